From an optimization exercise on the open Yosys and OpenROAD flow, aimed at small area and a short achievable clock period; shortcuts taken in it are not production practice. In this exercise RTL edits were held to simulation tests only and were not proved equivalent to the original. Runs are listed by start time; runs that overlapped did not see each other's results, and the first one shown may already differ from the original design. Not every run is shown, and edits may drop behaviour that the tests do not exercise. Power is estimated from default activity; no workload was simulated.

## design/flow/run.sh

```bash
#!/bin/bash
# synth_recipe.tcl (not shown) runs the flow's synth.tcl, then flattens the netlist and writes it again
# the make line also repeats each setting of config.mk as NAME=value (left out here)
make -C /OpenROAD-flow-scripts/flow DESIGN_CONFIG=/design/flow/config.mk WORK_HOME=/design/flow/orfs CLKGATE_MAP_FILE= SYNTH_SCRIPT=/design/flow/synth_recipe.tcl finish
```

## design/flow/config.mk

```make
export PLATFORM = sky130hd
export DESIGN_NAME = ex_stage_top
export DESIGN_NICKNAME = ex_stage_top
export VERILOG_FILES = /design/flow/design.v
export SDC_FILE = /design/flow/constraint.sdc
export NUM_CORES = 4
export LEC_CHECK = 0
export CAP_MARGIN = 35
export CORE_MARGIN = 2
export CORE_UTILIZATION = 30
export PLACE_DENSITY = 0.45
export SETUP_SLACK_MARGIN = 0.4
export SLEW_MARGIN = 35
```

## design/flow/constraint.sdc

```tcl
create_clock -name core_clock -period 12.0 [get_ports {clk}]
set_input_delay 2.4000 -clock core_clock [delete_from_list [all_inputs] [get_ports {clk}]]
set_output_delay 2.4000 -clock core_clock [all_outputs]
set_load 0.01 [all_outputs]
```

## design/flow/design.v

```verilog
`timescale 1ns/1ps
package core_pkg;
	typedef struct packed {
		logic [6:0] funct7;
		logic [4:0] rs2;
		logic [4:0] rs1;
		logic [2:0] funct3;
		logic [4:0] rd;
		logic [6:0] opcode;
	} r_fmt_t;
	typedef struct packed {
		logic       imm12;
		logic [5:0] imm10_5;
		logic [4:0] rs2;
		logic [4:0] rs1;
		logic [2:0] funct3;
		logic [3:0] imm4_1;
		logic       imm11;  
		logic [6:0] opcode;
	} b_fmt_t;
	typedef union packed {
		r_fmt_t r;
		b_fmt_t b;
	} instr_u;
	localparam logic [6:0] OPC_OP     = 7'b0110011;
	localparam logic [6:0] OPC_BRANCH = 7'b1100011;
	localparam logic [2:0] F3_ADD_SUB = 3'b000;
	localparam logic [2:0] F3_XOR     = 3'b100;
	localparam logic [2:0] F3_OR      = 3'b110;
	localparam logic [2:0] F3_AND     = 3'b111;
	localparam logic [2:0] F3_BEQ     = 3'b000;
	localparam logic [2:0] F3_BNE     = 3'b001;
	localparam logic [6:0] F7_BASE = 7'b0000000;
	localparam logic [6:0] F7_SUB  = 7'b0100000;  
	typedef enum logic [2:0] {
		OP_NONE,
		OP_ADD,
		OP_SUB,
		OP_AND,
		OP_OR,
		OP_XOR,
		OP_BEQ,
		OP_BNE
	} lane_op_e;
	typedef logic [$clog2(4 + 1)-1:0] thread_id_t;
	localparam thread_id_t TID_IDLE = thread_id_t'(4);
	typedef struct packed {
		logic                valid;
		logic [32-1:0] pc;
		instr_u     ins;
		logic [32-1:0] op1;  
		logic [32-1:0] op2;  
	} decode_bundle_t;
	typedef decode_bundle_t queue_entry_t;  
	typedef struct packed {
		logic                wen;
		logic [4:0]          rd;
		logic [32-1:0] data;
	} wb_t;
	typedef struct packed {
		logic                en;
		logic [32-1:0] addr;
	} jump_t;
	typedef struct packed {
		queue_entry_t entry;
		thread_id_t   tid;
	} lane_issue_t;
	typedef struct packed {
		logic       valid;
		thread_id_t tid;
		wb_t        wb;
		jump_t      jump;
	} lane_result_t;
	localparam int TID_W   = $clog2(4 + 1);
	localparam int ENTRY_W = 1 + 4 * 32;
	localparam int WB_W    = 1 + 5 + 32;
	localparam int JUMP_W  = 1 + 32;
	localparam int ISSUE_W = ENTRY_W + TID_W;
	localparam int RES_W   = 1 + TID_W + WB_W + JUMP_W;
endpackage
`timescale 1ns/1ps
module issue_queue (
	input  logic                     clk,
	input  logic                     rst,
	input  core_pkg::decode_bundle_t decode,
	input  logic                     dispatched,
	input  core_pkg::wb_t            wb,
	input  logic                     jump_en,
	output core_pkg::queue_entry_t   head,
	output core_pkg::queue_entry_t   bypass_entry,
	output logic                     empty
);
	localparam int DEPTH = 3;
	localparam int EW    = core_pkg::ENTRY_W;
	logic [DEPTH*EW-1:0]    q;
	logic [DEPTH*EW-1:0]    fq;      
	logic [DEPTH*EW-1:0]    sh;      
	logic [DEPTH*EW-1:0]    q_next;
	logic [DEPTH*EW-1:0]    q_rst;   
	core_pkg::queue_entry_t incoming;
	core_pkg::queue_entry_t e;
	logic                   fwd;
	logic                   dup;
	logic                   bypass;
	logic                   placed;
	always_comb begin
		fwd = wb.wen && wb.rd != 5'd0;
		for (int i = 0; i < DEPTH; i++) begin
			e = q[i*EW +: EW];
			if (fwd && e.ins.r.rs1 == wb.rd) e.op1 = wb.data;
			if (fwd && e.ins.r.rs2 == wb.rd) e.op2 = wb.data;
			fq[i*EW +: EW] = e;
		end
		e = decode;
		if (fwd && e.ins.r.rs1 == wb.rd) e.op1 = wb.data;
		if (fwd && e.ins.r.rs2 == wb.rd) e.op2 = wb.data;
		incoming = e;
		dup = 1'b0;
		for (int i = 0; i < DEPTH; i++) begin
			e = q[i*EW +: EW];
			if (e.valid && e.pc == decode.pc) begin
				dup = 1'b1;
			end
		end
		e = q[0 +: EW];
		bypass = dispatched && !e.valid;  
		for (int i = 0; i < DEPTH - 1; i++) begin
			sh[i*EW +: EW] = dispatched ? fq[(i+1)*EW +: EW] : fq[i*EW +: EW];
		end
		e = fq[(DEPTH-1)*EW +: EW];
		if (dispatched) e.valid = 1'b0;
		sh[(DEPTH-1)*EW +: EW] = e;
		q_next = sh;
		placed = 1'b0;
		for (int i = 0; i < DEPTH; i++) begin
			e = sh[i*EW +: EW];
			if (!placed && !e.valid && decode.valid && !dup && !bypass) begin
				q_next[i*EW +: EW] = incoming;
				placed = 1'b1;
			end
		end
		for (int i = 0; i < DEPTH; i++) begin
			e = q_next[i*EW +: EW];
			if (jump_en) e.valid = 1'b0;  
			q_next[i*EW +: EW] = e;
			e = q[i*EW +: EW];
			e.valid = 1'b0;
			q_rst[i*EW +: EW] = e;
		end
	end
	always_ff @(posedge clk) begin
		if (!rst) begin
			q <= q_rst;  
		end else begin
			q <= q_next;
		end
	end
	always_comb begin
		head               = fq[0 +: EW];
		empty              = !head.valid;
		head.valid         = head.valid && !jump_en;
		bypass_entry       = incoming;
		bypass_entry.valid = incoming.valid && !jump_en;
	end
endmodule
`timescale 1ns/1ps
module lane_select (
	input  logic [4*core_pkg::ENTRY_W-1:0] bypass,   
	input  logic [4*core_pkg::ENTRY_W-1:0] heads,    
	input  logic [4-1:0]                   empty,
	input  logic [3*core_pkg::TID_W-1:0]     dispatch_sel,
	output logic [3*core_pkg::ISSUE_W-1:0]   issue,    
	output logic [4-1:0]                   dispatched
);
	localparam int EW = core_pkg::ENTRY_W;
	localparam int SW = $clog2(4);
	core_pkg::thread_id_t  sel;
	logic [SW-1:0]         slot;
	core_pkg::lane_issue_t li;
	always_comb begin
		dispatched = '0;
		for (int l = 0; l < 3; l++) begin
			sel    = dispatch_sel[l*core_pkg::TID_W +: core_pkg::TID_W];
			slot   = sel[SW-1:0];
			li     = '0;  
			li.tid = sel;
			if (sel != core_pkg::TID_IDLE) begin
				if (empty[slot]) begin
					li.entry = bypass[slot*EW +: EW];
				end else begin
					li.entry = heads[slot*EW +: EW];
				end
				dispatched[slot] = 1'b1;
			end
			issue[l*core_pkg::ISSUE_W +: core_pkg::ISSUE_W] = li;
		end
	end
endmodule
`timescale 1ns/1ps
module exec_lane (
	input  core_pkg::lane_issue_t  issue,
	output core_pkg::lane_result_t result
);
	core_pkg::instr_u     ins;
	core_pkg::lane_op_e   op;
	logic [32-1:0] op1;
	logic [32-1:0] op2;
	logic [32-1:0] b_imm;
	logic [32-1:0] alu_out;
	logic                taken;
	logic                is_branch;
	assign ins   = issue.entry.ins;
	assign op1   = issue.entry.op1;
	assign op2   = issue.entry.op2;
	assign b_imm = {{(32 - 12){ins.b.imm12}}, ins.b.imm11, ins.b.imm10_5,
		ins.b.imm4_1, 1'b0};
	always_comb begin
		op = core_pkg::OP_NONE;
		case (ins.r.opcode)
			core_pkg::OPC_OP: begin
				case ({ins.r.funct7, ins.r.funct3})
					{core_pkg::F7_BASE, core_pkg::F3_ADD_SUB}: op = core_pkg::OP_ADD;
					{core_pkg::F7_SUB, core_pkg::F3_ADD_SUB}:  op = core_pkg::OP_SUB;
					{core_pkg::F7_BASE, core_pkg::F3_AND}:     op = core_pkg::OP_AND;
					{core_pkg::F7_BASE, core_pkg::F3_OR}:      op = core_pkg::OP_OR;
					{core_pkg::F7_BASE, core_pkg::F3_XOR}:     op = core_pkg::OP_XOR;
					default:                                 op = core_pkg::OP_NONE;
				endcase
			end
			core_pkg::OPC_BRANCH: begin
				if (ins.b.funct3 == core_pkg::F3_BEQ) begin
					op = core_pkg::OP_BEQ;
				end else if (ins.b.funct3 == core_pkg::F3_BNE) begin
					op = core_pkg::OP_BNE;
				end
			end
			default: op = core_pkg::OP_NONE;  
		endcase
	end
	always_comb begin
		alu_out = '0;
		taken   = 1'b0;
		case (op)
			core_pkg::OP_ADD: alu_out = op1 + op2;
			core_pkg::OP_SUB: alu_out = op1 - op2;
			core_pkg::OP_AND: alu_out = op1 & op2;
			core_pkg::OP_OR:  alu_out = op1 | op2;
			core_pkg::OP_XOR: alu_out = op1 ^ op2;
			core_pkg::OP_BEQ: taken = (op1 == op2);
			core_pkg::OP_BNE: taken = (op1 != op2);
			default:         alu_out = '0;
		endcase
	end
	assign is_branch = (op == core_pkg::OP_BEQ) || (op == core_pkg::OP_BNE);
	always_comb begin
		result           = '0;
		result.valid     = issue.entry.valid && (op != core_pkg::OP_NONE);
		result.tid       = issue.tid;
		result.wb.wen    = result.valid && !is_branch && (ins.r.rd != 5'd0);  
		result.wb.rd     = ins.r.rd;
		result.wb.data   = alu_out;
		result.jump.en   = result.valid && taken;
		result.jump.addr = issue.entry.pc + b_imm;
	end
endmodule
`timescale 1ns/1ps
module result_route (
	input  logic                                      clk,
	input  logic                                      rst,
	input  logic [3*core_pkg::RES_W-1:0]    results,  
	output logic [4*core_pkg::WB_W-1:0]   wb,       
	output logic [4*core_pkg::JUMP_W-1:0] jump      
);
	localparam int SW = $clog2(4);
	logic [SW-1:0]                              slot;
	core_pkg::lane_result_t                     r;
	logic [4*core_pkg::WB_W-1:0]   wb_next;
	logic [4*core_pkg::JUMP_W-1:0] jump_next;
	always_comb begin
		wb_next   = '0;
		jump_next = '0;
		r         = '0;
		slot      = '0;
		if (rst) begin
			for (int l = 0; l < 3; l++) begin
				r    = results[l*core_pkg::RES_W +: core_pkg::RES_W];
				slot = r.tid[SW-1:0];
				if (r.valid) begin  
					wb_next[slot*core_pkg::WB_W +: core_pkg::WB_W]       = r.wb;
					jump_next[slot*core_pkg::JUMP_W +: core_pkg::JUMP_W] = r.jump;
				end
			end
		end
	end
	always_ff @(posedge clk) begin
		wb   <= wb_next;
		jump <= jump_next;
	end
endmodule
`timescale 1ns/1ps
module ex_stage (
	input  logic                                          clk,
	input  logic                                          rst,
	input  logic [4*core_pkg::ENTRY_W-1:0]  decode,
	input  logic [3*core_pkg::TID_W-1:0]      dispatch_sel,
	output logic [4*core_pkg::WB_W-1:0]     wb,
	output logic [4*core_pkg::JUMP_W-1:0]   jump
);
	localparam int EW = core_pkg::ENTRY_W;
	logic [4*EW-1:0]                  heads;
	logic [4*EW-1:0]                  bypass;
	logic [4-1:0]                     empty;
	logic [4-1:0]                     dispatched;
	logic [3*core_pkg::ISSUE_W-1:0]     issue;
	logic [3*core_pkg::RES_W-1:0]       results;
	for (genvar t = 0; t < 4; t++) begin : g_queue
		core_pkg::jump_t j;
		assign j = jump[t*core_pkg::JUMP_W +: core_pkg::JUMP_W];
		issue_queue i_queue (
			.clk          (clk),
			.rst          (rst),
			.decode       (decode[t*EW +: EW]),
			.dispatched   (dispatched[t]),
			.wb           (wb[t*core_pkg::WB_W +: core_pkg::WB_W]),  
			.jump_en      (j.en),                                    
			.head         (heads[t*EW +: EW]),
			.bypass_entry (bypass[t*EW +: EW]),
			.empty        (empty[t])
		);
	end
	lane_select i_select (
		.bypass       (bypass),
		.heads        (heads),
		.empty        (empty),
		.dispatch_sel (dispatch_sel),
		.issue        (issue),
		.dispatched   (dispatched)
	);
	for (genvar l = 0; l < 3; l++) begin : g_lane
		exec_lane i_lane (
			.issue  (issue[l*core_pkg::ISSUE_W +: core_pkg::ISSUE_W]),
			.result (results[l*core_pkg::RES_W +: core_pkg::RES_W])
		);
	end
	result_route i_route (
		.clk     (clk),
		.rst     (rst),
		.results (results),
		.wb      (wb),
		.jump    (jump)
	);
endmodule
`timescale 1ns/1ps
module ex_stage_top (
	input  logic         clk,
	input  logic         rst,           
	input  logic [3:0]   dec_valid,
	input  logic [127:0] dec_pc,
	input  logic [127:0] dec_ins,
	input  logic [127:0] dec_op1,
	input  logic [127:0] dec_op2,
	input  logic [8:0]   dispatch_sel,  
	output logic [3:0]   wb_wen,
	output logic [19:0]  wb_rd,
	output logic [127:0] wb_data,
	output logic [3:0]   jump_en,
	output logic [127:0] jump_addr
);
	logic [4*core_pkg::ENTRY_W-1:0] decode;
	logic [4*core_pkg::WB_W-1:0]    wb;
	logic [4*core_pkg::JUMP_W-1:0]  jump;
	core_pkg::decode_bundle_t                     d;
	core_pkg::wb_t                                w;
	core_pkg::jump_t                              j;
	always_comb begin
		for (int t = 0; t < 4; t++) begin
			d.valid = dec_valid[t];
			d.pc    = dec_pc[t*32 +: 32];
			d.ins   = dec_ins[t*32 +: 32];
			d.op1   = dec_op1[t*32 +: 32];
			d.op2   = dec_op2[t*32 +: 32];
			decode[t*core_pkg::ENTRY_W +: core_pkg::ENTRY_W] = d;
			w = wb[t*core_pkg::WB_W +: core_pkg::WB_W];
			j = jump[t*core_pkg::JUMP_W +: core_pkg::JUMP_W];
			wb_wen[t]             = w.wen;
			wb_rd[t*5 +: 5]       = w.rd;
			wb_data[t*32 +: 32]   = w.data;
			jump_en[t]            = j.en;
			jump_addr[t*32 +: 32] = j.addr;
		end
	end
	ex_stage i_stage (
		.clk          (clk),
		.rst          (rst),
		.decode       (decode),
		.dispatch_sel (dispatch_sel),
		.wb           (wb),
		.jump         (jump)
	);
endmodule
```

==> impl_metrics.py, run 1 <==
metrics = {
    "yosys": {
        "synth_area_sq_mm": 0.1559,
        "synth_warnings": 5,
        "ys.flop_type": "edfxtp_1",
        "ys_top_cells_by_area": "edfxtp_1 30%, mux4_2 9.6%, mux2i_1 7.8%, nand2_1 6.0%, a21oi_1 4.2%",
        "synth_enable_flop_cells": 1536,
        "ys_types": 131,
        "synth-seq-cells": 1832,
        "synth.avg_cell_area_sq_um": 8.987,
        "async_flop_share_pct": 0,
        "synth_top_area_cell": "edfxtp_1",
        "syn_inst": 17350,
        "yosysTopAreaCellShare_pct": 29.58,
        "ys_seq_area_share_pct": 33.38,
    },
    "power": {
        "pwr-share-seq_pct": 29.6,
        "p_int_w": 0.01504,
        "p_leak_nw": 67.73,
        "powerDensity_mw_per_mm2": 135.4,
        "p_sw_w": 0.01069,
        "p_sw_share_pct": 41.54,
        "p_total_w": 0.02574,
        "clkPwrFrac_pct": 29.2,
        "comb_power_share_pct": 41.2,
        "vdd_drop_max_mv": 0.1622,
    },
    "critical_path": {
        "setup.worst_path.start_class": "primary input",
        "crit_fanout": 21,
        "worstSetupPathType": "in -> reg",
        "cp-end-kind": "flop",
        "worstPathRequired_ns": 12.84,
        "arrival_ns": 12.09,
    },
    "finish": {
        "area_growth_pct": 21.88,
        "multi_input_area_sq_mm": 0.09714,
        "drive_gt1_share_pct": 18.73,
        "instances_no_fill": 25804,
        "layout_common_cells": "2485 x nand2_1, 1536 x edfxtp_1, 1536 x buf_4",
        "fillers": 53441,
        "final_common_cell": "nand2_1",
        "finish.instance_area_sq_mm": 0.1900,
        "fin_util_pct": 36.74,
        "final_nets": 19496,
        "seqCellArea_sq_mm": 0.05210,
    },
    "detailed_routing": {
        "viasPerCell": 6.391,
        "first_iter_violations": 26214,
        "drt-pass1-iter-count": 7,
        "wirelength_um": 1140000,
        "vias": 164923,
        "drc": 0,
        "ant_nets": 0,
        "wl_per_cell_um": 44.16,
    },
    "run_status": {
        "outcome": "finished clean",
    },
    "sta": {
        "hold_viol_final": 0,
        "finalSetupViolations": 0,
        "hold_slack_ns": 0.5254,
        "post-route-min-period_ns": 11.25,
        "rsz0062_at_grt": "false",
        "fin_crit_sh_pct": 93.77,
        "fin_skew_ns": 0.09385,
        "slew_headroom_pct": 22.36,
        "tightest_slew_ns": 1.152,
        "max_freq_mhz": 88.87,
        "slew_viol_final": 0,
    },
    "placement": {
        "hpwlAfterDp_um": 901700,
        "placedCellCount": 25231,
        "io_buffers": 810,
        "place_congestion": 1.082,
        "placed_area_sq_mm": 0.1815,
    },
    "global_route": {
        "grt_pass1_wl_um": 1472000,
        "grt_max_degree": 183,
        "grt_pass1_vias": 149457,
        "grt_use_total_pct": 41.38,
        "antenna_found_initial": 234,
        "overflow": 0,
    },
    "floorplan": {
        "die_w_um": 724.9,
        "rows": 264,
        "die_y_um": 724.9,
        "core_sq_mm": 0.5173,
        "die-area_sq_mm": 0.5255,
        "io_pins": 811,
        "start_util_pct": 30.14,
    },
    "cts": {
        "cts_buffers": 240,
        "clkSinkCount": 1832,
        "ctsHoldBuffers": 0,
        "postCtsSetupBuffers": 0,
        "h-tree-depth": 4,
        "cts_resized": 0,
        "clkTransAtPathRegs_ns": 0.07,
        "cts_root_buf": "clkbuf_16",
        "clk_latency_ns": 1.03,
        "cts_tree": "done",
        "clk_path_buf_depth": 4,
    },
    "job": {
        "drv_cap": 0,
    },
    "hold_path": {
        "hold_path_class": "reg -> reg",
    },
}
-- logic make-up (layout without fill, tap and decap cells) --
| family | count (synthesis) | after routing | synth area share (%) |
|---|---|---|---|
| buf+inv | 2122 | 3536 | 5.255 |
| simple gates | 5600 | 5600 | 16.10 |
| xor+xnor | 688 | 688 | 3.865 |
| compound gates | 4499 | 4499 | 18.33 |
| mux | 2204 | 2204 | 19.78 |
| fa+ha+maj | 405 | 405 | 3.293 |
| other cells | 0 | 124 | 0 |
| flops | 1832 | 1832 | 33.38 |
-- power by group through the flow --
stage	sequential, W	combinational, W	clock [W]
after floorplan	0.00766	0.00519	0
after global placement	0.00772	0.0100	0
after detailed placement	0.00774	0.0100	0
after CTS	0.00760	0.0100	0.00759
after global routing	0.00764	0.0108	0.00779
final	0.00761	0.0106	0.00752
-- synth_stat cells (73+ instances only) --
library cell and count:
o221ai_1 104, o211ai_1 168, o22ai_1 158, a31oi_1 112, xnor2_1 452, or2_2 150, or3_1 73, mux2_2 312
a21oi_1 1319, mux4_2 666, xor2_1 236, clkbuf_1 1184, buf_1 202, nand2_1 2491, nand3_1 671, inv_1 635
and2_1 84, ha_1 396, nand4_1 163, nor2_1 1172, a211oi_1 116, nor4_1 150, a21o_1 110, a22oi_1 154
nand2b_1 90, dfxtp_1 296, nor3_1 283, o21ai_0 1236, edfxtp_1 1536, mux2i_1 1213
-- flip-flops by register name, summed over array words and instances, names as in the netlist --
| register | cells |
|---|---|
| i_stage.i_route.wb | 152 |
| i_stage.i_route.jump | 132 |
| i_stage.g_queue.i_queue.q | 1548 |
-- layer usage --
layer,wire [um],global-route usage (%)
met5,882,0.2086
met1,460500,54.38
met4,81330,24.29
met3,155800,17.89
met2,441100,55.66
-- final cells by class --
type,instances,share of cell area (%)
inverter,648,1.285
timing repair buffer,2446,11.36
clock inverter,135,0.7084
sequential,1832,27.41
antenna,124,0.1633
clock buffer,307,3.401
multi-input combinational,13396,51.11
tap,6916,4.553
-- per-stage QoR --
step / TNS (ns) / setup slack (ns)
finish: 0 / 0.7482
global route: 0 / 0.7181
CTS: 0 / 1.223
detailed placement: 0 / 0.2372
global placement: -0.2806 / -0.09695
floorplan: 0 / 0.6272
-- worst max-delay path, stage by stage --
cell             delay, ns
clkdlybuf4s50_1       0.53
xnor2_1               0.15
nand3_1               0.16
nor4_4                0.60
buf_12                0.27
buf_4                 0.28
mux2_2                0.40
mux4_2                0.45
o21ai_1               0.80
nor2_1                0.33
ha_1                  0.39
or3_1                 0.37
or3_1                 0.35
a311oi_1              0.59
o311ai_1              0.27
nand4b_1              0.30
a41oi_1               0.24
o211a_1               0.30
a2111oi_2             0.60
buf_4                 0.27
o22ai_1               0.19
buf_4                 0.23
nor2_1                0.35
buf_4                 0.21
buf_4                 0.10
o31ai_1               0.15
a211oi_1              0.51
o21ai_0               0.18
-- final timing paths --
path	startpoint	to	slack, ns	depth (start not counted)
hold / removal	i_stage.g_queue[2].i_queue.q[205]$_DFFE_PP_	i_stage.g_queue[2].i_queue.q[76]$_DFFE_PP_	0.53	2
hold reg to reg	i_stage.g_queue[2].i_queue.q[205]$_DFFE_PP_	i_stage.g_queue[2].i_queue.q[76]$_DFFE_PP_	0.53	2
setup / recovery	dec_ins[19]	i_stage.i_route.wb[26]$_SDFF_PN0_	0.75	28
setup reg to reg	i_stage.i_route.wb[108]$_SDFF_PN0_	i_stage.i_route.wb[65]$_SDFF_PN0_	1.44	31
==> inputs of run 2 (changes only) <==
==> design/flow/design.v (replaced) <==
`timescale 1ns/1ps
module ex_stage_top (
	input  logic         clk,
	input  logic         rst,           
	input  logic [3:0]   dec_valid,
	input  logic [127:0] dec_pc,
	input  logic [127:0] dec_ins,
	input  logic [127:0] dec_op1,
	input  logic [127:0] dec_op2,
	input  logic [8:0]   dispatch_sel,  
	output logic [3:0]   wb_wen,
	output logic [19:0]  wb_rd,
	output logic [127:0] wb_data,
	output logic [3:0]   jump_en,
	output logic [127:0] jump_addr
);
	logic [3:0] issue;
	always_comb begin
		issue = '0;
		for (int l = 0; l < 3; l++) begin
			if (dispatch_sel[3*l +: 3] != 3'd4) issue[dispatch_sel[3*l +: 2]] = 1'b1;
		end
	end
	for (genvar t = 0; t < 4; t++) begin : g_thread
		ex_thread i_thread (
			.clk       (clk),
			.rst       (rst),
			.issue     (issue[t]),
			.dec_valid (dec_valid[t]),
			.dec_pc    (dec_pc[32*t +: 32]),
			.dec_ins   (dec_ins[32*t +: 32]),
			.dec_op1   (dec_op1[32*t +: 32]),
			.dec_op2   (dec_op2[32*t +: 32]),
			.wb_wen    (wb_wen[t]),
			.wb_rd     (wb_rd[5*t +: 5]),
			.wb_data   (wb_data[32*t +: 32]),
			.jump_en   (jump_en[t]),
			.jump_addr (jump_addr[32*t +: 32])
		);
	end
endmodule
module ex_thread (
	input  logic        clk,
	input  logic        rst,
	input  logic        issue,
	input  logic        dec_valid,
	input  logic [31:0] dec_pc,
	input  logic [31:0] dec_ins,
	input  logic [31:0] dec_op1,
	input  logic [31:0] dec_op2,
	output logic        wb_wen,
	output logic [4:0]  wb_rd,
	output logic [31:0] wb_data,
	output logic        jump_en,
	output logic [31:0] jump_addr
);
	localparam logic [2:0] K_NONE = 3'd0, K_ADD = 3'd1, K_SUB = 3'd2, K_XOR = 3'd3,
		K_OR = 3'd4, K_AND = 3'd5, K_BEQ = 3'd6, K_BNE = 3'd7;
	logic [2:0]       q_v;
	logic [2:0][2:0] q_k;
	logic [2:0][31:0] q_pc;
	logic [2:0][4:0] q_rd;  
	logic [2:0][6:0] q_f7;  
	logic [2:0][4:0] q_rs1;
	logic [2:0][4:0] q_rs2;
	logic [2:0][31:0] q_a;
	logic [2:0][31:0] q_b;
	logic        r_wen, r_jen;
	logic [4:0]  r_rd;
	logic [31:0] r_val;
	assign wb_wen    = r_wen;
	assign wb_rd     = r_rd;
	assign wb_data   = r_val;
	assign jump_en   = r_jen;
	assign jump_addr = r_val;
	logic [2:0]  in_k;
	logic [31:0] in_a, in_b;
	logic [6:0]  opc;
	logic [2:0]  f3;
	logic [6:0]  f7;
	assign opc = dec_ins[6:0];
	assign f3  = dec_ins[14:12];
	assign f7  = dec_ins[31:25];
	always_comb begin
		in_k = K_NONE;
		if (opc == 7'b0110011 && dec_ins[11:7] != 5'd0) begin
			case ({f7, f3})
				{7'h00, 3'b000}: in_k = K_ADD;
				{7'h20, 3'b000}: in_k = K_SUB;
				{7'h00, 3'b100}: in_k = K_XOR;
				{7'h00, 3'b110}: in_k = K_OR;
				{7'h00, 3'b111}: in_k = K_AND;
				default:         in_k = K_NONE;
			endcase
		end else if (opc == 7'b1100011) begin
			if (f3 == 3'b000) in_k = K_BEQ;
			else if (f3 == 3'b001) in_k = K_BNE;
		end
	end
	assign in_a = (r_wen && dec_ins[19:15] == r_rd) ? r_val : dec_op1;
	assign in_b = (r_wen && dec_ins[24:20] == r_rd) ? r_val : dec_op2;
	logic [2:0][31:0] f_a;
	logic [2:0][31:0] f_b;
	always_comb begin
		for (int i = 0; i < 3; i++) begin
			f_a[i] = (r_wen && q_rs1[i] == r_rd) ? r_val : q_a[i];
			f_b[i] = (r_wen && q_rs2[i] == r_rd) ? r_val : q_b[i];
		end
	end
	logic        e_v;
	logic [2:0]  e_k;
	logic [31:0] e_pc, e_a, e_b;
	logic [4:0]  e_rd;
	logic [6:0]  e_f7;
	always_comb begin
		if (q_v[0]) begin
			e_k  = q_k[0];
			e_pc = q_pc[0];
			e_rd = q_rd[0];
			e_f7 = q_f7[0];
			e_a  = f_a[0];
			e_b  = f_b[0];
		end else begin
			e_k  = in_k;
			e_pc = dec_pc;
			e_rd = dec_ins[11:7];
			e_f7 = f7;
			e_a  = in_a;
			e_b  = in_b;
		end
		e_v = (q_v[0] || dec_valid) && !r_jen;  
	end
	logic [31:0] alu, tgt;
	logic        is_br, taken;
	always_comb begin
		case (e_k)
			K_ADD:   alu = e_a + e_b;
			K_SUB:   alu = e_a - e_b;
			K_XOR:   alu = e_a ^ e_b;
			K_OR:    alu = e_a | e_b;
			default: alu = e_a & e_b;
		endcase
		tgt   = e_pc + {{20{e_f7[6]}}, e_rd[0], e_f7[5:0], e_rd[4:1], 1'b0};
		is_br = e_k[2] && e_k[1];
		taken = (e_a == e_b) ^ e_k[0];
	end
	always_ff @(posedge clk) begin
		r_wen <= rst && issue && e_v && e_k != K_NONE && !is_br;
		r_jen <= rst && issue && e_v && is_br && taken;
		r_rd  <= e_rd;
		r_val <= is_br ? tgt : alu;
	end
	logic       dup, shift, store, flush;
	logic [2:0] s_v;
	always_comb begin
		dup = 1'b0;
		for (int i = 0; i < 3; i++) begin
			if (q_v[i] && q_pc[i] == dec_pc) dup = 1'b1;
		end
		shift = issue && q_v[0];
		store = dec_valid && !dup && !(issue && !q_v[0]);
		flush = !rst || r_jen;
		s_v[0] = shift ? q_v[1] : q_v[0];
		s_v[1] = shift ? q_v[2] : q_v[1];
		s_v[2] = shift ? 1'b0   : q_v[2];
	end
	always_ff @(posedge clk) begin
		q_v[0] <= !flush && (s_v[0] || store);
		q_v[1] <= !flush && (s_v[1] || (store && s_v[0]));
		q_v[2] <= !flush && (s_v[2] || (store && s_v[1]));
	end
	for (genvar i = 0; i < 3; i++) begin : g_entry
		always_ff @(posedge clk) begin
			if (!s_v[i]) begin
				q_k[i]   <= in_k;
				q_pc[i]  <= dec_pc;
				q_rd[i]  <= dec_ins[11:7];
				q_f7[i]  <= f7;
				q_rs1[i] <= dec_ins[19:15];
				q_rs2[i] <= dec_ins[24:20];
				q_a[i]   <= in_a;
				q_b[i]   <= in_b;
			end else if (i < 2 && shift) begin
				q_k[i]   <= q_k[(i+1)%3];
				q_pc[i]  <= q_pc[(i+1)%3];
				q_rd[i]  <= q_rd[(i+1)%3];
				q_f7[i]  <= q_f7[(i+1)%3];
				q_rs1[i] <= q_rs1[(i+1)%3];
				q_rs2[i] <= q_rs2[(i+1)%3];
				q_a[i]   <= f_a[(i+1)%3];
				q_b[i]   <= f_b[(i+1)%3];
			end else begin
				q_a[i]   <= f_a[i];
				q_b[i]   <= f_b[i];
			end
		end
	end
endmodule
==> impl_metrics.py, run 2 <==
metrics = {
    "run_status": {
        "outcome": "finished clean",
    },
    "floorplan": {
        "start_util_pct": 30.15,
        "die_w_um": 604.9,
        "die_y_um": 604.9,
        "core_sq_mm": 0.3592,
        "die-area_sq_mm": 0.3659,
        "rows": 220,
        "io_pins": 811,
    },
    "sta": {
        "tns_ns": 0,
        "slew_viol_final": 0,
        "rsz0062_at_grt": "false",
        "fin_crit_sh_pct": 63.72,
        "tightest_slew_ns": 0.9808,
        "finalSetupViolations": 0,
        "fin_skew_ns": 0.08175,
        "slew_headroom_pct": 34.61,
        "max_freq_mhz": 130.8,
        "hold_slack_ns": 0.4913,
        "hold_viol_final": 0,
        "post-route-min-period_ns": 7.647,
    },
    "detailed_routing": {
        "wl_per_cell_um": 26.64,
        "viasPerCell": 5.462,
        "first_iter_violations": 7385,
        "drt-pass1-iter-count": 7,
        "drc": 0,
        "vias": 93150,
        "ant_nets": 0,
        "wirelength_um": 454400,
    },
    "finish": {
        "area_growth_pct": 16.61,
        "final_nets": 13162,
        "drive_gt1_share_pct": 8.451,
        "finish.instance_area_sq_mm": 0.1263,
        "layout_common_cells": "1423 x nand2_1, 1209 x mux2i_1, 931 x dfxtp_1",
        "top_regs": "g_thread.i_thread.q_a x384, g_thread.i_thread.q_b x384, g_thread.i_thread.q_pc x384",
        "fillers": 36366,
        "final_common_cell": "nand2_1",
    },
    "global_route": {
        "grt_use_total_pct": 23.80,
        "overflow": 0,
        "grt_max_degree": 103,
        "grt_pass1_wl_um": 654700,
        "antenna_found_initial": 67,
        "grt_pass1_vias": 91713,
    },
    "critical_path": {
        "critPathMaxStageDelay_ns": 0.65,
        "reg2reg_to": "g_thread[0].i_thread.r_val[20]$_DFF_P_",
        "r2r-start": "g_thread[0].i_thread.r_rd[2]$_DFF_P_",
        "cp.depth": 19,
        "crit_top_cell": "o21bai_1",
        "cp_slowest_cell": "a2111oi_4",
        "worstPathRequired_ns": 12.76,
        "setup.worst_path.start_class": "primary input",
        "cp-end-kind": "flop",
        "timing.critical_path.buf_inv": 2,
        "arrival_ns": 8.41,
        "crit_start": "dec_ins[17]",
        "crit_fanout": 34,
        "critPathCapture": "g_thread[0].i_thread.r_val[20]$_DFF_P_",
        "path_delay_family": "compound AO/OA/AOI/OAI gates",
        "reg2reg_depth": 18,
        "cp_cell_sequence": "clkdlybuf4s50_1 -> xor2_1 -> nor4_1 -> and3_2 -> buf_4 -> mux2i_1 -> nand2_1 -> and2_1 -> ha_1 -> o21bai_1 -> a2111oi_4 -> o211ai_1 -> a21boi_1 -> o31a_1 -> o21bai_1 -> a21o_1 -> a2111oi_2 -> o221a_2 -> o21ai_0",
        "worstSetupPathType": "in -> reg",
        "r2r_slack_ns": 5.57,
    },
    "yosys": {
        "syn_inst": 12029,
        "ys.flop_type": "dfxtp_1",
        "synth_warnings": 2,
        "synth.avg_cell_area_sq_um": 9.005,
        "synth_enable_flop_cells": 684,
        "synth_common_cells": "1443 x nand2_1, 1220 x mux2i_1, 936 x dfxtp_1, 870 x nor2_1, 758 x o21ai_0",
        "synth_area_sq_mm": 0.1083,
        "ys_top_cells_by_area": "edfxtp_1 19%, dfxtp_1 17%, mux2i_1 11%, ha_1 6.2%, nand2_1 5.0%",
        "yosysTopAreaCellShare_pct": 18.96,
        "synth-seq-cells": 1620,
        "ys_types": 116,
        "ys_seq_area_share_pct": 36.26,
        "synthMostInstantiatedCell": "nand2_1",
        "async_flop_share_pct": 0,
        "synth_top_area_cell": "edfxtp_1",
    },
    "cts": {
        "clkTransAtPathRegs_ns": 0.06,
        "cts_resized": 0,
        "clk_latency_ns": 0.93,
        "postCtsSetupBuffers": 0,
        "clk_path_buf_depth": 4,
        "clkSinkCount": 1620,
        "cts_buffers": 208,
        "ctsHoldBuffers": 0,
        "h-tree-depth": 4,
        "cts_root_buf": "clkbuf_16",
        "cts_tree": "done",
    },
    "hold_path": {
        "hold_depth": 2,
        "hold_path_class": "reg -> reg",
    },
    "power": {
        "powerDensity_mw_per_mm2": 142.4,
        "vdd_drop_max_mv": 0.1095,
        "p_leak_nw": 47.51,
    },
    "placement": {
        "hpwlAfterDp_um": 318500,
        "io_buffers": 810,
        "placed_area_sq_mm": 0.1192,
        "place_congestion": 0.9157,
    },
    "job": {
        "drv_cap": 0,
    },
}
## run 2: changes by cell type after synthesis, moves of 362 or more
cell,change
a21oi_1,-832
o22a_1,+362
nand3_1,-577
mux4_2,-666
edfxtp_1,-852
nand2_1,-1048
o21ai_0,-478
dfxtp_1,+640
clkbuf_1,-462
## run 2: tightest hold or removal path: cells and delay by family (launching register included)
family           cells  cell delay, ns
flip-flops           1            0.32
AO/OA/AOI/OAI        1            0.06
AND/OR/NAND/NOR      1            0.07
## run 2: layout make-up
| type | count | area, sq um | share of cell area (%) |
|---|---|---|---|
| Antenna cell | 23 | 57.56 | 0.04557 |
| Clock buffer | 286 | 5934 | 4.698 |
| Clock inverter | 96 | 1044 | 0.8261 |
| Inverter | 419 | 1573 | 1.245 |
| Multi-Input combinational cell | 8873 | 63020 | 49.90 |
| Sequential cell | 1620 | 39290 | 31.11 |
| Tap cell | 4773 | 5972 | 4.728 |
| Timing Repair Buffer | 965 | 9412 | 7.451 |
## run 2: worst min-delay path by stage
stage / from / end
after floorplan: g_thread[1].i_thread.q_a[64]$_DFF_P_ / g_thread[1].i_thread.q_a[64]$_DFF_P_
after global placement: g_thread[1].i_thread.q_a[90]$_DFF_P_ / g_thread[1].i_thread.q_a[90]$_DFF_P_
after detailed placement: g_thread[3].i_thread.q_a[92]$_DFF_P_ / g_thread[3].i_thread.q_a[92]$_DFF_P_
after CTS: g_thread[3].i_thread.q_a[92]$_DFF_P_ / g_thread[3].i_thread.q_a[92]$_DFF_P_
after global routing: g_thread[3].i_thread.q_rd[9]$_DFFE_PP_ / g_thread[3].i_thread.q_rd[4]$_DFFE_PP_
final: g_thread[3].i_thread.q_a[91]$_DFF_P_ / g_thread[3].i_thread.q_a[91]$_DFF_P_
## run 2: kinds of logic (layout without fill, tap and decap cells)
logic type,Yosys count,after routing,synth area share (%)
AOI/OAI and AO/OA,2834,2834,17.55
buffers and inverters,1536,1766,6.034
and+or+nand+nor,3226,3226,13.24
DFF,1620,1620,36.26
adders and majority gates,548,548,6.413
muxes,1555,1555,14.76
other,0,23,0
xor gates and xnor gates,710,710,5.741
## run 2: through the flow
stage | util [%] | power [W] | worst slack, ns | std cells
final | 35.16 | 0.01799 | 4.353 | 17055
after global routing | 35.16 | 0.01878 | 4.076 | 17047
after CTS | 35.11 | 0.01815 | 4.557 | 17027
after global placement | 33.13 | 0.01154 | 3.359 | 16643
after detailed placement | 33.17 | 0.01156 | 3.544 | 16645
after floorplan | - | 0.009666 | 5.233 | 12029
## run 2: per-layer routing
layer / share of wire [%] / track usage [%] / vias up
met2: 47 / 39.46 / 2972
li1: - / - / 43102
met1: 45 / 32.28 / 46439
met5: 0.047 / 0 / -
met3: 5.1 / 2.809 / 603
met4: 3.2 / 7.124 / 34
## run 2: power breakdown
| part | switching, W | leakage [nW] | internal [W] | total, W |
|---|---|---|---|---|
| Clock | 0.00275 | 3.44 | 0.00376 | 0.00651 |
| Sequential | 0.000619 | 15.2 | 0.00624 | 0.00686 |
| Combinational | 0.00275 | 28.9 | 0.00187 | 0.00462 |
==> inputs of run 3 (changes only) <==
--- a/design/flow/design.v
+++ b/design/flow/design.v
@@ -57,21 +57,38 @@
 	localparam logic [2:0] K_NONE = 3'd0, K_ADD = 3'd1, K_SUB = 3'd2, K_XOR = 3'd3,
 		K_OR = 3'd4, K_AND = 3'd5, K_BEQ = 3'd6, K_BNE = 3'd7;
+	logic [2:0]       h;
 	logic [2:0]       q_v;
-	logic [2:0][2:0] q_k;
+	logic [2:0][2:0]  q_k;
 	logic [2:0][31:0] q_pc;
-	logic [2:0][4:0] q_rd;  
-	logic [2:0][6:0] q_f7;  
-	logic [2:0][4:0] q_rs1;
-	logic [2:0][4:0] q_rs2;
+	logic [2:0][4:0]  q_rd;   
+	logic [2:0][6:0]  q_f7;   
+	logic [2:0][4:0]  q_rs1;
+	logic [2:0][4:0]  q_rs2;
 	logic [2:0][31:0] q_a;
 	logic [2:0][31:0] q_b;
-	logic        r_wen, r_jen;
+	logic        r_wen, r_br, r_bne, r_cin;
 	logic [4:0]  r_rd;
-	logic [31:0] r_val;
+	logic [31:0] r_p, r_g;
+	logic [31:0] r_val;  
+	logic        r_jen;
+	always_comb begin
+		logic [31:0] gg, pp;
+		gg = r_g;
+		pp = r_p;
+		gg[0] = r_g[0] | (r_p[0] & r_cin);
+		for (int d = 1; d < 32; d = d * 2) begin
+			for (int i = 31; i >= d; i--) begin
+				gg[i] = gg[i] | (pp[i] & gg[i-d]);
+				pp[i] = pp[i] & pp[i-d];
+			end
+		end
+		r_val = r_p ^ {gg[30:0], r_cin};
+		r_jen = r_br && ((r_p == 32'd0) ^ r_bne);
+	end
 	assign wb_wen    = r_wen;
 	assign wb_rd     = r_rd;
 	assign wb_data   = r_val;
 	assign jump_en   = r_jen;
-	assign jump_addr = r_val;
+	assign jump_addr = r_g;
 	logic [2:0]  in_k;
 	logic [31:0] in_a, in_b;
@@ -100,12 +117,12 @@
 	assign in_a = (r_wen && dec_ins[19:15] == r_rd) ? r_val : dec_op1;
 	assign in_b = (r_wen && dec_ins[24:20] == r_rd) ? r_val : dec_op2;
-	logic [2:0][31:0] f_a;
-	logic [2:0][31:0] f_b;
-	always_comb begin
-		for (int i = 0; i < 3; i++) begin
-			f_a[i] = (r_wen && q_rs1[i] == r_rd) ? r_val : q_a[i];
-			f_b[i] = (r_wen && q_rs2[i] == r_rd) ? r_val : q_b[i];
-		end
-	end
+	logic [2:0] m_a, m_b;
+	always_comb begin
+		for (int i = 0; i < 3; i++) begin
+			m_a[i] = r_wen && q_rs1[i] == r_rd;
+			m_b[i] = r_wen && q_rs2[i] == r_rd;
+		end
+	end
+	logic        empty;
 	logic        e_v;
 	logic [2:0]  e_k;
@@ -113,12 +130,29 @@
 	logic [4:0]  e_rd;
 	logic [6:0]  e_f7;
-	always_comb begin
-		if (q_v[0]) begin
-			e_k  = q_k[0];
-			e_pc = q_pc[0];
-			e_rd = q_rd[0];
-			e_f7 = q_f7[0];
-			e_a  = f_a[0];
-			e_b  = f_b[0];
+	logic [2:0]  hk;
+	logic [31:0] hpc, ha, hb;
+	logic [4:0]  hrd;
+	logic [6:0]  hf7;
+	logic        hma, hmb;
+	always_comb begin
+		hk = '0; hpc = '0; hrd = '0; hf7 = '0; ha = '0; hb = '0; hma = 1'b0; hmb = 1'b0;
+		for (int i = 0; i < 3; i++) begin
+			hk  = hk  | ({3{h[i]}}  & q_k[i]);
+			hpc = hpc | ({32{h[i]}} & q_pc[i]);
+			hrd = hrd | ({5{h[i]}}  & q_rd[i]);
+			hf7 = hf7 | ({7{h[i]}}  & q_f7[i]);
+			ha  = ha  | ({32{h[i]}} & q_a[i]);
+			hb  = hb  | ({32{h[i]}} & q_b[i]);
+			hma = hma | (h[i] & m_a[i]);
+			hmb = hmb | (h[i] & m_b[i]);
+		end
+		empty = q_v == 3'b000;
+		if (!empty) begin
+			e_k  = hk;
+			e_pc = hpc;
+			e_rd = hrd;
+			e_f7 = hf7;
+			e_a  = hma ? r_val : ha;
+			e_b  = hmb ? r_val : hb;
 		end else begin
 			e_k  = in_k;
@@ -129,28 +163,55 @@
 			e_b  = in_b;
 		end
-		e_v = (q_v[0] || dec_valid) && !r_jen;  
-	end
-	logic [31:0] alu, tgt;
-	logic        is_br, taken;
-	always_comb begin
-		case (e_k)
-			K_ADD:   alu = e_a + e_b;
-			K_SUB:   alu = e_a - e_b;
-			K_XOR:   alu = e_a ^ e_b;
-			K_OR:    alu = e_a | e_b;
-			default: alu = e_a & e_b;
-		endcase
-		tgt   = e_pc + {{20{e_f7[6]}}, e_rd[0], e_f7[5:0], e_rd[4:1], 1'b0};
+		e_v = (!empty || dec_valid) && !r_jen;  
+	end
+	logic [31:0] tgt, bx;
+	logic [12:0] imm, lg, lp, cg, cp;
+	logic [18:0] ones, zers;
+	logic        inc, dec;
+	logic        is_br, sub, is_as;
+	always_comb begin
+		sub   = e_k == K_SUB;
+		is_as = e_k == K_ADD || e_k == K_SUB;
 		is_br = e_k[2] && e_k[1];
-		taken = (e_a == e_b) ^ e_k[0];
+		bx    = e_b ^ {32{sub}};
+		imm  = {e_f7[6], e_rd[0], e_f7[5:0], e_rd[4:1], 1'b0};
+		lg   = e_pc[12:0] & imm;
+		lp   = e_pc[12:0] ^ imm;
+		cg   = lg;
+		cp   = lp;
+		for (int d = 1; d < 13; d = d * 2) begin
+			for (int i = 12; i >= d; i--) begin
+				cg[i] = cg[i] | (cp[i] & cg[i-d]);
+				cp[i] = cp[i] & cp[i-d];
+			end
+		end
+		ones = e_pc[31:13];
+		zers = ~e_pc[31:13];
+		for (int d = 1; d < 19; d = d * 2) begin
+			for (int i = 18; i >= d; i--) begin
+				ones[i] = ones[i] & ones[i-d];
+				zers[i] = zers[i] & zers[i-d];
+			end
+		end
+		inc  = cg[12] && !imm[12];
+		dec  = !cg[12] && imm[12];
+		tgt  = {e_pc[31:13] ^ (({19{inc}} & {ones[17:0], 1'b1}) | ({19{dec}} & {zers[17:0], 1'b1})),
+			lp ^ {cg[11:0], 1'b0}};
 	end
 	always_ff @(posedge clk) begin
 		r_wen <= rst && issue && e_v && e_k != K_NONE && !is_br;
-		r_jen <= rst && issue && e_v && is_br && taken;
+		r_br  <= rst && issue && e_v && is_br;
+		r_bne <= e_k[0];
+		r_cin <= sub;
 		r_rd  <= e_rd;
-		r_val <= is_br ? tgt : alu;
+		case (e_k)
+			K_OR:    r_p <= e_a | e_b;
+			K_AND:   r_p <= e_a & e_b;
+			default: r_p <= e_a ^ bx;
+		endcase
+		r_g <= is_br ? tgt : ({32{is_as}} & e_a & bx);
 	end
 	logic       dup, shift, store, flush;
-	logic [2:0] s_v;
+	logic [2:0] s_v, h_n, tail;
 	always_comb begin
 		dup = 1'b0;
@@ -158,19 +219,26 @@
 			if (q_v[i] && q_pc[i] == dec_pc) dup = 1'b1;
 		end
-		shift = issue && q_v[0];
-		store = dec_valid && !dup && !(issue && !q_v[0]);
+		shift = issue && !empty;
+		s_v   = shift ? (q_v & ~h) : q_v;         
+		h_n   = shift ? {h[1:0], h[2]} : h;
+		for (int i = 0; i < 3; i++) begin
+			tail[i] = (s_v == 3'b000) ? h_n[i] : (!s_v[i] && s_v[(i+2)%3]);
+		end
+		store = dec_valid && !dup && !(issue && empty);
 		flush = !rst || r_jen;
-		s_v[0] = shift ? q_v[1] : q_v[0];
-		s_v[1] = shift ? q_v[2] : q_v[1];
-		s_v[2] = shift ? 1'b0   : q_v[2];
 	end
 	always_ff @(posedge clk) begin
-		q_v[0] <= !flush && (s_v[0] || store);
-		q_v[1] <= !flush && (s_v[1] || (store && s_v[0]));
-		q_v[2] <= !flush && (s_v[2] || (store && s_v[1]));
+		h   <= !rst ? 3'b001 : h_n;
+		q_v <= flush ? 3'b000 : (s_v | ({3{store}} & tail));
 	end
 	for (genvar i = 0; i < 3; i++) begin : g_entry
+		logic ld, fa, fb, ha_, hb_;
+		assign ld  = !s_v[i];
+		assign fa  = s_v[i] && m_a[i];
+		assign fb  = s_v[i] && m_b[i];
+		assign ha_ = s_v[i] && !m_a[i];
+		assign hb_ = s_v[i] && !m_b[i];
 		always_ff @(posedge clk) begin
-			if (!s_v[i]) begin
+			if (ld) begin
 				q_k[i]   <= in_k;
 				q_pc[i]  <= dec_pc;
@@ -179,19 +247,7 @@
 				q_rs1[i] <= dec_ins[19:15];
 				q_rs2[i] <= dec_ins[24:20];
-				q_a[i]   <= in_a;
-				q_b[i]   <= in_b;
-			end else if (i < 2 && shift) begin
-				q_k[i]   <= q_k[(i+1)%3];
-				q_pc[i]  <= q_pc[(i+1)%3];
-				q_rd[i]  <= q_rd[(i+1)%3];
-				q_f7[i]  <= q_f7[(i+1)%3];
-				q_rs1[i] <= q_rs1[(i+1)%3];
-				q_rs2[i] <= q_rs2[(i+1)%3];
-				q_a[i]   <= f_a[(i+1)%3];
-				q_b[i]   <= f_b[(i+1)%3];
-			end else begin
-				q_a[i]   <= f_a[i];
-				q_b[i]   <= f_b[i];
-			end
+			end
+			q_a[i] <= ({32{ld}} & in_a) | ({32{fa}} & r_val) | ({32{ha_}} & q_a[i]);
+			q_b[i] <= ({32{ld}} & in_b) | ({32{fb}} & r_val) | ({32{hb_}} & q_b[i]);
 		end
 	end
==> impl_metrics.py, run 3 <==
metrics = {
    "yosys": {
        "ys_top_cells_by_area": "dfxtp_1 23%, edfxtp_1 22%, a21oi_1 7.6%, o22ai_1 5.4%, xnor2_1 5.3%",
        "ys.flop_type": "dfxtp_1",
        "syn_inst": 10429,
        "synth_top_area_cell": "dfxtp_1",
        "async_flop_share_pct": 0,
        "yosysTopAreaCellShare_pct": 23.10,
        "ys_seq_area_share_pct": 44.96,
        "synth_common_cells": "1422 x a21oi_1, 1084 x dfxtp_1, 810 x o22ai_1, 808 x nand2_1, 706 x clkbuf_1",
        "synth_enable_flop_cells": 684,
        "synth_warnings": 2,
        "synthMostInstantiatedCell": "a21oi_1",
        "ys_types": 108,
        "synth.avg_cell_area_sq_um": 9.010,
        "synth_area_sq_mm": 0.09396,
        "synth-seq-cells": 1768,
    },
    "power": {
        "p_leak_nw": 41.25,
        "vdd_drop_max_mv": 0.1303,
        "powerDensity_mw_per_mm2": 251.9,
        "p_total_w": 0.02859,
    },
    "cts": {
        "clkSinkCount": 1768,
        "h-tree-depth": 4,
        "cts_resized": 0,
        "clk_path_buf_depth": 4,
        "clk_latency_ns": 0.92,
        "cts_root_buf": "clkbuf_16",
        "cts_buffers": 215,
        "clkTransAtPathRegs_ns": 0.06,
        "cts_tree": "done",
        "ctsHoldBuffers": 0,
        "postCtsSetupBuffers": 0,
    },
    "job": {
        "drv_cap": 0,
    },
    "sta": {
        "fin_skew_ns": 0.05470,
        "slew_viol_final": 0,
        "hold_slack_ns": 0.4945,
        "max_freq_mhz": 127.5,
        "rsz0062_at_grt": "false",
        "hold_viol_final": 0,
        "post-route-min-period_ns": 7.841,
        "finalSetupViolations": 0,
        "fin_crit_sh_pct": 65.35,
        "tightest_slew_ns": 1.085,
        "slew_headroom_pct": 27.16,
        "tns_ns": 0,
    },
    "global_route": {
        "grt_pass1_wl_um": 645400,
        "grt_use_total_pct": 27.55,
        "grt_pass1_vias": 86606,
        "overflow": 0,
        "antenna_found_initial": 76,
        "grt_max_degree": 110,
    },
    "critical_path": {
        "timing.critical_path.buf_inv": 2,
        "worstSetupPathType": "reg -> out",
        "cp_cell_sequence": "ha_1 -> or2_2 -> ha_1 -> o211ai_1 -> a21oi_1 -> o31ai_1 -> a21o_1 -> o31a_1 -> o31ai_1 -> a2111o_1 -> and3_1 -> nor2_1 -> inv_1 -> clkdlybuf4s50_1",
        "cp_slowest_cell": "clkdlybuf4s50_1",
        "setup.worst_path.start_class": "flop",
        "cp-end-kind": "output pin",
        "worstPathRequired_ns": 9.60,
        "arrival_ns": 5.44,
        "path_delay_family": "compound AO/OA/AOI/OAI gates",
        "crit_fanout": 7,
        "critPathMaxStageDelay_ns": 0.50,
    },
    "finish": {
        "area_growth_pct": 20.80,
        "drive_gt1_share_pct": 7.393,
        "top_regs": "g_thread.i_thread.q_a x384, g_thread.i_thread.q_b x384, g_thread.i_thread.q_pc x384",
        "final_nets": 11405,
        "fin_util_pct": 36.42,
        "final_common_cell": "a21oi_1",
        "layout_common_cells": "1419 x a21oi_1, 1072 x dfxtp_1, 810 x o22ai_1",
    },
    "detailed_routing": {
        "wirelength_um": 460400,
        "ant_nets": 0,
        "first_iter_violations": 12034,
        "vias": 91650,
        "drt-pass1-iter-count": 11,
        "drc": 0,
        "viasPerCell": 6.049,
        "wl_per_cell_um": 30.38,
    },
    "run_status": {
        "outcome": "finished clean",
    },
    "floorplan": {
        "die-area_sq_mm": 0.3177,
        "die_w_um": 563.6,
        "io_pins": 811,
        "core_sq_mm": 0.3116,
        "start_util_pct": 30.15,
        "die_y_um": 563.6,
        "rows": 205,
    },
    "placement": {
        "io_buffers": 810,
        "hpwlAfterDp_um": 318500,
        "place_congestion": 0.9255,
    },
    "hold_path": {
        "hold_path_class": "reg -> reg",
    },
}
run 3: cell types whose count changed after synthesis, sizes merged, moves of 226 or more:
cell    before   now
a21oi      489  1425
a222oi       4   449
buf        394   141
ha         536    66
mux2       335    17
mux2i     1220   179
nand2     1449   811
o21ai      781   555
o22a       410     0
o22ai      329   810
run 3: cells by family after synthesis:
family | after synthesis | synth area share [%]
AOI/OAI and AO/OA | 4023 | 27.28
and+or+nand+nor | 2370 | 11.65
DFF | 1768 | 44.96
buffers and inverters | 1112 | 4.705
xor gates and xnor gates | 890 | 8.336
muxes | 196 | 2.115
adders and majority gates | 70 | 0.9641
run 3: final timing paths:
| kind | cells after the start | slack (ns) | from | endpoint |
|---|---|---|---|---|
| hold reg to reg | 1 | 0.49 | g_thread[1].i_thread.q_a[69]$_DFF_P_ | g_thread[1].i_thread.q_a[69]$_DFF_P_ |
| hold / removal | 1 | 0.49 | g_thread[1].i_thread.q_a[69]$_DFF_P_ | g_thread[1].i_thread.q_a[69]$_DFF_P_ |
| setup / recovery | 14 | 4.16 | g_thread[2].i_thread.r_p[0]$_DFF_P_ | wb_data[94] |
| setup reg to reg | 30 | 4.66 | g_thread[3].i_thread.q_v[0]$_SDFF_PP0_ | g_thread[3].i_thread.r_g[31]$_DFF_P_ |
run 3: report_power, final:
part / leakage, nW / switching, W / total, W / internal (W)
sequential: 16.3 / 0.00130 / 0.00863 / 0.00733
clock: 3.47 / 0.00285 / 0.00673 / 0.00388
combinational: 21.4 / 0.00876 / 0.0132 / 0.00448
run 3: final cells by class:
class                   count  area, sq um
fillers                 31288       198100
multi-input cells        7549        48090
flip-flops and latches   1768        42290
repair buffers           1018         9824
clock buffers             312         6076
well taps                4140         5180
clock inverters            81         1018
inverters                 256        960.9
diodes                     28        70.07
run 3: stage by stage:
step	setup slack [ns]	instance area, sq um	cells
6_report	4.159	113500	15152
3_5_place_dp	3.379	106200	14728
5_1_grt	3.645	113500	15135
2_1_floorplan	4.926	93960	10429
3_3_place_gp	3.550	105800	14724
4_1_cts	4.220	113300	15121
run 3: layer usage:
| layer | share of wire (%) | global-route usage (%) | wire length, um | vias up |
|---|---|---|---|---|
| met4 | 5.2 | 12.88 | 23880 | 66 |
| met5 | 0.095 | 0 | 436 | - |
| met3 | 10 | 5.851 | 46370 | 891 |
| met1 | 41 | 37.05 | 189500 | 45278 |
| li1 | - | - | - | 40247 |
| met2 | 43 | 42.04 | 200200 | 5168 |
==> inputs of run 4 (changes only) <==
--- a/design/flow/design.v
+++ b/design/flow/design.v
@@ -67,28 +67,19 @@
 	logic [2:0][31:0] q_a;
 	logic [2:0][31:0] q_b;
-	logic        r_wen, r_br, r_bne, r_cin;
+	logic        r_wen, r_jen, r_cin;
 	logic [4:0]  r_rd;
 	logic [31:0] r_p, r_g;
 	logic [31:0] r_val;  
-	logic        r_jen;
-	always_comb begin
-		logic [31:0] gg, pp;
-		gg = r_g;
-		pp = r_p;
-		gg[0] = r_g[0] | (r_p[0] & r_cin);
-		for (int d = 1; d < 32; d = d * 2) begin
-			for (int i = 31; i >= d; i--) begin
-				gg[i] = gg[i] | (pp[i] & gg[i-d]);
-				pp[i] = pp[i] & pp[i-d];
-			end
-		end
-		r_val = r_p ^ {gg[30:0], r_cin};
-		r_jen = r_br && ((r_p == 32'd0) ^ r_bne);
-	end
+	pg_add i_add (
+		.p   (r_p),
+		.g   (r_g),
+		.cin (r_cin),
+		.s   (r_val)
+	);
 	assign wb_wen    = r_wen;
 	assign wb_rd     = r_rd;
 	assign wb_data   = r_val;
 	assign jump_en   = r_jen;
-	assign jump_addr = r_g;
+	assign jump_addr = r_val;
 	logic [2:0]  in_k;
 	logic [31:0] in_a, in_b;
@@ -165,9 +156,6 @@
 		e_v = (!empty || dec_valid) && !r_jen;  
 	end
-	logic [31:0] tgt, bx;
-	logic [12:0] imm, lg, lp, cg, cp;
-	logic [18:0] ones, zers;
-	logic        inc, dec;
-	logic        is_br, sub, is_as;
+	logic [31:0] bx, x, imm;
+	logic        is_br, sub, is_as, eq;
 	always_comb begin
 		sub   = e_k == K_SUB;
@@ -175,40 +163,20 @@
 		is_br = e_k[2] && e_k[1];
 		bx    = e_b ^ {32{sub}};
-		imm  = {e_f7[6], e_rd[0], e_f7[5:0], e_rd[4:1], 1'b0};
-		lg   = e_pc[12:0] & imm;
-		lp   = e_pc[12:0] ^ imm;
-		cg   = lg;
-		cp   = lp;
-		for (int d = 1; d < 13; d = d * 2) begin
-			for (int i = 12; i >= d; i--) begin
-				cg[i] = cg[i] | (cp[i] & cg[i-d]);
-				cp[i] = cp[i] & cp[i-d];
-			end
-		end
-		ones = e_pc[31:13];
-		zers = ~e_pc[31:13];
-		for (int d = 1; d < 19; d = d * 2) begin
-			for (int i = 18; i >= d; i--) begin
-				ones[i] = ones[i] & ones[i-d];
-				zers[i] = zers[i] & zers[i-d];
-			end
-		end
-		inc  = cg[12] && !imm[12];
-		dec  = !cg[12] && imm[12];
-		tgt  = {e_pc[31:13] ^ (({19{inc}} & {ones[17:0], 1'b1}) | ({19{dec}} & {zers[17:0], 1'b1})),
-			lp ^ {cg[11:0], 1'b0}};
+		x     = e_a ^ bx;
+		eq    = x == 32'd0;  
+		imm   = {{20{e_f7[6]}}, e_rd[0], e_f7[5:0], e_rd[4:1], 1'b0};
 	end
 	always_ff @(posedge clk) begin
 		r_wen <= rst && issue && e_v && e_k != K_NONE && !is_br;
-		r_br  <= rst && issue && e_v && is_br;
-		r_bne <= e_k[0];
+		r_jen <= rst && issue && e_v && is_br && (eq ^ e_k[0]);
 		r_cin <= sub;
 		r_rd  <= e_rd;
 		case (e_k)
-			K_OR:    r_p <= e_a | e_b;
-			K_AND:   r_p <= e_a & e_b;
-			default: r_p <= e_a ^ bx;
+			K_OR:         r_p <= e_a | e_b;
+			K_AND:        r_p <= e_a & e_b;
+			K_BEQ, K_BNE: r_p <= e_pc ^ imm;
+			default:      r_p <= x;
 		endcase
-		r_g <= is_br ? tgt : ({32{is_as}} & e_a & bx);
+		r_g <= is_br ? (e_pc & imm) : ({32{is_as}} & e_a & bx);
 	end
 	logic       dup, shift, store, flush;
@@ -253,2 +221,22 @@
 	end
 endmodule
+module pg_add (
+	input  logic [31:0] p,
+	input  logic [31:0] g,
+	input  logic        cin,
+	output logic [31:0] s
+);
+	always_comb begin
+		logic [31:0] gg, pp;
+		gg = g;
+		pp = p;
+		gg[0] = g[0] | (p[0] & cin);
+		for (int d = 1; d < 32; d = d * 2) begin
+			for (int i = 31; i >= d; i--) begin
+				gg[i] = gg[i] | (pp[i] & gg[i-d]);
+				pp[i] = pp[i] & pp[i-d];
+			end
+		end
+		s = p ^ {gg[30:0], cin};
+	end
+endmodule
--- a/design/flow/config.mk
+++ b/design/flow/config.mk
@@ -12,2 +12,3 @@
 export SETUP_SLACK_MARGIN = 0.4
 export SLEW_MARGIN = 35
+export SYNTH_HIERARCHICAL = 1
==> impl_metrics.py, run 4 <==
metrics = {
    "floorplan": {
        "die-area_sq_mm": 0.3103,
        "core_sq_mm": 0.3050,
        "start_util_pct": 30.08,
        "io_pins": 811,
        "die_w_um": 557.1,
        "die_y_um": 557.1,
        "rows": 203,
    },
    "sta": {
        "fin_crit_sh_pct": 59.35,
        "slew_headroom_pct": 28.17,
        "hold_slack_ns": 0.4909,
        "fin_skew_ns": 0.05006,
        "max_freq_mhz": 140.4,
        "tightest_slew_ns": 1.074,
        "finalSetupViolations": 0,
        "slew_viol_final": 0,
        "hold_viol_final": 0,
        "post-route-min-period_ns": 7.122,
        "rsz0062_at_grt": "false",
        "tns_ns": 0,
    },
    "cts": {
        "postCtsSetupBuffers": 0,
        "cts_tree": "done",
        "clk_path_buf_depth": 4,
        "ctsHoldBuffers": 0,
        "cts_resized": 0,
        "cts_buffers": 210,
        "clkTransAtPathRegs_ns": 0.07,
        "h-tree-depth": 4,
        "clkSinkCount": 1760,
        "clk_latency_ns": 0.90,
        "cts_root_buf": "clkbuf_16",
    },
    "critical_path": {
        "reg2reg_to": "g_thread[2].i_thread.r_jen$_DFF_P_",
        "crit_fanout": 10,
        "critPathCapture": "wb_data[28]",
        "setup.worst_path.start_class": "flop",
        "reg2reg_depth": 20,
        "r2r-start": "g_thread[2].i_thread.r_p[0]$_DFF_P_",
        "cp-end-kind": "output pin",
        "worstSetupPathType": "reg -> out",
        "arrival_ns": 4.72,
        "r2r_slack_ns": 6.76,
        "crit_start": "g_thread[0].i_thread.r_p[0]$_DFF_P_",
        "worstPathRequired_ns": 9.60,
    },
    "global_route": {
        "grt_pass1_wl_um": 596200,
        "grt_use_total_pct": 25.79,
        "overflow": 0,
        "antenna_found_initial": 68,
        "grt_pass1_vias": 81304,
        "grt_max_degree": 87,
    },
    "yosys": {
        "synth_area_sq_mm": 0.09176,
        "synth_warnings": 9,
        "synth.avg_cell_area_sq_um": 9.224,
        "syn_inst": 9948,
    },
    "hold_path": {
        "hold_path_class": "reg -> reg",
    },
    "finish": {
        "drive_gt1_share_pct": 9.729,
        "area_growth_pct": 20.75,
        "top_regs": "g_thread.i_thread.q_a x384, g_thread.i_thread.q_b x384, g_thread.i_thread.q_pc x384",
        "final_common_cell": "nor2_1",
        "final_nets": 10993,
        "fillers": 30619,
        "layout_common_cells": "2104 x nor2_1, 1064 x dfxtp_1, 888 x o22ai_1",
        "seqCellArea_sq_mm": 0.04213,
        "multi_input_area_sq_mm": 0.04587,
    },
    "detailed_routing": {
        "vias": 85074,
        "wl_per_cell_um": 28.70,
        "ant_nets": 0,
        "drc": 0,
        "first_iter_violations": 10847,
        "drt-pass1-iter-count": 10,
        "viasPerCell": 5.815,
        "wirelength_um": 419900,
    },
    "power": {
        "p_leak_nw": 40.65,
        "powerDensity_mw_per_mm2": 259.0,
        "vdd_drop_max_mv": 0.1702,
    },
    "placement": {
        "place_congestion": 0.9116,
        "hpwlAfterDp_um": 293700,
        "io_buffers": 810,
    },
    "run_status": {
        "outcome": "finished clean",
    },
    "job": {
        "drv_cap": 0,
    },
}
-- run 4: routing by layer --
| layer | wire length (um) | track usage (%) | vias to the layer above |
|---|---|---|---|
| li1 | - | - | 38045 |
| met1 | 179500 | 34.98 | 42159 |
| met2 | 192600 | 41.47 | 4151 |
| met3 | 34280 | 4.723 | 653 |
| met4 | 13160 | 7.713 | 66 |
| met5 | 404 | 0 | - |
-- run 4: area by class of cell --
cell class                 count  area share [%]
multi-input combinational   7177           41.40
sequential                  1760           38.02
inverter                     115          0.3896
clock inverter                97          0.9067
clock buffer                 286           5.268
tap                         4100           4.630
timing repair buffer        1070           9.338
antenna                       24         0.05420
-- run 4: power breakdown --
| group | leakage [nW] | switching (W) | total [W] | internal (W) |
|---|---|---|---|---|
| combinational | 21.0 | 0.00887 | 0.0140 | 0.00510 |
| clock | 3.38 | 0.00275 | 0.00648 | 0.00373 |
| sequential | 16.3 | 0.000989 | 0.00825 | 0.00726 |
| total | 40.7 | 0.0126 | 0.0287 | 0.0161 |
-- run 4: critical path, cell delays in order, from the launching register on --
cell             delay, ns
dfxtp_1               0.31
ha_1                  0.20
or2_2                 0.30
ha_1                  0.22
o211ai_2              0.24
a211oi_2              0.15
o21ai_1               0.31
a311oi_1              0.21
or4_1                 0.57
a21oi_2               0.19
xnor2_2               0.12
buf_4                 0.27
clkdlybuf4s50_1       0.72
-- run 4: worst min-delay path by stage --
stage                                                       to  cells after the start                                 start  slack [ns]
after floorplan            g_thread[0].i_thread.q_a[0]$_DFF_P_                      2   g_thread[0].i_thread.q_a[0]$_DFF_P_        0.46
after global placement     g_thread[2].i_thread.q_a[3]$_DFF_P_                      2   g_thread[2].i_thread.q_a[3]$_DFF_P_        0.47
after detailed placement  g_thread[3].i_thread.q_a[75]$_DFF_P_                      2  g_thread[3].i_thread.q_a[75]$_DFF_P_        0.48
after CTS                 g_thread[3].i_thread.q_a[75]$_DFF_P_                      2  g_thread[3].i_thread.q_a[75]$_DFF_P_        0.49
after global routing      g_thread[0].i_thread.q_a[85]$_DFF_P_                      2  g_thread[0].i_thread.q_a[85]$_DFF_P_        0.51
final                     g_thread[1].i_thread.q_a[85]$_DFF_P_                      2  g_thread[1].i_thread.q_a[85]$_DFF_P_        0.49
-- run 4: metrics by stage --
stage | instances | setup slack, ns | utilization, % | power, W | instance area (sq um)
after CTS | 14598 | 4.668 | 36.25 | 0.02863 | 110600
after floorplan | 9948 | 6.465 | - | 0.01602 | 91760
after detailed placement | 14215 | 4.669 | 34.00 | 0.02209 | 103700
after global placement | 14202 | 4.737 | 33.83 | 0.02189 | 103200
after global routing | 14615 | 4.623 | 36.31 | 0.02996 | 110800
final | 14629 | 4.878 | 36.32 | 0.02870 | 110800
==> inputs of run 5 (changes only) <==
--- a/design/flow/config.mk
+++ b/design/flow/config.mk
@@ -8,6 +8,6 @@
 export CAP_MARGIN = 35
 export CORE_MARGIN = 2
-export CORE_UTILIZATION = 30
-export PLACE_DENSITY = 0.45
+export CORE_UTILIZATION = 50
+export PLACE_DENSITY = 0.62
 export SETUP_SLACK_MARGIN = 0.4
 export SLEW_MARGIN = 35
==> impl_metrics.py, run 5 <==
metrics = {
    "sta": {
        "fin_crit_sh_pct": 59.82,
        "hold_viol_final": 0,
        "tns_ns": 0,
        "finalSetupViolations": 0,
        "tightest_slew_ns": 1.049,
        "fin_skew_ns": 0.03245,
        "max_freq_mhz": 139.3,
        "timing.final.ws_setup_ns": 4.822,
        "slew_headroom_pct": 30.02,
        "slew_viol_final": 0,
        "post-route-min-period_ns": 7.178,
        "rsz0062_at_grt": "false",
    },
    "finish": {
        "final_common_cell": "nor2_1",
        "layout_common_cells": "2103 x nor2_1, 1063 x dfxtp_1, 888 x o22ai_1",
        "final_nets": 10992,
        "top_regs": "g_thread.i_thread.q_a x384, g_thread.i_thread.q_b x384, g_thread.i_thread.q_pc x384",
        "fillers": 15741,
        "area_growth_pct": 17.87,
        "multi_input_area_sq_mm": 0.04553,
        "finish.instance_area_sq_mm": 0.1082,
        "seqCellArea_sq_mm": 0.04213,
        "drive_gt1_share_pct": 9.228,
    },
    "detailed_routing": {
        "drc": 0,
        "viasPerCell": 6.666,
        "wl_per_cell_um": 29.13,
        "vias": 86232,
        "ant_nets": 0,
        "first_iter_violations": 13316,
        "wirelength_um": 376900,
        "drt-pass1-iter-count": 10,
    },
    "floorplan": {
        "io_pins": 811,
        "core_sq_mm": 0.1827,
        "die_y_um": 432.4,
        "die-area_sq_mm": 0.1870,
        "rows": 157,
        "start_util_pct": 50.23,
        "die_w_um": 432.4,
    },
    "critical_path": {
        "cp_slowest_cell": "nor4b_2",
        "critPathCapture": "wb_data[126]",
        "reg2reg_to": "g_thread[3].i_thread.r_jen$_DFF_P_",
        "cp-end-kind": "output pin",
        "crit_fanout": 4,
        "critPathMaxStageDelay_ns": 0.76,
        "r2r-start": "g_thread[3].i_thread.r_p[0]$_DFF_P_",
        "cp.depth": 11,
        "cp_cell_sequence": "ha_1 -> or2_2 -> ha_1 -> o211ai_2 -> a211oi_2 -> nor3_4 -> a21oi_1 -> o21a_1 -> o2111a_1 -> nor4b_2 -> clkdlybuf4s50_1",
        "crit_start": "g_thread[3].i_thread.r_p[0]$_DFF_P_",
        "crit_top_cell": "ha_1",
        "reg2reg_depth": 20,
        "arrival_ns": 4.78,
        "worstPathRequired_ns": 9.60,
        "worstSetupPathType": "reg -> out",
        "r2r_slack_ns": 6.60,
        "setup.worst_path.start_class": "flop",
        "timing.critical_path.buf_inv": 1,
        "path_delay_family": "simple AND/OR/NAND/NOR gates",
    },
    "cts": {
        "cts_root_buf": "clkbuf_16",
        "cts_tree": "done",
        "clkSinkCount": 1760,
        "clkTransAtPathRegs_ns": 0.07,
        "clk_latency_ns": 0.88,
        "ctsHoldBuffers": 0,
        "postCtsSetupBuffers": 0,
        "clk_path_buf_depth": 3,
        "cts_buffers": 192,
        "h-tree-depth": 4,
        "cts_resized": 0,
    },
    "placement": {
        "placed_area_sq_mm": 0.1014,
        "pre_cts_slack_ns": 4.534,
        "place_congestion": 0.9726,
        "hpwlAfterDp_um": 262500,
        "io_buffers": 810,
    },
    "yosys": {
        "synth_area_sq_mm": 0.09176,
        "syn_inst": 9948,
        "synth.avg_cell_area_sq_um": 9.224,
        "synth_warnings": 9,
    },
    "global_route": {
        "grt_max_degree": 94,
        "grt_use_total_pct": 38.53,
        "grt_pass1_vias": 79301,
        "grt_pass1_wl_um": 542300,
        "antenna_found_initial": 64,
        "overflow": 0,
    },
    "power": {
        "vdd_drop_max_mv": 0.1654,
        "p_leak_nw": 40.44,
        "powerDensity_mw_per_mm2": 260.6,
    },
    "hold_path": {
        "hold_path_class": "reg -> reg",
    },
    "job": {
        "drv_cap": 0,
    },
    "run_status": {
        "outcome": "finished clean",
    },
}
[run 5: area by class of cell]
cell class,instances,area share [%]
multi-input combinational,7177,42.10
inverter,115,0.3991
sequential,1760,38.95
timing repair buffer,1087,9.662
antenna,51,0.1180
tap,2385,2.759
clock inverter,82,0.8780
clock buffer,280,5.137
[run 5: worst min-delay path by stage]
| stage | endpoint | start | depth (start not counted) |
|---|---|---|---|
| floorplan | g_thread[0].i_thread.q_a[0]$_DFF_P_ | g_thread[0].i_thread.q_a[0]$_DFF_P_ | 2 |
| global placement | g_thread[2].i_thread.q_a[31]$_DFF_P_ | g_thread[2].i_thread.q_a[31]$_DFF_P_ | 2 |
| detailed placement | g_thread[2].i_thread.q_a[25]$_DFF_P_ | g_thread[2].i_thread.q_a[25]$_DFF_P_ | 2 |
| CTS | g_thread[2].i_thread.q_a[64]$_DFF_P_ | g_thread[2].i_thread.q_a[64]$_DFF_P_ | 2 |
| global route | g_thread[2].i_thread.q_a[64]$_DFF_P_ | g_thread[2].i_thread.q_a[64]$_DFF_P_ | 2 |
| finish | g_thread[0].i_thread.q_a[77]$_DFF_P_ | g_thread[0].i_thread.q_a[77]$_DFF_P_ | 2 |
[run 5: metrics by stage]
step / hold slack, ns / total power (W) / utilization, % / std cells
floorplan: 0.4600 / 0.01602 / - / 9948
global placement: 0.4707 / 0.02146 / 55.24 / 12492
detailed placement: 0.4798 / 0.02165 / 55.49 / 12516
CTS: 0.4940 / 0.02780 / 59.05 / 12878
global route: 0.5139 / 0.02919 / 59.19 / 12929
finish: 0.4939 / 0.02819 / 59.20 / 12937
[run 5: worst reg2reg max path, stage by stage (launching register included)]
cell      delay (ns)
dfxtp_1         0.33
ha_1            0.23
or2_2           0.30
ha_1            0.23
o211ai_2        0.28
a211oi_2        0.16
nor3_4          0.29
a21oi_1         0.15
o21a_1          0.24
o2111a_1        0.25
nor4b_2         0.76
buf_4           0.35
nand3_1         0.11
a21oi_1         0.17
a221o_1         0.26
xnor2_1         0.24
nand2_1         0.08
and4bb_1        0.27
o22ai_1         0.10
nor4_2          0.32
mux2i_1         0.20
[run 5: per-layer routing]
metal,routed length [um],GRT usage (%)
met4,21550,21.02
met1,146800,51.34
met5,144,0
met2,167900,58.83
met3,40580,7.628
[run 5: where the power goes]
group	switching [W]	internal (W)
Sequential	0.000999	0.00726
Clock	0.00257	0.00360
Combinational	0.00871	0.00505
Total	0.0123	0.0159
==> inputs of run 6 (changes only) <==
==> design/flow/flow/run.sh (new file) <==
#!/bin/bash
# Standard synthesis, then the standard flow's own layout with two changes: port buffers
# of a plain buffer cell (not the slow delay buffer buffer_ports picks by
# itself), and timing repair aimed at a tighter setup margin.
set -euo pipefail
bash standard.sh synth > synth.log 2>&1
bash standard.sh finish SETUP_SLACK_MARGIN=6.5 "BUFFER_PORTS_ARGS=-buffer_cell sky130_fd_sc_hd__buf_2" > layout.log 2>&1
==> design/flow/standard.sh (new file) <==
#!/bin/bash
# synth_recipe.tcl (not shown) runs the flow's synth.tcl, then flattens the netlist and writes it again
# the make line also repeats each setting of config.mk as NAME=value (left out here)
make -C /OpenROAD-flow-scripts/flow DESIGN_CONFIG=/design/flow/config.mk WORK_HOME=/design/flow/orfs CLKGATE_MAP_FILE= SYNTH_SCRIPT=/design/flow/synth_recipe.tcl "${@:-finish}"
--- a/design/flow/config.mk
+++ b/design/flow/config.mk
@@ -8,6 +8,6 @@
 export CAP_MARGIN = 35
 export CORE_MARGIN = 2
-export CORE_UTILIZATION = 50
-export PLACE_DENSITY = 0.62
+export CORE_UTILIZATION = 30
+export PLACE_DENSITY = 0.45
 export SETUP_SLACK_MARGIN = 0.4
 export SLEW_MARGIN = 35
removed: design/flow/run.sh
==> impl_metrics.py, run 6 <==
metrics = {
    "run_status": {
        "outcome": "finished clean",
    },
    "placement": {
        "place_congestion": 0.9234,
        "placedCellCount": 14241,
        "pre_cts_slack_ns": 5.450,
        "hpwlAfterDp_um": 291200,
        "io_buffers": 810,
        "placed_area_sq_mm": 0.09955,
    },
    "sta": {
        "fin_crit_sh_pct": 51.07,
        "slew_viol_final": 0,
        "post-route-min-period_ns": 6.128,
        "max_freq_mhz": 163.2,
        "hold_viol_final": 0,
        "slew_headroom_pct": 32.80,
        "timing.final.ws_setup_ns": 5.872,
        "tightest_slew_ns": 1.008,
        "finalSetupViolations": 0,
        "rsz0062_at_grt": "true",
        "fin_skew_ns": 0.05617,
        "tns_ns": 0,
    },
    "detailed_routing": {
        "first_iter_violations": 10654,
        "viasPerCell": 5.806,
        "vias": 86776,
        "wirelength_um": 425800,
        "drt-pass1-iter-count": 8,
        "drc": 0,
        "ant_nets": 0,
        "wl_per_cell_um": 28.49,
    },
    "cts": {
        "cts_root_buf": "clkbuf_16",
        "clkSinkCount": 1760,
        "clkTransAtPathRegs_ns": 0.06,
        "h-tree-depth": 4,
        "ctsHoldBuffers": 0,
        "clk_path_buf_depth": 4,
        "clk_latency_ns": 0.91,
        "cts_buffers": 213,
        "cts_tree": "done",
    },
    "floorplan": {
        "die_w_um": 557.1,
        "start_util_pct": 30.08,
        "io_pins": 811,
        "rows": 203,
        "die_y_um": 557.1,
        "die-area_sq_mm": 0.3103,
        "core_sq_mm": 0.3050,
    },
    "yosys": {
        "synth_warnings": 9,
        "synth_area_sq_mm": 0.09176,
        "syn_inst": 9948,
        "synth.avg_cell_area_sq_um": 9.224,
    },
    "critical_path": {
        "worstSetupPathType": "reg -> out",
        "arrival_ns": 3.73,
        "setup.worst_path.start_class": "flop",
        "cp-end-kind": "output pin",
        "crit_fanout": 4,
        "worstPathRequired_ns": 9.60,
    },
    "global_route": {
        "grt_use_total_pct": 26.00,
        "grt_pass1_wl_um": 601300,
        "grt_pass1_vias": 81577,
        "overflow": 0,
        "antenna_found_initial": 121,
        "grt_max_degree": 85,
    },
    "finish": {
        "finish.instance_area_sq_mm": 0.1121,
        "drive_gt1_share_pct": 21.44,
        "fin_util_pct": 36.76,
        "final_common_cell": "nor2_1",
        "top_regs": "g_thread.i_thread.q_a x384, g_thread.i_thread.q_b x384, g_thread.i_thread.q_pc x384",
        "instances_no_fill": 14945,
        "area_growth_pct": 22.19,
        "fillers": 30697,
        "layout_common_cells": "2088 x nor2_1, 1017 x dfxtp_1, 888 x o22ai_1",
        "final_nets": 11269,
    },
    "power": {
        "p_leak_nw": 42.98,
        "powerDensity_mw_per_mm2": 269.1,
        "vdd_drop_max_mv": 0.1769,
    },
    "job": {
        "drv_cap": 0,
    },
    "hold_path": {
        "hold_path_class": "reg -> reg",
    },
}
[run 6: cell types whose count changed in the layout (fill, tap and decap cells not counted), sizes merged]
| cell | previous run | this run |
|---|---|---|
| clkinv | 51 | 72 |
| clkinvlp | 6 | 10 |
| diode | 51 | 60 |
| clkbuf | 281 | 292 |
| clkdlybuf4s50 | 809 | 0 |
| clkdlybuf4s15 | 0 | 1 |
| inv | 122 | 113 |
| bufinv | 18 | 19 |
| buf | 277 | 1341 |
[run 6: worst max-delay path, cell delays in order, from the launching register on]
cell and delay, ns:
dfxtp_2 0.34, ha_4 0.15, or2_4 0.23, ha_4 0.17, o211ai_4 0.20, a211oi_4 0.13
o21ai_2 0.21, a311oi_2 0.17, or4_4 0.56, a21oi_4 0.15, xnor2_2 0.13, buf_6 0.21
buf_6 0.15
[run 6: per-layer routing]
metal | GRT usage, % | part of all wire, % | vias to the layer above
met5 | 0 | 0.12 | -
met4 | 8.162 | 3.4 | 86
met3 | 5.125 | 8.6 | 745
met2 | 41.22 | 46 | 4298
met1 | 35.39 | 42 | 43035
li1 | - | - | 38612
[run 6: per-stage QoR]
stage | power [W] | hold WS, ns
2_1_floorplan | 0.01601 | 0.4600
3_3_place_gp | 0.02094 | 0.4701
3_5_place_dp | 0.02106 | 0.4795
4_1_cts | 0.02930 | 0.4941
5_1_grt | 0.03143 | 0.5178
6_report | 0.03017 | 0.4915
[run 6: cell type report]
class	count	area (sq um)	share of cell area, %
multi-input cells	7177	47540	42.40
flip-flops and latches	1760	42200	37.64
repair buffers	1343	9583	8.546
clock buffers	291	5938	5.296
well taps	4100	5130	4.575
clock inverters	99	1140	1.017
inverters	115	445.4	0.3972
diodes	60	150.1	0.1339
[run 6: worst paths after layout]
| check | slack [ns] | cells past startpoint | endpoint | from |
|---|---|---|---|---|
| setup / recovery | 5.87 | 12 | wb_data[28] | g_thread[0].i_thread.r_cin$_DFF_P_ |
| hold / removal | 0.49 | 2 | g_thread[0].i_thread.q_a[92]$_DFF_P_ | g_thread[0].i_thread.q_a[92]$_DFF_P_ |
| setup reg to reg | 6.92 | 19 | g_thread[2].i_thread.r_jen$_DFF_P_ | g_thread[2].i_thread.r_p[0]$_DFF_P_ |
| hold reg to reg | 0.49 | 2 | g_thread[0].i_thread.q_a[92]$_DFF_P_ | g_thread[0].i_thread.q_a[92]$_DFF_P_ |
[run 6: what timing repair did]
action                                 in CTS  in global routing
pin swaps                                 143                126
resized for setup                         441                243
endpoints found under the hold margin       0                  0
setup endpoints to repair                 186                299
cloned                                      0                  2
setup buffers                             152                 94
[run 6: report_power, final]
group | internal [W] | total [W] | switching, W
Sequential | 0.00728 | 0.00841 | 0.00112
Clock | 0.00388 | 0.00666 | 0.00279
Combinational | 0.00571 | 0.0151 | 0.00939
==> inputs of run 7 (changes only) <==
--- a/design/flow/design.v
+++ b/design/flow/design.v
@@ -69,9 +69,12 @@
 	logic        r_wen, r_jen, r_cin;
 	logic [4:0]  r_rd;
-	logic [31:0] r_p, r_g;
+	logic [31:0] r_s0, r_s1;
+	logic [2:0]  r_bg, r_bp;
 	logic [31:0] r_val;  
-	pg_add i_add (
-		.p   (r_p),
-		.g   (r_g),
+	cs_sel i_sel (
+		.s0  (r_s0),
+		.s1  (r_s1),
+		.bg  (r_bg),
+		.bp  (r_bp),
 		.cin (r_cin),
 		.s   (r_val)
@@ -156,27 +159,40 @@
 		e_v = (!empty || dec_valid) && !r_jen;  
 	end
-	logic [31:0] bx, x, imm;
-	logic        is_br, sub, is_as, eq;
-	always_comb begin
-		sub   = e_k == K_SUB;
-		is_as = e_k == K_ADD || e_k == K_SUB;
-		is_br = e_k[2] && e_k[1];
-		bx    = e_b ^ {32{sub}};
-		x     = e_a ^ bx;
-		eq    = x == 32'd0;  
+	logic [31:0] x, imm, p, g, s0, s1;
+	logic [3:0]  bg, bp;
+	logic        f_add, f_sub, f_xor, f_or, f_and, f_br, eq;
+	always_comb begin
+		f_add = e_k == K_ADD;
+		f_sub = e_k == K_SUB;
+		f_xor = e_k == K_XOR;
+		f_or  = e_k == K_OR;
+		f_and = e_k == K_AND;
+		f_br  = e_k == K_BEQ || e_k == K_BNE;
 		imm   = {{20{e_f7[6]}}, e_rd[0], e_f7[5:0], e_rd[4:1], 1'b0};
+		x     = e_a ^ e_b;
+		eq    = x == 32'd0;
+		p = ({32{f_add | f_xor}} & x) | ({32{f_sub}} & ~x) | ({32{f_or}} & (e_a | e_b))
+			| ({32{f_and}} & e_a & e_b) | ({32{f_br}} & (e_pc ^ imm));
+		g = ({32{f_add}} & e_a & e_b) | ({32{f_sub}} & e_a & ~e_b) | ({32{f_br}} & e_pc & imm);
+	end
+	for (genvar b = 0; b < 4; b++) begin : g_blk
+		blk_add i_blk (
+			.p  (p[8*b +: 8]),
+			.g  (g[8*b +: 8]),
+			.s0 (s0[8*b +: 8]),
+			.s1 (s1[8*b +: 8]),
+			.bg (bg[b]),
+			.bp (bp[b])
+		);
 	end
 	always_ff @(posedge clk) begin
-		r_wen <= rst && issue && e_v && e_k != K_NONE && !is_br;
-		r_jen <= rst && issue && e_v && is_br && (eq ^ e_k[0]);
-		r_cin <= sub;
+		r_wen <= rst && issue && e_v && e_k != K_NONE && !f_br;
+		r_jen <= rst && issue && e_v && f_br && (eq ^ e_k[0]);
+		r_cin <= f_sub;
 		r_rd  <= e_rd;
-		case (e_k)
-			K_OR:         r_p <= e_a | e_b;
-			K_AND:        r_p <= e_a & e_b;
-			K_BEQ, K_BNE: r_p <= e_pc ^ imm;
-			default:      r_p <= x;
-		endcase
-		r_g <= is_br ? (e_pc & imm) : ({32{is_as}} & e_a & bx);
+		r_s0  <= s0;
+		r_s1  <= s1;
+		r_bg  <= bg[2:0];
+		r_bp  <= bp[2:0];
 	end
 	logic       dup, shift, store, flush;
@@ -221,22 +237,43 @@
 	end
 endmodule
-module pg_add (
-	input  logic [31:0] p,
-	input  logic [31:0] g,
-	input  logic        cin,
-	output logic [31:0] s
-);
-	always_comb begin
-		logic [31:0] gg, pp;
+module blk_add (
+	input  logic [7:0] p,
+	input  logic [7:0] g,
+	output logic [7:0] s0,
+	output logic [7:0] s1,
+	output logic       bg,
+	output logic       bp
+);
+	always_comb begin
+		logic [7:0] gg, pp;
 		gg = g;
 		pp = p;
-		gg[0] = g[0] | (p[0] & cin);
-		for (int d = 1; d < 32; d = d * 2) begin
-			for (int i = 31; i >= d; i--) begin
+		for (int d = 1; d < 8; d = d * 2) begin
+			for (int i = 7; i >= d; i--) begin
 				gg[i] = gg[i] | (pp[i] & gg[i-d]);
 				pp[i] = pp[i] & pp[i-d];
 			end
 		end
-		s = p ^ {gg[30:0], cin};
-	end
-endmodule
+		s0 = p ^ {gg[6:0], 1'b0};
+		s1 = p ^ {gg[6:0] | pp[6:0], 1'b1};
+		bg = gg[7];
+		bp = pp[7];
+	end
+endmodule
+module cs_sel (
+	input  logic [31:0] s0,
+	input  logic [31:0] s1,
+	input  logic [2:0]  bg,
+	input  logic [2:0]  bp,
+	input  logic        cin,
+	output logic [31:0] s
+);
+	logic [3:0] c;
+	always_comb begin
+		c[0] = cin;
+		c[1] = bg[0] | (bp[0] & cin);
+		c[2] = bg[1] | (bp[1] & bg[0]) | (bp[1] & bp[0] & cin);
+		c[3] = bg[2] | (bp[2] & bg[1]) | (bp[2] & bp[1] & bg[0]) | (bp[2] & bp[1] & bp[0] & cin);
+		for (int b = 0; b < 4; b++) s[8*b +: 8] = c[b] ? s1[8*b +: 8] : s0[8*b +: 8];
+	end
+endmodule
==> design/flow/run.sh (new file) <==
#!/bin/bash
# synth_recipe.tcl (not shown) runs the flow's synth.tcl, then flattens the netlist and writes it again
# the make line also repeats each setting of config.mk as NAME=value (left out here)
make -C /OpenROAD-flow-scripts/flow DESIGN_CONFIG=/design/flow/config.mk WORK_HOME=/design/flow/orfs CLKGATE_MAP_FILE= SYNTH_SCRIPT=/design/flow/synth_recipe.tcl finish
removed: design/flow/flow/run.sh
removed: design/flow/standard.sh
==> impl_metrics.py, run 7 <==
metrics = {
    "run_status": {
        "outcome": "finished clean",
    },
    "power": {
        "vdd_drop_max_mv": 0.1292,
        "p_leak_nw": 44.97,
        "powerDensity_mw_per_mm2": 217.1,
    },
    "yosys": {
        "synth.avg_cell_area_sq_um": 9.095,
        "synth_warnings": 10,
        "syn_inst": 10944,
        "synth_area_sq_mm": 0.09954,
    },
    "critical_path": {
        "worstPathRequired_ns": 12.70,
        "cp_slowest_cell": "o311ai_1",
        "cp_cell_sequence": "clkdlybuf4s50_1 -> or4_1 -> a211o_1 -> o41ai_2 -> a31oi_4 -> buf_4 -> or3_1 -> buf_4 -> o311ai_1 -> inv_1 -> o21bai_1 -> o41ai_2 -> xnor2_1",
        "setup.worst_path.start_class": "primary input",
        "r2r_slack_ns": 6.28,
        "crit_fanout": 40,
        "arrival_ns": 7.17,
        "critPathMaxStageDelay_ns": 0.85,
        "cp-end-kind": "flop",
        "worstSetupPathType": "in -> reg",
    },
    "cts": {
        "cts_tree": "done",
        "cts_root_buf": "clkbuf_16",
        "clk_path_buf_depth": 4,
        "h-tree-depth": 4,
        "ctsHoldBuffers": 0,
        "clkSinkCount": 1788,
        "cts_resized": 0,
        "clk_latency_ns": 0.92,
        "cts_buffers": 221,
        "clkTransAtPathRegs_ns": 0.06,
        "postCtsSetupBuffers": 0,
    },
    "finish": {
        "area_growth_pct": 18.36,
        "top_regs": "g_thread.i_thread.q_a x384, g_thread.i_thread.q_b x384, g_thread.i_thread.q_pc x384",
        "fin_util_pct": 35.67,
        "final_common_cell": "nor2_1",
        "finish.instance_area_sq_mm": 0.1178,
        "instances_no_fill": 15647,
        "fillers": 33001,
        "drive_gt1_share_pct": 10.52,
        "final_nets": 11729,
        "layout_common_cells": "1944 x nor2_1, 1088 x dfxtp_1, 939 x o22ai_1",
    },
    "floorplan": {
        "io_pins": 811,
        "die_w_um": 580.0,
        "die-area_sq_mm": 0.3364,
        "die_y_um": 580.0,
        "start_util_pct": 30.14,
        "core_sq_mm": 0.3303,
        "rows": 211,
    },
    "placement": {
        "place_congestion": 0.8671,
        "io_buffers": 810,
        "hpwlAfterDp_um": 294500,
        "placed_area_sq_mm": 0.1102,
        "placedCellCount": 15198,
    },
    "detailed_routing": {
        "drt-pass1-iter-count": 13,
        "vias": 92118,
        "wl_met2_um": 201300,
        "ant_nets": 0,
        "first_iter_violations": 11245,
        "wl_met1_um": 188900,
        "wirelength_um": 441500,
        "wl_per_cell_um": 28.22,
        "drc": 0,
        "highest_layer": "met5",
        "viasPerCell": 5.887,
        "route.met3.wl_um": 36350,
    },
    "sta": {
        "slew_headroom_pct": 26.02,
        "tns_ns": 0,
        "hold_slack_ns": 0.4944,
        "fin_crit_sh_pct": 53.91,
        "post-route-min-period_ns": 6.469,
        "hold_viol_final": 0,
        "finalSetupViolations": 0,
        "rsz0062_at_grt": "false",
        "slew_viol_final": 0,
        "fin_skew_ns": 0.06689,
        "tightest_slew_ns": 1.098,
        "max_freq_mhz": 154.6,
    },
    "hold_path": {
        "hold_path_class": "reg -> reg",
    },
    "global_route": {
        "grt_max_degree": 104,
        "grt_pass1_wl_um": 634200,
        "grt_use_total_pct": 24.85,
        "overflow": 0,
        "antenna_found_initial": 77,
        "grt_pass1_vias": 88704,
    },
    "job": {
        "drv_cap": 0,
    },
}
-- run 7: cell count changes in the layout (fill, tap and decap cells not counted), moves of 116 or more --
cell,delta
a21oi_1,-294
buf_2,-680
buf_4,-181
buf_6,-257
clkdlybuf4s50_1,+809
inv_1,+116
nand2_1,+203
nand3_1,+283
nor2_1,-144
o21ai_0,+213
xnor2_1,+183
-- run 7: where the power goes --
part,leakage (nW),internal (W),switching (W)
Combinational,24.9,0.00371,0.00700
Clock,3.58,0.00395,0.00287
Sequential,16.5,0.00741,0.000643
-- run 7: metal layers --
metal / vias to the layer above / GRT usage, %
met2: 4589 / 39.63
met5: - / 0
met3: 757 / 4.326
met4: 34 / 8.657
li1: 40891 / -
met1: 45847 / 33.66
-- run 7: worst max-delay path, delay by kind of cell --
kind | cells | cell delay, ns
compound gates | 6 | 2.03
xor+xnor | 1 | 0.16
buf+inv | 4 | 1.30
simple gates | 2 | 1.24
-- run 7: path summary, 6_finish.rpt --
path                                         from                                     to  depth (start not counted)
min          g_thread[1].i_thread.q_b[29]$_DFF_P_   g_thread[1].i_thread.q_b[29]$_DFF_P_                          2
min reg2reg  g_thread[1].i_thread.q_b[29]$_DFF_P_   g_thread[1].i_thread.q_b[29]$_DFF_P_                          2
max reg2reg  g_thread[0].i_thread.h[1]$_SDFF_PN0_  g_thread[0].i_thread.r_s0[14]$_DFF_P_                         16
max                                  dec_ins[127]   g_thread[3].i_thread.r_s0[7]$_DFF_P_                         13
-- run 7: final cells by class --
cell class | count | area (sq um) | area share [%]
multi-input cells | 7801 | 51670 | 43.86
flip-flops and latches | 1788 | 42690 | 36.24
repair buffers | 1019 | 9756 | 8.281
clock buffers | 301 | 6160 | 5.229
well taps | 4366 | 5463 | 4.637
clock inverters | 111 | 1131 | 0.9601
inverters | 227 | 852.1 | 0.7233
diodes | 34 | 85.08 | 0.07222
-- run 7: metrics by stage --
step	power, W	setup slack (ns)
2_1_floorplan	0.01490	6.050
3_3_place_gp	0.01852	4.528
3_5_place_dp	0.01867	4.448
4_1_cts	0.02555	5.424
5_1_grt	0.02672	5.388
6_report	0.02558	5.531
==> inputs of run 8 (changes only) <==
==> design/flow/design.v (replaced) <==
`timescale 1ns/1ps
module ex_stage_top (
	input  logic         clk,
	input  logic         rst,           
	input  logic [3:0]   dec_valid,
	input  logic [127:0] dec_pc,
	input  logic [127:0] dec_ins,
	input  logic [127:0] dec_op1,
	input  logic [127:0] dec_op2,
	input  logic [8:0]   dispatch_sel,  
	output logic [3:0]   wb_wen,
	output logic [19:0]  wb_rd,
	output logic [127:0] wb_data,
	output logic [3:0]   jump_en,
	output logic [127:0] jump_addr
);
	logic [3:0] issue;
	always_comb begin
		issue = '0;
		for (int l = 0; l < 3; l++) begin
			if (dispatch_sel[3*l +: 3] != 3'd4) issue[dispatch_sel[3*l +: 2]] = 1'b1;
		end
	end
	for (genvar t = 0; t < 4; t++) begin : g_thread
		ex_thread i_thread (
			.clk       (clk),
			.rst       (rst),
			.issue     (issue[t]),
			.dec_valid (dec_valid[t]),
			.dec_pc    (dec_pc[32*t +: 32]),
			.dec_ins   (dec_ins[32*t +: 32]),
			.dec_op1   (dec_op1[32*t +: 32]),
			.dec_op2   (dec_op2[32*t +: 32]),
			.wb_wen    (wb_wen[t]),
			.wb_rd     (wb_rd[5*t +: 5]),
			.wb_data   (wb_data[32*t +: 32]),
			.jump_en   (jump_en[t]),
			.jump_addr (jump_addr[32*t +: 32])
		);
	end
endmodule
module ex_thread (
	input  logic        clk,
	input  logic        rst,
	input  logic        issue,
	input  logic        dec_valid,
	input  logic [31:0] dec_pc,
	input  logic [31:0] dec_ins,
	input  logic [31:0] dec_op1,
	input  logic [31:0] dec_op2,
	output logic        wb_wen,
	output logic [4:0]  wb_rd,
	output logic [31:0] wb_data,
	output logic        jump_en,
	output logic [31:0] jump_addr
);
	logic [2:0]       h;
	logic [2:0]       q_v;
	logic [2:0][2:0]  q_k;
	logic [2:0][31:0] q_pc;
	logic [2:0][4:0]  q_rd;   
	logic [2:0][6:0]  q_f7;   
	logic [2:0][4:0]  q_rs1;
	logic [2:0][4:0]  q_rs2;
	logic [2:0][31:0] q_a;
	logic [2:0][31:0] q_b;
	logic        r_wen, r_jen, r_c16;
	logic [4:0]  r_rd;
	logic [15:0] r_lo, r_h0, r_h1;
	logic [31:0] r_val;  
	assign r_val = {r_c16 ? r_h1 : r_h0, r_lo};
	assign wb_wen    = r_wen;
	assign wb_rd     = r_rd;
	assign wb_data   = r_val;
	assign jump_en   = r_jen;
	assign jump_addr = r_val;
	logic [2:0] m_a, m_b;
	always_comb begin
		for (int i = 0; i < 3; i++) begin
			m_a[i] = r_wen && q_rs1[i] == r_rd;
			m_b[i] = r_wen && q_rs2[i] == r_rd;
		end
	end
	logic        empty;
	logic [2:0]  hk;
	logic [31:0] hpc, ha, hb;
	logic [4:0]  hrd;
	logic [6:0]  hf7;
	logic        hma, hmb;
	always_comb begin
		hk = '0; hpc = '0; hrd = '0; hf7 = '0; ha = '0; hb = '0; hma = 1'b0; hmb = 1'b0;
		for (int i = 0; i < 3; i++) begin
			hk  = hk  | ({3{h[i]}}  & q_k[i]);
			hpc = hpc | ({32{h[i]}} & q_pc[i]);
			hrd = hrd | ({5{h[i]}}  & q_rd[i]);
			hf7 = hf7 | ({7{h[i]}}  & q_f7[i]);
			ha  = ha  | ({32{h[i]}} & q_a[i]);
			hb  = hb  | ({32{h[i]}} & q_b[i]);
			hma = hma | (h[i] & m_a[i]);
			hmb = hmb | (h[i] & m_b[i]);
		end
		empty = q_v == 3'b000;
	end
	logic [2:0]  in_k;
	logic [31:0] in_a, in_b;
	logic [31:0] e_a, e_b, e_pc;
	logic [4:0]  e_rd;
	logic [6:0]  e_f7;
	logic [6:0]  e_f;    
	logic        e_alu, e_br;
	issue_sel i_sel (
		.empty   (empty),
		.dec_ins (dec_ins),
		.dec_pc  (dec_pc),
		.dec_op1 (dec_op1),
		.dec_op2 (dec_op2),
		.r_wen   (r_wen),
		.r_rd    (r_rd),
		.r_val   (r_val),
		.hk      (hk),
		.hpc     (hpc),
		.ha      (ha),
		.hb      (hb),
		.hrd     (hrd),
		.hf7     (hf7),
		.hma     (hma),
		.hmb     (hmb),
		.in_k    (in_k),
		.in_a    (in_a),
		.in_b    (in_b),
		.e_a     (e_a),
		.e_b     (e_b),
		.e_pc    (e_pc),
		.e_rd    (e_rd),
		.e_f7    (e_f7),
		.e_f     (e_f),
		.e_alu   (e_alu),
		.e_br    (e_br)
	);
	logic        e_v, jen, c16;
	logic [15:0] lo, h0, h1;
	assign e_v = (!empty || dec_valid) && !r_jen;  
	alu i_alu (
		.a   (e_a),
		.b   (e_b),
		.pc  (e_pc),
		.rd  (e_rd),
		.f7  (e_f7),
		.f   (e_f),
		.br  (e_br),
		.lo  (lo),
		.c16 (c16),
		.h0  (h0),
		.h1  (h1),
		.jen (jen)
	);
	always_ff @(posedge clk) begin
		r_wen <= rst && issue && e_v && e_alu;
		r_jen <= rst && issue && e_v && jen;
		r_rd  <= e_rd;
		r_lo  <= lo;
		r_c16 <= c16;
		r_h0  <= h0;
		r_h1  <= h1;
	end
	logic       dup, shift, store, flush;
	logic [2:0] s_v, h_n, tail;
	always_comb begin
		dup = 1'b0;
		for (int i = 0; i < 3; i++) begin
			if (q_v[i] && q_pc[i] == dec_pc) dup = 1'b1;
		end
		shift = issue && !empty;
		s_v   = shift ? (q_v & ~h) : q_v;         
		h_n   = shift ? {h[1:0], h[2]} : h;
		for (int i = 0; i < 3; i++) begin
			tail[i] = (s_v == 3'b000) ? h_n[i] : (!s_v[i] && s_v[(i+2)%3]);
		end
		store = dec_valid && !dup && !(issue && empty);
		flush = !rst || r_jen;
	end
	always_ff @(posedge clk) begin
		h   <= !rst ? 3'b001 : h_n;
		q_v <= flush ? 3'b000 : (s_v | ({3{store}} & tail));
	end
	for (genvar i = 0; i < 3; i++) begin : g_entry
		logic ld, fa, fb, ha_, hb_;
		assign ld  = !s_v[i];
		assign fa  = s_v[i] && m_a[i];
		assign fb  = s_v[i] && m_b[i];
		assign ha_ = s_v[i] && !m_a[i];
		assign hb_ = s_v[i] && !m_b[i];
		always_ff @(posedge clk) begin
			if (ld) begin
				q_k[i]   <= in_k;
				q_pc[i]  <= dec_pc;
				q_rd[i]  <= dec_ins[11:7];
				q_f7[i]  <= dec_ins[31:25];
				q_rs1[i] <= dec_ins[19:15];
				q_rs2[i] <= dec_ins[24:20];
			end
			q_a[i] <= ({32{ld}} & in_a) | ({32{fa}} & r_val) | ({32{ha_}} & q_a[i]);
			q_b[i] <= ({32{ld}} & in_b) | ({32{fb}} & r_val) | ({32{hb_}} & q_b[i]);
		end
	end
endmodule
module issue_sel (
	input  logic        empty,
	input  logic [31:0] dec_ins,
	input  logic [31:0] dec_pc,
	input  logic [31:0] dec_op1,
	input  logic [31:0] dec_op2,
	input  logic        r_wen,
	input  logic [4:0]  r_rd,
	input  logic [31:0] r_val,
	input  logic [2:0]  hk,
	input  logic [31:0] hpc,
	input  logic [31:0] ha,
	input  logic [31:0] hb,
	input  logic [4:0]  hrd,
	input  logic [6:0]  hf7,
	input  logic        hma,
	input  logic        hmb,
	output logic [2:0]  in_k,
	output logic [31:0] in_a,
	output logic [31:0] in_b,
	output logic [31:0] e_a,
	output logic [31:0] e_b,
	output logic [31:0] e_pc,
	output logic [4:0]  e_rd,
	output logic [6:0]  e_f7,
	output logic [6:0]  e_f,    
	output logic        e_alu,  
	output logic        e_br    
);
	logic [6:0] opc, f7;
	logic [2:0] f3, k;
	logic       ma, mb;
	assign opc = dec_ins[6:0];
	assign f3  = dec_ins[14:12];
	assign f7  = dec_ins[31:25];
	always_comb begin
		in_k = 3'd0;
		if (opc == 7'b0110011 && dec_ins[11:7] != 5'd0) begin
			case ({f7, f3})
				{7'h00, 3'b000}: in_k = 3'd1;
				{7'h20, 3'b000}: in_k = 3'd2;
				{7'h00, 3'b100}: in_k = 3'd3;
				{7'h00, 3'b110}: in_k = 3'd4;
				{7'h00, 3'b111}: in_k = 3'd5;
				default:         in_k = 3'd0;
			endcase
		end else if (opc == 7'b1100011) begin
			if (f3 == 3'b000) in_k = 3'd6;
			else if (f3 == 3'b001) in_k = 3'd7;
		end
	end
	assign in_a = (r_wen && dec_ins[19:15] == r_rd) ? r_val : dec_op1;
	assign in_b = (r_wen && dec_ins[24:20] == r_rd) ? r_val : dec_op2;
	always_comb begin
		if (!empty) begin
			k    = hk;
			e_pc = hpc;
			e_rd = hrd;
			e_f7 = hf7;
			e_a  = hma ? r_val : ha;
			e_b  = hmb ? r_val : hb;
		end else begin
			k    = in_k;
			e_pc = dec_pc;
			e_rd = dec_ins[11:7];
			e_f7 = f7;
			e_a  = in_a;
			e_b  = in_b;
		end
		if (!empty) begin
			e_f[0] = k == 3'd1 || k == 3'd2;
			e_f[1] = k == 3'd2;
			e_f[2] = k == 3'd3;
			e_f[3] = k == 3'd4;
			e_f[4] = k == 3'd5;
			e_f[5] = k == 3'd6 || k == 3'd7;
			e_f[6] = k[0];
		end else begin
			e_f[0] = !opc[6] && !f3[2];
			e_f[1] = f7[5] && !opc[6];
			e_f[2] = !opc[6] && f3[2] && !f3[1];
			e_f[3] = !opc[6] && f3[2] && f3[1] && !f3[0];
			e_f[4] = !opc[6] && f3[2] && f3[1] && f3[0];
			e_f[5] = opc[6];
			e_f[6] = f3[0];
		end
		e_alu = k != 3'd0 && !(k[2] && k[1]);
		e_br  = k[2] && k[1];
	end
endmodule
module alu (
	input  logic [31:0] a,
	input  logic [31:0] b,
	input  logic [31:0] pc,
	input  logic [4:0]  rd,
	input  logic [6:0]  f7,
	input  logic [6:0]  f,   
	input  logic        br,  
	output logic [15:0] lo,
	output logic        c16,
	output logic [15:0] h0,
	output logic [15:0] h1,
	output logic        jen
);
	logic [31:0] bx, p, g, x, lr, imm;
	logic [15:0] ls0, ls1, hs0, hs1;
	logic        lbp, hbg, hbp, cin, sel;
	always_comb begin
		imm = {{20{f7[6]}}, rd[0], f7[5:0], rd[4:1], 1'b0};
		bx  = b ^ {32{f[1]}};
		cin = f[1] && !f[5];
		p   = f[5] ? (pc ^ imm) : (a ^ bx);
		g   = f[5] ? (pc & imm) : (a & bx);
		x   = a ^ b;
		lr  = ({32{f[2]}} & x) | ({32{f[3]}} & (a | b)) | ({32{f[4]}} & a & b);
		jen = br && ((x == 32'd0) ^ f[6]);
	end
	add16 i_lo (
		.p  (p[15:0]),
		.g  ({g[15:1], g[0] | (p[0] & cin)}),
		.s0 (ls0),
		.s1 (ls1),
		.bg (c16),
		.bp (lbp)
	);
	add16 i_hi (
		.p  (p[31:16]),
		.g  (g[31:16]),
		.s0 (hs0),
		.s1 (hs1),
		.bg (hbg),
		.bp (hbp)
	);
	always_comb begin
		sel = f[0] || f[5];
		lo  = ({16{sel}} & {ls0[15:1], p[0] ^ cin}) | lr[15:0];
		h0  = ({16{sel}} & hs0) | lr[31:16];
		h1  = ({16{sel}} & hs1) | lr[31:16];
	end
endmodule
module add16 (
	input  logic [15:0] p,
	input  logic [15:0] g,
	output logic [15:0] s0,
	output logic [15:0] s1,
	output logic        bg,
	output logic        bp
);
	always_comb begin
		logic [15:0] gg, pp;
		gg = g;
		pp = p;
		for (int d = 1; d < 16; d = d * 2) begin
			for (int i = 15; i >= d; i--) begin
				gg[i] = gg[i] | (pp[i] & gg[i-d]);
				pp[i] = pp[i] & pp[i-d];
			end
		end
		s0 = p ^ {gg[14:0], 1'b0};
		s1 = p ^ {gg[14:0] | pp[14:0], 1'b1};
		bg = gg[15];
		bp = pp[15];
	end
endmodule
==> design/flow/flow/run.sh (new file) <==
#!/bin/bash
# Standard synthesis, then the standard flow's own layout with two changes: port buffers
# of a plain buffer cell (not the slow delay buffer buffer_ports picks by
# itself), and timing repair aimed at a tighter setup margin.
set -euo pipefail
bash standard.sh synth > synth.log 2>&1
bash standard.sh finish SETUP_SLACK_MARGIN=7.0 "BUFFER_PORTS_ARGS=-buffer_cell sky130_fd_sc_hd__buf_2" > layout.log 2>&1
==> design/flow/standard.sh (new file) <==
#!/bin/bash
# synth_recipe.tcl (not shown) runs the flow's synth.tcl, then flattens the netlist and writes it again
# the make line also repeats each setting of config.mk as NAME=value (left out here)
make -C /OpenROAD-flow-scripts/flow DESIGN_CONFIG=/design/flow/config.mk WORK_HOME=/design/flow/orfs CLKGATE_MAP_FILE= SYNTH_SCRIPT=/design/flow/synth_recipe.tcl "${@:-finish}"
removed: design/flow/run.sh
==> impl_metrics.py, run 8 <==
metrics = {
    "cts": {
        "clkTransAtPathRegs_ns": 0.05,
        "ctsHoldBuffers": 0,
        "cts_tree": "done",
        "cts_root_buf": "clkbuf_16",
        "h-tree-depth": 4,
        "clk_path_buf_depth": 4,
        "clk_latency_ns": 0.93,
        "clkSinkCount": 1700,
        "cts_buffers": 216,
    },
    "floorplan": {
        "rows": 220,
        "die_y_um": 603.9,
        "io_pins": 811,
        "core_sq_mm": 0.3587,
        "die_w_um": 603.9,
        "die-area_sq_mm": 0.3647,
        "start_util_pct": 30.10,
    },
    "detailed_routing": {
        "highest_layer": "met5",
        "drt-pass1-iter-count": 8,
        "vias": 87195,
        "wl_met2_um": 196100,
        "wl_met1_um": 180200,
        "wl_per_cell_um": 24.98,
        "wirelength_um": 412900,
        "viasPerCell": 5.275,
        "drc": 0,
        "ant_nets": 0,
        "route.met3.wl_um": 22260,
        "first_iter_violations": 7806,
    },
    "placement": {
        "io_buffers": 810,
        "placedCellCount": 15640,
        "place_congestion": 0.8566,
        "hpwlAfterDp_um": 272400,
    },
    "power": {
        "powerDensity_mw_per_mm2": 289.8,
        "p_leak_nw": 54.85,
        "vdd_drop_max_mv": 0.2082,
    },
    "sta": {
        "finalSetupViolations": 0,
        "slew_viol_final": 0,
        "fin_skew_ns": 0.08137,
        "hold_viol_final": 0,
        "max_freq_mhz": 183.8,
        "tns_ns": 0,
        "rsz0062_at_grt": "true",
        "post-route-min-period_ns": 5.440,
        "fin_crit_sh_pct": 45.34,
        "slew_headroom_pct": 35.34,
        "tightest_slew_ns": 0.9699,
    },
    "global_route": {
        "grt_use_total_pct": 21.59,
        "grt_max_degree": 119,
        "overflow": 0,
        "grt_pass1_vias": 85901,
        "grt_pass1_wl_um": 595500,
        "antenna_found_initial": 102,
    },
    "yosys": {
        "synth_warnings": 11,
        "synth_area_sq_mm": 0.1080,
        "syn_inst": 10856,
        "synth.avg_cell_area_sq_um": 9.945,
    },
    "job": {
        "drv_cap": 0,
    },
    "critical_path": {
        "cp-end-kind": "flop",
        "arrival_ns": 6.24,
        "worstPathRequired_ns": 12.80,
        "setup.worst_path.start_class": "primary input",
        "crit_fanout": 6,
        "worstSetupPathType": "in -> reg",
    },
    "finish": {
        "area_growth_pct": 19.38,
        "drive_gt1_share_pct": 26.69,
        "instances_no_fill": 16530,
        "top_regs": "g_thread.i_thread.q_a x384, g_thread.i_thread.q_b x384, g_thread.i_thread.q_pc x384",
        "layout_common_cells": "1088 x nand2_1, 1036 x mux2i_1, 988 x dfxtp_1",
        "final_nets": 12464,
        "final_common_cell": "nand2_1",
    },
    "run_status": {
        "outcome": "finished clean",
    },
    "hold_path": {
        "hold_path_class": "reg -> reg",
    },
}
run 8: area by class of cell:
class	count	area, sq um
clock buffers	306	6137
multi-input cells	7361	61190
repair buffers	1391	10080
fillers	35826	229800
clock inverters	88	1090
flip-flops and latches	1700	40940
inverters	875	3382
diodes	36	90.09
well taps	4773	5972
run 8: worst max-delay path: stages:
cell and delay, ns:
buf_8 0.10, xor2_2 0.14, nor4_2 0.33, and3_4 0.32, buf_16 0.16, mux2_4 0.30, a21o_1 0.18, xor2_1 0.15
ha_1 0.31, mux2_4 0.28, ha_4 0.15, a21o_1 0.19, ha_4 0.18, nor2_4 0.09, nor2_2 0.05, nor2_2 0.16
buf_6 0.14, o21ai_4 0.07, xor2_2 0.18, a222oi_1 0.25, nand2_1 0.09
run 8: report_power, final:
group	switching, W	total (W)	internal [W]
Clock	0.00276	0.00673	0.00397
Combinational	0.0126	0.0219	0.00929
Sequential	0.00125	0.00873	0.00748
run 8: what timing repair did:
action | CTS | global route
pin swaps | 205 | 262
endpoints found under the hold margin | 0 | 0
setup buffers | 281 | 159
resized for setup | 484 | 303
cloned | 15 | 3
setup endpoints to repair | 216 | 186
run 8: path summary, 6_finish.rpt:
| kind | start | to | slack (ns) | depth (start not counted) |
|---|---|---|---|---|
| setup / recovery | dec_ins[53] | g_thread[1].i_thread.r_lo[14]$_DFF_P_ | 6.56 | 21 |
| hold reg to reg | g_thread[0].i_thread.q_b[73]$_DFF_P_ | g_thread[0].i_thread.q_b[73]$_DFF_P_ | 0.52 | 2 |
| setup reg to reg | g_thread[3].i_thread.h[1]$_SDFF_PN0_ | g_thread[3].i_thread.r_lo[14]$_DFF_P_ | 6.69 | 21 |
| hold / removal | g_thread[0].i_thread.q_b[73]$_DFF_P_ | g_thread[0].i_thread.q_b[73]$_DFF_P_ | 0.52 | 2 |
run 8: stage by stage:
stage                     setup slack [ns]  total power [W]  instance area [sq um]  utilization [%]  hold WS [ns]
after floorplan                      6.280          0.02223                 108700                -        0.4890
after global placement               4.714          0.02643                 113400            31.63        0.4999
after detailed placement             4.774          0.02665                 113500            31.66        0.5097
after CTS                            6.610          0.03590                 125900            35.10        0.5269
after global routing                 6.416          0.03978                 128900            35.93        0.5394
final                                6.560          0.03736                 128900            35.94        0.5218
run 8: layer usage:
metal / vias up / GRT usage (%)
met2: 2807 / 36.29
met1: 43361 / 28.52
met5: - / 0
li1: 40332 / -
met4: 38 / 7.228
met3: 657 / 2.652
==> inputs of run 9 (changes only) <==
--- a/design/flow/design.v
+++ b/design/flow/design.v
@@ -65,9 +65,17 @@
 	logic [2:0][31:0] q_a;
 	logic [2:0][31:0] q_b;
-	logic        r_wen, r_jen, r_c16;
+	logic        r_wen, r_jen, r_cin;
 	logic [4:0]  r_rd;
-	logic [15:0] r_lo, r_h0, r_h1;
+	logic [31:0] r_s0, r_s1;
+	logic [2:0]  r_bg, r_bp;
 	logic [31:0] r_val;  
-	assign r_val = {r_c16 ? r_h1 : r_h0, r_lo};
+	cs_sel i_cs (
+		.s0  (r_s0),
+		.s1  (r_s1),
+		.bg  (r_bg),
+		.bp  (r_bp),
+		.cin (r_cin),
+		.s   (r_val)
+	);
 	assign wb_wen    = r_wen;
 	assign wb_rd     = r_rd;
@@ -138,6 +146,7 @@
 		.e_br    (e_br)
 	);
-	logic        e_v, jen, c16;
-	logic [15:0] lo, h0, h1;
+	logic        e_v, jen;
+	logic [31:0] s0, s1;
+	logic [2:0]  bg, bp;
 	assign e_v = (!empty || dec_valid) && !r_jen;  
 	alu i_alu (
@@ -148,9 +157,9 @@
 		.f7  (e_f7),
 		.f   (e_f),
+		.s0  (s0),
+		.s1  (s1),
+		.bg  (bg),
+		.bp  (bp),
 		.br  (e_br),
-		.lo  (lo),
-		.c16 (c16),
-		.h0  (h0),
-		.h1  (h1),
 		.jen (jen)
 	);
@@ -158,9 +167,10 @@
 		r_wen <= rst && issue && e_v && e_alu;
 		r_jen <= rst && issue && e_v && jen;
+		r_cin <= e_f[1];
 		r_rd  <= e_rd;
-		r_lo  <= lo;
-		r_c16 <= c16;
-		r_h0  <= h0;
-		r_h1  <= h1;
+		r_s0  <= s0;
+		r_s1  <= s1;
+		r_bg  <= bg;
+		r_bp  <= bp;
 	end
 	logic       dup, shift, store, flush;
@@ -303,17 +313,15 @@
 	input  logic [6:0]  f,   
 	input  logic        br,  
-	output logic [15:0] lo,
-	output logic        c16,
-	output logic [15:0] h0,
-	output logic [15:0] h1,
+	output logic [31:0] s0,
+	output logic [31:0] s1,
+	output logic [2:0]  bg,
+	output logic [2:0]  bp,
 	output logic        jen
 );
-	logic [31:0] bx, p, g, x, lr, imm;
-	logic [15:0] ls0, ls1, hs0, hs1;
-	logic        lbp, hbg, hbp, cin, sel;
+	logic [31:0] bx, p, g, x, lr, imm, ts0, ts1;
+	logic [3:0]  tbg, tbp;
 	always_comb begin
 		imm = {{20{f7[6]}}, rd[0], f7[5:0], rd[4:1], 1'b0};
 		bx  = b ^ {32{f[1]}};
-		cin = f[1] && !f[5];
 		p   = f[5] ? (pc ^ imm) : (a ^ bx);
 		g   = f[5] ? (pc & imm) : (a & bx);
@@ -322,49 +330,60 @@
 		jen = br && ((x == 32'd0) ^ f[6]);
 	end
-	add16 i_lo (
-		.p  (p[15:0]),
-		.g  ({g[15:1], g[0] | (p[0] & cin)}),
-		.s0 (ls0),
-		.s1 (ls1),
-		.bg (c16),
-		.bp (lbp)
-	);
-	add16 i_hi (
-		.p  (p[31:16]),
-		.g  (g[31:16]),
-		.s0 (hs0),
-		.s1 (hs1),
-		.bg (hbg),
-		.bp (hbp)
-	);
+	for (genvar k = 0; k < 4; k++) begin : g_blk
+		blk_add i_blk (
+			.p  (p[8*k +: 8]),
+			.g  (g[8*k +: 8]),
+			.s0 (ts0[8*k +: 8]),
+			.s1 (ts1[8*k +: 8]),
+			.bg (tbg[k]),
+			.bp (tbp[k])
+		);
+	end
 	always_comb begin
-		sel = f[0] || f[5];
-		lo  = ({16{sel}} & {ls0[15:1], p[0] ^ cin}) | lr[15:0];
-		h0  = ({16{sel}} & hs0) | lr[31:16];
-		h1  = ({16{sel}} & hs1) | lr[31:16];
+		s0 = ({32{f[0] | f[5]}} & ts0) | lr;
+		s1 = ({32{f[0] | f[5]}} & ts1) | lr;
+		bg = {3{f[0] | f[5]}} & tbg[2:0];
+		bp = {3{f[0] | f[5]}} & tbp[2:0];
 	end
 endmodule
-module add16 (
-	input  logic [15:0] p,
-	input  logic [15:0] g,
-	output logic [15:0] s0,
-	output logic [15:0] s1,
-	output logic        bg,
-	output logic        bp
+module blk_add (
+	input  logic [7:0] p,
+	input  logic [7:0] g,
+	output logic [7:0] s0,
+	output logic [7:0] s1,
+	output logic       bg,
+	output logic       bp
 );
 	always_comb begin
-		logic [15:0] gg, pp;
+		logic [7:0] gg, pp;
 		gg = g;
 		pp = p;
-		for (int d = 1; d < 16; d = d * 2) begin
-			for (int i = 15; i >= d; i--) begin
+		for (int d = 1; d < 8; d = d * 2) begin
+			for (int i = 7; i >= d; i--) begin
 				gg[i] = gg[i] | (pp[i] & gg[i-d]);
 				pp[i] = pp[i] & pp[i-d];
 			end
 		end
-		s0 = p ^ {gg[14:0], 1'b0};
-		s1 = p ^ {gg[14:0] | pp[14:0], 1'b1};
-		bg = gg[15];
-		bp = pp[15];
+		s0 = p ^ {gg[6:0], 1'b0};
+		s1 = p ^ {gg[6:0] | pp[6:0], 1'b1};
+		bg = gg[7];
+		bp = pp[7];
+	end
+endmodule
+module cs_sel (
+	input  logic [31:0] s0,
+	input  logic [31:0] s1,
+	input  logic [2:0]  bg,
+	input  logic [2:0]  bp,
+	input  logic        cin,
+	output logic [31:0] s
+);
+	logic [3:0] c;
+	always_comb begin
+		c[0] = cin;
+		c[1] = bg[0] | (bp[0] & cin);
+		c[2] = bg[1] | (bp[1] & bg[0]) | (bp[1] & bp[0] & cin);
+		c[3] = bg[2] | (bp[2] & bg[1]) | (bp[2] & bp[1] & bg[0]) | (bp[2] & bp[1] & bp[0] & cin);
+		for (int k = 0; k < 4; k++) s[8*k +: 8] = c[k] ? s1[8*k +: 8] : s0[8*k +: 8];
 	end
 endmodule
==> impl_metrics.py, run 9 <==
metrics = {
    "run_status": {
        "outcome": "finished clean",
    },
    "floorplan": {
        "io_pins": 811,
        "die_y_um": 618.1,
        "die_w_um": 618.1,
        "rows": 225,
        "core_sq_mm": 0.3755,
        "start_util_pct": 30.13,
        "die-area_sq_mm": 0.3821,
    },
    "finish": {
        "layout_common_cells": "1211 x nand2_1, 1068 x dfxtp_1, 1036 x mux2i_1",
        "instances_no_fill": 17201,
        "top_regs": "g_thread.i_thread.q_a x384, g_thread.i_thread.q_b x384, g_thread.i_thread.q_pc x384",
        "final_nets": 12896,
        "area_growth_pct": 16.66,
        "fin_util_pct": 35.15,
        "final_common_cell": "nand2_1",
        "drive_gt1_share_pct": 24.16,
    },
    "detailed_routing": {
        "wirelength_um": 423300,
        "first_iter_violations": 8272,
        "ant_nets": 0,
        "drt-pass1-iter-count": 13,
        "drc": 0,
        "vias": 90200,
        "viasPerCell": 5.244,
        "wl_per_cell_um": 24.61,
    },
    "cts": {
        "h-tree-depth": 4,
        "cts_tree": "done",
        "clkTransAtPathRegs_ns": 0.06,
        "cts_root_buf": "clkbuf_16",
        "clk_latency_ns": 0.93,
        "clkSinkCount": 1788,
        "clk_path_buf_depth": 4,
        "cts_buffers": 225,
    },
    "critical_path": {
        "worstPathRequired_ns": 12.83,
        "worstSetupPathType": "in -> reg",
        "arrival_ns": 6.04,
        "cp-end-kind": "flop",
        "r2r_slack_ns": 7.06,
        "setup.worst_path.start_class": "primary input",
        "r2r-start": "g_thread[2].i_thread.r_rd[4]$_DFF_P_",
        "crit_fanout": 8,
        "reg2reg_depth": 19,
        "reg2reg_to": "g_thread[2].i_thread.r_s0[6]$_DFF_P_",
    },
    "power": {
        "p_total_w": 0.03792,
        "vdd_drop_max_mv": 0.1925,
        "powerDensity_mw_per_mm2": 287.3,
        "p_leak_nw": 56.34,
    },
    "sta": {
        "finalSetupViolations": 0,
        "slew_headroom_pct": 35.48,
        "tns_ns": 0,
        "hold_viol_final": 0,
        "fin_skew_ns": 0.06642,
        "fin_crit_sh_pct": 43.38,
        "rsz0062_at_grt": "true",
        "max_freq_mhz": 192.1,
        "slew_viol_final": 0,
        "post-route-min-period_ns": 5.206,
        "tightest_slew_ns": 0.9678,
    },
    "hold_path": {
        "hold_depth": 2,
        "hold-path-endpoint": "g_thread[2].i_thread.q_b[12]$_DFF_P_",
        "min_from": "g_thread[2].i_thread.q_b[12]$_DFF_P_",
        "hold_path_class": "reg -> reg",
    },
    "global_route": {
        "overflow": 0,
        "grt_use_total_pct": 21.02,
        "antenna_found_initial": 80,
        "grt_pass1_wl_um": 608300,
        "grt_max_degree": 127,
        "grt_pass1_vias": 87948,
    },
    "placement": {
        "place_congestion": 0.8383,
        "io_buffers": 810,
        "hpwlAfterDp_um": 275100,
        "placedCellCount": 16440,
    },
    "yosys": {
        "synth.avg_cell_area_sq_um": 9.886,
        "synth_area_sq_mm": 0.1131,
        "syn_inst": 11444,
        "synth_warnings": 12,
    },
    "job": {
        "drv_cap": 0,
    },
}
-- run 9: changes by cell type in the layout (fill, tap and decap cells not counted), moves of 103 or more --
cell / delta
nand3_1: +151
buf_4: -103
nor2_1: +103
xnor2_1: +204
xor2_1: -188
nand2_1: +123
-- run 9: final cells by class --
cell class,instances,area [sq um]
sequential,1788,42740
clock inverter,94,1018
inverter,915,3546
multi-input combinational,7810,63310
antenna,46,115.1
fill,38019,243600
clock buffer,321,6439
tap,4994,6248
timing repair buffer,1233,8579
-- run 9: per-stage QoR --
| step | hold WS, ns | setup slack, ns | instance area [sq um] |
|---|---|---|---|
| final | 0.5218 | 6.794 | 132000 |
| after global placement | 0.5007 | 4.834 | 118900 |
| after floorplan | 0.4890 | 6.509 | 114000 |
| after global routing | 0.5424 | 6.773 | 132000 |
| after CTS | 0.5261 | 6.936 | 129500 |
| after detailed placement | 0.5077 | 4.760 | 119000 |
-- run 9: report_power, final --
| part | switching (W) | total [W] | leakage, nW | internal (W) |
|---|---|---|---|---|
| combinational | 0.0130 | 0.0222 | 36.2 | 0.00919 |
| clock | 0.00293 | 0.00696 | 3.64 | 0.00403 |
| sequential | 0.000878 | 0.00879 | 16.5 | 0.00791 |
| total | 0.0168 | 0.0379 | 56.3 | 0.0211 |
-- run 9: layer usage --
metal,GRT usage [%],routed length [um],up-vias
met2,35.33,199100,2919
met5,0,255,-
met4,6.145,12750,36
met3,2.564,23120,655
met1,28.10,188100,44698
li1,-,-,41892
-- run 9: critical path: stages --
cell,delay [ns]
buf_8,0.10
xor2_2,0.15
nor4_2,0.32
and3_4,0.36
buf_6,0.15
buf_16,0.16
buf_12,0.12
mux2_4,0.30
a21o_1,0.21
xor2_1,0.19
ha_2,0.31
mux2_4,0.31
o211ai_4,0.20
a21o_1,0.19
nand2_2,0.07
o311ai_2,0.28
nand2_1,0.08
nand3_1,0.10
-- run 9: how the worst max path moves through the flow --
stage	startpoint	end	slack [ns]
floorplan	dec_ins[22]	g_thread[0].i_thread.r_s0[14]$_DFF_P_	6.51
global placement	dec_ins[22]	g_thread[0].i_thread.r_jen$_DFF_P_	4.83
detailed placement	dec_ins[79]	g_thread[2].i_thread.r_jen$_DFF_P_	4.76
CTS	dec_ins[85]	g_thread[2].i_thread.r_s0[6]$_DFF_P_	6.94
global route	dec_ins[54]	g_thread[1].i_thread.r_s0[31]$_DFF_P_	6.77
finish	dec_ins[54]	g_thread[1].i_thread.r_s1[31]$_DFF_P_	6.79
-- run 9: what timing repair did --
action                                  4_1_cts  5_1_grt
gates resized for setup                     321      217
setup buffers                               138      142
hold buffers                                  0        0
pin swaps                                    99      174
cloned                                       14        5
endpoints found under the setup margin      442      163
==> inputs of run 10 (changes only) <==
==> design/flow/design.v: back to that of run 4 <==
--- a/design/flow/flow/run.sh
+++ b/design/flow/flow/run.sh
@@ -5,3 +5,3 @@
 set -euo pipefail
 bash standard.sh synth > synth.log 2>&1
-bash standard.sh finish SETUP_SLACK_MARGIN=7.0 "BUFFER_PORTS_ARGS=-buffer_cell sky130_fd_sc_hd__buf_2" > layout.log 2>&1
+bash standard.sh finish SETUP_SLACK_MARGIN=6.5 "BUFFER_PORTS_ARGS=-buffer_cell sky130_fd_sc_hd__buf_2" > layout.log 2>&1
--- a/design/flow/config.mk
+++ b/design/flow/config.mk
@@ -9,4 +9,7 @@
 export CORE_MARGIN = 2
 export CORE_UTILIZATION = 30
+export CTS_BUF_LIST = sky130_fd_sc_hd__clkbuf_8
+export CTS_CLUSTER_DIAMETER = 60
+export CTS_CLUSTER_SIZE = 30
 export PLACE_DENSITY = 0.45
 export SETUP_SLACK_MARGIN = 0.4
==> impl_metrics.py, run 10 <==
metrics = {
    "detailed_routing": {
        "wl_per_cell_um": 28.49,
        "drc": 0,
        "wirelength_um": 425600,
        "ant_nets": 0,
        "first_iter_violations": 11050,
        "viasPerCell": 5.786,
        "drt-pass1-iter-count": 9,
        "vias": 86441,
    },
    "yosys": {
        "synth_area_sq_mm": 0.09176,
        "syn_inst": 9948,
        "synth.avg_cell_area_sq_um": 9.224,
        "synth_warnings": 9,
    },
    "cts": {
        "cts_buffers": 197,
        "cts_root_buf": "clkbuf_8",
        "ctsHoldBuffers": 0,
        "clk_path_buf_depth": 4,
        "clkTransAtPathRegs_ns": 0.09,
        "cts_tree": "done",
        "h-tree-depth": 4,
        "clkSinkCount": 1760,
        "clk_latency_ns": 1.04,
    },
    "critical_path": {
        "reg2reg_depth": 19,
        "crit_fanout": 4,
        "reg2reg_to": "g_thread[2].i_thread.r_jen$_DFF_P_",
        "arrival_ns": 3.87,
        "worstSetupPathType": "reg -> out",
        "r2r_slack_ns": 6.90,
        "cp-end-kind": "output pin",
        "setup.worst_path.start_class": "flop",
        "r2r-start": "g_thread[2].i_thread.r_p[0]$_DFF_P_",
        "worstPathRequired_ns": 9.60,
    },
    "power": {
        "vdd_drop_max_mv": 0.1616,
        "p_leak_nw": 42.03,
        "p_total_w": 0.02859,
        "powerDensity_mw_per_mm2": 259.7,
    },
    "floorplan": {
        "start_util_pct": 30.08,
        "rows": 203,
        "die-area_sq_mm": 0.3103,
        "core_sq_mm": 0.3050,
        "die_w_um": 557.1,
        "io_pins": 811,
        "die_y_um": 557.1,
    },
    "finish": {
        "layout_common_cells": "2086 x nor2_1, 1019 x dfxtp_1, 888 x o22ai_1",
        "area_growth_pct": 20.01,
        "final_nets": 11268,
        "drive_gt1_share_pct": 21.94,
        "finish.instance_area_sq_mm": 0.1101,
        "fillers": 30841,
        "top_regs": "g_thread.i_thread.q_a x384, g_thread.i_thread.q_b x384, g_thread.i_thread.q_pc x384",
        "final_common_cell": "nor2_1",
    },
    "placement": {
        "hpwlAfterDp_um": 291200,
        "placed_area_sq_mm": 0.09955,
        "io_buffers": 810,
        "place_congestion": 0.9234,
    },
    "sta": {
        "fin_skew_ns": 0.08773,
        "slew_viol_final": 0,
        "tns_ns": 0,
        "tightest_slew_ns": 1.004,
        "hold_viol_final": 0,
        "max_freq_mhz": 159.4,
        "slew_headroom_pct": 33.07,
        "rsz0062_at_grt": "true",
        "post-route-min-period_ns": 6.274,
        "fin_crit_sh_pct": 52.28,
        "hold_slack_ns": 0.5003,
        "finalSetupViolations": 0,
    },
    "global_route": {
        "antenna_found_initial": 123,
        "grt_pass1_wl_um": 600900,
        "grt_use_total_pct": 26.00,
        "grt_max_degree": 85,
        "grt_pass1_vias": 81211,
        "overflow": 0,
    },
    "hold_path": {
        "hold-path-endpoint": "g_thread[1].i_thread.q_a[91]$_DFF_P_",
        "hold_path_class": "reg -> reg",
        "min_from": "g_thread[1].i_thread.q_a[91]$_DFF_P_",
        "hold_depth": 2,
    },
    "job": {
        "drv_cap": 0,
    },
    "run_status": {
        "outcome": "finished clean",
    },
}
[run 10: final cells by class]
cell class / count / area [sq um] / area share, %
multi-input combinational: 7177 / 47620 / 43.24
sequential: 1760 / 42200 / 38.32
timing repair buffer: 1358 / 9940 / 9.025
tap: 4100 / 5130 / 4.658
clock buffer: 210 / 2890 / 2.624
clock inverter: 152 / 1740 / 1.580
inverter: 115 / 442.9 / 0.4022
antenna: 67 / 167.7 / 0.1522
[run 10: per-layer routing]
metal | track usage, % | routed length (um)
met2 | 41.10 | 192500
met1 | 35.42 | 179900
met4 | 8.270 | 15260
met5 | 0 | 509
met3 | 5.146 | 37430
[run 10: critical path, stage by stage, from the launching register on]
cell	delay [ns]
dfxtp_2	0.35
ha_4	0.15
or2_4	0.23
ha_4	0.17
o211ai_4	0.20
a211oi_4	0.13
o21ai_2	0.21
a311oi_2	0.17
or4_4	0.56
a21oi_4	0.15
xnor2_2	0.13
buf_6	0.21
buf_6	0.15
[run 10: stage by stage]
step / worst slack, ns / util (%) / cells
floorplan: 6.633 / - / 9948
global placement: 5.162 / 32.55 / 14233
detailed placement: 5.450 / 32.63 / 14241
finish: 5.726 / 36.10 / 14939
global route: 5.569 / 36.09 / 14919
CTS: 5.599 / 35.37 / 14772
[run 10: timing repair]
action	in CTS	in global routing
setup buffers	169	91
endpoints found under the setup margin	205	247
pin swaps	162	132
resized for setup	489	257
gates cloned	0	2
[run 10: worst max-delay path by stage]
| stage | start | endpoint | slack, ns | cells after the start |
|---|---|---|---|---|
| floorplan | dispatch_sel[0] | g_thread[2].i_thread.q_a[15]$_DFF_P_ | 6.63 | 9 |
| CTS | g_thread[0].i_thread.r_p[0]$_DFF_P_ | wb_data[28] | 5.60 | 12 |
| finish | g_thread[0].i_thread.r_cin$_DFF_P_ | wb_data[28] | 5.73 | 12 |
| global route | g_thread[3].i_thread.r_p[0]$_DFF_P_ | jump_addr[124] | 5.57 | 12 |
| global placement | dec_ins[7] | g_thread[0].i_thread.r_jen$_DFF_P_ | 5.16 | 15 |
| detailed placement | dec_ins[29] | g_thread[0].i_thread.r_jen$_DFF_P_ | 5.45 | 16 |
[run 10: report_power, final]
group          leakage (nW)  switching [W]  internal (W)  total [W]
sequential             16.3        0.00113       0.00727    0.00839
combinational          23.4        0.00945       0.00587     0.0153
clock                  2.36        0.00275       0.00214    0.00488
total                  42.0         0.0133        0.0153     0.0286
==> inputs of run 11 (changes only) <==
--- a/design/flow/design.v
+++ b/design/flow/design.v
@@ -67,5 +67,5 @@
 	logic [2:0][31:0] q_a;
 	logic [2:0][31:0] q_b;
-	logic        r_wen, r_jen, r_cin;
+	logic        r_wen, r_jen;
 	logic [4:0]  r_rd;
 	logic [31:0] r_p, r_g;
@@ -74,5 +74,4 @@
 		.p   (r_p),
 		.g   (r_g),
-		.cin (r_cin),
 		.s   (r_val)
 	);
@@ -170,5 +169,4 @@
 		r_wen <= rst && issue && e_v && e_k != K_NONE && !is_br;
 		r_jen <= rst && issue && e_v && is_br && (eq ^ e_k[0]);
-		r_cin <= sub;
 		r_rd  <= e_rd;
 		case (e_k)
@@ -176,7 +174,7 @@
 			K_AND:        r_p <= e_a & e_b;
 			K_BEQ, K_BNE: r_p <= e_pc ^ imm;
-			default:      r_p <= x;
+			default:      r_p <= {x[31:1], x[0] ^ sub};  
 		endcase
-		r_g <= is_br ? (e_pc & imm) : ({32{is_as}} & e_a & bx);
+		r_g <= is_br ? (e_pc & imm) : ({32{is_as}} & {e_a[31:1] & bx[31:1], (e_a[0] & bx[0]) | (x[0] & sub)});
 	end
 	logic       dup, shift, store, flush;
@@ -224,5 +222,4 @@
 	input  logic [31:0] p,
 	input  logic [31:0] g,
-	input  logic        cin,
 	output logic [31:0] s
 );
@@ -231,5 +228,4 @@
 		gg = g;
 		pp = p;
-		gg[0] = g[0] | (p[0] & cin);
 		for (int d = 1; d < 32; d = d * 2) begin
 			for (int i = 31; i >= d; i--) begin
@@ -238,5 +234,5 @@
 			end
 		end
-		s = p ^ {gg[30:0], cin};
+		s = p ^ {gg[30:0], 1'b0};
 	end
 endmodule
--- a/design/flow/config.mk
+++ b/design/flow/config.mk
@@ -9,7 +9,4 @@
 export CORE_MARGIN = 2
 export CORE_UTILIZATION = 30
-export CTS_BUF_LIST = sky130_fd_sc_hd__clkbuf_8
-export CTS_CLUSTER_DIAMETER = 60
-export CTS_CLUSTER_SIZE = 30
 export PLACE_DENSITY = 0.45
 export SETUP_SLACK_MARGIN = 0.4
==> impl_metrics.py, run 11 <==
metrics = {
    "run_status": {
        "outcome": "finished clean",
    },
    "cts": {
        "clk_path_buf_depth": 4,
        "cts_root_buf": "clkbuf_16",
        "cts_tree": "done",
        "clkSinkCount": 1756,
        "clk_latency_ns": 0.92,
        "ctsHoldBuffers": 0,
        "cts_buffers": 212,
        "h-tree-depth": 4,
        "clkTransAtPathRegs_ns": 0.06,
    },
    "sta": {
        "finalSetupViolations": 0,
        "fin_skew_ns": 0.08611,
        "slew_headroom_pct": 27.67,
        "tightest_slew_ns": 1.085,
        "rsz0062_at_grt": "true",
        "max_freq_mhz": 171.9,
        "tns_ns": 0,
        "fin_crit_sh_pct": 48.46,
        "post-route-min-period_ns": 5.816,
        "slew_viol_final": 0,
        "hold_viol_final": 0,
    },
    "critical_path": {
        "cp-end-kind": "output pin",
        "cp_slowest_cell": "dfxtp_4",
        "reg2reg_depth": 14,
        "cp.depth": 10,
        "r2r-start": "g_thread[0].i_thread.r_rd[3]$_DFF_P_",
        "path_delay_family": "compound AO/OA/AOI/OAI gates",
        "arrival_ns": 3.42,
        "worstSetupPathType": "reg -> out",
        "timing.critical_path.buf_inv": 2,
        "critPathMaxStageDelay_ns": 0.37,
        "crit_fanout": 5,
        "cp_cell_sequence": "ha_4 -> o211ai_1 -> a21boi_2 -> a31o_4 -> a211o_4 -> a21o_1 -> a31oi_2 -> xnor2_1 -> buf_4 -> buf_6",
        "setup.worst_path.start_class": "flop",
        "worstPathRequired_ns": 9.60,
        "crit_start": "g_thread[1].i_thread.r_p[1]$_DFF_P_",
    },
    "global_route": {
        "grt_pass1_wl_um": 597500,
        "antenna_found_initial": 150,
        "grt_pass1_vias": 79356,
        "grt_use_total_pct": 26.24,
        "overflow": 0,
        "grt_max_degree": 97,
    },
    "detailed_routing": {
        "viasPerCell": 5.870,
        "wl_per_cell_um": 29.52,
        "wirelength_um": 424800,
        "first_iter_violations": 11573,
        "drc": 0,
        "drt-pass1-iter-count": 10,
        "ant_nets": 0,
        "vias": 84486,
    },
    "finish": {
        "final_nets": 10981,
        "top_regs": "g_thread.i_thread.q_a x384, g_thread.i_thread.q_b x384, g_thread.i_thread.q_pc x384",
        "final_common_cell": "nor2_1",
        "fillers": 30092,
        "drive_gt1_share_pct": 22.39,
        "seqCellArea_sq_mm": 0.04223,
        "finish.instance_area_sq_mm": 0.1107,
        "multi_input_area_sq_mm": 0.04690,
        "area_growth_pct": 22.25,
        "layout_common_cells": "1886 x nor2_1, 973 x dfxtp_1, 784 x o22ai_1",
    },
    "placement": {
        "place_congestion": 0.9269,
        "hpwlAfterDp_um": 289900,
        "io_buffers": 810,
        "placed_area_sq_mm": 0.09787,
    },
    "floorplan": {
        "die_y_um": 553.4,
        "rows": 201,
        "start_util_pct": 30.18,
        "die_w_um": 553.4,
        "io_pins": 811,
        "die-area_sq_mm": 0.3063,
        "core_sq_mm": 0.3000,
    },
    "power": {
        "p_total_w": 0.03217,
        "powerDensity_mw_per_mm2": 290.6,
        "vdd_drop_max_mv": 0.1680,
        "p_leak_nw": 41.85,
    },
    "job": {
        "drv_cap": 0,
    },
    "hold_path": {
        "hold_depth": 2,
        "min_from": "g_thread[1].i_thread.q_b[88]$_DFF_P_",
        "hold_path_class": "reg -> reg",
    },
    "yosys": {
        "synth.avg_cell_area_sq_um": 9.449,
        "synth_area_sq_mm": 0.09056,
        "syn_inst": 9584,
        "synth_warnings": 9,
    },
}
## run 11: cell types whose count changed in the layout (fill, tap and decap cells not counted), sizes merged, moves of 104 or more
cell	delta
a211oi	+124
a21oi	-116
o22ai	-104
nor2	-192
a221oi	-108
ha	+120
a22o	+112
inv	-122
## run 11: layer usage
layer | share of wire, % | global-route usage, % | up-vias
met3 | 9.3 | 5.395 | 768
met5 | 0.13 | 0 | -
met4 | 4.1 | 9.822 | 88
met1 | 42 | 35.78 | 41983
li1 | - | - | 37137
met2 | 44 | 40.65 | 4510
## run 11: cell type report
cell class | count | area share, %
inverters | 51 | 0.1729
diodes | 54 | 0.1221
multi-input cells | 6871 | 42.36
well taps | 3958 | 4.473
repair buffers | 1310 | 8.483
clock inverters | 105 | 0.9392
flip-flops and latches | 1756 | 38.14
clock buffers | 288 | 5.305
## run 11: worst min-delay path, cell delays in order, from the launching register on
cell and delay [ns]:
dfxtp_1 0.32, o22ai_1 0.08, nor2_1 0.07
## run 11: path summary, 6_finish.rpt
path	slack, ns	end
max	6.18	jump_addr[54]
min	0.51	g_thread[1].i_thread.q_b[88]$_DFF_P_
max reg2reg	6.86	g_thread[0].i_thread.r_jen$_DFF_P_
min reg2reg	0.51	g_thread[1].i_thread.q_b[88]$_DFF_P_
## run 11: metrics by stage
stage / hold WS, ns / setup slack [ns] / instances / utilization, %
after floorplan: 0.4792 / 6.512 / 9584 / -
after global placement: 0.4891 / 4.746 / 13689 / 32.55
after detailed placement: 0.4999 / 4.697 / 13693 / 32.62
after CTS: 0.5138 / 6.184 / 14247 / 36.13
after global routing: 0.5284 / 6.094 / 14370 / 36.88
final: 0.5113 / 6.184 / 14393 / 36.90
## run 11: repair_timing
item | in CTS | in global routing
gates cloned | 4 | 4
pin swaps | 136 | 137
setup buffers | 157 | 81
gates resized for setup | 506 | 256
endpoints found under the setup margin | 178 | 173
## run 11: power breakdown
| part | leakage [nW] | internal [W] | total, W | switching (W) |
|---|---|---|---|---|
| combinational | 22.2 | 0.00669 | 0.0171 | 0.0104 |
| clock | 3.38 | 0.00373 | 0.00653 | 0.00280 |
| sequential | 16.3 | 0.00737 | 0.00856 | 0.00119 |
| total | 41.9 | 0.0178 | 0.0322 | 0.0144 |
==> inputs of run 12 (changes only) <==
--- a/design/flow/design.v
+++ b/design/flow/design.v
@@ -224,15 +224,50 @@
 	output logic [31:0] s
 );
-	always_comb begin
-		logic [31:0] gg, pp;
-		gg = g;
-		pp = p;
-		for (int d = 1; d < 32; d = d * 2) begin
-			for (int i = 31; i >= d; i--) begin
-				gg[i] = gg[i] | (pp[i] & gg[i-d]);
-				pp[i] = pp[i] & pp[i-d];
-			end
-		end
-		s = p ^ {gg[30:0], 1'b0};
-	end
-endmodule
+	logic [31:0] g1, g2, g3, g4, g5;
+	logic [31:0] p1, p2, p3, p4;
+	assign g1[0] = g[0];
+	ks_g  #(.W(1))  i_g1 (.gh(g[1]),     .ph(p[1]),     .gl(g[0]),     .go(g1[1]));
+	ks_gp #(.W(30)) i_p1 (.gh(g[31:2]),  .ph(p[31:2]),  .gl(g[30:1]),  .pl(p[30:1]),  .go(g1[31:2]),  .po(p1[31:2]));
+	assign g2[1:0] = g1[1:0];
+	ks_g  #(.W(2))  i_g2 (.gh(g1[3:2]),  .ph(p1[3:2]),  .gl(g1[1:0]),  .go(g2[3:2]));
+	ks_gp #(.W(28)) i_p2 (.gh(g1[31:4]), .ph(p1[31:4]), .gl(g1[29:2]), .pl(p1[29:2]), .go(g2[31:4]),  .po(p2[31:4]));
+	assign g3[3:0] = g2[3:0];
+	ks_g  #(.W(4))  i_g3 (.gh(g2[7:4]),  .ph(p2[7:4]),  .gl(g2[3:0]),  .go(g3[7:4]));
+	ks_gp #(.W(24)) i_p3 (.gh(g2[31:8]), .ph(p2[31:8]), .gl(g2[27:4]), .pl(p2[27:4]), .go(g3[31:8]),  .po(p3[31:8]));
+	assign g4[7:0] = g3[7:0];
+	ks_g  #(.W(8))  i_g4 (.gh(g3[15:8]), .ph(p3[15:8]), .gl(g3[7:0]),  .go(g4[15:8]));
+	ks_gp #(.W(16)) i_p4 (.gh(g3[31:16]), .ph(p3[31:16]), .gl(g3[23:8]), .pl(p3[23:8]), .go(g4[31:16]), .po(p4[31:16]));
+	assign g5[15:0] = g4[15:0];
+	ks_g  #(.W(16)) i_g5 (.gh(g4[31:16]), .ph(p4[31:16]), .gl(g4[15:0]), .go(g5[31:16]));
+	ks_x i_x (.p(p), .c({g5[30:0], 1'b0}), .s(s));
+endmodule
+module ks_g #(
+	parameter int W = 1
+) (
+	input  logic [W-1:0] gh,
+	input  logic [W-1:0] ph,
+	input  logic [W-1:0] gl,
+	output logic [W-1:0] go
+);
+	assign go = gh | (ph & gl);
+endmodule
+module ks_gp #(
+	parameter int W = 1
+) (
+	input  logic [W-1:0] gh,
+	input  logic [W-1:0] ph,
+	input  logic [W-1:0] gl,
+	input  logic [W-1:0] pl,
+	output logic [W-1:0] go,
+	output logic [W-1:0] po
+);
+	assign go = gh | (ph & gl);
+	assign po = ph & pl;
+endmodule
+module ks_x (
+	input  logic [31:0] p,
+	input  logic [31:0] c,
+	output logic [31:0] s
+);
+	assign s = p ^ c;
+endmodule
--- a/design/flow/flow/run.sh
+++ b/design/flow/flow/run.sh
@@ -5,3 +5,3 @@
 set -euo pipefail
 bash standard.sh synth > synth.log 2>&1
-bash standard.sh finish SETUP_SLACK_MARGIN=6.5 "BUFFER_PORTS_ARGS=-buffer_cell sky130_fd_sc_hd__buf_2" > layout.log 2>&1
+bash standard.sh finish SETUP_SLACK_MARGIN=7.0 "BUFFER_PORTS_ARGS=-buffer_cell sky130_fd_sc_hd__buf_2" > layout.log 2>&1
==> impl_metrics.py, run 12 <==
metrics = {
    "power": {
        "powerDensity_mw_per_mm2": 253.4,
        "p_sw_w": 0.01204,
        "p_int_w": 0.01701,
        "clkPwrFrac_pct": 23.5,
        "p_total_w": 0.02906,
        "comb_power_share_pct": 48.1,
        "p_leak_nw": 48.36,
        "p_sw_share_pct": 41.45,
        "pwr-share-seq_pct": 28.4,
        "vdd_drop_max_mv": 0.1648,
    },
    "cts": {
        "h-tree-depth": 4,
        "cts_root_buf": "clkbuf_16",
        "cts_tree": "done",
        "clk_latency_ns": 0.91,
        "clkSinkCount": 1756,
        "clk_path_buf_depth": 4,
        "clkTransAtPathRegs_ns": 0.05,
        "cts_buffers": 213,
    },
    "floorplan": {
        "die_y_um": 558.4,
        "die_w_um": 558.4,
        "die-area_sq_mm": 0.3118,
        "rows": 203,
        "io_pins": 811,
        "core_sq_mm": 0.3058,
        "start_util_pct": 30.15,
    },
    "detailed_routing": {
        "first_iter_violations": 9550,
        "route.met3.wl_um": 32560,
        "wirelength_um": 419100,
        "drc": 0,
        "viasPerCell": 5.624,
        "ant_nets": 0,
        "wl_met1_um": 181200,
        "drt-pass1-iter-count": 10,
        "wl_per_cell_um": 27.99,
        "vias": 84226,
        "highest_layer": "met5",
        "wl_met2_um": 192800,
    },
    "yosys": {
        "synth_area_sq_mm": 0.09220,
        "synth.avg_cell_area_sq_um": 9.302,
        "synth_warnings": 8,
        "syn_inst": 9912,
    },
    "finish": {
        "layout_common_cells": "1880 x nor2_1, 943 x dfxtp_1, 860 x o22ai_1",
        "drive_gt1_share_pct": 22.04,
        "area_growth_pct": 24.35,
        "fin_util_pct": 37.49,
        "final_nets": 11426,
        "final_common_cell": "nor2_1",
        "top_regs": "g_thread.i_thread.q_a x384, g_thread.i_thread.q_b x384, g_thread.i_thread.q_pc x384",
    },
    "critical_path": {
        "arrival_ns": 6.39,
        "r2r_slack_ns": 6.79,
        "cp-end-kind": "flop",
        "critPathCapture": "g_thread[0].i_thread.r_jen$_DFF_P_",
        "reg2reg_depth": 15,
        "r2r-start": "g_thread[1].i_thread.r_rd[0]$_DFF_P_",
        "reg2reg_to": "g_thread[1].i_thread.r_jen$_DFF_P_",
        "worstSetupPathType": "in -> reg",
        "crit_fanout": 7,
        "setup.worst_path.start_class": "primary input",
        "crit_start": "dec_ins[2]",
        "worstPathRequired_ns": 12.77,
    },
    "global_route": {
        "overflow": 0,
        "grt_pass1_vias": 80829,
        "grt_use_total_pct": 25.58,
        "grt_pass1_wl_um": 591400,
        "grt_max_degree": 100,
        "antenna_found_initial": 117,
    },
    "sta": {
        "tns_ns": 0,
        "slew_viol_final": 0,
        "hold_viol_final": 0,
        "slew_headroom_pct": 35.10,
        "post-route-min-period_ns": 5.614,
        "fin_skew_ns": 0.04337,
        "finalSetupViolations": 0,
        "tightest_slew_ns": 0.9701,
        "fin_crit_sh_pct": 46.79,
        "max_freq_mhz": 178.1,
        "rsz0062_at_grt": "true",
    },
    "placement": {
        "hpwlAfterDp_um": 290200,
        "io_buffers": 810,
        "place_congestion": 0.9239,
    },
    "hold_path": {
        "hold_path_class": "reg -> reg",
    },
    "job": {
        "drv_cap": 0,
    },
    "run_status": {
        "outcome": "finished clean",
    },
}
-- run 12: routing by layer --
metal,up-vias,track usage (%)
met3,649,4.344
met4,56,6.768
met1,41715,35.05
met5,-,0
li1,37864,-
met2,3942,41.41
-- run 12: how the worst min path moves through the flow --
stage,startpoint,endpoint,slack (ns),cells past startpoint
3_3_place_gp,g_thread[0].i_thread.q_a[56]$_DFF_P_,g_thread[0].i_thread.q_a[56]$_DFF_P_,0.47,2
2_1_floorplan,g_thread[0].i_thread.q_a[32]$_DFF_P_,g_thread[0].i_thread.q_a[32]$_DFF_P_,0.46,2
4_1_cts,g_thread[0].i_thread.q_a[42]$_DFF_P_,g_thread[0].i_thread.q_a[42]$_DFF_P_,0.49,2
3_5_place_dp,g_thread[0].i_thread.q_a[42]$_DFF_P_,g_thread[0].i_thread.q_a[42]$_DFF_P_,0.48,2
5_1_grt,g_thread[0].i_thread.q_a[11]$_DFF_P_,g_thread[0].i_thread.q_a[11]$_DFF_P_,0.51,2
6_report,g_thread[0].i_thread.q_a[36]$_DFF_P_,g_thread[0].i_thread.q_a[36]$_DFF_P_,0.49,2
-- run 12: through the flow --
stage / cell area (sq um) / cells / worst slack [ns] / hold WS, ns
floorplan: 92670 / 9912 / 6.366 / 0.4599
global placement: 100100 / 14187 / 4.431 / 0.4710
detailed placement: 100300 / 14188 / 4.593 / 0.4814
CTS: 112700 / 14859 / 6.546 / 0.4948
global route: 114600 / 14952 / 6.226 / 0.5142
finish: 114600 / 14975 / 6.386 / 0.4924
-- run 12: timing repair --
action | in CTS | in global routing
hold buffers | 0 | 0
gates resized for setup | 589 | 246
pin swaps | 285 | 164
endpoints found under the setup margin | 424 | 230
gates cloned | 15 | 1
setup buffers | 259 | 67
-- run 12: power by group through the flow --
stage / sequential [W] / combinational (W) / clock (W)
global route: 0.00835 / 0.0147 / 0.00718
detailed placement: 0.00824 / 0.0111 / 0
finish: 0.00824 / 0.0140 / 0.00684
floorplan: 0.00779 / 0.00679 / 0
global placement: 0.00821 / 0.0111 / 0
CTS: 0.00821 / 0.0131 / 0.00696
-- run 12: critical path, cell delays in order --
cell       delay, ns
buf_2           0.09
and4bb_2        0.35
nand2_4         0.09
o41ai_4         0.50
buf_12          0.17
o21ai_4         0.06
buf_12          0.14
o211ai_1        0.15
inv_2           0.10
buf_12          0.16
buf_12          0.14
xnor2_2         0.12
ha_1            0.32
nor4_2          0.31
nand4_1         0.33
nor2_4          0.25
nand2_1         0.09
nor3_2          0.15
o21ai_1         0.10
a2111oi_2       0.36
-- run 12: layout make-up --
type	instances	area, sq um
tap	4100	5130
fill	30712	191200
clock buffer	316	6342
timing repair inverter	6	62.56
clock inverter	81	1017
sequential	1756	42350
inverter	171	721.9
antenna	42	105.1
timing repair buffer	1406	10670
multi-input combinational	7097	48260
==> inputs of run 13 (changes only) <==
--- a/design/flow/design.v
+++ b/design/flow/design.v
@@ -163,7 +163,11 @@
 		bx    = e_b ^ {32{sub}};
 		x     = e_a ^ bx;
-		eq    = x == 32'd0;  
 		imm   = {{20{e_f7[6]}}, e_rd[0], e_f7[5:0], e_rd[4:1], 1'b0};
 	end
+	eq32 i_eq (
+		.a  (e_a),
+		.b  (e_b),
+		.eq (eq)
+	);
 	always_ff @(posedge clk) begin
 		r_wen <= rst && issue && e_v && e_k != K_NONE && !is_br;
@@ -242,4 +246,11 @@
 	ks_x i_x (.p(p), .c({g5[30:0], 1'b0}), .s(s));
 endmodule
+module eq32 (
+	input  logic [31:0] a,
+	input  logic [31:0] b,
+	output logic        eq
+);
+	assign eq = a == b;
+endmodule
 module ks_g #(
 	parameter int W = 1
--- a/design/flow/config.mk
+++ b/design/flow/config.mk
@@ -9,4 +9,7 @@
 export CORE_MARGIN = 2
 export CORE_UTILIZATION = 30
+export CTS_BUF_LIST = sky130_fd_sc_hd__clkbuf_16
+export CTS_CLUSTER_DIAMETER = 80
+export CTS_CLUSTER_SIZE = 20
 export PLACE_DENSITY = 0.45
 export SETUP_SLACK_MARGIN = 0.4
==> impl_metrics.py, run 13 <==
metrics = {
    "detailed_routing": {
        "ant_nets": 0,
        "drc": 0,
        "wirelength_um": 410800,
        "viasPerCell": 5.714,
        "wl_per_cell_um": 28.25,
        "drt-pass1-iter-count": 9,
        "vias": 83099,
        "first_iter_violations": 10982,
    },
    "floorplan": {
        "core_sq_mm": 0.3061,
        "io_pins": 811,
        "rows": 203,
        "die-area_sq_mm": 0.3122,
        "die_y_um": 558.7,
        "die_w_um": 558.7,
        "start_util_pct": 30.16,
    },
    "cts": {
        "ctsHoldBuffers": 0,
        "cts_root_buf": "clkbuf_16",
        "clk_path_buf_depth": 4,
        "clk_latency_ns": 0.86,
        "cts_buffers": 137,
        "cts_tree": "done",
        "h-tree-depth": 4,
        "clkTransAtPathRegs_ns": 0.08,
        "clkSinkCount": 1756,
    },
    "power": {
        "vdd_drop_max_mv": 0.1962,
        "p_int_w": 0.01788,
        "p_sw_share_pct": 45.52,
        "clkPwrFrac_pct": 15.4,
        "p_leak_nw": 45.73,
        "p_sw_w": 0.01494,
        "powerDensity_mw_per_mm2": 298.6,
        "pwr-share-seq_pct": 26.1,
        "comb_power_share_pct": 58.5,
    },
    "critical_path": {
        "worstSetupPathType": "reg -> out",
        "cp-end-kind": "output pin",
        "crit_fanout": 4,
        "arrival_ns": 2.71,
        "worstPathRequired_ns": 9.60,
        "setup.worst_path.start_class": "flop",
    },
    "sta": {
        "fin_crit_sh_pct": 42.55,
        "post-route-min-period_ns": 5.106,
        "tns_ns": 0,
        "tightest_slew_ns": 0.9963,
        "hold_viol_final": 0,
        "slew_headroom_pct": 33.58,
        "slew_viol_final": 0,
        "rsz0062_at_grt": "true",
        "max_freq_mhz": 195.9,
        "finalSetupViolations": 0,
        "fin_skew_ns": 0.07080,
        "hold_slack_ns": 0.4963,
        "timing.final.ws_setup_ns": 6.894,
    },
    "global_route": {
        "antenna_found_initial": 149,
        "overflow": 0,
        "grt_use_total_pct": 25.07,
        "grt_pass1_vias": 79831,
        "grt_max_degree": 70,
        "grt_pass1_wl_um": 582100,
    },
    "finish": {
        "layout_common_cells": "1766 x nor2_1, 936 x dfxtp_1, 820 x o22ai_1",
        "drive_gt1_share_pct": 21.42,
        "area_growth_pct": 19.06,
        "final_common_cell": "nor2_1",
        "top_regs": "g_thread.i_thread.q_a x384, g_thread.i_thread.q_b x384, g_thread.i_thread.q_pc x384",
        "final_nets": 11051,
        "instances_no_fill": 14543,
        "fin_util_pct": 35.91,
    },
    "hold_path": {
        "hold_path_class": "reg -> reg",
    },
    "placement": {
        "pre_cts_slack_ns": 5.474,
        "place_congestion": 0.9073,
        "placedCellCount": 13997,
        "io_buffers": 810,
        "hpwlAfterDp_um": 284800,
    },
    "job": {
        "drv_cap": 0,
    },
    "yosys": {
        "synth_warnings": 8,
        "syn_inst": 9700,
        "synth_area_sq_mm": 0.09231,
        "synth.avg_cell_area_sq_um": 9.517,
    },
    "run_status": {
        "outcome": "finished clean",
    },
}
## run 13: metal layers
| layer | track usage [%] | vias up | share of wire (%) |
|---|---|---|---|
| met1 | 33.76 | 41320 | 42 |
| li1 | - | 37118 | - |
| met5 | 0 | - | 0.15 |
| met4 | 9.131 | 94 | 3.6 |
| met3 | 4.079 | 658 | 7.8 |
| met2 | 40.29 | 3909 | 46 |
## run 13: path summary, 6_finish.rpt
check	cells past startpoint	start	endpoint	slack (ns)
hold reg to reg	2	g_thread[2].i_thread.q_a[82]$_DFF_P_	g_thread[2].i_thread.q_a[82]$_DFF_P_	0.50
setup / recovery	8	g_thread[2].i_thread.r_p[4]$_DFF_P_	wb_data[93]	6.89
setup reg to reg	14	g_thread[1].i_thread.r_rd[0]$_DFF_P_	g_thread[1].i_thread.r_jen$_DFF_P_	7.26
hold / removal	2	g_thread[2].i_thread.q_a[82]$_DFF_P_	g_thread[2].i_thread.q_a[82]$_DFF_P_	0.50
## run 13: power by group through the flow
stage / Combinational (W) / Sequential [W] / Clock, W
after floorplan: 0.0102 / 0.00809 / 0
after global placement: 0.0159 / 0.00858 / 0
after detailed placement: 0.0161 / 0.00860 / 0
after CTS: 0.0184 / 0.00854 / 0.00516
after global routing: 0.0203 / 0.00870 / 0.00537
final: 0.0192 / 0.00858 / 0.00504
## run 13: critical path: stages (launching register included)
cell and delay, ns:
dfxtp_4 0.37, a21o_1 0.18, a21o_1 0.18, a21o_1 0.22, a21o_1 0.23, a21o_1 0.22, xor2_1 0.17, buf_4 0.18
buf_6 0.12
## run 13: layout make-up
type / count / area (sq um)
fill: 31018 / 196200
tap: 4100 / 5130
multi-input combinational: 7021 / 48090
clock buffer: 143 / 3578
timing repair buffer: 1304 / 9270
inverter: 55 / 251.5
sequential: 1756 / 42340
clock inverter: 102 / 1090
antenna: 61 / 152.6
timing repair inverter: 1 / 5.005
## run 13: through the flow
step | total power (W) | instance area [sq um]
global route | 0.03437 | 109900
CTS | 0.03211 | 108400
finish | 0.03282 | 109900
floorplan | 0.01831 | 92620
global placement | 0.02451 | 100200
detailed placement | 0.02467 | 100500
## run 13: repair_timing
item	in CTS	in global routing
resized for setup	447	192
setup buffers	182	50
cloned	1	0
setup endpoints to repair	546	274
pin swaps	207	143
==> inputs of run 14 (changes only) <==
--- a/design/flow/design.v
+++ b/design/flow/design.v
@@ -71,14 +71,16 @@
 	logic [31:0] r_p, r_g;
 	logic [31:0] r_val;  
+	logic [31:0] r_out;  
 	pg_add i_add (
 		.p   (r_p),
 		.g   (r_g),
-		.s   (r_val)
+		.s   (r_val),
+		.so  (r_out)
 	);
 	assign wb_wen    = r_wen;
 	assign wb_rd     = r_rd;
-	assign wb_data   = r_val;
+	assign wb_data   = r_out;
 	assign jump_en   = r_jen;
-	assign jump_addr = r_val;
+	assign jump_addr = r_out;
 	logic [2:0]  in_k;
 	logic [31:0] in_a, in_b;
@@ -226,5 +228,6 @@
 	input  logic [31:0] p,
 	input  logic [31:0] g,
-	output logic [31:0] s
+	output logic [31:0] s,
+	output logic [31:0] so   
 );
 	logic [31:0] g1, g2, g3, g4, g5;
@@ -244,5 +247,6 @@
 	assign g5[15:0] = g4[15:0];
 	ks_g  #(.W(16)) i_g5 (.gh(g4[31:16]), .ph(p4[31:16]), .gl(g4[15:0]), .go(g5[31:16]));
-	ks_x i_x (.p(p), .c({g5[30:0], 1'b0}), .s(s));
+	ks_x i_x  (.p(p), .c({g5[30:0], 1'b0}), .s(s));
+	ks_x i_xo (.p(p), .c({g5[30:0], 1'b0}), .s(so));
 endmodule
 module eq32 (
==> impl_metrics.py, run 14 <==
metrics = {
    "critical_path": {
        "cp-end-kind": "output pin",
        "cp_cell_sequence": "a21o_1 -> a21o_1 -> buf_6 -> a21o_1 -> a21o_1 -> a21o_1 -> xor2_2 -> buf_2",
        "arrival_ns": 2.73,
        "cp_slowest_cell": "dfxtp_4",
        "worstSetupPathType": "reg -> out",
        "worstPathRequired_ns": 9.60,
        "critPathMaxStageDelay_ns": 0.37,
        "setup.worst_path.start_class": "flop",
        "r2r_slack_ns": 7.37,
        "crit_top_cell": "a21o_1",
        "crit_fanout": 4,
    },
    "power": {
        "p_leak_nw": 46.54,
        "vdd_drop_max_mv": 0.1698,
        "pwr-share-seq_pct": 25.9,
        "comb_power_share_pct": 58.8,
        "p_int_w": 0.01801,
        "powerDensity_mw_per_mm2": 298.6,
        "p_sw_share_pct": 46.42,
        "clkPwrFrac_pct": 15.4,
        "p_sw_w": 0.01560,
    },
    "finish": {
        "top_regs": "g_thread.i_thread.q_a x384, g_thread.i_thread.q_b x384, g_thread.i_thread.q_pc x384",
        "final_nets": 11220,
        "drive_gt1_share_pct": 22.97,
        "layout_common_cells": "1770 x nor2_1, 932 x dfxtp_1, 820 x o22ai_1",
        "seqCellArea_sq_mm": 0.04242,
        "area_growth_pct": 20.47,
        "multi_input_area_sq_mm": 0.05073,
        "fillers": 31215,
        "final_common_cell": "nor2_1",
    },
    "detailed_routing": {
        "viasPerCell": 5.683,
        "wirelength_um": 411300,
        "drc": 0,
        "drt-pass1-iter-count": 14,
        "first_iter_violations": 10566,
        "wl_per_cell_um": 27.96,
        "ant_nets": 0,
        "vias": 83595,
    },
    "job": {
        "drv_cap": 0,
    },
    "placement": {
        "hpwlAfterDp_um": 292700,
        "place_congestion": 0.9107,
        "io_buffers": 810,
    },
    "cts": {
        "cts_root_buf": "clkbuf_16",
        "cts_tree": "done",
        "cts_buffers": 143,
        "clk_latency_ns": 0.87,
        "h-tree-depth": 4,
        "clkSinkCount": 1756,
        "clk_path_buf_depth": 4,
        "clkTransAtPathRegs_ns": 0.09,
    },
    "floorplan": {
        "die_y_um": 562.1,
        "start_util_pct": 30.20,
        "die_w_um": 562.1,
        "core_sq_mm": 0.3094,
        "io_pins": 811,
        "die-area_sq_mm": 0.3159,
        "rows": 204,
    },
    "sta": {
        "slew_headroom_pct": 33.31,
        "post-route-min-period_ns": 5.126,
        "tightest_slew_ns": 1.000,
        "hold_slack_ns": 0.4968,
        "fin_crit_sh_pct": 42.71,
        "finalSetupViolations": 0,
        "tns_ns": 0,
        "max_freq_mhz": 195.1,
        "slew_viol_final": 0,
        "hold_viol_final": 0,
        "fin_skew_ns": 0.06428,
        "rsz0062_at_grt": "true",
    },
    "yosys": {
        "synth_area_sq_mm": 0.09343,
        "synth.avg_cell_area_sq_um": 9.507,
        "synth_warnings": 8,
        "syn_inst": 9828,
    },
    "global_route": {
        "grt_max_degree": 83,
        "overflow": 0,
        "grt_pass1_vias": 80092,
        "grt_pass1_wl_um": 582500,
        "grt_use_total_pct": 24.67,
        "antenna_found_initial": 117,
    },
    "run_status": {
        "outcome": "finished clean",
    },
    "hold_path": {
        "hold_path_class": "reg -> reg",
    },
}
==> run 14: layout make-up <==
class,instances,share of cell area (%)
multi-input combinational,7153,45.07
sequential,1756,37.69
timing repair buffer,1334,8.039
tap,4120,4.580
clock buffer,145,3.224
clock inverter,112,1.097
inverter,55,0.2234
antenna,32,0.07114
timing repair inverter,2,0.008893
==> run 14: path summary, 6_finish.rpt <==
| path | to | from | depth (start not counted) |
|---|---|---|---|
| min reg2reg | g_thread[0].i_thread.q_a[17]$_DFF_P_ | g_thread[0].i_thread.q_a[17]$_DFF_P_ | 2 |
| max reg2reg | g_thread[0].i_thread.r_jen$_DFF_P_ | g_thread[0].i_thread.r_rd[0]$_DFF_P_ | 14 |
| max | wb_data[120] | g_thread[3].i_thread.r_p[11]$_DFF_P_ | 8 |
| min | g_thread[0].i_thread.q_a[17]$_DFF_P_ | g_thread[0].i_thread.q_a[17]$_DFF_P_ | 2 |
==> run 14: repair_timing <==
action	in CTS	in global routing
resized for setup	545	183
pin swaps	224	137
setup buffers	226	78
hold buffers	0	0
setup endpoints to repair	554	278
cloned	2	0
==> run 14: layer usage <==
layer / GRT usage [%] / share of wire, % / vias to the layer above
met2: 39.69 / 46 / 3670
met3: 3.376 / 7.2 / 592
met4: 6.809 / 3.1 / 60
li1: - / - / 37545
met1: 34.41 / 44 / 41728
met5: 0 / 0.084 / -
==> run 14: critical path: cells and delay by family, from the launching register on <==
kind	cells	cell delay, ns
buf+inv	2	0.30
flops	1	0.37
xor+xnor	1	0.24
compound gates	5	0.94
==> run 14: through the flow <==
step	instance area [sq um]	instances	util (%)	total power (W)	setup slack (ns)
2_1_floorplan	93760	9832	-	0.01873	6.934
3_3_place_gp	101000	14102	32.66	0.02504	5.333
3_5_place_dp	101300	14110	32.75	0.02519	5.349
4_1_cts	110700	14595	35.80	0.03265	6.724
5_1_grt	112500	14692	36.37	0.03511	6.772
6_report	112600	14709	36.38	0.03361	6.874
==> run 14: power groups by stage <==
stage	Combinational, W	Clock (W)	Sequential (W)
finish	0.0198	0.00517	0.00869
detailed placement	0.0165	0	0.00871
global placement	0.0164	0	0.00868
CTS	0.0187	0.00529	0.00867
global route	0.0208	0.00548	0.00882
floorplan	0.0106	0	0.00817
==> inputs of run 15 (changes only) <==
--- a/design/flow/design.v
+++ b/design/flow/design.v
@@ -71,16 +71,14 @@
 	logic [31:0] r_p, r_g;
 	logic [31:0] r_val;  
-	logic [31:0] r_out;  
 	pg_add i_add (
 		.p   (r_p),
 		.g   (r_g),
-		.s   (r_val),
-		.so  (r_out)
+		.s   (r_val)
 	);
 	assign wb_wen    = r_wen;
 	assign wb_rd     = r_rd;
-	assign wb_data   = r_out;
+	assign wb_data   = r_val;
 	assign jump_en   = r_jen;
-	assign jump_addr = r_out;
+	assign jump_addr = r_val;
 	logic [2:0]  in_k;
 	logic [31:0] in_a, in_b;
@@ -228,6 +226,5 @@
 	input  logic [31:0] p,
 	input  logic [31:0] g,
-	output logic [31:0] s,
-	output logic [31:0] so   
+	output logic [31:0] s
 );
 	logic [31:0] g1, g2, g3, g4, g5;
@@ -247,6 +244,5 @@
 	assign g5[15:0] = g4[15:0];
 	ks_g  #(.W(16)) i_g5 (.gh(g4[31:16]), .ph(p4[31:16]), .gl(g4[15:0]), .go(g5[31:16]));
-	ks_x i_x  (.p(p), .c({g5[30:0], 1'b0}), .s(s));
-	ks_x i_xo (.p(p), .c({g5[30:0], 1'b0}), .s(so));
+	ks_x i_x (.p(p), .c({g5[30:0], 1'b0}), .s(s));
 endmodule
 module eq32 (
--- a/design/flow/flow/run.sh
+++ b/design/flow/flow/run.sh
@@ -5,3 +5,3 @@
 set -euo pipefail
 bash standard.sh synth > synth.log 2>&1
-bash standard.sh finish SETUP_SLACK_MARGIN=7.0 "BUFFER_PORTS_ARGS=-buffer_cell sky130_fd_sc_hd__buf_2" > layout.log 2>&1
+bash standard.sh finish SETUP_SLACK_MARGIN=7.0 "BUFFER_PORTS_ARGS=-buffer_cell sky130_fd_sc_hd__buf_1" > layout.log 2>&1
--- a/design/flow/config.mk
+++ b/design/flow/config.mk
@@ -10,6 +10,6 @@
 export CORE_UTILIZATION = 30
 export CTS_BUF_LIST = sky130_fd_sc_hd__clkbuf_16
-export CTS_CLUSTER_DIAMETER = 80
-export CTS_CLUSTER_SIZE = 20
+export CTS_CLUSTER_DIAMETER = 95
+export CTS_CLUSTER_SIZE = 24
 export PLACE_DENSITY = 0.45
 export SETUP_SLACK_MARGIN = 0.4
==> impl_metrics.py, run 15 <==
metrics = {
    "critical_path": {
        "worstPathRequired_ns": 9.60,
        "worstSetupPathType": "reg -> out",
        "cp-end-kind": "output pin",
        "arrival_ns": 2.76,
        "reg2reg_depth": 14,
        "crit_fanout": 4,
        "setup.worst_path.start_class": "flop",
    },
    "sta": {
        "hold_viol_final": 0,
        "fin_crit_sh_pct": 42.99,
        "post-route-min-period_ns": 5.159,
        "finalSetupViolations": 0,
        "tightest_slew_ns": 1.035,
        "rsz0062_at_grt": "true",
        "slew_viol_final": 0,
        "tns_ns": 0,
        "slew_headroom_pct": 30.97,
        "max_freq_mhz": 193.8,
        "fin_skew_ns": 0.03503,
    },
    "global_route": {
        "overflow": 0,
        "grt_max_degree": 88,
        "grt_use_total_pct": 24.92,
        "antenna_found_initial": 131,
        "grt_pass1_wl_um": 579500,
        "grt_pass1_vias": 79097,
    },
    "power": {
        "p_leak_nw": 43.88,
        "powerDensity_mw_per_mm2": 298.2,
        "vdd_drop_max_mv": 0.2120,
    },
    "yosys": {
        "synth_warnings": 8,
        "syn_inst": 9700,
        "synth.avg_cell_area_sq_um": 9.517,
        "synth_area_sq_mm": 0.09231,
    },
    "finish": {
        "fillers": 30936,
        "final_nets": 11080,
        "layout_common_cells": "1766 x nor2_1, 940 x dfxtp_1, 820 x o22ai_1",
        "top_regs": "g_thread.i_thread.q_a x384, g_thread.i_thread.q_b x384, g_thread.i_thread.q_pc x384",
        "multi_input_area_sq_mm": 0.04805,
        "final_common_cell": "nor2_1",
        "area_growth_pct": 17.83,
        "drive_gt1_share_pct": 15.50,
        "instances_no_fill": 14537,
        "seqCellArea_sq_mm": 0.04235,
    },
    "floorplan": {
        "die_y_um": 558.7,
        "die_w_um": 558.7,
        "io_pins": 811,
        "core_sq_mm": 0.3061,
        "rows": 203,
        "start_util_pct": 30.16,
        "die-area_sq_mm": 0.3122,
    },
    "detailed_routing": {
        "ant_nets": 0,
        "wl_per_cell_um": 28.15,
        "viasPerCell": 5.729,
        "first_iter_violations": 11068,
        "drt-pass1-iter-count": 9,
        "vias": 83276,
        "drc": 0,
        "wirelength_um": 409200,
    },
    "cts": {
        "h-tree-depth": 3,
        "clk_latency_ns": 0.89,
        "cts_buffers": 109,
        "clk_path_buf_depth": 4,
        "clkTransAtPathRegs_ns": 0.09,
        "cts_tree": "done",
        "clkSinkCount": 1756,
        "cts_root_buf": "clkbuf_16",
    },
    "run_status": {
        "outcome": "finished clean",
    },
    "placement": {
        "io_buffers": 810,
        "placedCellCount": 14004,
        "place_congestion": 0.9014,
        "hpwlAfterDp_um": 285900,
    },
    "job": {
        "drv_cap": 0,
    },
    "hold_path": {
        "hold_path_class": "reg -> reg",
        "hold_depth": 2,
    },
}
-- run 15: worst paths after layout --
kind | from | to | slack [ns]
setup / recovery | g_thread[2].i_thread.r_p[4]$_DFF_P_ | jump_addr[93] | 6.84
hold / removal | g_thread[0].i_thread.q_a[83]$_DFF_P_ | g_thread[0].i_thread.q_a[83]$_DFF_P_ | 0.50
setup reg to reg | g_thread[1].i_thread.r_rd[3]$_DFF_P_ | g_thread[1].i_thread.r_jen$_DFF_P_ | 7.36
hold reg to reg | g_thread[0].i_thread.q_a[83]$_DFF_P_ | g_thread[0].i_thread.q_a[83]$_DFF_P_ | 0.50
-- run 15: cell type report --
cell class / count / area share (%)
sequential: 1756 / 38.93
antenna: 45 / 0.1035
clock buffer: 112 / 2.577
inverter: 55 / 0.2312
timing repair buffer: 1362 / 8.470
multi-input combinational: 7021 / 44.18
clock inverter: 86 / 0.7914
tap: 4100 / 4.716
-- run 15: timing repair --
| action | in CTS | in global routing |
|---|---|---|
| cloned | 0 | 0 |
| setup buffers | 203 | 81 |
| setup endpoints to repair | 618 | 362 |
| hold buffers | 0 | 0 |
| pin swaps | 218 | 122 |
| gates resized for setup | 653 | 250 |
-- run 15: where the power goes --
part	switching, W	leakage (nW)	internal, W
Clock	0.00242	1.85	0.00190
Combinational	0.0114	25.8	0.00810
Sequential	0.00104	16.3	0.00752
-- run 15: metal layers --
metal,track usage [%],share of wire [%],up-vias,wire (um)
met5,0,0.16,-,655
met3,3.451,7.5,658,30810
li1,-,-,37125,-
met1,34.18,43,41408,174800
met2,39.99,46,3987,188200
met4,8.536,3.6,98,14700
-- run 15: critical path, cell delays in order (launching register included) --
cell	delay, ns
dfxtp_4	0.37
a21o_1	0.20
a21o_1	0.20
a21o_4	0.22
a21o_1	0.21
a21o_1	0.22
xor2_1	0.17
buf_4	0.17
buf_6	0.12
-- run 15: stage by stage --
step           hold WS, ns  total power, W  setup WS [ns]  util [%]  area [sq um]
2_1_floorplan       0.4599         0.01831          6.934         -         92620
3_3_place_gp        0.4701         0.02419          5.003     32.41         99200
5_1_grt             0.5234         0.03393          6.746     35.52        108700
4_1_cts             0.5021         0.03139          6.746     34.94        106900
6_report            0.4992         0.03243          6.841     35.54        108800
3_5_place_dp        0.4798         0.02433          5.352     32.51         99520
==> inputs of run 16 (changes only) <==
--- a/design/flow/config.mk
+++ b/design/flow/config.mk
@@ -12,5 +12,5 @@
 export CTS_CLUSTER_DIAMETER = 95
 export CTS_CLUSTER_SIZE = 24
-export PLACE_DENSITY = 0.45
+export PLACE_DENSITY = 0.6
 export SETUP_SLACK_MARGIN = 0.4
 export SLEW_MARGIN = 35
==> impl_metrics.py, run 16 <==
metrics = {
    "global_route": {
        "grt_pass1_vias": 76367,
        "grt_max_degree": 74,
        "grt_use_total_pct": 22.31,
        "antenna_found_initial": 104,
        "grt_pass1_wl_um": 528900,
        "overflow": 0,
    },
    "sta": {
        "slew_headroom_pct": 35.78,
        "post-route-min-period_ns": 5.209,
        "tns_ns": 0,
        "fin_crit_sh_pct": 43.41,
        "rsz0062_at_grt": "true",
        "tightest_slew_ns": 0.9633,
        "slew_viol_final": 0,
        "hold_viol_final": 0,
        "finalSetupViolations": 0,
        "hold_slack_ns": 0.5025,
        "max_freq_mhz": 192.0,
        "fin_skew_ns": 0.06549,
    },
    "detailed_routing": {
        "vias": 82841,
        "wl_per_cell_um": 25.43,
        "ant_nets": 0,
        "first_iter_violations": 12391,
        "drt-pass1-iter-count": 10,
        "drc": 0,
        "viasPerCell": 5.713,
        "wirelength_um": 368700,
    },
    "finish": {
        "final_nets": 11072,
        "top_regs": "g_thread.i_thread.q_a x384, g_thread.i_thread.q_b x384, g_thread.i_thread.q_pc x384",
        "area_growth_pct": 17.04,
        "final_common_cell": "nor2_1",
        "drive_gt1_share_pct": 14.67,
        "instances_no_fill": 14500,
        "fin_util_pct": 35.30,
        "layout_common_cells": "1770 x nor2_1, 946 x dfxtp_1, 820 x o22ai_1",
    },
    "critical_path": {
        "crit_top_cell": "a21o_1",
        "cp-end-kind": "output pin",
        "setup.worst_path.start_class": "flop",
        "cp_slowest_cell": "dfxtp_2",
        "critPathMaxStageDelay_ns": 0.36,
        "timing.critical_path.buf_inv": 3,
        "path_delay_family": "compound AO/OA/AOI/OAI gates",
        "worstSetupPathType": "reg -> out",
        "arrival_ns": 2.81,
        "crit_fanout": 3,
        "cp_cell_sequence": "a21o_1 -> a21o_1 -> a21o_1 -> buf_4 -> a21o_1 -> a21o_1 -> xor2_2 -> buf_6 -> buf_6",
        "worstPathRequired_ns": 9.60,
    },
    "yosys": {
        "synth.avg_cell_area_sq_um": 9.517,
        "synth_area_sq_mm": 0.09231,
        "syn_inst": 9700,
        "synth_warnings": 8,
    },
    "power": {
        "vdd_drop_max_mv": 0.1856,
        "powerDensity_mw_per_mm2": 293.4,
        "p_total_w": 0.03170,
        "p_leak_nw": 43.61,
    },
    "floorplan": {
        "die_y_um": 558.7,
        "rows": 203,
        "die-area_sq_mm": 0.3122,
        "io_pins": 811,
        "core_sq_mm": 0.3061,
        "start_util_pct": 30.16,
        "die_w_um": 558.7,
    },
    "placement": {
        "hpwlAfterDp_um": 257200,
        "place_congestion": 0.9359,
        "placedCellCount": 14018,
        "io_buffers": 810,
    },
    "cts": {
        "ctsHoldBuffers": 0,
        "clk_latency_ns": 0.87,
        "clkSinkCount": 1756,
        "cts_buffers": 99,
        "h-tree-depth": 3,
        "clkTransAtPathRegs_ns": 0.11,
        "cts_root_buf": "clkbuf_16",
        "clk_path_buf_depth": 4,
        "cts_tree": "done",
    },
    "hold_path": {
        "hold_path_class": "reg -> reg",
    },
    "job": {
        "drv_cap": 0,
    },
    "run_status": {
        "outcome": "finished clean",
    },
}
==> run 16: worst register-to-register path: stages, from the launching register on <==
cell and delay (ns):
dfxtp_4 0.86, buf_4 0.82, nand4_1 0.21, and3_1 0.24
buf_4 0.26, or2_1 0.28, buf_4 0.27, o221a_2 0.37
xor2_1 0.21, nor4_1 0.38, nand4_1 0.16, nor2_1 0.32
xnor2_1 0.16, nor3_1 0.06
==> run 16: layer usage <==
metal	track usage, %	part of all wire, %	up-vias
li1	-	-	37093
met1	30.83	42	40567
met2	35.00	45	4463
met3	4.005	9.6	650
met4	7.239	3.5	68
met5	0	0.12	-
==> run 16: repair_timing <==
action | in CTS | in global routing
setup buffers | 199 | 73
resized for setup | 585 | 273
setup endpoints to repair | 324 | 383
cloned | 2 | 1
pin swaps | 201 | 116
==> run 16: report_power, final <==
group / leakage (nW) / internal, W / switching (W)
Sequential: 16.3 / 0.00752 / 0.00107
Clock: 1.62 / 0.00162 / 0.00224
Combinational: 25.7 / 0.00808 / 0.0112
Total: 43.6 / 0.0172 / 0.0145
==> run 16: layout make-up <==
type	count	area (sq um)
tap	4100	5130
clock buffer	100	2502
antenna	33	82.58
fill	31237	198000
timing repair buffer	1362	9165
multi-input combinational	7021	47960
clock inverter	71	608.1
sequential	1756	42330
inverter	55	251.5
timing repair inverter	2	10.01
==> run 16: per-stage QoR <==
| stage | cell area [sq um] | setup WS, ns |
|---|---|---|
| finish | 108000 | 6.791 |
| global route | 108000 | 6.717 |
| CTS | 106200 | 6.710 |
| global placement | 99160 | 5.682 |
| detailed placement | 99540 | 5.763 |
| floorplan | 92620 | 6.934 |
==> run 16: final timing paths <==
check                                       startpoint                                    to  slack, ns  cells after the start
hold / removal    g_thread[0].i_thread.q_a[67]$_DFF_P_  g_thread[0].i_thread.q_a[67]$_DFF_P_       0.50                      2
hold reg to reg   g_thread[0].i_thread.q_a[67]$_DFF_P_  g_thread[0].i_thread.q_a[67]$_DFF_P_       0.50                      2
setup reg to reg  g_thread[2].i_thread.h[2]$_SDFF_PN0_    g_thread[2].i_thread.r_jen$_DFF_P_       7.28                     13
setup / recovery   g_thread[3].i_thread.r_g[7]$_DFF_P_                        jump_addr[113]       6.79                      9
==> inputs of run 17 (changes only) <==
--- a/design/flow/config.mk
+++ b/design/flow/config.mk
@@ -10,7 +10,7 @@
 export CORE_UTILIZATION = 30
 export CTS_BUF_LIST = sky130_fd_sc_hd__clkbuf_16
-export CTS_CLUSTER_DIAMETER = 95
-export CTS_CLUSTER_SIZE = 24
-export PLACE_DENSITY = 0.6
+export CTS_CLUSTER_DIAMETER = 105
+export CTS_CLUSTER_SIZE = 27
+export PLACE_DENSITY = 0.45
 export SETUP_SLACK_MARGIN = 0.4
 export SLEW_MARGIN = 35
==> impl_metrics.py, run 17 <==
metrics = {
    "finish": {
        "fillers": 30956,
        "instances_no_fill": 14510,
        "seqCellArea_sq_mm": 0.04235,
        "drive_gt1_share_pct": 15.38,
        "final_nets": 11064,
        "layout_common_cells": "1766 x nor2_1, 935 x dfxtp_1, 820 x o22ai_1",
        "final_common_cell": "nor2_1",
        "area_growth_pct": 17.54,
        "multi_input_area_sq_mm": 0.04800,
        "finish.instance_area_sq_mm": 0.1085,
        "top_regs": "g_thread.i_thread.q_a x384, g_thread.i_thread.q_b x384, g_thread.i_thread.q_pc x384",
    },
    "global_route": {
        "grt_max_degree": 88,
        "antenna_found_initial": 129,
        "grt_pass1_wl_um": 579100,
        "grt_use_total_pct": 24.91,
        "grt_pass1_vias": 78933,
        "overflow": 0,
    },
    "power": {
        "powerDensity_mw_per_mm2": 297.2,
        "p_total_w": 0.03225,
        "vdd_drop_max_mv": 0.2075,
        "p_leak_nw": 43.74,
    },
    "critical_path": {
        "critPathCapture": "jump_addr[93]",
        "setup.worst_path.start_class": "flop",
        "reg2reg_to": "g_thread[1].i_thread.r_jen$_DFF_P_",
        "r2r_slack_ns": 7.33,
        "crit_start": "g_thread[2].i_thread.r_p[4]$_DFF_P_",
        "reg2reg_depth": 14,
        "worstPathRequired_ns": 9.60,
        "crit_fanout": 4,
        "worstSetupPathType": "reg -> out",
        "arrival_ns": 2.77,
        "cp-end-kind": "output pin",
        "r2r-start": "g_thread[1].i_thread.r_rd[3]$_DFF_P_",
    },
    "floorplan": {
        "io_pins": 811,
        "die_w_um": 558.7,
        "die-area_sq_mm": 0.3122,
        "rows": 203,
        "die_y_um": 558.7,
        "start_util_pct": 30.16,
        "core_sq_mm": 0.3061,
    },
    "cts": {
        "clkSinkCount": 1756,
        "cts_tree": "done",
        "cts_buffers": 101,
        "clk_path_buf_depth": 4,
        "clkTransAtPathRegs_ns": 0.10,
        "clk_latency_ns": 0.88,
        "cts_root_buf": "clkbuf_16",
        "h-tree-depth": 3,
    },
    "placement": {
        "placedCellCount": 14004,
        "placed_area_sq_mm": 0.09952,
        "hpwlAfterDp_um": 285900,
        "place_congestion": 0.9014,
        "io_buffers": 810,
    },
    "yosys": {
        "syn_inst": 9700,
        "synth_warnings": 8,
        "synth_area_sq_mm": 0.09231,
        "synth.avg_cell_area_sq_um": 9.517,
    },
    "sta": {
        "slew_viol_final": 0,
        "hold_slack_ns": 0.5022,
        "hold_viol_final": 0,
        "finalSetupViolations": 0,
        "tightest_slew_ns": 1.027,
        "slew_headroom_pct": 31.50,
        "rsz0062_at_grt": "true",
        "max_freq_mhz": 193.3,
        "post-route-min-period_ns": 5.174,
        "fin_crit_sh_pct": 43.12,
        "fin_skew_ns": 0.05241,
        "tns_ns": 0,
    },
    "detailed_routing": {
        "ant_nets": 0,
        "viasPerCell": 5.728,
        "drt-pass1-iter-count": 11,
        "vias": 83116,
        "wirelength_um": 408900,
        "drc": 0,
        "wl_per_cell_um": 28.18,
        "first_iter_violations": 10747,
    },
    "job": {
        "drv_cap": 0,
    },
    "hold_path": {
        "hold_path_class": "reg -> reg",
    },
    "run_status": {
        "outcome": "finished clean",
    },
}
## run 17: power breakdown
part | switching, W | internal [W] | leakage [nW]
clock | 0.00240 | 0.00184 | 1.76
combinational | 0.0114 | 0.00802 | 25.7
sequential | 0.00104 | 0.00752 | 16.3
total | 0.0149 | 0.0174 | 43.7
## run 17: layer usage
layer  share of wire [%]  vias up  track usage [%]
met4                 3.7       96            8.629
met5                0.15        -                0
met1                  43    41335            34.13
met2                  46     3944            39.95
met3                 7.5      661            3.486
li1                    -    37080                -
## run 17: cell type report
type	count	area share, %
multi-input cells	7021	44.24
flip-flops and latches	1756	39.03
repair buffers	1354	8.403
well taps	4100	4.728
clock buffers	107	2.468
clock inverters	73	0.8014
inverters	55	0.2318
diodes	44	0.1015
## run 17: how the worst min path moves through the flow
stage	slack, ns	cells after the start	endpoint	startpoint
after floorplan	0.46	2	g_thread[0].i_thread.q_a[32]$_DFF_P_	g_thread[0].i_thread.q_a[32]$_DFF_P_
after global placement	0.47	2	g_thread[3].i_thread.q_a[21]$_DFF_P_	g_thread[3].i_thread.q_a[21]$_DFF_P_
after detailed placement	0.48	2	g_thread[2].i_thread.q_a[7]$_DFF_P_	g_thread[2].i_thread.q_a[7]$_DFF_P_
after CTS	0.50	2	g_thread[0].i_thread.q_a[83]$_DFF_P_	g_thread[0].i_thread.q_a[83]$_DFF_P_
after global routing	0.52	2	g_thread[0].i_thread.q_a[66]$_DFF_P_	g_thread[0].i_thread.q_a[66]$_DFF_P_
final	0.50	2	g_thread[3].i_thread.q_a[66]$_DFF_P_	g_thread[3].i_thread.q_a[66]$_DFF_P_
## run 17: repair_timing
| action | CTS | global route |
|---|---|---|
| pin swaps | 198 | 145 |
| gates cloned | 0 | 0 |
| setup endpoints to repair | 616 | 368 |
| resized for setup | 634 | 256 |
| hold buffers | 0 | 0 |
| setup buffers | 194 | 81 |
## run 17: worst max-delay path: stages, from the launching register on
cell     delay [ns]
dfxtp_4        0.37
a21o_1         0.20
a21o_1         0.19
a21o_1         0.24
a21o_1         0.23
a21o_1         0.22
xor2_1         0.17
buf_4          0.18
buf_6          0.11
## run 17: per-stage QoR
step / util, % / worst slack, ns
2_1_floorplan: - / 6.934
3_3_place_gp: 32.41 / 5.003
3_5_place_dp: 32.51 / 5.352
4_1_cts: 34.86 / 6.768
5_1_grt: 35.44 / 6.755
6_report: 35.45 / 6.826
==> inputs of run 18 (changes only) <==
--- a/design/flow/flow/run.sh
+++ b/design/flow/flow/run.sh
@@ -5,3 +5,3 @@
 set -euo pipefail
 bash standard.sh synth > synth.log 2>&1
-bash standard.sh finish SETUP_SLACK_MARGIN=7.0 "BUFFER_PORTS_ARGS=-buffer_cell sky130_fd_sc_hd__buf_1" > layout.log 2>&1
+bash standard.sh finish SETUP_SLACK_MARGIN=6.9 "BUFFER_PORTS_ARGS=-buffer_cell sky130_fd_sc_hd__buf_1" > layout.log 2>&1
==> impl_metrics.py, run 18 <==
metrics = {
    "power": {
        "p_sw_w": 0.01504,
        "pwr-share-seq_pct": 26.8,
        "powerDensity_mw_per_mm2": 298.5,
        "vdd_drop_max_mv": 0.1825,
        "comb_power_share_pct": 59.6,
        "clkPwrFrac_pct": 13.6,
        "p_leak_nw": 43.42,
        "p_int_w": 0.01720,
        "p_sw_share_pct": 46.65,
    },
    "floorplan": {
        "io_pins": 811,
        "rows": 203,
        "die_w_um": 558.7,
        "die-area_sq_mm": 0.3122,
        "core_sq_mm": 0.3061,
        "die_y_um": 558.7,
        "start_util_pct": 30.16,
    },
    "detailed_routing": {
        "ant_nets": 0,
        "vias": 83706,
        "drt-pass1-iter-count": 12,
        "wirelength_um": 416700,
        "drc": 0,
        "first_iter_violations": 10863,
        "viasPerCell": 5.782,
        "wl_per_cell_um": 28.78,
    },
    "sta": {
        "post-route-min-period_ns": 5.275,
        "fin_skew_ns": 0.05383,
        "fin_crit_sh_pct": 43.96,
        "max_freq_mhz": 189.6,
        "slew_viol_final": 0,
        "hold_viol_final": 0,
        "slew_headroom_pct": 31.15,
        "tns_ns": 0,
        "finalSetupViolations": 0,
        "rsz0062_at_grt": "true",
        "tightest_slew_ns": 1.033,
    },
    "critical_path": {
        "worstSetupPathType": "reg -> out",
        "arrival_ns": 2.87,
        "cp_slowest_cell": "dfxtp_4",
        "setup.worst_path.start_class": "flop",
        "reg2reg_depth": 15,
        "crit_top_cell": "a21o_1",
        "cp-end-kind": "output pin",
        "cp_cell_sequence": "a21o_1 -> a21o_1 -> a21o_1 -> a21o_1 -> a21o_4 -> xor2_4 -> buf_6 -> buf_4",
        "worstPathRequired_ns": 9.60,
        "crit_fanout": 7,
        "r2r_slack_ns": 7.18,
        "critPathMaxStageDelay_ns": 0.37,
    },
    "finish": {
        "final_nets": 11028,
        "top_regs": "g_thread.i_thread.q_a x384, g_thread.i_thread.q_b x384, g_thread.i_thread.q_pc x384",
        "final_common_cell": "nor2_1",
        "area_growth_pct": 17.00,
        "layout_common_cells": "1779 x nor2_1, 948 x dfxtp_1, 820 x o22ai_1",
        "fin_util_pct": 35.29,
        "drive_gt1_share_pct": 14.33,
    },
    "job": {
        "drv_cap": 0,
    },
    "global_route": {
        "grt_pass1_vias": 78924,
        "grt_pass1_wl_um": 585700,
        "antenna_found_initial": 107,
        "grt_use_total_pct": 25.35,
        "grt_max_degree": 83,
        "overflow": 0,
    },
    "cts": {
        "cts_tree": "done",
        "clk_path_buf_depth": 4,
        "cts_root_buf": "clkbuf_16",
        "clk_latency_ns": 0.90,
        "clkTransAtPathRegs_ns": 0.11,
        "ctsHoldBuffers": 0,
        "cts_buffers": 104,
        "clkSinkCount": 1756,
        "h-tree-depth": 3,
    },
    "yosys": {
        "synth_area_sq_mm": 0.09231,
        "synth.avg_cell_area_sq_um": 9.517,
        "synth_warnings": 8,
        "syn_inst": 9700,
    },
    "placement": {
        "hpwlAfterDp_um": 291400,
        "place_congestion": 0.9071,
        "io_buffers": 810,
    },
    "run_status": {
        "outcome": "finished clean",
    },
    "hold_path": {
        "hold_path_class": "reg -> reg",
        "hold_depth": 2,
    },
}
[run 18: cell type report]
type	instances	area, sq um
clock buffers	109	2728
repair buffers	1314	8457
multi-input cells	7021	48000
clock inverters	80	1020
diodes	41	102.6
fillers	31055	198100
flip-flops and latches	1756	42340
well taps	4100	5130
inverters	55	229.0
repair inverters	1	5.005
[run 18: routing by layer]
layer,GRT usage (%),part of all wire [%]
met2,40.68,46
met5,0,0.11
met4,8.612,3.4
met3,3.655,7.8
met1,34.69,42
[run 18: worst paths after layout]
path,to,start
hold reg to reg,g_thread[0].i_thread.q_a[41]$_DFF_P_,g_thread[0].i_thread.q_a[41]$_DFF_P_
setup reg to reg,g_thread[2].i_thread.r_jen$_DFF_P_,g_thread[2].i_thread.h[1]$_SDFF_PN0_
setup / recovery,jump_addr[95],g_thread[2].i_thread.r_p[6]$_DFF_P_
hold / removal,g_thread[0].i_thread.q_a[41]$_DFF_P_,g_thread[0].i_thread.q_a[41]$_DFF_P_
[run 18: stage by stage]
step / total power, W / instances / hold WS [ns] / instance area, sq um / setup WS (ns)
6_report: 0.03224 / 14477 / 0.5011 / 108000 / 6.725
5_1_grt: 0.03366 / 14464 / 0.5204 / 108000 / 6.647
4_1_cts: 0.03137 / 14376 / 0.5039 / 106600 / 6.632
3_5_place_dp: 0.02447 / 14003 / 0.4799 / 99490 / 5.650
3_3_place_gp: 0.02430 / 13996 / 0.4702 / 99140 / 5.499
2_1_floorplan: 0.01829 / 9700 / 0.4599 / 92360 / 6.919
[run 18: power by group through the flow]
stage / Clock [W] / Combinational, W / Sequential (W)
2_1_floorplan: 0 / 0.0102 / 0.00809
3_3_place_gp: 0 / 0.0157 / 0.00863
3_5_place_dp: 0 / 0.0158 / 0.00866
4_1_cts: 0.00449 / 0.0183 / 0.00860
5_1_grt: 0.00468 / 0.0202 / 0.00876
6_report: 0.00438 / 0.0192 / 0.00863
[run 18: critical path, delay by kind of cell (launching register included)]
family | cells | cell delay (ns)
xor gates and xnor gates | 1 | 0.23
DFF | 1 | 0.37
AOI/OAI and AO/OA | 5 | 1.06
buffers and inverters | 2 | 0.34
[run 18: what timing repair did]
action,CTS,global route
pin swaps,189,114
cloned,0,1
setup buffers,184,54
gates resized for setup,563,197
setup endpoints to repair,252,273
==> inputs of run 19 (changes only) <==
--- a/design/flow/flow/run.sh
+++ b/design/flow/flow/run.sh
@@ -5,3 +5,3 @@
 set -euo pipefail
 bash standard.sh synth > synth.log 2>&1
-bash standard.sh finish SETUP_SLACK_MARGIN=6.9 "BUFFER_PORTS_ARGS=-buffer_cell sky130_fd_sc_hd__buf_1" > layout.log 2>&1
+bash standard.sh finish SETUP_SLACK_MARGIN=7.3 "BUFFER_PORTS_ARGS=-buffer_cell sky130_fd_sc_hd__buf_1" > layout.log 2>&1
==> impl_metrics.py, run 19 <==
metrics = {
    "global_route": {
        "grt_max_degree": 87,
        "grt_pass1_vias": 78580,
        "met1_usage_pct": 35.09,
        "met3_usage_pct": 4.373,
        "grt_busiest_layer": "met2",
        "grt_pass1_wl_um": 580400,
        "antenna_found_initial": 106,
        "grt_use_total_pct": 25.10,
        "overflow": 0,
        "grt_use_met2_pct": 39.74,
    },
    "critical_path": {
        "setup.worst_path.start_class": "flop",
        "r2r_slack_ns": 7.62,
        "crit_fanout": 4,
        "arrival_ns": 2.79,
        "reg2reg_depth": 14,
        "cp-end-kind": "output pin",
        "crit_start": "g_thread[0].i_thread.r_p[3]$_DFF_P_",
        "worstPathRequired_ns": 9.60,
        "r2r-start": "g_thread[1].i_thread.r_rd[2]$_DFF_P_",
        "reg2reg_to": "g_thread[1].i_thread.r_jen$_DFF_P_",
        "worstSetupPathType": "reg -> out",
    },
    "power": {
        "p_sw_share_pct": 46.31,
        "clkPwrFrac_pct": 12.4,
        "pwr-share-seq_pct": 25.2,
        "p_leak_nw": 44.62,
        "powerDensity_mw_per_mm2": 307.0,
        "vdd_drop_max_mv": 0.2023,
        "p_total_w": 0.03420,
        "p_int_w": 0.01836,
        "comb_power_share_pct": 62.4,
        "p_sw_w": 0.01584,
    },
    "job": {
        "drv_cap": 0,
    },
    "hold_path": {
        "hold_depth": 2,
        "hold_path_class": "reg -> reg",
        "min_from": "g_thread[0].i_thread.q_a[32]$_DFF_P_",
        "hold-path-endpoint": "g_thread[0].i_thread.q_a[32]$_DFF_P_",
    },
    "detailed_routing": {
        "wirelength_um": 415000,
        "ant_nets": 0,
        "viasPerCell": 5.701,
        "wl_per_cell_um": 28.39,
        "drc": 0,
        "drt-pass1-iter-count": 10,
        "first_iter_violations": 10066,
        "vias": 83350,
    },
    "sta": {
        "finalSetupViolations": 0,
        "rsz0062_at_grt": "true",
        "fin_crit_sh_pct": 43.25,
        "fin_skew_ns": 0.06729,
        "hold_viol_final": 0,
        "slew_viol_final": 0,
        "max_freq_mhz": 192.7,
        "slew_headroom_pct": 35.26,
        "timing.final.ws_setup_ns": 6.810,
        "tns_ns": 0,
        "tightest_slew_ns": 0.9677,
        "post-route-min-period_ns": 5.190,
    },
    "placement": {
        "hpwlAfterDp_um": 286000,
        "place_congestion": 0.9174,
        "placedCellCount": 13999,
        "placed_area_sq_mm": 0.09996,
        "io_buffers": 810,
        "pre_cts_slack_ns": 5.682,
    },
    "finish": {
        "final_common_cell": "nor2_1",
        "instances_no_fill": 14620,
        "top_regs": "g_thread.i_thread.q_a x384, g_thread.i_thread.q_b x384, g_thread.i_thread.q_pc x384",
        "drive_gt1_share_pct": 17.56,
        "area_growth_pct": 20.65,
        "finish.instance_area_sq_mm": 0.1114,
        "layout_common_cells": "1757 x nor2_1, 929 x dfxtp_1, 820 x o22ai_1",
        "final_nets": 11162,
    },
    "cts": {
        "cts_buffers": 103,
        "clkTransAtPathRegs_ns": 0.10,
        "ctsHoldBuffers": 0,
        "clk_path_buf_depth": 4,
        "h-tree-depth": 3,
        "cts_tree": "done",
        "clkSinkCount": 1756,
        "cts_root_buf": "clkbuf_16",
        "clk_latency_ns": 0.89,
    },
    "floorplan": {
        "die_y_um": 558.7,
        "die-area_sq_mm": 0.3122,
        "rows": 203,
        "core_sq_mm": 0.3061,
        "die_w_um": 558.7,
        "io_pins": 811,
        "start_util_pct": 30.16,
    },
    "yosys": {
        "synth_warnings": 8,
        "syn_inst": 9700,
        "synth.avg_cell_area_sq_um": 9.517,
        "synth_area_sq_mm": 0.09231,
    },
    "run_status": {
        "outcome": "finished clean",
    },
}
## run 19: metrics by stage
stage                     utilization, %  hold WS (ns)
after floorplan                        -        0.4598
after global placement             32.55        0.4696
after detailed placement           32.66        0.4798
after CTS                          35.48        0.5045
after global routing               36.37        0.5210
final                              36.39        0.5010
## run 19: cell type report
| cell class | instances | area (sq um) |
|---|---|---|
| Antenna cell | 56 | 140.1 |
| Clock buffer | 105 | 2628 |
| Clock inverter | 77 | 905.9 |
| Fill cell | 30565 | 194700 |
| Inverter | 55 | 251.5 |
| Multi-Input combinational cell | 7033 | 49400 |
| Sequential cell | 1756 | 42400 |
| Tap cell | 4100 | 5130 |
| Timing Repair Buffer | 1438 | 10520 |
## run 19: worst max path at each step
stage | endpoint | slack, ns | cells after the start
final | wb_data[30] | 6.81 | 7
after global routing | jump_addr[25] | 6.74 | 7
after CTS | jump_addr[29] | 6.76 | 8
after detailed placement | g_thread[0].i_thread.r_jen$_DFF_P_ | 5.68 | 13
after global placement | g_thread[3].i_thread.q_a[51]$_DFF_P_ | 5.58 | 10
after floorplan | g_thread[0].i_thread.r_p[10]$_DFF_P_ | 7.17 | 11
## run 19: routing by layer
layer / vias up / routed length, um
met2: 3831 / 188600
met4: 88 / 11460
met3: 511 / 33180
met1: 41616 / 181200
li1: 37304 / -
met5: - / 561
## run 19: critical path, cell delays in order, from the launching register on
cell     delay (ns)
dfxtp_4        0.38
a21o_1         0.19
a21o_1         0.19
a21o_1         0.22
a21o_1         0.22
a21o_4         0.25
xor2_4         0.31
buf_6          0.16
## run 19: repair_timing
action                                  in CTS  in global routing
gates cloned                                 6                  8
pin swaps                                  241                173
resized for setup                          852                331
setup buffers                              245                124
endpoints found under the setup margin     667                548
## run 19: power groups by stage
stage / Combinational, W / Sequential, W / Clock [W]
after detailed placement: 0.0162 / 0.00861 / 0
final: 0.0213 / 0.00862 / 0.00423
after floorplan: 0.0104 / 0.00809 / 0
after CTS: 0.0198 / 0.00858 / 0.00434
after global placement: 0.0161 / 0.00858 / 0
after global routing: 0.0224 / 0.00874 / 0.00453

[static timing again, ports no longer ideal]
The flow's constraints put no driver on any port. The routed layouts listed below were extracted and timed again, unchanged, in two steps.
Step 1: set_driving_cell puts a clkbuf_16 on clk and a buf_2 on each other input, an assumption about the parent block.
Step 2 times the ports against the registers' clock, not the clock port: input delays grow and output delays shrink by t, the midpoint of the rising clock arrivals with the driver on.
Three values: no drivers, after step 1, after step 2; two values: the first two.
| run | t, ns | setup WS [ns] | worst hold slack (ns) | clock arrival spread, ns | pins driven straight from the clock port |
|---|---|---|---|---|---|
| run 1 | 1.112 | 0.748 / 0.846 / -0.266 | 0.525 / 0.525 / 0.525 | 0.096 / 0.095 | 1 |
| run 2 | 0.989 | 4.353 / 4.429 / 3.440 | 0.491 / 0.491 / 0.491 | 0.086 / 0.086 | 1 |
| run 3 | 0.996 | 4.159 / 4.054 / 3.411 | 0.494 / 0.494 / 0.494 | 0.055 / 0.055 | 1 |
| run 4 | 0.976 | 4.878 / 4.775 / 4.665 | 0.491 / 0.491 / 0.491 | 0.052 / 0.053 | 1 |
| run 5 | 0.951 | 4.822 / 4.733 / 4.739 | 0.494 / 0.494 / 0.494 | 0.035 / 0.035 | 1 |
| run 6 | 0.978 | 5.872 / 5.774 / 5.705 | 0.492 / 0.492 / 0.492 | 0.062 / 0.062 | 1 |
| run 7 | 0.987 | 5.531 / 5.609 / 4.622 | 0.494 / 0.494 / 0.494 | 0.070 / 0.070 | 1 |
| run 8 | 0.986 | 6.560 / 6.607 / 5.621 | 0.522 / 0.522 / 0.522 | 0.091 / 0.091 | 1 |
| run 9 | 1.004 | 6.794 / 6.849 / 5.845 | 0.522 / 0.522 / 0.522 | 0.090 / 0.090 | 1 |
| run 10 | 1.099 | 5.726 / 5.633 / 5.634 | 0.500 / 0.500 / 0.500 | 0.104 / 0.104 | 1 |
| run 11 | 0.997 | 6.184 / 6.065 / 5.350 | 0.511 / 0.511 / 0.511 | 0.086 / 0.086 | 1 |
| run 12 | 0.982 | 6.386 / 6.467 / 5.485 | 0.492 / 0.492 / 0.492 | 0.056 / 0.056 | 1 |
| run 13 | 0.918 | 6.894 / 6.803 / 6.104 | 0.496 / 0.496 / 0.496 | 0.087 / 0.087 | 1 |
| run 14 | 0.953 | 6.874 / 6.763 / 6.085 | 0.497 / 0.497 / 0.497 | 0.076 / 0.075 | 1 |
| run 15 | 0.963 | 6.841 / 6.744 / 6.132 | 0.499 / 0.499 / 0.499 | 0.040 / 0.040 | 1 |
| run 16 | 0.925 | 6.791 / 6.699 / 6.248 | 0.503 / 0.503 / 0.503 | 0.067 / 0.066 | 1 |
| run 17 | 0.950 | 6.826 / 6.730 / 6.084 | 0.502 / 0.502 / 0.502 | 0.059 / 0.059 | 1 |
| run 18 | 0.954 | 6.725 / 6.634 / 5.980 | 0.501 / 0.501 / 0.501 | 0.070 / 0.070 | 1 |
| run 19 | 0.968 | 6.810 / 6.702 / 6.278 | 0.501 / 0.501 / 0.501 | 0.067 / 0.067 | 1 |
Met with ideal ports but missed after step 2: setup timing in run 1. For run 1, which loses most, drivers alone change the setup slack by +0.098 ns; drivers and shift together by -1.014 ns.
